This design comes from an exercise in tuning for small area, a short achievable clock period and few clock cycles on the open sky130 flow, not from production work. The RTL was checked by simulation tests, not by an equivalence proof against the original design. Runs are listed by start time; runs that overlapped did not see each other's results, and the first one shown may already differ from the original design. Not every run is shown, and edits may drop behaviour that the tests do not exercise.

==> flow/design.v <==
`timescale 1ns / 1ps
package dfs_pkg;
    localparam int MAX_VERTICES = 32;
    localparam int VIDX_W       = $clog2(MAX_VERTICES);
    localparam int CNT_W        = VIDX_W + 1;
    typedef enum logic {
        OP_LOAD   = 1'b0,
        OP_SEARCH = 1'b1
    } t_op;
    typedef struct packed {
        t_op                       op;
        logic [VIDX_W-1:0]         row_index;
        logic [MAX_VERTICES-1:0]   row_bits;
        logic [VIDX_W-1:0]         start_vertex;
    } t_item;
    typedef struct packed {
        logic [VIDX_W-1:0] vertex;
        logic [VIDX_W-1:0] parent;
        logic              reached;
        logic              last;
    } t_result;
endpackage
`timescale 1ns / 1ps
module dfs_ram #(
    parameter int WIDTH = 32,
    parameter int DEPTH = 32,
    parameter int AW    = $clog2(DEPTH)
) (
    input  logic             i_clk,
    input  logic             i_we,
    input  logic [AW-1:0]    i_waddr,
    input  logic [WIDTH-1:0] i_wdata,
    input  logic             i_re,
    input  logic [AW-1:0]    i_raddr,
    output logic [WIDTH-1:0] o_rdata
);
    logic [WIDTH-1:0] r_mem [0:DEPTH-1];
    logic [WIDTH-1:0] r_rdata;
    always_ff @(posedge i_clk) begin
        if (i_we) begin
            r_mem[i_waddr] <= i_wdata;
        end
    end
    always_ff @(posedge i_clk) begin
        if (i_re) begin
            r_rdata <= r_mem[i_raddr];
        end
    end
    assign o_rdata = r_rdata;
endmodule
`timescale 1ns / 1ps
import dfs_pkg::*;
module dfs_search (
    input  logic             i_clk,
    input  logic             i_rst_n,
    input  dfs_pkg::t_item   i_item,
    input  logic             i_item_valid,
    output logic             o_item_ready,
    input  logic [dfs_pkg::CNT_W-1:0] i_num,
    output dfs_pkg::t_result o_res,
    output logic             o_res_valid,
    input  logic             i_res_ready
);
    typedef enum logic [1:0] {
        S_IDLE,
        S_POP,
        S_SCAN,
        S_EMIT
    } t_state;
    t_state                  r_state;
    logic [CNT_W-1:0]        r_count;
    logic [VIDX_W-1:0]       r_v;
    logic [VIDX_W-1:0]       r_w;
    logic [VIDX_W-1:0]       r_k;
    logic [MAX_VERTICES-1:0] r_visited;
    logic [MAX_VERTICES-1:0] r_reached;
    logic [VIDX_W-1:0]       r_parent [0:MAX_VERTICES-1];
    logic [VIDX_W-1:0]       r_stack  [0:MAX_VERTICES-1];
    dfs_pkg::t_result        r_res;
    logic                    r_res_valid;
    logic                    accept;
    logic                    ram_we;
    logic                    ram_re;
    logic [VIDX_W-1:0]       ram_raddr;
    logic [MAX_VERTICES-1:0] row;
    logic [VIDX_W-1:0]       last_idx;
    logic [VIDX_W-1:0]       top_idx;
    logic                    out_free;
    logic                    emit_fire;
    logic                    hit;
    assign o_item_ready = (r_state == S_IDLE);
    assign accept       = i_item_valid && o_item_ready;
    assign last_idx     = VIDX_W'(i_num - CNT_W'(1));
    assign top_idx      = VIDX_W'(r_count - CNT_W'(1));
    assign out_free     = !r_res_valid || i_res_ready;
    assign emit_fire    = (r_state == S_EMIT) && out_free;
    assign hit          = row[r_w] && !r_visited[r_w];
    assign ram_we    = accept && (i_item.op == OP_LOAD);
    assign ram_re    = (r_state == S_POP) && (r_count != '0);
    assign ram_raddr = r_stack[top_idx];
    dfs_ram #(
        .WIDTH (MAX_VERTICES),
        .DEPTH (MAX_VERTICES)
    ) u_rows (
        .i_clk   (i_clk),
        .i_we    (ram_we),
        .i_waddr (i_item.row_index),
        .i_wdata (i_item.row_bits),
        .i_re    (ram_re),
        .i_raddr (ram_raddr),
        .o_rdata (row)
    );
    always_ff @(posedge i_clk) begin
        if (!i_rst_n) begin
            r_state     <= S_IDLE;
            r_count     <= '0;
            r_visited   <= '0;
            r_reached   <= '0;
            r_res_valid <= 1'b0;
            r_w         <= '0;
            r_k         <= '0;
        end else begin
            if (r_res_valid && i_res_ready && !emit_fire) begin
                r_res_valid <= 1'b0;
            end
            unique case (r_state)
                S_IDLE: begin
                    if (accept && (i_item.op == OP_SEARCH)) begin
                        r_visited <= '0;
                        r_k       <= '0;
                        if (CNT_W'(i_item.start_vertex) < i_num) begin
                            r_stack[0]                     <= i_item.start_vertex;
                            r_count                        <= CNT_W'(1);
                            r_parent[i_item.start_vertex]  <= i_item.start_vertex;
                            r_reached <= MAX_VERTICES'(1) << i_item.start_vertex;
                            r_state                        <= S_POP;
                        end else begin
                            r_count   <= '0;
                            r_reached <= '0;
                            r_state   <= S_EMIT;
                        end
                    end
                end
                S_POP: begin
                    if (r_count == '0) begin
                        r_state <= S_EMIT;
                    end else begin
                        r_count              <= r_count - CNT_W'(1);
                        r_v                  <= r_stack[top_idx];
                        r_visited[r_stack[top_idx]] <= 1'b1;
                        r_w                  <= '0;
                        r_state              <= S_SCAN;
                    end
                end
                S_SCAN: begin
                    if (hit) begin
                        r_parent[r_w]  <= r_v;
                        r_reached[r_w] <= 1'b1;
                        if (r_count < i_num) begin
                            r_stack[r_count[VIDX_W-1:0]] <= r_w;
                            r_count                      <= r_count + CNT_W'(1);
                        end
                    end
                    if (r_w == last_idx) begin
                        r_state <= S_POP;
                    end else begin
                        r_w <= r_w + VIDX_W'(1);
                    end
                end
                S_EMIT: begin
                    if (out_free) begin
                        r_res.vertex  <= r_k;
                        r_res.parent  <= r_reached[r_k] ? r_parent[r_k] : '0;
                        r_res.reached <= r_reached[r_k];
                        r_res.last    <= (r_k == last_idx);
                        r_res_valid   <= 1'b1;
                        if (r_k == last_idx) begin
                            r_state <= S_IDLE;
                        end else begin
                            r_k <= r_k + VIDX_W'(1);
                        end
                    end
                end
                default: begin
                    r_state <= S_IDLE;
                end
            endcase
        end
    end
    assign o_res       = r_res;
    assign o_res_valid = r_res_valid;
endmodule
`timescale 1ns / 1ps
import dfs_pkg::*;
module dfs_parent_tree_adjacency_matrix (
    input  logic        i_clk,
    input  logic        i_rst_n,
    input  logic        i_cfg_we,
    input  logic [5:0]  i_cfg_wdata,       
    input  logic        s_axis_tvalid,
    output logic        s_axis_tready,
    input  logic [47:0] s_axis_tdata,      
    input  logic        s_axis_tuser,      
    output logic        m_axis_tvalid,
    input  logic        m_axis_tready,
    output logic [15:0] m_axis_tdata,      
    output logic        m_axis_tlast
);
    logic [5:0]       r_num_vertices;
    logic [CNT_W-1:0] num;
    dfs_pkg::t_item   item;
    dfs_pkg::t_result res;
    always_ff @(posedge i_clk) begin
        if (!i_rst_n) begin
            r_num_vertices <= 6'd32;
        end else if (i_cfg_we) begin
            r_num_vertices <= i_cfg_wdata;
        end
    end
    always_comb begin
        priority if (r_num_vertices == '0) begin
            num = CNT_W'(1);
        end else if (CNT_W'(r_num_vertices) > CNT_W'(MAX_VERTICES)) begin
            num = CNT_W'(MAX_VERTICES);
        end else begin
            num = CNT_W'(r_num_vertices);
        end
    end
    assign item.op           = dfs_pkg::t_op'(s_axis_tuser);
    assign item.row_index    = s_axis_tdata[4:0];
    assign item.row_bits     = s_axis_tdata[36:5];
    assign item.start_vertex = s_axis_tdata[41:37];
    dfs_search u_search (
        .i_clk        (i_clk),
        .i_rst_n      (i_rst_n),
        .i_item       (item),
        .i_item_valid (s_axis_tvalid),
        .o_item_ready (s_axis_tready),
        .i_num        (num),
        .o_res        (res),
        .o_res_valid  (m_axis_tvalid),
        .i_res_ready  (m_axis_tready)
    );
    assign m_axis_tdata = {5'd0, res.reached, res.parent, res.vertex};
    assign m_axis_tlast = res.last;
endmodule
==> flow/run.sh <==
#!/bin/bash
# synth_recipe.tcl (not shown) runs the flow's synth.tcl, then flattens the netlist and writes it again
# the make line also repeats each setting of config.mk as NAME=value (left out here)
make -C /OpenROAD-flow-scripts/flow DESIGN_CONFIG=/design/flow/config.mk WORK_HOME=/design/flow/orfs CLKGATE_MAP_FILE= SYNTH_SCRIPT=/design/flow/synth_recipe.tcl finish
==> flow/config.mk <==
export PLATFORM = sky130hd
export DESIGN_NAME = dfs_parent_tree_adjacency_matrix
export DESIGN_NICKNAME = dfs_parent_tree_adjacency_matrix
export VERILOG_FILES = /design/flow/design.v
export SDC_FILE = /design/flow/constraint.sdc
export NUM_CORES = 4
export LEC_CHECK = 0
export CAP_MARGIN = 20
export CORE_MARGIN = 2
export CORE_UTILIZATION = 40
export SLEW_MARGIN = 20
==> flow/constraint.sdc <==
create_clock -name core_clock -period 6.0 [get_ports {i_clk}]
set_input_delay 1.2000 -clock core_clock [delete_from_list [all_inputs] [get_ports {i_clk}]]
set_output_delay 1.2000 -clock core_clock [all_outputs]
set_load 0.01 [all_outputs]
==> results of run 1 <==
## final timing paths
kind                                                    end  cells after the start
worst max register to register  u_search.u_rows.r_rdata[16]                     12
worst min register to register       u_search.r_visited[19]                      2
worst max-delay path            u_search.u_rows.r_rdata[16]                     12
worst min-delay path                 u_search.r_visited[19]                      2
## state kept, by name, indices dropped and copies added (netlist names)
name and cells:
r_num_vertices 6, u_search.r_count 6, u_search.r_k 5, u_search.r_parent 160, u_search.r_reached 32, u_search.r_res 12, u_search.r_res_valid 1, u_search.r_stack 160
u_search.r_state 2, u_search.r_v 5, u_search.r_visited 32, u_search.r_w 5, u_search.u_rows.r_mem 1024, u_search.u_rows.r_rdata 32
## layout make-up
| type | count | area, um^2 |
|---|---|---|
| clock buffer | 185 | 4020 |
| clock inverter | 84 | 766 |
| fill | 12652 | 80000 |
| inverter | 43 | 176 |
| multi-input combinational | 1759 | 14900 |
| sequential | 1482 | 43600 |
| tap | 1930 | 2410 |
| timing repair buffer | 192 | 1560 |
## metrics by stage
step | setup WS (ns) | hold slack, ns | util | std cells | cell area (um^2)
after floorplan | 1.37 | 0.406 | - | 3499 | 59300
after global placement | 0.525 | 0.437 | 0.426 | 5404 | 62800
after detailed placement | 0.455 | 0.444 | 0.426 | 5405 | 62800
after CTS | 0.449 | 0.452 | 0.458 | 5674 | 67500
after global routing | 0.0920 | 0.471 | 0.457 | 5675 | 67500
final | 0.320 | 0.448 | 0.457 | 5675 | 67500
## worst max-delay path: cells and delay by family (launching register included)
family          cells  cell delay (ns)
compound gates      3             0.59
flops               1             0.43
mux                 2             0.68
simple gates        2             1.34
buf+inv             3             1.03
xor+xnor            1             0.58
fa+ha+maj           1             0.38
## cells in the final DEF, fill, tap and decap left out, drive strengths merged, types with 48 or more instances in the layout
cell type	Yosys	layout
clkinv	3	63
o22ai	129	129
mux2i	496	496
buf	89	151
dfxtp	89	89
o2bb2ai	64	64
a22oi	65	65
nand3	48	48
o21ai	145	145
nor2	200	200
a21oi	53	53
a211oi	69	69
nand2	90	90
mux4	112	112
clkbuf	126	186
edfxtp	1393	1393
inv	40	49
## logic make-up (layout without fill, tap and decap cells)
| group | count (synthesis) | after routing | share of synthesized area |
|---|---|---|---|
| adders and majority gates | 28 | 28 | 0.00591 |
| muxes | 612 | 612 | 0.127 |
| AOI/OAI and AO/OA | 619 | 619 | 0.0694 |
| other | 1 | 5 | 0.0000633 |
| and+or+nand+nor | 468 | 468 | 0.0365 |
| xor gates and xnor gates | 27 | 27 | 0.00551 |
| buffers and inverters | 258 | 504 | 0.0198 |
| DFF | 1482 | 1482 | 0.736 |
## routing by layer
metal  up-vias  part of all wire  GRT usage
li1      14287                 -          -
met4         4             0.019     0.0466
met1     16306              0.44      0.257
met2      1021              0.48      0.296
met5         -           0.00019          0
met3       203             0.059     0.0305
==> impl_metrics.py, run 1 <==
metrics = {
    "synthesis": {
        "synth_area_per_cell_um2": 17.0,
        "synth.top_cells.by_count": "sky130_fd_sc_hd__edfxtp_1, sky130_fd_sc_hd__mux2i_1, sky130_fd_sc_hd__nor2_1",
        "dominantRegCellSynth": "sky130_fd_sc_hd__edfxtp_1",
        "synth.most_common_cell": "sky130_fd_sc_hd__edfxtp_1",
        "synth_sequential_area_ratio": 0.736,
        "synth.area.top_cells": "sky130_fd_sc_hd__edfxtp_1, sky130_fd_sc_hd__mux2i_1, sky130_fd_sc_hd__mux4_2",
        "ys_async_sr_fraction": 0,
        "post-synth-top-area-fraction": 0.706,
        "syn-instance-count": 3495,
        "synth_enable_flop_cells": 1393,
        "yosysWarnings": 3,
        "post-synth-top-area-cell": "sky130_fd_sc_hd__edfxtp_1",
        "yosysUniqueCellTypes": 67,
        "post_synth_instance_area_um2": 59300,
        "synth.ff_latch_count": 1482,
    },
    "detailed_routing": {
        "drtIter0Drc": 2785,
        "wl_per_cell_um": 24.7,
        "drt_drc_violations_left": 0,
        "postRouteWirelength_um": 140000,
        "vias": 31821,
        "drt_pass1_iterations": 6,
        "ant_nets": 0,
        "via_per_inst": 5.61,
    },
    "critical_path": {
        "kind_of_start_point_of_the_critical_path": "flop",
        "worst_reg_to_reg_setup_slack_ns": 0.32,
        "critical_path_class": "reg -> reg",
        "timing.critical_path.to_type": "flop",
        "critPathSlowestCell": "sky130_fd_sc_hd__nor4_1",
        "worst-path-max-fanout": 136,
        "startpoint": "u_search.r_count[0]",
        "series_of_cell_instances_along_the_critical_path": "inv_1 > ha_1 > nor3b_2 > xor2_2 > mux4_2 > o211ai_2 > inv_8 > buf_12 > mux2i_1 > o22ai_1 > nor4_1 > a211oi_1",
        "critical_path.reg2reg.startpoint": "u_search.r_count[0]",
        "endpoint_arrival_time_on_the_critical_path_ns": 6.15,
        "critical-path-max-stage-delay_ns": 0.96,
        "cp_data_required_time_ns": 6.47,
    },
    "sta": {
        "fin_skew_ns": 0.0392,
        "hold_violations": 0,
        "worst_slew_pin_slew_ns": 1.17,
        "fin_crit_sh": 0.947,
        "tns_ns": 0,
        "finalCriticalPeriod_ns": 5.68,
        "clock.fmax_ghz": 0.176,
        "timing.slew.headroom": 0.211,
        "final_count_of_pins_violating_max_slew": 0,
        "final-setup-viol-count": 0,
        "grt_setup_unrepaired": "false",
    },
    "floorplan": {
        "io_pins": 79,
        "initial_util": 0.402,
        "die_area_um2": 151000,
        "die-width_um": 389,
        "die_h_um": 389,
        "placementRows": 141,
        "core_area_um2": 147000,
    },
    "global_route": {
        "initial_antenna_violation_count": 6,
        "grt_use_total": 0.183,
        "grt.overflow.total": 0,
        "first_global_vias": 31371,
        "first_pass_grt_wire_length_um": 206000,
        "pin_count_of_the_biggest_net_entering_global_routing": 137,
    },
    "clocking": {
        "number_of_buffers_added_to_fix_hold_violations_after_cts": 0,
        "clk_latency_ns": 0.78,
        "max-clock-path-buffers": 3,
        "cts.clk_slew.worst_paths_ns": 0.06,
        "cts_root_buffer": "sky130_fd_sc_hd__clkbuf_16",
        "cts_setup_buffers": 0,
        "post_cts.resized_instances": 0,
        "cts-buffers-inserted": 151,
        "htree_levels": 4,
        "clkSinkCount": 1482,
        "clock_tree_from_tritoncts": "done",
    },
    "placed_design": {
        "post-dp-hpwl_um": 84900,
        "portBuffers": 67,
        "gp_congestion": 0.830,
    },
    "min_path": {
        "hold_start": "u_search.r_visited[19]",
        "timing.hold.worst.class": "reg -> reg",
    },
    "outcome": {
        "run_status": "timing/DRC/antenna clean",
    },
    "finish": {
        "post_route_cells_drive_above_1_share": 0.148,
        "area_growth_syn_to_layout_pct": 13.8,
        "final_net_count": 3717,
        "antenna_cells": 0,
    },
    "flow_run": {
        "drv_cap": 0,
    },
}
Testbench counts, summed over its fixed seeds: cycles 509,394.
Power of run 1 is not shown: the default activity estimate is doubtful for this run.
==> inputs of run 2 (changes only) <==
==> flow/design.v (replaced) <==
`timescale 1ns / 1ps
package dfs_pkg;
    localparam int MAX_VERTICES = 32;
    localparam int VIDX_W       = $clog2(MAX_VERTICES);
    localparam int CNT_W        = VIDX_W + 1;
    typedef enum logic {
        OP_LOAD   = 1'b0,
        OP_SEARCH = 1'b1
    } t_op;
    typedef struct packed {
        t_op                       op;
        logic [VIDX_W-1:0]         row_index;
        logic [MAX_VERTICES-1:0]   row_bits;
        logic [VIDX_W-1:0]         start_vertex;
    } t_item;
    typedef struct packed {
        logic [VIDX_W-1:0] vertex;
        logic [VIDX_W-1:0] parent;
        logic              reached;
        logic              last;
    } t_result;
endpackage
`timescale 1ns / 1ps
module dfs_ram #(
    parameter int WIDTH = 32,
    parameter int DEPTH = 32,
    parameter int AW    = $clog2(DEPTH)
) (
    input  logic                   i_clk,
    input  logic                   i_we,
    input  logic [AW-1:0]          i_waddr,
    input  logic [WIDTH-1:0]       i_wdata,
    output logic [DEPTH*WIDTH-1:0] o_rows
);
    logic [WIDTH-1:0] r_mem [0:DEPTH-1];
    always_ff @(posedge i_clk) begin
        if (i_we) begin
            r_mem[i_waddr] <= i_wdata;
        end
    end
    genvar g;
    generate
        for (g = 0; g < DEPTH; g++) begin : g_out
            assign o_rows[g*WIDTH +: WIDTH] = r_mem[g];
        end
    endgenerate
endmodule
`timescale 1ns / 1ps
module dfs_search (
    input  logic        i_clk,
    input  logic        i_rst_n,
    input  logic [5:0]  i_num_raw,
    input  logic        i_valid,
    output logic        o_ready,
    input  logic        i_op,
    input  logic [4:0]  i_row_index,
    input  logic [31:0] i_row_bits,
    input  logic [4:0]  i_start,
    output logic        o_res_valid,
    input  logic        i_res_ready,
    output logic [15:0] o_res_data,
    output logic        o_res_last
);
    function automatic logic [31:0] f_sor(input logic [31:0] x);
        logic [31:0] s;
        s = x;
        s = s | (s >> 1);
        s = s | (s >> 2);
        s = s | (s >> 4);
        s = s | (s >> 8);
        s = s | (s >> 16);
        f_sor = s;
    endfunction
    function automatic logic [4:0] f_enc(input logic [31:0] oh);
        logic [4:0] e;
        e = '0;
        for (int i = 0; i < 32; i++) begin
            for (int b = 0; b < 5; b++) begin
                if ((i >> b) & 1) e[b] = e[b] | oh[i];
            end
        end
        f_enc = e;
    endfunction
    function automatic logic [5:0] f_pop(input logic [31:0] x);
        logic [1:0] p1 [0:15];
        logic [2:0] p2 [0:7];
        logic [3:0] p3 [0:3];
        logic [4:0] p4 [0:1];
        for (int i = 0; i < 16; i++) p1[i] = {1'b0, x[2*i]} + {1'b0, x[2*i+1]};
        for (int i = 0; i < 8; i++)  p2[i] = {1'b0, p1[2*i]} + {1'b0, p1[2*i+1]};
        for (int i = 0; i < 4; i++)  p3[i] = {1'b0, p2[2*i]} + {1'b0, p2[2*i+1]};
        for (int i = 0; i < 2; i++)  p4[i] = {1'b0, p3[2*i]} + {1'b0, p3[2*i+1]};
        f_pop = {1'b0, p4[0]} + {1'b0, p4[1]};
    endfunction
    function automatic logic [31:0] f_low(input logic [31:0] x);
        f_low = x & (~x + 32'd1);
    endfunction
    logic [5:0]  nn;
    logic [4:0]  nm1;
    logic [31:0] nmask;
    always_comb begin
        if (i_num_raw == 6'd0)       nn = 6'd1;
        else if (i_num_raw > 6'd32)  nn = 6'd32;
        else                         nn = i_num_raw;
        nm1 = 5'(nn - 6'd1);
        for (int i = 0; i < 32; i++) nmask[i] = (6'(i) < nn);
    end
    logic        st_idle, st_run, st_done;
    logic        pend_v;
    logic [4:0]  pend_s;
    logic [31:0] cur;         
    logic        cur_v;
    logic [31:0] tf, f1;      
    logic [159:0] sm;         
    logic [31:0] am;          
    logic [5:0]  cmem;        
    logic [31:0] wp;          
    logic [31:0] visited, dirty, reached;
    logic [159:0] par;
    logic        chk;         
    logic [31:0] hp;          
    logic [5:0]  mp;          
    logic [4:0]  srcb;        
    logic        kp;          
    logic        rep;         
    logic        o_v, o_last;
    logic [4:0]  o_k;
    logic [31:0] o_r;
    logic [159:0] o_p;
    logic        fire, ld, srch;
    logic [1023:0] rows;
    assign o_ready = (st_idle | st_done) & ~pend_v;
    assign fire    = i_valid & o_ready;
    assign ld      = fire & ~i_op;
    assign srch    = fire & i_op;
    dfs_ram #(.WIDTH(32), .DEPTH(32)) u_rows (
        .i_clk   (i_clk),
        .i_we    (ld),
        .i_waddr (i_row_index),
        .i_wdata (i_row_bits),
        .o_rows  (rows)
    );
    logic out_free, take, copy;
    assign take     = o_v & i_res_ready;
    assign out_free = ~o_v | (i_res_ready & o_last);
    assign copy     = st_done & out_free;
    assign o_res_valid = o_v;
    assign o_res_last  = o_last;
    assign o_res_data  = {5'd0, o_r[0], o_p[4:0] & {5{o_r[0]}}, o_k};
    logic        start;
    logic [4:0]  sv;
    logic        s_ok;
    logic [31:0] s_oh;
    assign sv    = pend_v ? pend_s : i_start;
    assign start = (st_idle & (pend_v | srch)) | (copy & pend_v);
    assign s_ok  = (6'(sv) < nn);
    assign s_oh  = 32'd1 << sv;
    logic [4:0]  bcur;
    logic [31:0] vis_new, rowc, hits, h_hi;
    logic        fresh, hits_any;
    logic [31:0] dead_old, dead_new;
    logic [31:0] tfa, tf_s, tf_hi, tf_above;
    logic        tf_any;
    logic [31:0] f1a, f1_s, f1_hi, f1_above;
    logic        f1_any;
    logic [31:0] a_s, a_hi, a_above;
    logic        a_any;
    logic [4:0]  mem_val;
    logic [31:0] lo;
    logic [4:0]  lo_b;
    logic        lo_dead;
    logic        tf_nz, f1_nz;
    logic [5:0]  cb;
    logic        drop, in_rep, stall, proc, pop;
    logic        spill_en;
    logic [31:0] l1, l2;
    logic [31:0] eq_cur, eq_src;
    always_comb begin
        bcur     = f_enc(cur);
        vis_new  = visited | cur;
        fresh    = ~|(cur & visited);
        for (int j = 0; j < 32; j++) begin
            logic acc;
            acc = 1'b0;
            for (int i = 0; i < 32; i++) acc = acc | (cur[i] & rows[i*32 + j]);
            rowc[j] = acc;
        end
        hits     = rowc & nmask & ~vis_new;
        hits_any = |hits;
        h_hi     = hits & ~(f_sor(hits) >> 1);
        dead_old = visited & ~dirty;
        dead_new = vis_new & ~dirty;
        tfa      = tf & ~dead_new;
        tf_s     = f_sor(tfa);
        tf_above = tf_s >> 1;
        tf_hi    = tfa & ~tf_above;
        tf_any   = tf_s[0];
        f1a      = f1 & ~dead_old;
        f1_s     = f_sor(f1a);
        f1_above = f1_s >> 1;
        f1_hi    = f1a & ~f1_above;
        f1_any   = f1_s[0];
        a_s      = f_sor(am);
        a_above  = a_s >> 1;
        a_hi     = am & ~a_above;
        a_any    = a_s[0];
        mem_val  = '0;
        for (int i = 0; i < 32; i++) mem_val = mem_val | (sm[i*5 +: 5] & {5{a_hi[i]}});
        lo       = f_low(f1);
        lo_b     = f_enc(lo);
        lo_dead  = |(lo & dead_old);
        tf_nz    = |tf;
        f1_nz    = |f1;
        cb       = cmem + f_pop(tf) + f_pop(f1);
        drop     = chk & (f_pop(hp) > mp);
        in_rep   = rep | drop;
        stall    = ~in_rep & cur_v & tf_nz & f1_nz;
        proc     = ~in_rep & cur_v & ~stall;
        pop      = ~in_rep & ~cur_v;
        spill_en = st_run & ~drop & f1_nz & (stall | rep | (proc & ~|(lo & cur)));
        l1       = f_low(hp);
        l2       = f_low(hp & ~l1);
        for (int i = 0; i < 32; i++) begin
            eq_cur[i] = (sm[i*5 +: 5] == bcur);
            eq_src[i] = (sm[i*5 +: 5] == srcb);
        end
    end
    always_ff @(posedge i_clk) begin
        if (!i_rst_n) begin
            st_idle <= 1'b1;
            st_run  <= 1'b0;
            st_done <= 1'b0;
            pend_v  <= 1'b0;
            o_v     <= 1'b0;
        end else begin
            if (srch & st_done) begin
                pend_v <= 1'b1;
                pend_s <= i_start;
            end else if (start & pend_v) begin
                pend_v <= 1'b0;
            end
            if (copy) begin
                o_v    <= 1'b1;
                o_k    <= 5'd0;
                o_last <= (nm1 == 5'd0);
                o_r    <= reached;
                o_p    <= par;
            end else if (take) begin
                o_k    <= o_k + 5'd1;
                o_last <= ((o_k + 5'd1) == nm1);
                o_r    <= {1'b0, o_r[31:1]};
                o_p    <= {5'd0, o_p[159:5]};
                if (o_last) o_v <= 1'b0;
            end
            if (start) begin
                st_idle <= 1'b0;
                st_run  <= s_ok;
                st_done <= ~s_ok;
                cur     <= s_oh;
                cur_v   <= s_ok;
                tf      <= '0;
                f1      <= '0;
                am      <= '0;
                cmem    <= '0;
                wp      <= 32'd1;
                visited <= '0;
                dirty   <= '0;
                reached <= s_ok ? s_oh : 32'd0;
                for (int i = 0; i < 32; i++) begin
                    if (s_oh[i]) par[i*5 +: 5] <= sv;
                end
                chk     <= 1'b0;
                kp      <= 1'b0;
                rep     <= 1'b0;
            end else if (copy) begin
                st_idle <= 1'b1;
                st_done <= 1'b0;
            end else if (st_run) begin
                begin
                    logic [31:0] a1, kill;
                    a1 = am;
                    if (pop & ~f1_any & a_any) a1 = am & a_above;
                    kill = '0;
                    if (proc & fresh & ~hits_any) kill = kill | eq_cur;
                    if (kp & ~drop)               kill = kill | eq_src;
                    for (int i = 0; i < 32; i++) begin
                        if (spill_en & wp[i]) begin
                            am[i]          <= ~lo_dead;
                            sm[i*5 +: 5]   <= lo_b;
                        end else begin
                            am[i]          <= a1[i] & ~kill[i];
                        end
                    end
                    if (spill_en) begin
                        cmem <= cmem + 6'd1;
                        wp   <= wp << 1;
                    end else if (pop & ~f1_any & a_any) begin
                        cmem <= {1'b0, f_enc(a_hi)};
                        wp   <= a_hi;
                    end
                end
                kp  <= proc & fresh & hits_any;
                chk <= proc & hits_any;
                if (in_rep) begin
                    logic [31:0] base;
                    base = drop ? 32'd0 : tf;
                    if (drop) dirty <= dirty | (32'd1 << srcb);
                    if (mp == 6'd1) begin
                        cur   <= l1;
                        cur_v <= 1'b1;
                        tf    <= base;
                        rep   <= 1'b0;
                    end else if (mp == 6'd2) begin
                        cur   <= l2;
                        cur_v <= 1'b1;
                        tf    <= base | l1;
                        rep   <= 1'b0;
                    end else begin
                        cur_v <= 1'b0;
                        cur   <= '0;
                        tf    <= base | l1 | l2;
                        hp    <= hp & ~(l1 | l2);
                        mp    <= mp - 6'd2;
                        rep   <= 1'b1;
                    end
                    if (spill_en) f1 <= f1 & ~lo;
                end else if (stall) begin
                    f1 <= f1 & ~lo;
                end else if (proc) begin
                    visited <= vis_new;
                    reached <= reached | hits;
                    for (int i = 0; i < 32; i++) begin
                        if (hits[i]) par[i*5 +: 5] <= bcur;
                    end
                    hp   <= hits;
                    mp   <= nn - cb;
                    srcb <= bcur;
                    f1   <= (spill_en ? (f1 & ~lo) : f1) | (hits_any ? tf : 32'd0);
                    if (hits_any) begin
                        cur   <= h_hi;
                        cur_v <= 1'b1;
                        tf    <= hits & ~h_hi;
                    end else begin
                        cur   <= tf_hi;
                        cur_v <= tf_any;
                        tf    <= tf_any ? (tf & tf_above) : 32'd0;
                    end
                end else begin
                    tf <= '0;
                    if (f1_any) begin
                        cur   <= f1_hi;
                        cur_v <= 1'b1;
                        f1    <= f1 & f1_above;
                    end else if (a_any) begin
                        cur   <= 32'd1 << mem_val;
                        cur_v <= 1'b1;
                        f1    <= '0;
                    end else begin
                        cur_v   <= 1'b0;
                        f1      <= '0;
                        st_run  <= 1'b0;
                        st_done <= 1'b1;
                    end
                end
            end
        end
    end
endmodule
`timescale 1ns / 1ps
module dfs_parent_tree_adjacency_matrix (
    input  logic        i_clk,
    input  logic        i_rst_n,
    input  logic        i_cfg_we,
    input  logic [5:0]  i_cfg_wdata,       
    input  logic        s_axis_tvalid,
    output logic        s_axis_tready,
    input  logic [47:0] s_axis_tdata,      
    input  logic        s_axis_tuser,      
    output logic        m_axis_tvalid,
    input  logic        m_axis_tready,
    output logic [15:0] m_axis_tdata,      
    output logic        m_axis_tlast
);
    logic [5:0] r_num_vertices;
    always_ff @(posedge i_clk) begin
        if (!i_rst_n) begin
            r_num_vertices <= 6'd32;
        end else if (i_cfg_we) begin
            r_num_vertices <= i_cfg_wdata;
        end
    end
    dfs_search u_search (
        .i_clk         (i_clk),
        .i_rst_n       (i_rst_n),
        .i_num_raw     (r_num_vertices),
        .i_valid       (s_axis_tvalid),
        .o_ready       (s_axis_tready),
        .i_op          (s_axis_tuser),
        .i_row_index   (s_axis_tdata[4:0]),
        .i_row_bits    (s_axis_tdata[36:5]),
        .i_start       (s_axis_tdata[41:37]),
        .o_res_valid   (m_axis_tvalid),
        .i_res_ready   (m_axis_tready),
        .o_res_data    (m_axis_tdata),
        .o_res_last    (m_axis_tlast)
    );
endmodule
==> run 2 against run 1 <==
  * Core utilization rose by 4.0 points
  * Cell count grew 89%
  * Die area rose by 46%
  * Now fails the layout checks on setup timing
  * Highest routed layer unchanged
  * Clock skew rose by 0.067 ns
  * Flip-flop and latch count increased by 385
  * Routed wire length grew to 2.8 times the previous value
==> impl_metrics.py, run 2 <==
metrics = {
    "outcome": {
        "run_status": "failed layout checks",
        "check.faults": "setup timing",
    },
    "floorplan": {
        "initial_util": 0.401,
        "core_area_um2": 217000,
        "die_h_um": 470,
        "die_area_um2": 221000,
        "io_pins": 79,
        "die-width_um": 470,
        "placementRows": 171,
    },
    "finish": {
        "layout_commonest_cell": "sky130_fd_sc_hd__edfxtp_1",
        "post_route_cells_drive_above_1_share": 0.204,
        "final_cell_mix": "sky130_fd_sc_hd__edfxtp_1, sky130_fd_sc_hd__nand2_1, sky130_fd_sc_hd__buf_4, sky130_fd_sc_hd__a22oi_1, sky130_fd_sc_hd__nor2_1",
        "regMostFlops": "u_search.u_rows.r_mem",
        "final_core_utilization": 0.497,
        "total_area_of_sequential_cells_um2": 56000,
        "area_growth_syn_to_layout_pct": 23.8,
        "post-route-cell-area_um2": 108000,
        "largest_register_ffs": 1024,
        "final_net_count": 7894,
        "multiInputGateArea_um2": 31000,
        "layout.filler_cells": 18894,
    },
    "detailed_routing": {
        "drt_drc_violations_left": 0,
        "vias": 68906,
        "drtIter0Drc": 11657,
        "drt_pass1_iterations": 6,
        "via_per_inst": 6.44,
        "postRouteWirelength_um": 390000,
        "wl_per_cell_um": 36.5,
        "routed-wl-met2_um": 167000,
        "route.top_layer_used": "met5",
        "routed-wl-met3_um": 46400,
        "wl_met1_um": 157000,
        "ant_nets": 0,
    },
    "synthesis": {
        "dominantRegCellSynth": "sky130_fd_sc_hd__edfxtp_1",
        "synth.most_common_cell": "sky130_fd_sc_hd__edfxtp_1",
        "yosysUniqueCellTypes": 94,
        "yosysWarnings": 15,
        "synth.area.top_cells": "sky130_fd_sc_hd__edfxtp_1, sky130_fd_sc_hd__a22oi_1, sky130_fd_sc_hd__nand2_1",
        "post-synth-top-area-fraction": 0.641,
        "post_synth_instance_area_um2": 87000,
        "synth_sequential_area_ratio": 0.643,
        "synth.top_cells.by_count": "sky130_fd_sc_hd__edfxtp_1, sky130_fd_sc_hd__nand2_1, sky130_fd_sc_hd__a22oi_1",
        "syn-instance-count": 6960,
        "synth_enable_flop_cells": 1856,
        "synth.ff_latch_count": 1867,
        "post-synth-top-area-cell": "sky130_fd_sc_hd__edfxtp_1",
        "synth_area_per_cell_um2": 12.5,
        "ys_async_sr_fraction": 0,
    },
    "clocking": {
        "cts_root_buffer": "sky130_fd_sc_hd__clkbuf_16",
        "max-clock-path-buffers": 3,
        "clk_latency_ns": 0.92,
        "number_of_buffers_added_to_fix_hold_violations_after_cts": 0,
        "cts.clk_slew.worst_paths_ns": 0.06,
        "cts-buffers-inserted": 198,
        "clkSinkCount": 1867,
        "clock_tree_from_tritoncts": "done",
        "htree_levels": 4,
    },
    "placed_design": {
        "post_dp_cell_area_um2": 96600,
        "gp_congestion": 1.04,
        "portBuffers": 67,
        "post-dp-hpwl_um": 257000,
    },
    "sta": {
        "final_count_of_pins_violating_max_slew": 0,
        "worst_slew_pin_slew_ns": 1.21,
        "clock.fmax_ghz": 0.136,
        "finalCriticalPeriod_ns": 7.37,
        "fin_skew_ns": 0.107,
        "fin_crit_sh": 1.23,
        "final_critical_path_setup_slack_ns": -1.37,
        "final-setup-viol-count": 772,
        "timing.slew.headroom": 0.183,
        "grt_setup_unrepaired": "true",
        "hold_violations": 0,
    },
    "critical_path": {
        "timing.critical_path.to_type": "flop",
        "timing.critical_path.mode_cell": "sky130_fd_sc_hd__fa_1",
        "critPathSlowestCell": "sky130_fd_sc_hd__fa_1",
        "worst-path-max-fanout": 2,
        "ff_to_ff_path_depth": 22,
        "critical_path_class": "reg -> reg",
        "critical_path.reg2reg.startpoint": "u_search.tf[23]",
        "kind_of_start_point_of_the_critical_path": "flop",
        "worst_reg_to_reg_setup_slack_ns": -1.37,
        "rr_endpoint": "u_search.mp[5]",
        "cp_data_required_time_ns": 6.57,
        "series_of_cell_instances_along_the_critical_path": "inv_1 > fa_1 > fa_1 > fa_1 > inv_1 > fa_1 > inv_1 > fa_1 > fa_1 > fa_1 > fa_1 > fa_1 > fa_1 > ha_1 > inv_1 > fa_1 > xnor2_1 > xnor2_1 > xnor2_1 > xnor2_1 > nand2_1 > o21ai_0",
        "critical-path-max-stage-delay_ns": 0.55,
        "endpoint_arrival_time_on_the_critical_path_ns": 7.95,
    },
    "global_route": {
        "initial_antenna_violation_count": 20,
        "first_pass_grt_wire_length_um": 527000,
        "first_global_vias": 64710,
        "grt.overflow.total": 0,
        "pin_count_of_the_biggest_net_entering_global_routing": 120,
        "grt_use_total": 0.339,
    },
    "min_path": {
        "timing.hold.worst_path_depth": 2,
        "hold_path_end": "u_search.o_p[69]",
        "hold_start": "u_search.par[69]",
        "timing.hold.worst.class": "reg -> reg",
    },
    "flow_run": {
        "drv_cap": 0,
    },
}
[run 2: changes by cell type after synthesis, sizes merged, moves of 133 or more]
cell	delta
xnor2	+224
edfxtp	+463
nand4	+201
a22oi	+464
mux2i	-482
clkbuf	+169
nand2	+883
nand3	+133
inv	+188
nor2	+155
[run 2: how the worst max path moves through the flow]
stage | from | endpoint | cells after the start
4_1_cts | u_search.hp[21] | u_search.am[5] | 28
5_1_grt | u_search.hp[17] | u_search.am[19] | 28
2_1_floorplan | u_search.hp[23] | u_search.par[125] | 28
3_5_place_dp | u_search.hp[19] | u_search.am[24] | 27
3_3_place_gp | u_search.hp[19] | u_search.am[27] | 27
6_report | u_search.tf[23] | u_search.mp[5] | 22
[run 2: worst max-delay path: cells and delay by family, from the launching register on]
family	cells	cell delay (ns)
xor gates and xnor gates	4	0.61
DFF	1	0.54
and+or+nand+nor	1	0.07
buffers and inverters	4	0.34
AOI/OAI and AO/OA	1	0.07
adders and majority gates	12	5.45
[run 2: metrics by stage]
step / instances / TNS (ns) / worst slack [ns] / hold slack [ns]
2_1_floorplan: 6964 / -831.69 / -1.94 / 0.483
3_3_place_gp: 10185 / -1189.35 / -1.99 / 0.487
3_5_place_dp: 10185 / -1049.36 / -1.81 / 0.492
4_1_cts: 10624 / -1044.27 / -1.62 / 0.465
5_1_grt: 10689 / -1116.92 / -1.68 / 0.485
6_report: 10698 / -884.67 / -1.37 / 0.471
[run 2: cell type report]
class	instances	share of cell area
Clock inverter	136	0.0153
Tap cell	2854	0.0332
Timing Repair Buffer	938	0.0884
Sequential cell	1867	0.520
Antenna cell	10	0.000232
Clock buffer	239	0.0474
Inverter	228	0.00802
Multi-Input combinational cell	4426	0.288
[run 2: cell families (layout without fill, tap and decap cells)]
family | after synthesis | count (layout) | share of synthesized area
AOI/OAI and AO/OA | 1503 | 1503 | 0.124
xor gates and xnor gates | 348 | 348 | 0.0350
adders and majority gates | 179 | 179 | 0.0329
buffers and inverters | 671 | 1541 | 0.0310
DFF | 1867 | 1867 | 0.643
muxes | 24 | 24 | 0.00291
other | 1 | 15 | 0.0000431
and+or+nand+nor | 2367 | 2367 | 0.131
[run 2: what timing repair did]
item / CTS / global route
gates cloned: 13 / 23
resized for setup: 298 / 357
hold endpoints to repair: 0 / 0
setup buffers: 60 / 60
setup endpoints to repair: 772 / 772
pin swaps: 94 / 132
[run 2: per-layer routing]
layer,GRT usage,up-vias
met3,0.0834,918
met4,0.146,26
met5,0,-
li1,-,28083
met1,0.480,34975
met2,0.496,4904
Testbench counts for the RTL of run 2, summed over its fixed seeds: cycles 25,678.
Power of run 2 is not shown: the default activity estimate is doubtful for this run.
==> inputs of run 3 (changes only) <==
==> flow/design.v (replaced) <==
`timescale 1ns / 1ps
package dfs_pkg;
    localparam int MAX_VERTICES = 32;
    localparam int VIDX_W       = $clog2(MAX_VERTICES);
    localparam int CNT_W        = VIDX_W + 1;
    typedef enum logic {
        OP_LOAD   = 1'b0,
        OP_SEARCH = 1'b1
    } t_op;
    typedef struct packed {
        t_op                       op;
        logic [VIDX_W-1:0]         row_index;
        logic [MAX_VERTICES-1:0]   row_bits;
        logic [VIDX_W-1:0]         start_vertex;
    } t_item;
    typedef struct packed {
        logic [VIDX_W-1:0] vertex;
        logic [VIDX_W-1:0] parent;
        logic              reached;
        logic              last;
    } t_result;
endpackage
`timescale 1ns / 1ps
module dfs_ram #(
    parameter int WIDTH = 32,
    parameter int DEPTH = 32,
    parameter int AW    = $clog2(DEPTH)
) (
    input  logic                   i_clk,
    input  logic                   i_we,
    input  logic [AW-1:0]          i_waddr,
    input  logic [WIDTH-1:0]       i_wdata,
    output logic [DEPTH*WIDTH-1:0] o_rows
);
    logic [WIDTH-1:0] r_mem [0:DEPTH-1];
    always_ff @(posedge i_clk) begin
        if (i_we) begin
            r_mem[i_waddr] <= i_wdata;
        end
    end
    genvar g;
    generate
        for (g = 0; g < DEPTH; g++) begin : g_out
            assign o_rows[g*WIDTH +: WIDTH] = r_mem[g];
        end
    endgenerate
endmodule
`timescale 1ns / 1ps
module dfs_search (
    input  logic        i_clk,
    input  logic        i_rst_n,
    input  logic [5:0]  i_num_raw,
    input  logic        i_valid,
    output logic        o_ready,
    input  logic        i_op,
    input  logic [4:0]  i_row_index,
    input  logic [31:0] i_row_bits,
    input  logic [4:0]  i_start,
    output logic        o_res_valid,
    input  logic        i_res_ready,
    output logic [15:0] o_res_data,
    output logic        o_res_last
);
    function automatic logic [31:0] f_sor(input logic [31:0] x);
        logic [31:0] s;
        s = x;
        s = s | (s >> 1);
        s = s | (s >> 2);
        s = s | (s >> 4);
        s = s | (s >> 8);
        s = s | (s >> 16);
        f_sor = s;
    endfunction
    function automatic logic [31:0] f_por(input logic [31:0] x);
        logic [31:0] s;
        s = x;
        s = s | (s << 1);
        s = s | (s << 2);
        s = s | (s << 4);
        s = s | (s << 8);
        s = s | (s << 16);
        f_por = s;
    endfunction
    function automatic logic [31:0] f_high(input logic [31:0] x);
        f_high = x & ~(f_sor(x) >> 1);
    endfunction
    function automatic logic [31:0] f_low(input logic [31:0] x);
        f_low = x & ~(f_por(x) << 1);
    endfunction
    function automatic logic [4:0] f_enc(input logic [31:0] oh);
        logic [4:0] e;
        e = '0;
        for (int i = 0; i < 32; i++) begin
            for (int b = 0; b < 5; b++) begin
                if ((i >> b) & 1) e[b] = e[b] | oh[i];
            end
        end
        f_enc = e;
    endfunction
    function automatic logic [23:0] f_pop4(input logic [31:0] x);
        logic [23:0] r;
        for (int g = 0; g < 8; g++) begin
            r[g*3 +: 3] = 3'(x[g*4]) + 3'(x[g*4+1]) + 3'(x[g*4+2]) + 3'(x[g*4+3]);
        end
        f_pop4 = r;
    endfunction
    function automatic logic [5:0] f_sum8(input logic [23:0] r);
        logic [3:0] a0, a1, a2, a3;
        logic [4:0] b0, b1;
        a0 = 4'(r[2:0])   + 4'(r[5:3]);
        a1 = 4'(r[8:6])   + 4'(r[11:9]);
        a2 = 4'(r[14:12]) + 4'(r[17:15]);
        a3 = 4'(r[20:18]) + 4'(r[23:21]);
        b0 = 5'(a0) + 5'(a1);
        b1 = 5'(a2) + 5'(a3);
        f_sum8 = 6'(b0) + 6'(b1);
    endfunction
    logic [5:0]  nn;
    logic [4:0]  nm1;
    logic [31:0] nmask;
    always_comb begin
        if (i_num_raw == 6'd0)       nn = 6'd1;
        else if (i_num_raw > 6'd32)  nn = 6'd32;
        else                         nn = i_num_raw;
        nm1 = 5'(nn - 6'd1);
        for (int i = 0; i < 32; i++) nmask[i] = (6'(i) < nn);
    end
    logic        st_idle, st_run, st_done;
    logic        rdy;
    logic        pend_v;
    logic [4:0]  pend_s;
    logic [31:0] cur;         
    logic        cur_v;
    logic [31:0] tf, f1;      
    logic [159:0] sm;         
    logic [31:0] am;          
    logic [5:0]  cmem;        
    logic [31:0] wp;          
    logic [5:0]  cnt;         
    logic [31:0] visited, dirty, reached;
    logic [159:0] par;
    logic        chk;         
    logic [31:0] hp;          
    logic [23:0] hpc;         
    logic [5:0]  mr;          
    logic [4:0]  srcb;        
    logic        kp;          
    logic        rep;         
    logic        o_v, o_last;
    logic [4:0]  o_k;
    logic [31:0] o_r;
    logic [159:0] o_p;
    logic        fire, ld, srch;
    logic [1023:0] rows;
    assign o_ready = rdy;
    assign fire    = i_valid & rdy;
    assign ld      = fire & ~i_op;
    assign srch    = fire & i_op;
    dfs_ram #(.WIDTH(32), .DEPTH(32)) u_rows (
        .i_clk   (i_clk),
        .i_we    (ld),
        .i_waddr (i_row_index),
        .i_wdata (i_row_bits),
        .o_rows  (rows)
    );
    logic out_free, take, copy;
    assign take     = o_v & i_res_ready;
    assign out_free = ~o_v | (i_res_ready & o_last);
    assign copy     = st_done & out_free;
    assign o_res_valid = o_v;
    assign o_res_last  = o_last;
    assign o_res_data  = {5'd0, o_r[0], o_p[4:0] & {5{o_r[0]}}, o_k};
    logic        start;
    logic        s_ok;
    logic [31:0] s_oh;
    logic        st_idle_n, st_done_n, pend_v_n;
    logic        fin;
    assign start = pend_v & (st_idle | copy);
    assign s_ok  = (6'(pend_s) < nn);
    assign s_oh  = 32'd1 << pend_s;
    logic [4:0]  bcur;
    logic [31:0] vis_new, rowc, hits, h_hi, hrest;
    logic        fresh, hits_any;
    logic [31:0] hb1, hb2, hb3;
    logic        ge2, ge3, ge4;
    logic [5:0]  room;
    logic        unsafe;
    logic [31:0] dead_old, dead_new;
    logic [31:0] tf_hi;
    logic [31:0] f1a_n, f1t;
    logic        f1_any_n, f1_any_o, f1t_dead, top_killed_pop;
    logic [31:0] a_s, a_above, a_hi;
    logic        a_any;
    logic [4:0]  mem_val;
    logic [31:0] mem_oh;
    logic        top_killed, mpop_p, fdone;
    logic        f1_nz, tf_nz, f1_small;
    logic [31:0] lo1, lo2, lo3, fb1, fb2, fb3, f1_sp, wp2, wp3;
    logic [4:0]  lob1, lob2, lob3;
    logic        ld1, ld2, ld3, s1, s2, s3, sp_base;
    logic [1:0]  nsp;
    logic        stall, proc, pop, mpop;
    logic [5:0]  pcnt;
    logic        drop;
    logic [5:0]  mcut;
    logic [31:0] l1, l2;
    logic [31:0] eq_cur, eq_src;
    logic [5:0]  cnt_p0, cnt_p1, cnt_p2, cnt_m1;
    always_comb begin
        bcur     = f_enc(cur);
        vis_new  = visited | cur;
        fresh    = ~|(cur & visited);
        for (int j = 0; j < 32; j++) begin
            logic acc;
            acc = 1'b0;
            for (int i = 0; i < 32; i++) acc = acc | (cur[i] & rows[i*32 + j]);
            rowc[j] = acc;
        end
        hits     = rowc & nmask & ~vis_new;
        hits_any = |hits;
        h_hi     = f_high(hits);
        hrest    = hits & ~h_hi;
        hb1      = f_por(hits) << 1;             
        hb2      = f_por(hits & hb1) << 1;       
        hb3      = f_por(hits & hb2) << 1;       
        ge2      = |(hits & hb1);
        ge3      = |(hits & hb2);
        ge4      = |(hits & hb3);
        room     = nn - cnt;
        unsafe   = ge4 | (ge2 & (room == 6'd1)) | (ge3 & (room == 6'd2));
        cnt_p0   = cnt;
        cnt_p1   = cnt + 6'd1;
        cnt_p2   = cnt + 6'd2;
        cnt_m1   = cnt - 6'd1;
        dead_old = visited & ~dirty;
        dead_new = vis_new & ~dirty;
        tf_nz    = |tf;
        f1_nz    = |f1;
        tf_hi    = f_high(tf);
        f1a_n    = f1 & ~dead_new;
        f1_any_n = |f1a_n;
        f1_any_o = |(f1 & ~dead_old);
        f1t      = f_high(f1);
        f1t_dead = |(f1t & dead_old);
        a_s      = f_sor(am);
        a_above  = a_s >> 1;
        a_hi     = am & ~a_above;
        a_any    = a_s[0];
        mem_val  = '0;
        for (int i = 0; i < 32; i++) mem_val = mem_val | (sm[i*5 +: 5] & {5{a_hi[i]}});
        mem_oh   = 32'd1 << mem_val;
        for (int i = 0; i < 32; i++) begin
            eq_cur[i] = (sm[i*5 +: 5] == bcur);
            eq_src[i] = (sm[i*5 +: 5] == srcb);
        end
        top_killed = |(a_hi & ((fresh ? eq_cur : 32'd0) | (kp ? eq_src : 32'd0)));
        top_killed_pop = |(a_hi & (kp ? eq_src : 32'd0));
        fb1      = f_por(f1) << 1;
        fb2      = f_por(f1 & fb1) << 1;
        fb3      = f_por(f1 & fb2) << 1;
        lo1      = f1 & ~fb1;
        lo2      = f1 & fb1 & ~fb2;
        lo3      = f1 & fb2 & ~fb3;
        f1_small = ~|(f1 & fb3);                 
        lob1     = f_enc(lo1);
        lob2     = f_enc(lo2);
        lob3     = f_enc(lo3);
        ld1      = |(lo1 & dead_old);
        ld2      = |(lo2 & dead_old);
        ld3      = |(lo3 & dead_old);
        wp2      = wp << 1;
        wp3      = wp << 2;
        stall    = st_run & ~chk & ~rep & cur_v & tf_nz & f1_nz & ~(f1_small & ~|(f1 & cur));
        proc     = st_run & ~chk & ~rep & cur_v & ~stall;
        pop      = st_run & ~chk & ~rep & ~cur_v;
        sp_base  = stall | rep | proc;
        s1       = sp_base & f1_nz & ~(proc & |(lo1 & cur));
        s2       = s1 & (|lo2) & ~(proc & |(lo2 & cur));
        s3       = s2 & (|lo3) & ~(proc & |(lo3 & cur));
        nsp      = 2'(s1) + 2'(s2) + 2'(s3);
        f1_sp    = f1 & ~(s1 ? lo1 : 32'd0) & ~(s2 ? lo2 : 32'd0) & ~(s3 ? lo3 : 32'd0);
        mpop_p   = ~tf_nz & ~f1_any_n & a_any & ~top_killed;
        fdone    = ~tf_nz & ~f1_any_n & ~a_any;
        mpop     = (proc & ~hits_any & mpop_p) |
                   (pop & ~f1_any_o & a_any & ~top_killed_pop);
        pcnt     = f_sum8(hpc);
        drop     = chk & (pcnt > (nn - cnt));
        mcut     = rep ? mr : (nn - cnt);
        l1       = f_low(hp);
        l2       = f_low(hp & ~l1);
    end
    always_comb begin
        fin       = (proc & ~hits_any & fdone) | (pop & ~f1_any_o & ~a_any);
        st_idle_n = st_idle;
        st_done_n = st_done;
        pend_v_n  = pend_v;
        if (srch) pend_v_n = 1'b1;
        if (start) begin
            pend_v_n  = 1'b0;
            st_idle_n = 1'b0;
            st_done_n = ~s_ok;
        end else if (copy) begin
            st_idle_n = 1'b1;
            st_done_n = 1'b0;
        end else if (fin) begin
            st_done_n = 1'b1;
        end
    end
    always_ff @(posedge i_clk) begin
        if (!i_rst_n) begin
            st_idle <= 1'b1;
            st_run  <= 1'b0;
            st_done <= 1'b0;
            pend_v  <= 1'b0;
            rdy     <= 1'b1;
            o_v     <= 1'b0;
        end else begin
            st_idle <= st_idle_n;
            st_done <= st_done_n;
            pend_v  <= pend_v_n;
            rdy     <= (st_idle_n | st_done_n) & ~pend_v_n;
            if (srch) pend_s <= i_start;
            if (copy) begin
                o_v    <= 1'b1;
                o_k    <= 5'd0;
                o_last <= (nm1 == 5'd0);
                o_r    <= reached;
                o_p    <= par;
            end else if (take) begin
                o_k    <= o_k + 5'd1;
                o_last <= ((o_k + 5'd1) == nm1);
                o_r    <= {1'b0, o_r[31:1]};
                o_p    <= {5'd0, o_p[159:5]};
                if (o_last) o_v <= 1'b0;
            end
            if (start) begin
                st_run  <= s_ok;
                cur     <= s_oh;
                cur_v   <= s_ok;
                tf      <= '0;
                f1      <= '0;
                am      <= '0;
                cmem    <= '0;
                wp      <= 32'd1;
                cnt     <= '0;
                visited <= '0;
                dirty   <= '0;
                reached <= s_ok ? s_oh : 32'd0;
                for (int i = 0; i < 32; i++) begin
                    if (s_oh[i]) par[i*5 +: 5] <= pend_s;
                end
                chk     <= 1'b0;
                kp      <= 1'b0;
                rep     <= 1'b0;
            end else if (st_run) begin
                if (fin) st_run <= 1'b0;
                begin
                    logic [31:0] a1, kill;
                    a1 = am;
                    if (mpop) a1 = am & a_above;
                    kill = (kp & ~chk) ? eq_src : 32'd0;
                    for (int i = 0; i < 32; i++) begin
                        if (s1 & wp[i]) begin
                            am[i]          <= ~ld1;
                            sm[i*5 +: 5]   <= lob1;
                        end else if (s2 & wp2[i]) begin
                            am[i]          <= ~ld2;
                            sm[i*5 +: 5]   <= lob2;
                        end else if (s3 & wp3[i]) begin
                            am[i]          <= ~ld3;
                            sm[i*5 +: 5]   <= lob3;
                        end else begin
                            am[i]          <= a1[i] & ~kill[i];
                        end
                    end
                    if (mpop) begin
                        cmem <= {1'b0, f_enc(a_hi)};
                        wp   <= a_hi;
                    end else begin
                        cmem <= cmem + 6'(nsp);
                        wp   <= (nsp == 2'd0) ? wp : (nsp == 2'd1) ? wp2 : (nsp == 2'd2) ? wp3 : (wp << 3);
                    end
                end
                if (chk) begin
                    chk <= 1'b0;
                    kp  <= kp & ~drop;
                    if (drop) begin
                        dirty <= dirty | (32'd1 << srcb);
                        cnt   <= nn - 6'd1;
                    end else begin
                        cnt   <= cnt + pcnt - 6'd1;
                    end
                end else if (!rep) begin
                    kp  <= proc & fresh;
                end
                if (drop | rep) begin
                    logic [31:0] base;
                    base = rep ? tf : 32'd0;
                    if (mcut == 6'd1) begin
                        cur   <= l1;
                        cur_v <= 1'b1;
                        tf    <= base;
                        rep   <= 1'b0;
                    end else if (mcut == 6'd2) begin
                        cur   <= l2;
                        cur_v <= 1'b1;
                        tf    <= base | l1;
                        rep   <= 1'b0;
                    end else begin
                        cur_v <= 1'b0;
                        tf    <= base | l1 | l2;
                        hp    <= hp & ~(l1 | l2);
                        mr    <= mcut - 6'd2;
                        rep   <= 1'b1;
                    end
                    f1 <= f1_sp;
                end else if (stall) begin
                    f1 <= f1_sp;
                end else if (proc) begin
                    visited <= vis_new;
                    reached <= reached | hits;
                    for (int i = 0; i < 32; i++) begin
                        if (hits[i]) par[i*5 +: 5] <= bcur;
                    end
                    hp   <= hits;
                    hpc  <= f_pop4(hits);
                    srcb <= bcur;
                    if (hits_any) begin
                        f1    <= f1_sp | tf;
                        cur   <= h_hi;
                        cur_v <= 1'b1;
                        tf    <= hrest;
                        if (unsafe) begin
                            chk <= 1'b1;
                        end else begin
                            cnt <= ge3 ? cnt_p2 : ge2 ? cnt_p1 : cnt_p0;
                        end
                    end else if (tf_nz) begin
                        f1    <= f1_sp;
                        cur   <= tf_hi;
                        cur_v <= 1'b1;
                        tf    <= tf & ~tf_hi;
                        cnt   <= cnt_m1;
                    end else begin
                        f1    <= mpop_p ? 32'd0 : f1_sp;
                        cur   <= mem_oh;
                        cur_v <= mpop_p;
                        if (mpop_p) cnt <= {1'b0, f_enc(a_hi)};
                    end
                end else if (!chk) begin
                    tf <= '0;
                    if (f1_any_o) begin
                        f1    <= f1 & ~f1t;
                        cnt   <= cnt_m1;
                        cur   <= f1t;
                        cur_v <= ~f1t_dead;
                    end else if (a_any & ~top_killed_pop) begin
                        f1    <= '0;
                        cur   <= mem_oh;
                        cur_v <= 1'b1;
                        cnt   <= {1'b0, f_enc(a_hi)};
                    end else if (!a_any) begin
                        f1    <= '0;
                        cur_v <= 1'b0;
                    end
                end
            end
        end
    end
endmodule
`timescale 1ns / 1ps
module dfs_parent_tree_adjacency_matrix (
    input  logic        i_clk,
    input  logic        i_rst_n,
    input  logic        i_cfg_we,
    input  logic [5:0]  i_cfg_wdata,       
    input  logic        s_axis_tvalid,
    output logic        s_axis_tready,
    input  logic [47:0] s_axis_tdata,      
    input  logic        s_axis_tuser,      
    output logic        m_axis_tvalid,
    input  logic        m_axis_tready,
    output logic [15:0] m_axis_tdata,      
    output logic        m_axis_tlast
);
    logic [5:0] r_num_vertices;
    always_ff @(posedge i_clk) begin
        if (!i_rst_n) begin
            r_num_vertices <= 6'd32;
        end else if (i_cfg_we) begin
            r_num_vertices <= i_cfg_wdata;
        end
    end
    dfs_search u_search (
        .i_clk         (i_clk),
        .i_rst_n       (i_rst_n),
        .i_num_raw     (r_num_vertices),
        .i_valid       (s_axis_tvalid),
        .o_ready       (s_axis_tready),
        .i_op          (s_axis_tuser),
        .i_row_index   (s_axis_tdata[4:0]),
        .i_row_bits    (s_axis_tdata[36:5]),
        .i_start       (s_axis_tdata[41:37]),
        .o_res_valid   (m_axis_tvalid),
        .i_res_ready   (m_axis_tready),
        .o_res_data    (m_axis_tdata),
        .o_res_last    (m_axis_tlast)
    );
endmodule
==> run 3 against run 2 <==
  * Still fails the layout checks on setup timing
  * Final area grew 14%
  * Synthesized area grew 11%
  * Critical path depth grew 2
  * Clock skew grew 0.030 ns
  * Via count grew 28%
  * Setup slack gained 0.74 ns
  * Critical endpoint is now u_search.wp[21]
  * Highest routed layer unchanged
==> impl_metrics.py, run 3 <==
metrics = {
    "detailed_routing": {
        "via_per_inst": 6.51,
        "ant_nets": 0,
        "vias": 88093,
        "postRouteWirelength_um": 490000,
        "drt_drc_violations_left": 0,
        "wl_per_cell_um": 36.2,
        "drtIter0Drc": 14248,
        "drt_pass1_iterations": 9,
    },
    "sta": {
        "worst_hold_slack_ns": 0.457,
        "fin_skew_ns": 0.136,
        "worst_slew_pin_slew_ns": 1.25,
        "clock.fmax_ghz": 0.151,
        "fin_crit_sh": 1.11,
        "final_count_of_pins_violating_max_slew": 0,
        "final_critical_path_setup_slack_ns": -0.631,
        "final-setup-viol-count": 810,
        "grt_setup_unrepaired": "true",
        "finalCriticalPeriod_ns": 6.63,
        "timing.slew.headroom": 0.167,
        "tns_ns": -188.23,
        "hold_violations": 0,
    },
    "min_path": {
        "timing.hold.worst.class": "reg -> reg",
        "hold_start": "u_search.par[74]",
        "timing.hold.worst_path_depth": 2,
        "hold_path_end": "u_search.o_p[74]",
    },
    "finish": {
        "post-route-cell-area_um2": 123000,
        "post_route_cells_drive_above_1_share": 0.242,
        "layoutNonFillerInstCount": 13531,
        "largest_register_ffs": 1024,
        "layout.filler_cells": 21414,
        "layout_commonest_cell": "sky130_fd_sc_hd__edfxtp_1",
        "final_net_count": 10308,
        "regMostFlops": "u_search.u_rows.r_mem",
        "area_growth_syn_to_layout_pct": 27.7,
        "final_cell_mix": "sky130_fd_sc_hd__edfxtp_1, sky130_fd_sc_hd__buf_4, sky130_fd_sc_hd__nand2_1, sky130_fd_sc_hd__nor2_1, sky130_fd_sc_hd__a22oi_1",
    },
    "synthesis": {
        "synth.top_cells.by_count": "sky130_fd_sc_hd__edfxtp_1, sky130_fd_sc_hd__nand2_1, sky130_fd_sc_hd__nor2_1",
        "synth_area_per_cell_um2": 11.0,
        "synth.most_common_cell": "sky130_fd_sc_hd__edfxtp_1",
        "yosysUniqueCellTypes": 105,
        "synth_sequential_area_ratio": 0.588,
        "post-synth-top-area-cell": "sky130_fd_sc_hd__edfxtp_1",
        "syn-instance-count": 8782,
        "post_synth_instance_area_um2": 96500,
        "synth.area.top_cells": "sky130_fd_sc_hd__edfxtp_1, sky130_fd_sc_hd__a22oi_1, sky130_fd_sc_hd__nand2_1",
        "synth_enable_flop_cells": 1880,
        "ys_async_sr_fraction": 0,
        "post-synth-top-area-fraction": 0.585,
        "yosysWarnings": 3,
        "synth.ff_latch_count": 1892,
        "dominantRegCellSynth": "sky130_fd_sc_hd__edfxtp_1",
    },
    "global_route": {
        "grt.overflow.total": 0,
        "pin_count_of_the_biggest_net_entering_global_routing": 200,
        "grt_use_total": 0.387,
        "first_global_vias": 82465,
        "initial_antenna_violation_count": 37,
        "first_pass_grt_wire_length_um": 663000,
    },
    "critical_path": {
        "worst-path-max-fanout": 8,
        "kind_of_start_point_of_the_critical_path": "flop",
        "ff_to_ff_path_depth": 24,
        "timing.critical_path.to_type": "flop",
        "critical_path_class": "reg -> reg",
        "endpoint_arrival_time_on_the_critical_path_ns": 7.36,
        "worst_reg_to_reg_setup_slack_ns": -0.63,
        "critical_path.reg2reg.startpoint": "u_search.f1[2]",
        "rr_endpoint": "u_search.wp[21]",
        "cp_data_required_time_ns": 6.73,
    },
    "placed_design": {
        "post_dp_cell_area_um2": 113000,
        "portBuffers": 67,
        "post-dp-hpwl_um": 348000,
        "gp_congestion": 1.10,
        "place.detailed.instances": 13041,
    },
    "floorplan": {
        "initial_util": 0.402,
        "die_area_um2": 245000,
        "die-width_um": 495,
        "die_h_um": 495,
        "io_pins": 79,
        "placementRows": 180,
        "core_area_um2": 240000,
    },
    "clocking": {
        "cts.clk_slew.worst_paths_ns": 0.07,
        "clock_tree_from_tritoncts": "done",
        "number_of_buffers_added_to_fix_hold_violations_after_cts": 0,
        "clk_latency_ns": 0.95,
        "cts-buffers-inserted": 203,
        "cts_root_buffer": "sky130_fd_sc_hd__clkbuf_16",
        "htree_levels": 4,
        "max-clock-path-buffers": 3,
        "clkSinkCount": 1892,
    },
    "flow_run": {
        "drv_cap": 0,
    },
    "outcome": {
        "check.faults": "setup timing",
        "run_status": "failed layout checks",
    },
}
[run 3: cells by family (layout without fill, tap and decap cells)]
logic type / Yosys count / count (layout) / synth area share
compound gates: 2256 / 2256 / 0.156
simple gates: 3128 / 3128 / 0.154
xor+xnor: 360 / 360 / 0.0327
flops: 1892 / 1892 / 0.588
buf+inv: 857 / 2399 / 0.0350
other cells: 1 / 23 / 0.0000389
mux: 185 / 185 / 0.0194
fa+ha+maj: 103 / 103 / 0.0153
[run 3: metrics by stage]
stage / util / setup WS (ns)
finish: 0.513 / -0.631
global route: 0.513 / -0.707
CTS: 0.508 / -0.480
detailed placement: 0.471 / -0.976
global placement: 0.471 / -0.930
floorplan: - / -0.256
[run 3: per-layer routing]
metal / wire length (um) / up-vias / GRT usage
li1: - / 36328 / -
met1: 197000 / 44231 / 0.545
met4: 23000 / 20 / 0.152
met3: 65100 / 1085 / 0.111
met2: 205000 / 6429 / 0.559
met5: 116 / - / 0
[run 3: area by class of cell]
type | count | area [um^2] | area share
well taps | 3185 | 3990 | 0.0323
multi-input cells | 6037 | 38500 | 0.313
inverters | 185 | 701 | 0.00569
clock inverters | 139 | 2040 | 0.0165
diodes | 18 | 45.0 | 0.000366
flip-flops and latches | 1892 | 56700 | 0.460
repair buffers | 1837 | 16000 | 0.130
clock buffers | 238 | 5210 | 0.0423
[run 3: worst max path at each step]
stage,startpoint,slack [ns],end
after floorplan,u_search.f1[13],-0.26,u_search.wp[10]
after global placement,u_search.f1[2],-0.93,u_search.cur[11]
after detailed placement,u_search.f1[2],-0.98,u_search.cur[11]
after CTS,u_search.f1[2],-0.48,u_search.wp[21]
after global routing,u_search.f1[2],-0.71,u_search.wp[31]
final,u_search.f1[2],-0.63,u_search.wp[21]
[run 3: what timing repair did]
item	4_1_cts	5_1_grt
setup endpoints to repair	873	873
resized for setup	224	231
pin swaps	68	55
setup buffers	56	35
cloned	5	7
[run 3: critical path, stage by stage (launching register included)]
cell	delay [ns]
sky130_fd_sc_hd__edfxtp_1	0.52
sky130_fd_sc_hd__buf_6	0.18
sky130_fd_sc_hd__or4_4	0.48
sky130_fd_sc_hd__buf_4	0.18
sky130_fd_sc_hd__nor4_1	0.52
sky130_fd_sc_hd__and2_1	0.25
sky130_fd_sc_hd__o2111ai_1	0.14
sky130_fd_sc_hd__or4_4	0.57
sky130_fd_sc_hd__a22oi_2	0.24
sky130_fd_sc_hd__nand2_1	0.08
sky130_fd_sc_hd__or4_4	0.44
sky130_fd_sc_hd__a222oi_1	0.41
sky130_fd_sc_hd__nand4_1	0.16
sky130_fd_sc_hd__buf_4	0.19
sky130_fd_sc_hd__o211ai_1	0.15
sky130_fd_sc_hd__buf_4	0.20
sky130_fd_sc_hd__a31oi_4	0.10
sky130_fd_sc_hd__inv_2	0.08
sky130_fd_sc_hd__fa_2	0.46
sky130_fd_sc_hd__nand2b_4	0.20
sky130_fd_sc_hd__nand2_8	0.13
sky130_fd_sc_hd__clkbuf_16	0.19
sky130_fd_sc_hd__nor2_1	0.04
sky130_fd_sc_hd__or3_1	0.39
sky130_fd_sc_hd__a21oi_2	0.14
Testbench counts for the RTL of run 3, summed over its fixed seeds: cycles 19,230.
Power of run 3 is not shown: the default activity estimate is doubtful for this run.
==> inputs of run 4 (changes only) <==
--- a/flow/design.v
+++ b/flow/design.v
@@ -104,6 +104,36 @@
         end
         f_pop4 = r;
     endfunction
+    function automatic logic [3:0] f_th4(input logic [31:0] x);
+        logic [3:0] t [0:31];
+        logic [3:0] a, b;
+        for (int i = 0; i < 32; i++) t[i] = {3'b000, x[i]};
+        for (int l = 0; l < 5; l++) begin
+            for (int i = 0; i < (16 >> l); i++) begin
+                a = t[2*i];
+                b = t[2*i+1];
+                t[i] = {a[3] | b[3] | (a[2] & b[0]) | (a[1] & b[1]) | (a[0] & b[2]),
+                        a[2] | b[2] | (a[1] & b[0]) | (a[0] & b[1]),
+                        a[1] | b[1] | (a[0] & b[0]),
+                        a[0] | b[0]};
+            end
+        end
+        f_th4 = t[0];
+    endfunction
+    function automatic logic [15:0] f_pop8(input logic [31:0] x);
+        logic [15:0] r;
+        for (int g = 0; g < 4; g++) begin
+            r[g*4 +: 4] = 4'(x[g*8])   + 4'(x[g*8+1]) + 4'(x[g*8+2]) + 4'(x[g*8+3]) +
+                          4'(x[g*8+4]) + 4'(x[g*8+5]) + 4'(x[g*8+6]) + 4'(x[g*8+7]);
+        end
+        f_pop8 = r;
+    endfunction
+    function automatic logic [5:0] f_sum4(input logic [15:0] r);
+        logic [4:0] a0, a1;
+        a0 = 5'(r[3:0])  + 5'(r[7:4]);
+        a1 = 5'(r[11:8]) + 5'(r[15:12]);
+        f_sum4 = 6'(a0) + 6'(a1);
+    endfunction
     function automatic logic [5:0] f_sum8(input logic [23:0] r);
         logic [3:0] a0, a1, a2, a3;
         logic [4:0] b0, b1;
@@ -131,21 +161,22 @@
     logic [4:0]  pend_s;
     logic [31:0] cur;         
     logic        cur_v;
-    logic [31:0] tf, f1;      
+    logic [31:0] tf, f1, f2;  
     logic [159:0] sm;         
     logic [31:0] am;          
     logic [5:0]  cmem;        
-    logic [31:0] wp;          
     logic [5:0]  cnt;         
     logic [31:0] visited, dirty, reached;
     logic [159:0] par;
-    logic        chk;         
+    logic        pd;          
+    logic [15:0] hpc;         
     logic [31:0] hp;          
-    logic [23:0] hpc;         
+    logic [5:0]  mp;          
     logic [5:0]  mr;          
     logic [4:0]  srcb;        
     logic        kp;          
     logic        rep;         
+    logic        tl;          
     logic        o_v, o_last;
     logic [4:0]  o_k;
     logic [31:0] o_r;
@@ -181,31 +212,32 @@
     logic [4:0]  bcur;
     logic [31:0] vis_new, rowc, hits, h_hi, hrest;
     logic        fresh, hits_any;
-    logic [31:0] hb1, hb2, hb3;
-    logic        ge2, ge3, ge4;
-    logic [5:0]  room;
-    logic        unsafe;
-    logic [31:0] dead_old, dead_new;
+    logic [5:0]  cnt_eff, cnt_dec;
+    logic        drop, sdrop, room1;
+    logic [5:0]  hsum, dlim;
+    logic [31:0] h_lo;
+    logic [31:0] dead_old, dead_spill;
+    logic [5:0]  cmem1, cmem2, cmem3;
     logic [31:0] tf_hi;
-    logic [31:0] f1a_n, f1t;
-    logic        f1_any_n, f1_any_o, f1t_dead, top_killed_pop;
+    logic        tf_nz, f1_nz, f2_nz;
+    logic [31:0] fx, fx_t;
+    logic        fx_dead;
     logic [31:0] a_s, a_above, a_hi;
     logic        a_any;
     logic [4:0]  mem_val;
     logic [31:0] mem_oh;
-    logic        top_killed, mpop_p, fdone;
-    logic        f1_nz, tf_nz, f1_small;
-    logic [31:0] lo1, lo2, lo3, fb1, fb2, fb3, f1_sp, wp2, wp3;
+    logic        top_killed, top_killed_pop, mpop_p;
+    logic [31:0] lo1, lo2, lo3, fb1, fb2, fb3, f2_sp, wp1, wp2, wp3;
+    logic        f2_clear;
+    logic [3:0]  f2th;
+    logic [5:0]  cntm1;
     logic [4:0]  lob1, lob2, lob3;
-    logic        ld1, ld2, ld3, s1, s2, s3, sp_base;
+    logic        ld1, ld2, ld3, s1, s2, s3;
     logic [1:0]  nsp;
-    logic        stall, proc, pop, mpop;
-    logic [5:0]  pcnt;
-    logic        drop;
+    logic        stall, proc, pop, mpop, cut;
     logic [5:0]  mcut;
     logic [31:0] l1, l2;
-    logic [31:0] eq_cur, eq_src;
-    logic [5:0]  cnt_p0, cnt_p1, cnt_p2, cnt_m1;
+    logic [31:0] eq_src;
     always_comb begin
         bcur     = f_enc(cur);
         vis_new  = visited | cur;
@@ -220,28 +252,28 @@
         hits_any = |hits;
         h_hi     = f_high(hits);
         hrest    = hits & ~h_hi;
-        hb1      = f_por(hits) << 1;             
-        hb2      = f_por(hits & hb1) << 1;       
-        hb3      = f_por(hits & hb2) << 1;       
-        ge2      = |(hits & hb1);
-        ge3      = |(hits & hb2);
-        ge4      = |(hits & hb3);
-        room     = nn - cnt;
-        unsafe   = ge4 | (ge2 & (room == 6'd1)) | (ge3 & (room == 6'd2));
-        cnt_p0   = cnt;
-        cnt_p1   = cnt + 6'd1;
-        cnt_p2   = cnt + 6'd2;
-        cnt_m1   = cnt - 6'd1;
+        hsum     = f_sum4(hpc);
+        dlim     = {1'b0, nm1} - cnt;
+        sdrop    = st_run & pd & (hsum > dlim);
+        drop     = sdrop & ~tl;
+        cnt_eff  = sdrop ? {1'b0, nm1} : (cnt + (pd ? hsum : 6'd0));
+        room1    = pd ? (mp == {1'b0, nm1}) : (cnt == {1'b0, nm1});
+        cntm1    = cnt - 6'd1;
+        cnt_dec  = sdrop ? ({1'b0, nm1} - 6'd1) : (cntm1 + (pd ? hsum : 6'd0));
+        cut      = drop | rep;
+        h_lo     = f_low(hits);
         dead_old = visited & ~dirty;
-        dead_new = vis_new & ~dirty;
+        dead_spill = dead_old & ~(pd ? (32'd1 << srcb) : 32'd0);
+        cmem1    = cmem + 6'd1;
+        cmem2    = cmem + 6'd2;
+        cmem3    = cmem + 6'd3;
         tf_nz    = |tf;
         f1_nz    = |f1;
+        f2_nz    = |f2;
         tf_hi    = f_high(tf);
-        f1a_n    = f1 & ~dead_new;
-        f1_any_n = |f1a_n;
-        f1_any_o = |(f1 & ~dead_old);
-        f1t      = f_high(f1);
-        f1t_dead = |(f1t & dead_old);
+        fx       = f1_nz ? f1 : f2;
+        fx_t     = f_high(fx);
+        fx_dead  = |(fx_t & dead_old);
         a_s      = f_sor(am);
         a_above  = a_s >> 1;
         a_hi     = am & ~a_above;
@@ -249,48 +281,43 @@
         mem_val  = '0;
         for (int i = 0; i < 32; i++) mem_val = mem_val | (sm[i*5 +: 5] & {5{a_hi[i]}});
         mem_oh   = 32'd1 << mem_val;
-        for (int i = 0; i < 32; i++) begin
-            eq_cur[i] = (sm[i*5 +: 5] == bcur);
-            eq_src[i] = (sm[i*5 +: 5] == srcb);
-        end
-        top_killed = |(a_hi & ((fresh ? eq_cur : 32'd0) | (kp ? eq_src : 32'd0)));
-        top_killed_pop = |(a_hi & (kp ? eq_src : 32'd0));
-        fb1      = f_por(f1) << 1;
-        fb2      = f_por(f1 & fb1) << 1;
-        fb3      = f_por(f1 & fb2) << 1;
-        lo1      = f1 & ~fb1;
-        lo2      = f1 & fb1 & ~fb2;
-        lo3      = f1 & fb2 & ~fb3;
-        f1_small = ~|(f1 & fb3);                 
+        for (int i = 0; i < 32; i++) eq_src[i] = (sm[i*5 +: 5] == srcb);
+        top_killed_pop = kp & (mem_val == srcb);
+        top_killed     = top_killed_pop | (fresh & (mem_val == bcur));
+        stall    = st_run & ~rep & cur_v & tf_nz & f1_nz & f2_nz;
+        proc     = st_run & ~rep & cur_v & ~stall;
+        pop      = st_run & ~rep & ~cur_v;
+        fb1      = f_por(f2) << 1;
+        fb2      = f_por(f2 & fb1) << 1;
+        lo1      = f2 & ~fb1;
+        lo2      = f2 & fb1 & ~fb2;
+        lo3      = f_low(f2 & fb2);
         lob1     = f_enc(lo1);
         lob2     = f_enc(lo2);
         lob3     = f_enc(lo3);
-        ld1      = |(lo1 & dead_old);
-        ld2      = |(lo2 & dead_old);
-        ld3      = |(lo3 & dead_old);
-        wp2      = wp << 1;
-        wp3      = wp << 2;
-        stall    = st_run & ~chk & ~rep & cur_v & tf_nz & f1_nz & ~(f1_small & ~|(f1 & cur));
-        proc     = st_run & ~chk & ~rep & cur_v & ~stall;
-        pop      = st_run & ~chk & ~rep & ~cur_v;
-        sp_base  = stall | rep | proc;
-        s1       = sp_base & f1_nz & ~(proc & |(lo1 & cur));
-        s2       = s1 & (|lo2) & ~(proc & |(lo2 & cur));
-        s3       = s2 & (|lo3) & ~(proc & |(lo3 & cur));
+        ld1      = |(lo1 & dead_spill);
+        ld2      = |(lo2 & dead_spill);
+        ld3      = |(lo3 & dead_spill);
+        wp1      = 32'd1 << cmem[4:0];
+        wp2      = wp1 << 1;
+        wp3      = wp1 << 2;
+        f2th     = f_th4(f2);
+        s1       = st_run & f2_nz & ~pop;
+        s2       = s1 & f2th[1];
+        s3       = s1 & f2th[2];
         nsp      = 2'(s1) + 2'(s2) + 2'(s3);
-        f1_sp    = f1 & ~(s1 ? lo1 : 32'd0) & ~(s2 ? lo2 : 32'd0) & ~(s3 ? lo3 : 32'd0);
-        mpop_p   = ~tf_nz & ~f1_any_n & a_any & ~top_killed;
-        fdone    = ~tf_nz & ~f1_any_n & ~a_any;
-        mpop     = (proc & ~hits_any & mpop_p) |
-                   (pop & ~f1_any_o & a_any & ~top_killed_pop);
-        pcnt     = f_sum8(hpc);
-        drop     = chk & (pcnt > (nn - cnt));
-        mcut     = rep ? mr : (nn - cnt);
+        f2_sp    = f2 & ~(s1 ? lo1 : 32'd0) & ~(s2 ? lo2 : 32'd0) & ~(s3 ? lo3 : 32'd0);
+        f2_clear = ~f2_nz | (st_run & ~pop & ~f2th[3]);
+        mpop_p   = ~tf_nz & ~f1_nz & ~f2_nz & a_any & ~top_killed;
+        mpop     = ~drop & ((proc & ~hits_any & mpop_p) |
+                            (pop & ~f1_nz & ~f2_nz & a_any & ~top_killed_pop));
+        mcut     = rep ? mr : (nn - mp);
         l1       = f_low(hp);
         l2       = f_low(hp & ~l1);
     end
     always_comb begin
-        fin       = (proc & ~hits_any & fdone) | (pop & ~f1_any_o & ~a_any);
+        fin       = ~drop & ((proc & ~hits_any & ~tf_nz & ~f1_nz & ~f2_nz & ~a_any) |
+                             (pop & ~f1_nz & ~f2_nz & ~a_any));
         st_idle_n = st_idle;
         st_done_n = st_done;
         pend_v_n  = pend_v;
@@ -339,9 +366,9 @@
                 cur_v   <= s_ok;
                 tf      <= '0;
                 f1      <= '0;
+                f2      <= '0;
                 am      <= '0;
                 cmem    <= '0;
-                wp      <= 32'd1;
                 cnt     <= '0;
                 visited <= '0;
                 dirty   <= '0;
@@ -349,18 +376,19 @@
                 for (int i = 0; i < 32; i++) begin
                     if (s_oh[i]) par[i*5 +: 5] <= pend_s;
                 end
-                chk     <= 1'b0;
+                pd      <= 1'b0;
                 kp      <= 1'b0;
                 rep     <= 1'b0;
             end else if (st_run) begin
                 if (fin) st_run <= 1'b0;
+                if (sdrop) dirty <= dirty | (32'd1 << srcb);
                 begin
                     logic [31:0] a1, kill;
                     a1 = am;
                     if (mpop) a1 = am & a_above;
-                    kill = (kp & ~chk) ? eq_src : 32'd0;
+                    kill = (kp & ~sdrop) ? eq_src : 32'd0;
                     for (int i = 0; i < 32; i++) begin
-                        if (s1 & wp[i]) begin
+                        if (s1 & wp1[i]) begin
                             am[i]          <= ~ld1;
                             sm[i*5 +: 5]   <= lob1;
                         end else if (s2 & wp2[i]) begin
@@ -375,27 +403,16 @@
                     end
                     if (mpop) begin
                         cmem <= {1'b0, f_enc(a_hi)};
-                        wp   <= a_hi;
                     end else begin
-                        cmem <= cmem + 6'(nsp);
-                        wp   <= (nsp == 2'd0) ? wp : (nsp == 2'd1) ? wp2 : (nsp == 2'd2) ? wp3 : (wp << 3);
+                        cmem <= s3 ? cmem3 : s2 ? cmem2 : s1 ? cmem1 : cmem;
                     end
                 end
-                if (chk) begin
-                    chk <= 1'b0;
-                    kp  <= kp & ~drop;
-                    if (drop) begin
-                        dirty <= dirty | (32'd1 << srcb);
-                        cnt   <= nn - 6'd1;
-                    end else begin
-                        cnt   <= cnt + pcnt - 6'd1;
-                    end
-                end else if (!rep) begin
-                    kp  <= proc & fresh;
-                end
-                if (drop | rep) begin
+                if (cut) begin
                     logic [31:0] base;
                     base = rep ? tf : 32'd0;
+                    pd  <= 1'b0;
+                    kp  <= 1'b0;
+                    cnt <= nn - 6'd1;
                     if (mcut == 6'd1) begin
                         cur   <= l1;
                         cur_v <= 1'b1;
@@ -413,9 +430,22 @@
                         mr    <= mcut - 6'd2;
                         rep   <= 1'b1;
                     end
-                    f1 <= f1_sp;
+                    if (f2_clear & f1_nz) begin
+                        f1 <= '0;
+                        f2 <= f1;
+                    end else begin
+                        f2 <= f2_sp;
+                    end
                 end else if (stall) begin
-                    f1 <= f1_sp;
+                    pd  <= 1'b0;
+                    kp  <= 1'b0;
+                    cnt <= cnt_eff;
+                    if (f2_clear) begin
+                        f1 <= '0;
+                        f2 <= f1;
+                    end else begin
+                        f2 <= f2_sp;
+                    end
                 end else if (proc) begin
                     visited <= vis_new;
                     reached <= reached | hits;
@@ -423,45 +453,77 @@
                         if (hits[i]) par[i*5 +: 5] <= bcur;
                     end
                     hp   <= hits;
-                    hpc  <= f_pop4(hits);
+                    hpc  <= f_pop8(hits);
+                    mp   <= cnt_eff;
+                    tl   <= room1;
                     srcb <= bcur;
-                    if (hits_any) begin
-                        f1    <= f1_sp | tf;
+                    kp   <= fresh;
+                    pd   <= hits_any;
+                    if (hits_any & room1) begin
+                        cnt   <= cnt_dec;
+                        cur   <= h_lo;
+                        cur_v <= 1'b1;
+                        if (f2_clear & f1_nz) begin
+                            f1 <= '0;
+                            f2 <= f1;
+                        end else begin
+                            f2 <= f2_sp;
+                        end
+                    end else if (hits_any) begin
+                        cnt   <= cnt_dec;
                         cur   <= h_hi;
                         cur_v <= 1'b1;
                         tf    <= hrest;
-                        if (unsafe) begin
-                            chk <= 1'b1;
+                        if (tf_nz) begin
+                            if (f1_nz) begin
+                                f1 <= tf;
+                                f2 <= f1;
+                            end else if (f2_clear) begin
+                                f1 <= '0;
+                                f2 <= tf;
+                            end else begin
+                                f1 <= tf;
+                                f2 <= f2_sp;
+                            end
+                        end else if (f2_clear & f1_nz) begin
+                            f1 <= '0;
+                            f2 <= f1;
                         end else begin
-                            cnt <= ge3 ? cnt_p2 : ge2 ? cnt_p1 : cnt_p0;
+                            f2 <= f2_sp;
                         end
-                    end else if (tf_nz) begin
-                        f1    <= f1_sp;
-                        cur   <= tf_hi;
-                        cur_v <= 1'b1;
-                        tf    <= tf & ~tf_hi;
-                        cnt   <= cnt_m1;
                     end else begin
-                        f1    <= mpop_p ? 32'd0 : f1_sp;
-                        cur   <= mem_oh;
-                        cur_v <= mpop_p;
-                        if (mpop_p) cnt <= {1'b0, f_enc(a_hi)};
+                        if (tf_nz) begin
+                            cnt   <= cnt_dec;
+                            cur   <= tf_hi;
+                            cur_v <= 1'b1;
+                            tf    <= tf & ~tf_hi;
+                        end else begin
+                            cnt   <= mpop_p ? {1'b0, f_enc(a_hi)} : cnt_eff;
+                            cur   <= mem_oh;
+                            cur_v <= mpop_p;
+                        end
+                        if (f2_clear & f1_nz) begin
+                            f1 <= '0;
+                            f2 <= f1;
+                        end else begin
+                            f2 <= f2_sp;
+                        end
                     end
-                end else if (!chk) begin
-                    tf <= '0;
-                    if (f1_any_o) begin
-                        f1    <= f1 & ~f1t;
-                        cnt   <= cnt_m1;
-                        cur   <= f1t;
-                        cur_v <= ~f1t_dead;
+                end else begin
+                    pd  <= 1'b0;
+                    kp  <= 1'b0;
+                    if (f1_nz | f2_nz) begin
+                        if (f1_nz) f1 <= f1 & ~fx_t;
+                        else       f2 <= f2 & ~fx_t;
+                        cnt   <= cnt_dec;
+                        cur   <= fx_t;
+                        cur_v <= ~fx_dead;
                     end else if (a_any & ~top_killed_pop) begin
-                        f1    <= '0;
                         cur   <= mem_oh;
                         cur_v <= 1'b1;
                         cnt   <= {1'b0, f_enc(a_hi)};
-                    end else if (!a_any) begin
-                        f1    <= '0;
-                        cur_v <= 1'b0;
+                    end else begin
+                        cnt   <= cnt_eff;
                     end
                 end
             end
--- a/flow/config.mk
+++ b/flow/config.mk
@@ -8,4 +8,5 @@
 export CAP_MARGIN = 20
 export CORE_MARGIN = 2
 export CORE_UTILIZATION = 40
+export SETUP_SLACK_MARGIN = 1.0
 export SLEW_MARGIN = 20
==> run 4 against run 3 <==
  * Non-clock buffer count decreased by 880
  * Core utilization decreased by 2.9 points
  * Routed wire length decreased by 11%
  * Setup slack improved by 1.5 ns
  * Flip-flop and latch count increased by 4
  * Critical path depth decreased by 6
  * Maximum frequency increased by 29%
  * Die area decreased by 1.1%
  * Critical path type unchanged
  * Global-route usage decreased by 4.3 points
  * The run now finishes clean
  * Synthesized area decreased by 1.1%
  * Largest cell class unchanged
  * Sequential share of layout area increased by 3.4 points
  * Clock-buffer cell count increased by 1
==> impl_metrics.py, run 4 <==
metrics = {
    "outcome": {
        "run_status": "timing/DRC/antenna clean",
    },
    "synthesis": {
        "synth_enable_flop_cells": 1884,
        "post-synth-top-area-cell": "sky130_fd_sc_hd__edfxtp_1",
        "ys_async_sr_fraction": 0,
        "synth_sequential_area_ratio": 0.595,
        "post_synth_instance_area_um2": 95400,
        "synth.most_common_cell": "sky130_fd_sc_hd__edfxtp_1",
        "dominantRegCellSynth": "sky130_fd_sc_hd__edfxtp_1",
        "synth_area_per_cell_um2": 11.1,
        "synth.area.top_cells": "sky130_fd_sc_hd__edfxtp_1, sky130_fd_sc_hd__nand2_1, sky130_fd_sc_hd__a22oi_1",
        "synth.ff_latch_count": 1896,
        "yosysWarnings": 4,
        "post-synth-top-area-fraction": 0.593,
        "syn-instance-count": 8614,
        "synth.top_cells.by_count": "sky130_fd_sc_hd__edfxtp_1, sky130_fd_sc_hd__nand2_1, sky130_fd_sc_hd__nor2_1",
        "yosysUniqueCellTypes": 122,
    },
    "finish": {
        "final_core_utilization": 0.484,
        "layoutNonFillerInstCount": 12509,
        "final_net_count": 9330,
        "post_route_cells_drive_above_1_share": 0.181,
        "final_cell_mix": "sky130_fd_sc_hd__edfxtp_1, sky130_fd_sc_hd__nand2_1, sky130_fd_sc_hd__buf_4, sky130_fd_sc_hd__nor2_1, sky130_fd_sc_hd__a22oi_1",
        "layout.filler_cells": 21278,
        "area_growth_syn_to_layout_pct": 20.5,
        "layout_commonest_cell": "sky130_fd_sc_hd__edfxtp_1",
        "regMostFlops": "u_search.u_rows.r_mem",
        "largest_register_ffs": 1024,
    },
    "floorplan": {
        "initial_util": 0.402,
        "die_area_um2": 242000,
        "io_pins": 79,
        "die_h_um": 492,
        "die-width_um": 492,
        "core_area_um2": 238000,
        "placementRows": 179,
    },
    "critical_path": {
        "series_of_cell_instances_along_the_critical_path": "buf_4 > buf_4 > a22oi_1 > nand4_1 > or4_4 > a222oi_1 > buf_4 > nor4b_4 > buf_4 > nand4_1 > nor4_2 > buf_4 > nand2_1 > o21ai_1 > a21oi_1 > a311o_1 > o311ai_1 > buf_4",
        "critPathTopFamily": "simple AND/OR/NAND/NOR gates",
        "kind_of_start_point_of_the_critical_path": "flop",
        "critical_path_class": "reg -> reg",
        "timing.critical_path.mode_cell": "sky130_fd_sc_hd__buf_4",
        "cp_data_required_time_ns": 6.73,
        "critical-path-max-stage-delay_ns": 0.65,
        "critPathBufInv": 6,
        "timing.critical_path.to_type": "flop",
        "endpoint_arrival_time_on_the_critical_path_ns": 5.88,
        "critPathSlowestCell": "sky130_fd_sc_hd__or4_4",
        "worst-path-max-fanout": 7,
    },
    "sta": {
        "fin_crit_sh": 0.857,
        "fin_skew_ns": 0.144,
        "grt_setup_unrepaired": "true",
        "clock.fmax_ghz": 0.194,
        "worst_hold_slack_ns": 0.449,
        "timing.slew.headroom": 0.218,
        "finalCriticalPeriod_ns": 5.14,
        "tns_ns": 0,
        "worst_slew_pin_slew_ns": 1.17,
        "hold_violations": 0,
        "final_count_of_pins_violating_max_slew": 0,
        "final-setup-viol-count": 0,
    },
    "global_route": {
        "pin_count_of_the_biggest_net_entering_global_routing": 197,
        "initial_antenna_violation_count": 29,
        "grt.overflow.total": 0,
        "first_global_vias": 77167,
        "grt_use_total": 0.344,
        "first_pass_grt_wire_length_um": 596000,
    },
    "placed_design": {
        "place.detailed.instances": 11935,
        "portBuffers": 67,
        "post-dp-hpwl_um": 291000,
        "gp_congestion": 1.08,
    },
    "detailed_routing": {
        "postRouteWirelength_um": 438000,
        "via_per_inst": 6.69,
        "drtIter0Drc": 14937,
        "ant_nets": 0,
        "drt_pass1_iterations": 8,
        "drt_drc_violations_left": 0,
        "vias": 83693,
        "wl_per_cell_um": 35.0,
    },
    "clocking": {
        "clk_latency_ns": 0.96,
        "max-clock-path-buffers": 3,
        "cts-buffers-inserted": 202,
        "cts.clk_slew.worst_paths_ns": 0.06,
        "clkSinkCount": 1896,
        "cts_root_buffer": "sky130_fd_sc_hd__clkbuf_16",
        "number_of_buffers_added_to_fix_hold_violations_after_cts": 0,
        "clock_tree_from_tritoncts": "done",
        "htree_levels": 4,
    },
    "min_path": {
        "timing.hold.worst.class": "reg -> reg",
    },
    "flow_run": {
        "drv_cap": 0,
    },
}
run 4: cell types whose count changed after synthesis, sizes merged, moves of 28 or more:
cell	before	now
nor3	211	154
nand4	251	201
o21ai	393	490
a31oi	133	93
a21oi	488	460
xor2	205	90
nand2	1122	1211
mux2i	172	17
clkbuf	468	439
o31ai	22	53
run 4: cell type report:
cell class | instances | area (um^2) | share of cell area
Antenna cell | 9 | 22.5 | 0.000196
Clock buffer | 239 | 5190 | 0.0452
Clock inverter | 133 | 1530 | 0.0133
Inverter | 173 | 662 | 0.00575
Multi-Input combinational cell | 5935 | 38000 | 0.330
Sequential cell | 1896 | 56800 | 0.494
Tap cell | 3167 | 3960 | 0.0344
Timing Repair Buffer | 957 | 8890 | 0.0773
run 4: path summary, 6_finish.rpt:
path	from	slack [ns]	endpoint	cells past startpoint
worst min register to register	u_search.par[81]	0.45	u_search.o_p[81]	2
worst max register to register	u_search.cur[3]	0.86	u_search.cur[8]	18
worst max-delay path	u_search.cur[3]	0.86	u_search.cur[8]	18
worst min-delay path	u_search.par[81]	0.45	u_search.o_p[81]	2
run 4: cell families after synthesis:
kind of cell / after synthesis / share of synthesized area
compound gates: 2432 / 0.173
buf+inv: 790 / 0.0335
xor+xnor: 224 / 0.0207
simple gates: 3114 / 0.156
flops: 1896 / 0.595
mux: 29 / 0.00320
fa+ha+maj: 128 / 0.0184
other cells: 1 / 0.0000393
run 4: routing by layer:
metal,vias up,track usage,wire (um)
li1,34271,-,-
met1,41400,0.454,163000
met2,6590,0.526,192000
met3,1406,0.0815,54200
met4,26,0.179,28500
met5,-,0,153
run 4: timing repair:
| item | CTS | global route |
|---|---|---|
| pin swaps | 34 | 111 |
| cloned | 3 | 13 |
| endpoints found under the hold margin | 0 | 0 |
| gates resized for setup | 136 | 256 |
| endpoints found under the setup margin | 762 | 734 |
| setup buffers | 73 | 103 |
run 4: through the flow:
stage,area (um^2),setup WS [ns]
final,115000,0.856
after global routing,115000,0.852
after CTS,113000,0.931
after detailed placement,104000,0.218
after global placement,104000,0.190
after floorplan,95700,0.331
run 4: worst min-delay path: stages, from the launching register on:
cell	delay (ns)
sky130_fd_sc_hd__edfxtp_1	0.32
sky130_fd_sc_hd__nand2_1	0.05
sky130_fd_sc_hd__nand2_1	0.05
Testbench counts for the RTL of run 4, summed over its fixed seeds: cycles 16,823.
Power of run 4 is not shown: the default activity estimate is doubtful for this run.
==> inputs of run 5 (changes only) <==
--- a/flow/design.v
+++ b/flow/design.v
@@ -49,7 +49,8 @@
 module dfs_search (
     input  logic        i_clk,
     input  logic        i_rst_n,
-    input  logic [5:0]  i_num_raw,
+    input  logic        i_cfg_we,
+    input  logic [5:0]  i_cfg_wdata,
     input  logic        i_valid,
     output logic        o_ready,
     input  logic        i_op,
@@ -128,6 +129,18 @@
         end
         f_pop8 = r;
     endfunction
+    function automatic logic [9:0] f_pop16(input logic [31:0] x);
+        logic [9:0] r;
+        for (int g = 0; g < 2; g++) begin
+            logic [3:0] a, b;
+            a = 4'(x[g*16])    + 4'(x[g*16+1])  + 4'(x[g*16+2])  + 4'(x[g*16+3]) +
+                4'(x[g*16+4])  + 4'(x[g*16+5])  + 4'(x[g*16+6])  + 4'(x[g*16+7]);
+            b = 4'(x[g*16+8])  + 4'(x[g*16+9])  + 4'(x[g*16+10]) + 4'(x[g*16+11]) +
+                4'(x[g*16+12]) + 4'(x[g*16+13]) + 4'(x[g*16+14]) + 4'(x[g*16+15]);
+            r[g*5 +: 5] = 5'(a) + 5'(b);
+        end
+        f_pop16 = r;
+    endfunction
     function automatic logic [5:0] f_sum4(input logic [15:0] r);
         logic [4:0] a0, a1;
         a0 = 5'(r[3:0])  + 5'(r[7:4]);
@@ -148,12 +161,22 @@
     logic [5:0]  nn;
     logic [4:0]  nm1;
     logic [31:0] nmask;
+    logic [5:0]  cfg_n;
     always_comb begin
-        if (i_num_raw == 6'd0)       nn = 6'd1;
-        else if (i_num_raw > 6'd32)  nn = 6'd32;
-        else                         nn = i_num_raw;
-        nm1 = 5'(nn - 6'd1);
-        for (int i = 0; i < 32; i++) nmask[i] = (6'(i) < nn);
+        if (i_cfg_wdata == 6'd0)       cfg_n = 6'd1;
+        else if (i_cfg_wdata > 6'd32)  cfg_n = 6'd32;
+        else                           cfg_n = i_cfg_wdata;
+    end
+    always_ff @(posedge i_clk) begin
+        if (!i_rst_n) begin
+            nn    <= 6'd32;
+            nm1   <= 5'd31;
+            nmask <= '1;
+        end else if (i_cfg_we) begin
+            nn    <= cfg_n;
+            nm1   <= 5'(cfg_n - 6'd1);
+            for (int i = 0; i < 32; i++) nmask[i] <= (6'(i) < cfg_n);
+        end
     end
     logic        st_idle, st_run, st_done;
     logic        rdy;
@@ -169,10 +192,9 @@
     logic [31:0] visited, dirty, reached;
     logic [159:0] par;
     logic        pd;          
-    logic [15:0] hpc;         
-    logic [31:0] hp;          
+    logic [9:0]  hpc;         
     logic [5:0]  mp;          
-    logic [5:0]  mr;          
+    logic [5:0]  er;          
     logic [4:0]  srcb;        
     logic        kp;          
     logic        rep;         
@@ -204,11 +226,13 @@
     logic        start;
     logic        s_ok;
     logic [31:0] s_oh;
+    logic [4:0]  sv;
     logic        st_idle_n, st_done_n, pend_v_n;
     logic        fin;
-    assign start = pend_v & (st_idle | copy);
-    assign s_ok  = (6'(pend_s) < nn);
-    assign s_oh  = 32'd1 << pend_s;
+    assign start = (pend_v & (st_idle | copy)) | (st_idle & srch);
+    assign sv    = pend_v ? pend_s : i_start;
+    assign s_ok  = (6'(sv) < nn);
+    assign s_oh  = 32'd1 << sv;
     logic [4:0]  bcur;
     logic [31:0] vis_new, rowc, hits, h_hi, hrest;
     logic        fresh, hits_any;
@@ -216,12 +240,13 @@
     logic        drop, sdrop, room1;
     logic [5:0]  hsum, dlim;
     logic [31:0] h_lo;
-    logic [31:0] dead_old, dead_spill;
+    logic [31:0] dead_old, dead_new, dead_spill;
     logic [5:0]  cmem1, cmem2, cmem3;
     logic [31:0] tf_hi;
     logic        tf_nz, f1_nz, f2_nz;
     logic [31:0] fx, fx_t;
-    logic        fx_dead;
+    logic        fx_dead, f1t_live;
+    logic [31:0] f1t;
     logic [31:0] a_s, a_above, a_hi;
     logic        a_any;
     logic [4:0]  mem_val;
@@ -235,8 +260,7 @@
     logic        ld1, ld2, ld3, s1, s2, s3;
     logic [1:0]  nsp;
     logic        stall, proc, pop, mpop, cut;
-    logic [5:0]  mcut;
-    logic [31:0] l1, l2;
+    logic [5:0]  ecut;
     logic [31:0] eq_src;
     always_comb begin
         bcur     = f_enc(cur);
@@ -252,7 +276,7 @@
         hits_any = |hits;
         h_hi     = f_high(hits);
         hrest    = hits & ~h_hi;
-        hsum     = f_sum4(hpc);
+        hsum     = 6'(hpc[4:0]) + 6'(hpc[9:5]);
         dlim     = {1'b0, nm1} - cnt;
         sdrop    = st_run & pd & (hsum > dlim);
         drop     = sdrop & ~tl;
@@ -263,6 +287,7 @@
         cut      = drop | rep;
         h_lo     = f_low(hits);
         dead_old = visited & ~dirty;
+        dead_new = vis_new & ~dirty;
         dead_spill = dead_old & ~(pd ? (32'd1 << srcb) : 32'd0);
         cmem1    = cmem + 6'd1;
         cmem2    = cmem + 6'd2;
@@ -274,6 +299,8 @@
         fx       = f1_nz ? f1 : f2;
         fx_t     = f_high(fx);
         fx_dead  = |(fx_t & dead_old);
+        f1t      = f_high(f1);
+        f1t_live = ~|(f1t & dead_new);
         a_s      = f_sor(am);
         a_above  = a_s >> 1;
         a_hi     = am & ~a_above;
@@ -311,9 +338,7 @@
         mpop_p   = ~tf_nz & ~f1_nz & ~f2_nz & a_any & ~top_killed;
         mpop     = ~drop & ((proc & ~hits_any & mpop_p) |
                             (pop & ~f1_nz & ~f2_nz & a_any & ~top_killed_pop));
-        mcut     = rep ? mr : (nn - mp);
-        l1       = f_low(hp);
-        l2       = f_low(hp & ~l1);
+        ecut     = rep ? er : (hsum + mp - nn);
     end
     always_comb begin
         fin       = ~drop & ((proc & ~hits_any & ~tf_nz & ~f1_nz & ~f2_nz & ~a_any) |
@@ -321,7 +346,7 @@
         st_idle_n = st_idle;
         st_done_n = st_done;
         pend_v_n  = pend_v;
-        if (srch) pend_v_n = 1'b1;
+        if (srch & st_done) pend_v_n = 1'b1;
         if (start) begin
             pend_v_n  = 1'b0;
             st_idle_n = 1'b0;
@@ -374,7 +399,7 @@
                 dirty   <= '0;
                 reached <= s_ok ? s_oh : 32'd0;
                 for (int i = 0; i < 32; i++) begin
-                    if (s_oh[i]) par[i*5 +: 5] <= pend_s;
+                    if (s_oh[i]) par[i*5 +: 5] <= sv;
                 end
                 pd      <= 1'b0;
                 kp      <= 1'b0;
@@ -408,28 +433,14 @@
                     end
                 end
                 if (cut) begin
-                    logic [31:0] base;
-                    base = rep ? tf : 32'd0;
-                    pd  <= 1'b0;
-                    kp  <= 1'b0;
-                    cnt <= nn - 6'd1;
-                    if (mcut == 6'd1) begin
-                        cur   <= l1;
-                        cur_v <= 1'b1;
-                        tf    <= base;
-                        rep   <= 1'b0;
-                    end else if (mcut == 6'd2) begin
-                        cur   <= l2;
-                        cur_v <= 1'b1;
-                        tf    <= base | l1;
-                        rep   <= 1'b0;
-                    end else begin
-                        cur_v <= 1'b0;
-                        tf    <= base | l1 | l2;
-                        hp    <= hp & ~(l1 | l2);
-                        mr    <= mcut - 6'd2;
-                        rep   <= 1'b1;
-                    end
+                    pd    <= 1'b0;
+                    kp    <= 1'b0;
+                    cnt   <= nn - 6'd1;
+                    cur   <= tf_hi;
+                    cur_v <= 1'b1;
+                    tf    <= tf & ~tf_hi;
+                    rep   <= (ecut != 6'd1);
+                    er    <= ecut - 6'd1;
                     if (f2_clear & f1_nz) begin
                         f1 <= '0;
                         f2 <= f1;
@@ -452,8 +463,7 @@
                     for (int i = 0; i < 32; i++) begin
                         if (hits[i]) par[i*5 +: 5] <= bcur;
                     end
-                    hp   <= hits;
-                    hpc  <= f_pop8(hits);
+                    hpc  <= f_pop16(hits);
                     mp   <= cnt_eff;
                     tl   <= room1;
                     srcb <= bcur;
@@ -492,11 +502,18 @@
                             f2 <= f2_sp;
                         end
                     end else begin
+                        logic [31:0] f1n;
+                        f1n = f1;
                         if (tf_nz) begin
                             cnt   <= cnt_dec;
                             cur   <= tf_hi;
                             cur_v <= 1'b1;
                             tf    <= tf & ~tf_hi;
+                        end else if (f1_nz & f1t_live) begin
+                            cnt   <= cnt_dec;
+                            cur   <= f1t;
+                            cur_v <= 1'b1;
+                            f1n   = f1 & ~f1t;
                         end else begin
                             cnt   <= mpop_p ? {1'b0, f_enc(a_hi)} : cnt_eff;
                             cur   <= mem_oh;
@@ -504,8 +521,9 @@
                         end
                         if (f2_clear & f1_nz) begin
                             f1 <= '0;
-                            f2 <= f1;
+                            f2 <= f1n;
                         end else begin
+                            f1 <= f1n;
                             f2 <= f2_sp;
                         end
                     end
@@ -545,18 +563,11 @@
     output logic [15:0] m_axis_tdata,      
     output logic        m_axis_tlast
 );
-    logic [5:0] r_num_vertices;
-    always_ff @(posedge i_clk) begin
-        if (!i_rst_n) begin
-            r_num_vertices <= 6'd32;
-        end else if (i_cfg_we) begin
-            r_num_vertices <= i_cfg_wdata;
-        end
-    end
     dfs_search u_search (
         .i_clk         (i_clk),
         .i_rst_n       (i_rst_n),
-        .i_num_raw     (r_num_vertices),
+        .i_cfg_we      (i_cfg_we),
+        .i_cfg_wdata   (i_cfg_wdata),
         .i_valid       (s_axis_tvalid),
         .o_ready       (s_axis_tready),
         .i_op          (s_axis_tuser),
--- a/flow/config.mk
+++ b/flow/config.mk
@@ -8,5 +8,5 @@
 export CAP_MARGIN = 20
 export CORE_MARGIN = 2
 export CORE_UTILIZATION = 40
-export SETUP_SLACK_MARGIN = 1.0
+export SETUP_SLACK_MARGIN = 1.5
 export SLEW_MARGIN = 20
==> run 5 against run 4 <==
  * Synthesized area increased by 0.21%
  * Hold slack improved by 0.010 ns
  * Routed wire length increased by 11%
  * Die area increased by 0.21%
  * Final area increased by 7.3%
  * First-iteration DRC count increased by 4.5%
  * Cell count increased by 4.3%
  * Non-clock buffer count increased by 373
  * Sequential share of layout area decreased by 3.7 points
  * Register-to-register slack got worse by 0.11 ns
  * Flip-flop and latch count decreased by 3
  * Global-route usage increased by 3.7 points
  * Critical endpoint is now u_search.am[4]
  * Largest cell class unchanged
==> impl_metrics.py, run 5 <==
metrics = {
    "outcome": {
        "run_status": "timing/DRC/antenna clean",
    },
    "finish": {
        "post-route-cell-area_um2": 123000,
        "area_growth_syn_to_layout_pct": 29.0,
        "post_route_cells_drive_above_1_share": 0.258,
        "final_core_utilization": 0.519,
        "final_net_count": 9864,
        "final_cell_mix": "sky130_fd_sc_hd__edfxtp_1, sky130_fd_sc_hd__nand2_1, sky130_fd_sc_hd__buf_4, sky130_fd_sc_hd__nor2_1, sky130_fd_sc_hd__a22oi_1",
        "layout_commonest_cell": "sky130_fd_sc_hd__edfxtp_1",
        "regMostFlops": "u_search.u_rows.r_mem",
        "largest_register_ffs": 1024,
        "layoutNonFillerInstCount": 13044,
    },
    "synthesis": {
        "yosysUniqueCellTypes": 107,
        "synth.area.top_cells": "sky130_fd_sc_hd__edfxtp_1, sky130_fd_sc_hd__nand2_1, sky130_fd_sc_hd__a22oi_1",
        "synth.most_common_cell": "sky130_fd_sc_hd__edfxtp_1",
        "synth.top_cells.by_count": "sky130_fd_sc_hd__edfxtp_1, sky130_fd_sc_hd__nand2_1, sky130_fd_sc_hd__nor2_1",
        "yosysWarnings": 3,
        "post-synth-top-area-fraction": 0.579,
        "synth.ff_latch_count": 1893,
        "syn-instance-count": 8811,
        "synth_enable_flop_cells": 1845,
        "synth_area_per_cell_um2": 10.9,
        "dominantRegCellSynth": "sky130_fd_sc_hd__edfxtp_1",
        "synth_sequential_area_ratio": 0.589,
        "post-synth-top-area-cell": "sky130_fd_sc_hd__edfxtp_1",
        "post_synth_instance_area_um2": 95600,
        "ys_async_sr_fraction": 0,
    },
    "clocking": {
        "cts.clk_slew.worst_paths_ns": 0.06,
        "htree_levels": 4,
        "clk_latency_ns": 0.94,
        "cts-buffers-inserted": 198,
        "cts_root_buffer": "sky130_fd_sc_hd__clkbuf_16",
        "number_of_buffers_added_to_fix_hold_violations_after_cts": 0,
        "clkSinkCount": 1893,
        "clock_tree_from_tritoncts": "done",
        "max-clock-path-buffers": 3,
    },
    "min_path": {
        "timing.hold.worst.class": "reg -> reg",
        "hold_path_end": "u_search.nmask[19]",
        "hold_start": "u_search.nmask[19]",
        "timing.hold.worst_path_depth": 1,
    },
    "detailed_routing": {
        "vias": 88879,
        "drtIter0Drc": 15615,
        "postRouteWirelength_um": 488000,
        "drt_pass1_iterations": 19,
        "ant_nets": 0,
        "wl_per_cell_um": 37.4,
        "drt_drc_violations_left": 0,
        "via_per_inst": 6.81,
    },
    "critical_path": {
        "worst_reg_to_reg_setup_slack_ns": 0.75,
        "timing.critical_path.to_type": "flop",
        "ff_to_ff_path_depth": 18,
        "worst-path-max-fanout": 7,
        "endpoint_arrival_time_on_the_critical_path_ns": 5.82,
        "critical_path_class": "reg -> reg",
        "cp_data_required_time_ns": 6.57,
        "rr_endpoint": "u_search.am[4]",
        "critical_path.reg2reg.startpoint": "u_search.f2[0]",
        "kind_of_start_point_of_the_critical_path": "flop",
    },
    "sta": {
        "final_count_of_pins_violating_max_slew": 0,
        "timing.slew.headroom": 0.165,
        "fin_crit_sh": 0.876,
        "fin_skew_ns": 0.143,
        "tns_ns": 0,
        "hold_violations": 0,
        "grt_setup_unrepaired": "true",
        "finalCriticalPeriod_ns": 5.25,
        "final-setup-viol-count": 0,
        "worst_slew_pin_slew_ns": 1.24,
        "clock.fmax_ghz": 0.190,
    },
    "placed_design": {
        "post_dp_cell_area_um2": 105000,
        "place.detailed.instances": 12158,
        "post-dp-hpwl_um": 314000,
        "gp_congestion": 1.11,
        "portBuffers": 67,
    },
    "floorplan": {
        "core_area_um2": 238000,
        "io_pins": 79,
        "die-width_um": 493,
        "placementRows": 179,
        "die_h_um": 493,
        "die_area_um2": 243000,
        "initial_util": 0.402,
    },
    "global_route": {
        "first_pass_grt_wire_length_um": 653000,
        "grt.overflow.total": 0,
        "pin_count_of_the_biggest_net_entering_global_routing": 198,
        "grt_use_total": 0.381,
        "initial_antenna_violation_count": 31,
        "first_global_vias": 81081,
    },
    "flow_run": {
        "drv_cap": 0,
    },
}
## run 5: cell types whose count changed after synthesis, moves of 39 or more
cell                       change
sky130_fd_sc_hd__a22oi_1      -55
sky130_fd_sc_hd__nor2_1       +46
sky130_fd_sc_hd__nand3_1      +70
sky130_fd_sc_hd__clkbuf_1    +101
sky130_fd_sc_hd__o21ai_0      -57
sky130_fd_sc_hd__edfxtp_1     -39
sky130_fd_sc_hd__buf_2        -62
## run 5: how the worst max path moves through the flow
stage,start,endpoint,cells after the start
floorplan,u_search.cur[21],u_search.hpc[3],20
global placement,u_search.f2[0],u_search.am[4],15
detailed placement,u_search.f2[0],u_search.am[7],15
CTS,u_search.cur[5],u_search.hpc[8],17
global route,u_search.f2[0],u_search.am[23],18
finish,u_search.f2[0],u_search.am[4],18
## run 5: cells by family after synthesis
group,Yosys count,share of synthesized area
AND/OR/NAND/NOR,3172,0.156
buffers and inverters,845,0.0345
adder cells (fa/ha/maj),125,0.0181
XOR/XNOR,231,0.0212
AO/OA/AOI/OAI,2506,0.177
multiplexers,38,0.00412
other,1,0.0000392
flip-flops,1893,0.589
## run 5: cell type report
cell class | instances | area [um^2]
inverter | 190 | 746
multi-input combinational | 6079 | 41900
sequential | 1893 | 56400
timing repair buffer | 1330 | 13600
tap | 3167 | 3960
clock buffer | 235 | 5140
fill | 20850 | 114000
clock inverter | 136 | 1690
antenna | 14 | 35.0
## run 5: routing by layer
| metal | track usage | share of wire | routed length, um | up-vias |
|---|---|---|---|---|
| met4 | 0.215 | 0.075 | 36400 | 28 |
| met1 | 0.509 | 0.37 | 179000 | 44009 |
| li1 | - | - | - | 35614 |
| met5 | 0.000196 | 0.00037 | 181 | - |
| met3 | 0.104 | 0.14 | 66500 | 1855 |
| met2 | 0.559 | 0.42 | 206000 | 7373 |
## run 5: critical path, cell delays in order (launching register included)
cell and delay [ns]:
sky130_fd_sc_hd__edfxtp_1 0.55, sky130_fd_sc_hd__or4_4 0.63, sky130_fd_sc_hd__buf_12 0.17, sky130_fd_sc_hd__or3_4 0.40
sky130_fd_sc_hd__a21o_4 0.23, sky130_fd_sc_hd__or4_4 0.47, sky130_fd_sc_hd__or3_4 0.49, sky130_fd_sc_hd__buf_6 0.15
sky130_fd_sc_hd__buf_6 0.10, sky130_fd_sc_hd__o31ai_4 0.21, sky130_fd_sc_hd__nand3_1 0.16, sky130_fd_sc_hd__o22ai_1 0.23
sky130_fd_sc_hd__o2bb2ai_4 0.19, sky130_fd_sc_hd__buf_6 0.17, sky130_fd_sc_hd__nor2_4 0.07, sky130_fd_sc_hd__buf_12 0.14
sky130_fd_sc_hd__buf_16 0.14, sky130_fd_sc_hd__a311oi_1 0.30, sky130_fd_sc_hd__o32ai_1 0.13
## run 5: timing repair
| item | in CTS | in global routing |
|---|---|---|
| setup endpoints to repair | 869 | 810 |
| gates resized for setup | 590 | 792 |
| cloned | 32 | 19 |
| setup buffers | 241 | 208 |
| pin swaps | 225 | 426 |
## run 5: metrics by stage
step / hold WS [ns] / worst slack [ns]
2_1_floorplan: 0.430 / 1.15
5_1_grt: 0.484 / 0.760
4_1_cts: 0.456 / 0.995
6_report: 0.459 / 0.746
3_5_place_dp: 0.444 / 0.339
3_3_place_gp: 0.437 / 0.312
Testbench counts for the RTL of run 5, summed over its fixed seeds: cycles 16,834.
Power of run 5 is not shown: the default activity estimate is doubtful for this run.
==> inputs of run 6 (changes only) <==
--- a/flow/config.mk
+++ b/flow/config.mk
@@ -8,5 +8,5 @@
 export CAP_MARGIN = 20
 export CORE_MARGIN = 2
 export CORE_UTILIZATION = 40
-export SETUP_SLACK_MARGIN = 1.5
+export SETUP_SLACK_MARGIN = 1.0
 export SLEW_MARGIN = 20
==> run 6 against run 5 <==
  * Routed wire length decreased by 2.1%
  * First-iteration DRC count decreased by 11%
  * Setup slack improved by 0.063 ns
  * Die area unchanged
  * Cell count decreased by 2.1%
  * Critical path type unchanged
==> impl_metrics.py, run 6 <==
metrics = {
    "outcome": {
        "run_status": "timing/DRC/antenna clean",
    },
    "clocking": {
        "clk_latency_ns": 0.96,
        "clock_tree_from_tritoncts": "done",
        "clkSinkCount": 1893,
        "number_of_buffers_added_to_fix_hold_violations_after_cts": 0,
        "cts-buffers-inserted": 202,
        "htree_levels": 4,
        "cts_root_buffer": "sky130_fd_sc_hd__clkbuf_16",
        "max-clock-path-buffers": 3,
        "cts.clk_slew.worst_paths_ns": 0.06,
    },
    "sta": {
        "fin_crit_sh": 0.865,
        "final_count_of_pins_violating_max_slew": 0,
        "final-setup-viol-count": 0,
        "worst_slew_pin_slew_ns": 1.18,
        "fin_skew_ns": 0.145,
        "timing.slew.headroom": 0.210,
        "grt_setup_unrepaired": "true",
        "clock.fmax_ghz": 0.193,
        "hold_violations": 0,
        "finalCriticalPeriod_ns": 5.19,
        "tns_ns": 0,
    },
    "synthesis": {
        "synth_enable_flop_cells": 1845,
        "ys_async_sr_fraction": 0,
        "post-synth-top-area-fraction": 0.579,
        "post-synth-top-area-cell": "sky130_fd_sc_hd__edfxtp_1",
        "combinational_family_with_the_most_area_after_synthesis": "compound AO/OA/AOI/OAI gates",
        "synth.ff_latch_count": 1893,
        "synth_fa_ha_area_frac": 0.0181,
        "synth_area_per_cell_um2": 10.9,
        "synth_compound_gate_area_share": 0.177,
        "yosysUniqueCellTypes": 107,
        "synth.top_cells.by_count": "sky130_fd_sc_hd__edfxtp_1, sky130_fd_sc_hd__nand2_1, sky130_fd_sc_hd__nor2_1",
        "synth-xor-area-share": 0.0212,
        "dominantRegCellSynth": "sky130_fd_sc_hd__edfxtp_1",
        "synth_simple_gate_area_frac": 0.156,
        "synth.mux.area_fraction": 0.00412,
        "synth.most_common_cell": "sky130_fd_sc_hd__edfxtp_1",
        "syn-instance-count": 8811,
        "synth_sequential_area_ratio": 0.589,
        "yosysWarnings": 3,
        "synth.area.top_cells": "sky130_fd_sc_hd__edfxtp_1, sky130_fd_sc_hd__nand2_1, sky130_fd_sc_hd__a22oi_1",
        "post_synth_instance_area_um2": 95600,
    },
    "critical_path": {
        "timing.critical_path.mode_cell": "sky130_fd_sc_hd__fa_2",
        "critical-path-max-stage-delay_ns": 0.63,
        "kind_of_start_point_of_the_critical_path": "flop",
        "cp_data_required_time_ns": 6.61,
        "timing.critical_path.to_type": "flop",
        "critPathSlowestCell": "sky130_fd_sc_hd__fa_2",
        "series_of_cell_instances_along_the_critical_path": "buf_6 > buf_12 > a22o_1 > a221oi_2 > nand4_1 > o311a_4 > inv_4 > ha_4 > inv_2 > fa_2 > fa_1 > fa_2 > fa_2 > inv_1 > ha_1 > a21o_1 > a21oi_2 > xnor2_1",
        "endpoint_arrival_time_on_the_critical_path_ns": 5.80,
        "critPathTopFamily": "adder cells",
        "critPathBufInv": 5,
        "critical_path_class": "reg -> reg",
        "worst-path-max-fanout": 6,
    },
    "finish": {
        "total_area_of_sequential_cells_um2": 56400,
        "largest_register_ffs": 1024,
        "regMostFlops": "u_search.u_rows.r_mem",
        "post_route_cells_drive_above_1_share": 0.171,
        "multiInputGateArea_um2": 37700,
        "final_net_count": 9597,
        "final_cell_mix": "sky130_fd_sc_hd__edfxtp_1, sky130_fd_sc_hd__nand2_1, sky130_fd_sc_hd__buf_4, sky130_fd_sc_hd__nor2_1, sky130_fd_sc_hd__a22oi_1",
        "area_growth_syn_to_layout_pct": 20.3,
        "layout_commonest_cell": "sky130_fd_sc_hd__edfxtp_1",
        "layout.filler_cells": 21631,
    },
    "detailed_routing": {
        "drt_pass1_iterations": 18,
        "wl_per_cell_um": 37.4,
        "drtIter0Drc": 13908,
        "postRouteWirelength_um": 477000,
        "via_per_inst": 6.69,
        "vias": 85423,
        "drt_drc_violations_left": 0,
        "ant_nets": 0,
    },
    "floorplan": {
        "initial_util": 0.402,
        "die_h_um": 493,
        "placementRows": 179,
        "die_area_um2": 243000,
        "die-width_um": 493,
        "io_pins": 79,
        "core_area_um2": 238000,
    },
    "global_route": {
        "grt.overflow.total": 0,
        "grt_use_total": 0.377,
        "pin_count_of_the_biggest_net_entering_global_routing": 198,
        "first_pass_grt_wire_length_um": 643000,
        "first_global_vias": 78467,
        "initial_antenna_violation_count": 38,
    },
    "flow_run": {
        "drv_cap": 0,
    },
    "placed_design": {
        "gp_congestion": 1.07,
        "post-dp-hpwl_um": 323000,
        "portBuffers": 67,
    },
    "min_path": {
        "timing.hold.worst.class": "reg -> reg",
    },
}
==> run 6: repair_timing <==
item | in CTS | in global routing
cloned | 4 | 8
setup endpoints to repair | 555 | 510
setup buffers | 85 | 69
pin swaps | 41 | 63
resized for setup | 118 | 181
==> run 6: logic make-up after synthesis <==
group | after synthesis
and+or+nand+nor | 3172
other | 1
adders and majority gates | 125
DFF | 1893
muxes | 38
AOI/OAI and AO/OA | 2506
buffers and inverters | 845
xor gates and xnor gates | 231
==> run 6: cell type report <==
class                   instances  area share
clock buffers                 252      0.0458
well taps                    3167      0.0344
multi-input cells            6078       0.328
clock inverters               113      0.0107
diodes                         17    0.000370
flip-flops and latches       1893       0.490
inverters                     190     0.00640
repair buffers               1060      0.0843
==> run 6: worst paths after layout <==
| check | depth (start not counted) | from | to | slack (ns) |
|---|---|---|---|---|
| max | 18 | u_search.cur[0] | u_search.hpc[3] | 0.81 |
| min | 2 | u_search.par[52] | u_search.o_p[52] | 0.42 |
| max reg2reg | 18 | u_search.cur[0] | u_search.hpc[3] | 0.81 |
| min reg2reg | 2 | u_search.par[52] | u_search.o_p[52] | 0.42 |
==> run 6: tightest hold or removal path, cell delays in order, from the launching register on <==
cell	delay (ns)
sky130_fd_sc_hd__edfxtp_1	0.32
sky130_fd_sc_hd__nand2_1	0.05
sky130_fd_sc_hd__nand2_1	0.05
==> run 6: metrics by stage <==
stage	hold slack, ns	utilization	worst slack (ns)	cell area (um^2)	instances
floorplan	0.430	-	0.748	95700	8815
global placement	0.438	0.444	0.0204	106000	12218
detailed placement	0.444	0.444	-0.0247	106000	12220
CTS	0.405	0.477	0.812	113000	12674
global route	0.437	0.483	0.772	115000	12759
finish	0.416	0.484	0.808	115000	12770
==> run 6: layer usage <==
layer	up-vias	GRT usage	routed length, um
met1	42823	0.519	188000
met3	1320	0.0913	57200
met5	-	0.00235	287
met2	6244	0.557	204000
met4	34	0.183	28400
li1	35002	-	-
Power of run 6 is not shown: the default activity estimate is doubtful for this run.
==> inputs of run 7 (changes only) <==
--- a/flow/config.mk
+++ b/flow/config.mk
@@ -7,6 +7,6 @@
 export LEC_CHECK = 0
 export CAP_MARGIN = 20
 export CORE_MARGIN = 2
-export CORE_UTILIZATION = 40
+export CORE_UTILIZATION = 55
 export SETUP_SLACK_MARGIN = 1.0
 export SLEW_MARGIN = 20
==> run 7 against run 6 <==
  * Still clean
  * Non-clock buffer count shrank 216
  * Clock-buffer cell count shrank 25
  * Hold slack gained 0.046 ns
  * Maximum frequency grew 0.69%
  * Cell count shrank 8.3%
  * Critical path type unchanged
  * Highest routed layer unchanged
==> impl_metrics.py, run 7 <==
metrics = {
    "synthesis": {
        "synth.top_cells.by_count": "sky130_fd_sc_hd__edfxtp_1, sky130_fd_sc_hd__nand2_1, sky130_fd_sc_hd__nor2_1",
        "synth.area.top_cells": "sky130_fd_sc_hd__edfxtp_1, sky130_fd_sc_hd__nand2_1, sky130_fd_sc_hd__a22oi_1",
        "synth_enable_flop_cells": 1845,
        "post_synth_instance_area_um2": 95600,
        "synth.ff_latch_count": 1893,
        "synth_area_per_cell_um2": 10.9,
        "syn-instance-count": 8811,
        "post-synth-top-area-cell": "sky130_fd_sc_hd__edfxtp_1",
        "dominantRegCellSynth": "sky130_fd_sc_hd__edfxtp_1",
        "yosysWarnings": 3,
        "ys_async_sr_fraction": 0,
        "synth_sequential_area_ratio": 0.589,
        "yosysUniqueCellTypes": 107,
        "synth.most_common_cell": "sky130_fd_sc_hd__edfxtp_1",
        "post-synth-top-area-fraction": 0.579,
    },
    "global_route": {
        "pin_count_of_the_biggest_net_entering_global_routing": 198,
        "grt_use_total": 0.479,
        "first_pass_grt_wire_length_um": 605000,
        "first_global_vias": 79797,
        "grt.overflow.total": 0,
        "initial_antenna_violation_count": 41,
    },
    "clocking": {
        "cts-buffers-inserted": 189,
        "htree_levels": 4,
        "clock_tree_from_tritoncts": "done",
        "max-clock-path-buffers": 3,
        "cts.clk_slew.worst_paths_ns": 0.07,
        "number_of_buffers_added_to_fix_hold_violations_after_cts": 0,
        "cts_root_buffer": "sky130_fd_sc_hd__clkbuf_16",
        "clkSinkCount": 1893,
        "clk_latency_ns": 0.91,
    },
    "sta": {
        "finalCriticalPeriod_ns": 5.16,
        "worst_slew_pin_slew_ns": 1.28,
        "final-setup-viol-count": 0,
        "clock.fmax_ghz": 0.194,
        "grt_setup_unrepaired": "true",
        "fin_skew_ns": 0.0790,
        "hold_violations": 0,
        "fin_crit_sh": 0.859,
        "final_critical_path_setup_slack_ns": 0.844,
        "final_count_of_pins_violating_max_slew": 0,
        "timing.slew.headroom": 0.143,
    },
    "critical_path": {
        "kind_of_start_point_of_the_critical_path": "flop",
        "timing.critical_path.to_type": "flop",
        "critical-path-max-stage-delay_ns": 0.63,
        "cp_data_required_time_ns": 6.60,
        "endpoint_arrival_time_on_the_critical_path_ns": 5.75,
        "critical_path_class": "reg -> reg",
        "worst-path-max-fanout": 40,
        "critPathTopFamily": "simple AND/OR/NAND/NOR gates",
        "critPathBufInv": 3,
        "critPathSlowestCell": "sky130_fd_sc_hd__edfxtp_1",
        "series_of_cell_instances_along_the_critical_path": "nor2_1 > nand4bb_1 > nor4_1 > buf_4 > and2_1 > buf_4 > nor3_1 > nor2_4 > buf_6 > nand2_1 > nor3_1 > o21ai_0 > a2111oi_1",
    },
    "flow_run": {
        "drv_cap": 0,
    },
    "floorplan": {
        "die-width_um": 421,
        "placementRows": 153,
        "die_area_um2": 177000,
        "io_pins": 79,
        "core_area_um2": 173000,
        "initial_util": 0.552,
        "die_h_um": 421,
    },
    "detailed_routing": {
        "via_per_inst": 7.35,
        "wl_per_cell_um": 37.4,
        "drtIter0Drc": 15974,
        "vias": 86017,
        "drt_pass1_iterations": 7,
        "postRouteWirelength_um": 438000,
        "drt_drc_violations_left": 0,
        "ant_nets": 0,
    },
    "finish": {
        "layout.filler_cells": 13235,
        "total_area_of_sequential_cells_um2": 56400,
        "largest_register_ffs": 1024,
        "final_net_count": 9368,
        "final_cell_mix": "sky130_fd_sc_hd__edfxtp_1, sky130_fd_sc_hd__nand2_1, sky130_fd_sc_hd__nor2_1, sky130_fd_sc_hd__buf_4, sky130_fd_sc_hd__a22oi_1",
        "regMostFlops": "u_search.u_rows.r_mem",
        "multiInputGateArea_um2": 37500,
        "final_core_utilization": 0.645,
        "area_growth_syn_to_layout_pct": 16.9,
        "post_route_cells_drive_above_1_share": 0.147,
        "layout_commonest_cell": "sky130_fd_sc_hd__edfxtp_1",
    },
    "placed_design": {
        "dpl_worst_slack_ns": 0.305,
        "post-dp-hpwl_um": 294000,
        "gp_congestion": 1.10,
        "portBuffers": 67,
    },
    "min_path": {
        "timing.hold.worst.class": "reg -> reg",
    },
    "outcome": {
        "run_status": "timing/DRC/antenna clean",
    },
}
-- run 7: cell count changes in the layout (fill, tap and decap cells not counted), sizes merged --
cell	before	now
clkinv	92	89
clkdlybuf4s15	0	1
o21ai	468	469
a21oi	491	490
bufinv	11	20
clkinvlp	12	16
inv	188	194
buf	997	777
clkdlybuf4s50	54	58
diode	17	24
clkbuf	258	232
-- run 7: metal layers --
metal,up-vias,GRT usage,wire length (um)
li1,34555,-,-
met1,41266,0.585,145000
met2,8010,0.715,189000
met3,2160,0.145,60900
met4,26,0.368,43600
met5,-,0,177
-- run 7: logic make-up after synthesis --
logic type,Yosys count,synth area share
AOI/OAI and AO/OA,2506,0.177
DFF,1893,0.589
adders and majority gates,125,0.0181
other,1,0.0000392
buffers and inverters,845,0.0345
and+or+nand+nor,3172,0.156
xor gates and xnor gates,231,0.0212
muxes,38,0.00412
-- run 7: worst paths after layout --
check / startpoint / end / slack, ns / cells after the start
setup / recovery: u_search.tf[30] / u_search.cnt[5] / 0.84 / 13
hold / removal: u_search.nmask[19] / u_search.nmask[19] / 0.46 / 1
hold reg to reg: u_search.nmask[19] / u_search.nmask[19] / 0.46 / 1
setup reg to reg: u_search.tf[30] / u_search.cnt[5] / 0.84 / 13
-- run 7: worst reg2reg max path, stage by stage, from the launching register on --
cell	delay (ns)
sky130_fd_sc_hd__edfxtp_1	0.63
sky130_fd_sc_hd__nor2_1	0.53
sky130_fd_sc_hd__nand4bb_1	0.42
sky130_fd_sc_hd__nor4_1	0.36
sky130_fd_sc_hd__buf_4	0.22
sky130_fd_sc_hd__and2_1	0.16
sky130_fd_sc_hd__buf_4	0.26
sky130_fd_sc_hd__nor3_1	0.26
sky130_fd_sc_hd__nor2_4	0.33
sky130_fd_sc_hd__buf_6	0.46
sky130_fd_sc_hd__nand2_1	0.31
sky130_fd_sc_hd__nor3_1	0.27
sky130_fd_sc_hd__o21ai_0	0.11
sky130_fd_sc_hd__a2111oi_1	0.58
-- run 7: per-stage QoR --
step	instance area, um^2	hold slack (ns)	std cells	setup TNS [ns]
5_1_grt	112000	0.486	11699	0
3_3_place_gp	103000	0.440	11183	-0.00449
4_1_cts	111000	0.461	11617	0
3_5_place_dp	103000	0.445	11184	0
2_1_floorplan	95700	0.430	8815	0
6_report	112000	0.461	11710	0
-- run 7: what timing repair did --
action                                  CTS  global route
endpoints found under the setup margin  512           537
gates resized for setup                  92           106
cloned                                    5             4
setup buffers                            72            60
pin swaps                                22            44
-- run 7: area by class of cell --
cell class              count  share of cell area
flip-flops and latches   1893               0.504
multi-input cells        6078               0.335
repair buffers            844              0.0701
clock buffers             227              0.0446
well taps                2325              0.0260
clock inverters           129              0.0123
inverters                 190             0.00651
diodes                     24            0.000537
Power of run 7 is not shown: the default activity estimate is doubtful for this run.
==> inputs of run 8 (changes only) <==
--- a/flow/config.mk
+++ b/flow/config.mk
@@ -7,6 +7,6 @@
 export LEC_CHECK = 0
 export CAP_MARGIN = 20
 export CORE_MARGIN = 2
-export CORE_UTILIZATION = 55
+export CORE_UTILIZATION = 65
 export SETUP_SLACK_MARGIN = 1.0
 export SLEW_MARGIN = 20
==> run 8 against run 7 <==
  * The flow now stops in 5_1_grt
  * Synthesized area did not move
  * Synthesized cell count did not move
==> impl_metrics.py, run 8 <==
metrics = {
    "clocking": {
        "cts-buffers-inserted": 180,
        "max-clock-path-buffers": 3,
        "cts_root_buffer": "sky130_fd_sc_hd__clkbuf_16",
        "htree_levels": 4,
        "clkSinkCount": 1893,
        "number_of_buffers_added_to_fix_hold_violations_after_cts": 0,
    },
    "synthesis": {
        "yosysUniqueCellTypes": 107,
        "synth_sequential_area_ratio": 0.589,
        "post-synth-top-area-fraction": 0.579,
        "synth.ff_latch_count": 1893,
        "dominantRegCellSynth": "sky130_fd_sc_hd__edfxtp_1",
        "synth.top_cells.by_count": "sky130_fd_sc_hd__edfxtp_1, sky130_fd_sc_hd__nand2_1, sky130_fd_sc_hd__nor2_1",
        "post-synth-top-area-cell": "sky130_fd_sc_hd__edfxtp_1",
        "synth.most_common_cell": "sky130_fd_sc_hd__edfxtp_1",
        "ys_async_sr_fraction": 0,
        "syn-instance-count": 8811,
        "post_synth_instance_area_um2": 95600,
        "synth_enable_flop_cells": 1845,
        "synth_area_per_cell_um2": 10.9,
        "synth.area.top_cells": "sky130_fd_sc_hd__edfxtp_1, sky130_fd_sc_hd__nand2_1, sky130_fd_sc_hd__a22oi_1",
        "yosysWarnings": 3,
    },
    "sta": {
        "worst-endpoint-pin-kind": "sequential cell input",
        "grt-worst-endpoint": "u_search.hpc[2]$_DFFE_PP_/D",
    },
    "placed_design": {
        "portBuffers": 67,
        "post-dp-hpwl_um": 295000,
        "gp_congestion": 1.15,
    },
    "floorplan": {
        "die_h_um": 388,
        "placementRows": 140,
        "io_pins": 79,
        "die-width_um": 388,
        "initial_util": 0.655,
    },
    "global_route": {
        "grt_use_total": 0.764,
        "grt.overflow.total": 90,
        "initial_antenna_violation_count": 80,
        "pin_count_of_the_biggest_net_entering_global_routing": 197,
    },
    "outcome": {
        "run_error": "[ERROR GRT-0232] Routing congestion too high. Check the congestion heatmap in the GUI.",
        "run_status": "stopped before the end",
        "haltStage": "5_1_grt",
    },
}
==> run 8: cell counts after synthesis <==
Identical to the previous run, type by type.
==> run 8: cells by family after synthesis <==
| logic type | count (synthesis) | synth area share |
|---|---|---|
| compound gates | 2506 | 0.177 |
| flops | 1893 | 0.589 |
| other cells | 1 | 0.0000392 |
| mux | 38 | 0.00412 |
| fa+ha+maj | 125 | 0.0181 |
| xor+xnor | 231 | 0.0212 |
| simple gates | 3172 | 0.156 |
| buf+inv | 845 | 0.0345 |
==> run 8: how the worst max path moves through the flow <==
stage / slack, ns / startpoint / depth (start not counted) / to
2_1_floorplan: 0.75 / m_axis_tready / 11 / u_search.reached[0]
3_3_place_gp: 0.40 / u_search.cur[9] / 15 / u_search.hpc[8]
3_5_place_dp: 0.30 / u_search.cur[9] / 15 / u_search.hpc[8]
4_1_cts: 0.82 / u_search.cur[13] / 18 / u_search.hpc[3]
==> run 8: per-layer routing <==
layer / GRT usage / GRT overflow
met5: 0.329 / 0
met1: 0.787 / 2
met2: 0.906 / 44
met4: 0.703 / 38
met3: 0.640 / 6
==> run 8: stage by stage <==
step / hold slack, ns / util / area (um^2) / std cells / worst slack (ns)
after CTS: 0.478 / 0.754 / 110000 / 11159 / 0.821
after detailed placement: 0.446 / 0.699 / 102000 / 10740 / 0.300
after floorplan: 0.430 / - / 95700 / 8815 / 0.748
after global placement: 0.441 / 0.699 / 102000 / 10740 / 0.398
==> run 8: repair_timing <==
item | 4_1_cts
setup buffers | 74
pin swaps | 54
endpoints found under the hold margin | 0
resized for setup | 167
endpoints found under the setup margin | 575
gates cloned | 10
==> inputs of run 9 (changes only) <==
--- a/flow/config.mk
+++ b/flow/config.mk
@@ -7,6 +7,6 @@
 export LEC_CHECK = 0
 export CAP_MARGIN = 20
 export CORE_MARGIN = 2
-export CORE_UTILIZATION = 65
-export SETUP_SLACK_MARGIN = 1.0
+export CORE_UTILIZATION = 45
+export SETUP_SLACK_MARGIN = 0.8
 export SLEW_MARGIN = 20
==> run 9 against run 8 <==
  * The run now finishes clean
  * Synthesized cell count unchanged
  * Synthesized area unchanged
==> impl_metrics.py, run 9 <==
metrics = {
    "placed_design": {
        "gp_congestion": 1.09,
        "place.detailed.instances": 11889,
        "post-dp-hpwl_um": 328000,
        "portBuffers": 67,
        "dpl_worst_slack_ns": 0.0738,
    },
    "detailed_routing": {
        "vias": 86324,
        "routed-wl-met3_um": 62600,
        "route.top_layer_used": "met5",
        "drt_drc_violations_left": 0,
        "via_per_inst": 6.99,
        "postRouteWirelength_um": 475000,
        "drtIter0Drc": 15310,
        "wl_met1_um": 186000,
        "wl_per_cell_um": 38.4,
        "routed-wl-met2_um": 200000,
        "ant_nets": 0,
        "drt_pass1_iterations": 9,
    },
    "sta": {
        "grt_setup_unrepaired": "true",
        "final_count_of_pins_violating_max_slew": 0,
        "timing.slew.headroom": 0.232,
        "worst_slew_pin_slew_ns": 1.15,
        "final-setup-viol-count": 0,
        "clock.fmax_ghz": 0.192,
        "hold_violations": 0,
        "fin_crit_sh": 0.869,
        "finalCriticalPeriod_ns": 5.22,
        "tns_ns": 0,
        "fin_skew_ns": 0.0989,
        "final_critical_path_setup_slack_ns": 0.785,
    },
    "clocking": {
        "clk_latency_ns": 0.90,
        "max-clock-path-buffers": 3,
        "number_of_buffers_added_to_fix_hold_violations_after_cts": 0,
        "cts.clk_slew.worst_paths_ns": 0.06,
        "htree_levels": 4,
        "clkSinkCount": 1893,
        "cts_root_buffer": "sky130_fd_sc_hd__clkbuf_16",
        "clock_tree_from_tritoncts": "done",
        "cts-buffers-inserted": 196,
    },
    "synthesis": {
        "post-synth-top-area-fraction": 0.579,
        "post-synth-top-area-cell": "sky130_fd_sc_hd__edfxtp_1",
        "synth_fa_ha_area_frac": 0.0181,
        "yosysWarnings": 3,
        "synth_sequential_area_ratio": 0.589,
        "synth-xor-area-share": 0.0212,
        "synth.mux.area_fraction": 0.00412,
        "yosysUniqueCellTypes": 107,
        "combinational_family_with_the_most_area_after_synthesis": "compound AO/OA/AOI/OAI gates",
        "ys_async_sr_fraction": 0,
        "synth.top_cells.by_count": "sky130_fd_sc_hd__edfxtp_1, sky130_fd_sc_hd__nand2_1, sky130_fd_sc_hd__nor2_1",
        "synth.ff_latch_count": 1893,
        "post_synth_instance_area_um2": 95600,
        "synth_compound_gate_area_share": 0.177,
        "syn-instance-count": 8811,
        "synth.area.top_cells": "sky130_fd_sc_hd__edfxtp_1, sky130_fd_sc_hd__nand2_1, sky130_fd_sc_hd__a22oi_1",
        "synth.most_common_cell": "sky130_fd_sc_hd__edfxtp_1",
        "synth_area_per_cell_um2": 10.9,
        "synth_enable_flop_cells": 1845,
        "synth_simple_gate_area_frac": 0.156,
        "dominantRegCellSynth": "sky130_fd_sc_hd__edfxtp_1",
    },
    "floorplan": {
        "placementRows": 169,
        "io_pins": 79,
        "die-width_um": 465,
        "core_area_um2": 212000,
        "die_h_um": 465,
        "initial_util": 0.452,
        "die_area_um2": 216000,
    },
    "critical_path": {
        "worst-path-max-fanout": 13,
        "startpoint": "u_search.f2[4]",
        "critical_path_class": "reg -> reg",
        "kind_of_start_point_of_the_critical_path": "flop",
        "ff_to_ff_path_depth": 18,
        "worst_reg_to_reg_setup_slack_ns": 0.78,
        "cp_data_required_time_ns": 6.72,
        "critical-path-max-stage-delay_ns": 0.64,
        "critPathCapture": "u_search.am[18]",
        "critPathSlowestCell": "sky130_fd_sc_hd__or4_4",
        "series_of_cell_instances_along_the_critical_path": "or4_4 > buf_4 > nor4_4 > buf_6 > nand2_1 > maj3_1 > o21a_1 > nand2b_1 > a32oi_1 > nor4b_2 > buf_4 > a2111o_1 > buf_12 > nor2_4 > buf_12 > buf_4 > nand3_1 > a31oi_1",
        "timing.critical_path.mode_cell": "sky130_fd_sc_hd__buf_4",
        "timing.critical_path.to_type": "flop",
        "critical_path.reg2reg.startpoint": "u_search.f2[4]",
        "endpoint_arrival_time_on_the_critical_path_ns": 5.94,
        "rr_endpoint": "u_search.am[18]",
    },
    "finish": {
        "multiInputGateArea_um2": 37300,
        "final_cell_mix": "sky130_fd_sc_hd__edfxtp_1, sky130_fd_sc_hd__nand2_1, sky130_fd_sc_hd__buf_4, sky130_fd_sc_hd__nor2_1, sky130_fd_sc_hd__a22oi_1",
        "regMostFlops": "u_search.u_rows.r_mem",
        "post_route_cells_drive_above_1_share": 0.156,
        "layout.filler_cells": 18557,
        "layoutNonFillerInstCount": 12355,
        "layout_commonest_cell": "sky130_fd_sc_hd__edfxtp_1",
        "area_growth_syn_to_layout_pct": 18.7,
        "final_core_utilization": 0.536,
        "largest_register_ffs": 1024,
        "final_net_count": 9531,
        "total_area_of_sequential_cells_um2": 56400,
    },
    "global_route": {
        "first_global_vias": 79550,
        "grt.overflow.total": 0,
        "initial_antenna_violation_count": 39,
        "pin_count_of_the_biggest_net_entering_global_routing": 198,
        "grt_use_total": 0.425,
        "first_pass_grt_wire_length_um": 644000,
    },
    "min_path": {
        "hold_start": "u_search.nmask[15]",
        "timing.hold.worst.class": "reg -> reg",
    },
    "flow_run": {
        "drv_cap": 0,
    },
    "outcome": {
        "run_status": "timing/DRC/antenna clean",
    },
}
[run 9: cell counts after synthesis]
No cell type changed its count.
[run 9: how the worst min path moves through the flow]
stage	cells after the start	end	slack (ns)
4_1_cts	2	u_search.nmask[15]	0.46
3_5_place_dp	2	u_search.nmask[15]	0.44
3_3_place_gp	1	u_search.nmask[19]	0.44
5_1_grt	2	u_search.nmask[15]	0.48
2_1_floorplan	1	u_search.nmask[19]	0.43
6_report	2	u_search.nmask[15]	0.47
[run 9: metrics by stage]
| stage | area (um^2) | hold WS [ns] |
|---|---|---|
| final | 113000 | 0.466 |
| after global routing | 113000 | 0.483 |
| after CTS | 112000 | 0.462 |
| after detailed placement | 106000 | 0.443 |
| after global placement | 106000 | 0.438 |
| after floorplan | 95700 | 0.430 |
[run 9: what timing repair did]
| item | 4_1_cts | 5_1_grt |
|---|---|---|
| gates resized for setup | 37 | 100 |
| setup buffers | 43 | 43 |
| gates cloned | 1 | 5 |
| pin swaps | 7 | 28 |
| setup endpoints to repair | 354 | 449 |
[run 9: final cells by class]
cell class,instances,area share
multi-input cells,6080,0.329
well taps,2821,0.0311
inverters,190,0.00635
clock inverters,119,0.0109
repair buffers,998,0.0808
clock buffers,238,0.0448
diodes,16,0.000353
flip-flops and latches,1893,0.497
[run 9: kinds of logic after synthesis]
| kind of cell | count (synthesis) |
|---|---|
| fa+ha+maj | 125 |
| simple gates | 3172 |
| other cells | 1 |
| xor+xnor | 231 |
| compound gates | 2506 |
| buf+inv | 845 |
| flops | 1893 |
| mux | 38 |
[run 9: critical path: cells and delay by family, from the launching register on]
| kind | cells | cell delay [ns] |
|---|---|---|
| simple gates | 7 | 1.84 |
| fa+ha+maj | 1 | 0.38 |
| flops | 1 | 0.50 |
| compound gates | 4 | 1.18 |
| buf+inv | 6 | 1.14 |
[run 9: per-layer routing]
metal  global-route usage  vias to the layer above
met5                    0                        -
met4                0.185                       20
met3                0.116                     1346
met2                0.616                     6867
met1                0.596                    43183
li1                     -                    34908
Power of run 9 is not shown: the default activity estimate is doubtful for this run.
==> inputs of run 10 (changes only) <==
--- a/flow/config.mk
+++ b/flow/config.mk
@@ -7,6 +7,6 @@
 export LEC_CHECK = 0
 export CAP_MARGIN = 20
 export CORE_MARGIN = 2
-export CORE_UTILIZATION = 45
-export SETUP_SLACK_MARGIN = 0.8
+export CORE_UTILIZATION = 50
+export SETUP_SLACK_MARGIN = 1.2
 export SLEW_MARGIN = 20
==> run 10 against run 9 <==
  * Still clean
  * Critical path depth is the same
  * Hold slack worse by 0.0097 ns
  * Setup slack better by 0.085 ns
  * Flip-flop and latch count did not move
  * Cell count shrank 1.4%
  * Routed wire length decreased by 1.1%
  * First-iteration DRC count is 4.1% higher
  * Register-to-register slack improved by 0.09 ns
  * Die area shrank 9.9%
  * Critical path type unchanged
  * Largest cell class unchanged
==> impl_metrics.py, run 10 <==
metrics = {
    "clocking": {
        "clock_tree_from_tritoncts": "done",
        "cts.clk_slew.worst_paths_ns": 0.07,
        "clkSinkCount": 1893,
        "cts-buffers-inserted": 192,
        "max-clock-path-buffers": 3,
        "cts_root_buffer": "sky130_fd_sc_hd__clkbuf_16",
        "clk_latency_ns": 0.89,
        "htree_levels": 4,
    },
    "outcome": {
        "run_status": "timing/DRC/antenna clean",
    },
    "floorplan": {
        "die_area_um2": 195000,
        "die-width_um": 441,
        "core_area_um2": 190000,
        "io_pins": 79,
        "initial_util": 0.503,
        "die_h_um": 441,
        "placementRows": 160,
    },
    "global_route": {
        "grt.overflow.total": 0,
        "first_pass_grt_wire_length_um": 634000,
        "grt_use_total": 0.466,
        "initial_antenna_violation_count": 31,
        "first_global_vias": 80837,
        "pin_count_of_the_biggest_net_entering_global_routing": 107,
    },
    "synthesis": {
        "synth.area.top_cells": "sky130_fd_sc_hd__edfxtp_1, sky130_fd_sc_hd__nand2_1, sky130_fd_sc_hd__a22oi_1",
        "syn-instance-count": 8811,
        "dominantRegCellSynth": "sky130_fd_sc_hd__edfxtp_1",
        "yosysWarnings": 3,
        "synth_sequential_area_ratio": 0.589,
        "post-synth-top-area-cell": "sky130_fd_sc_hd__edfxtp_1",
        "post_synth_instance_area_um2": 95600,
        "synth_area_per_cell_um2": 10.9,
        "ys_async_sr_fraction": 0,
        "synth.top_cells.by_count": "sky130_fd_sc_hd__edfxtp_1, sky130_fd_sc_hd__nand2_1, sky130_fd_sc_hd__nor2_1",
        "synth.most_common_cell": "sky130_fd_sc_hd__edfxtp_1",
        "post-synth-top-area-fraction": 0.579,
        "synth.ff_latch_count": 1893,
        "yosysUniqueCellTypes": 107,
        "synth_enable_flop_cells": 1845,
    },
    "sta": {
        "worst_slew_pin_slew_ns": 1.18,
        "fin_skew_ns": 0.0850,
        "final_count_of_pins_violating_max_slew": 0,
        "fin_crit_sh": 0.855,
        "hold_violations": 0,
        "grt_setup_unrepaired": "true",
        "tns_ns": 0,
        "timing.slew.headroom": 0.202,
        "finalCriticalPeriod_ns": 5.13,
        "final-setup-viol-count": 0,
        "clock.fmax_ghz": 0.195,
    },
    "finish": {
        "area_growth_syn_to_layout_pct": 21.6,
        "largest_register_ffs": 1024,
        "layout_commonest_cell": "sky130_fd_sc_hd__edfxtp_1",
        "total_area_of_sequential_cells_um2": 56400,
        "post_route_cells_drive_above_1_share": 0.194,
        "multiInputGateArea_um2": 38800,
        "layout.filler_cells": 15297,
        "final_cell_mix": "sky130_fd_sc_hd__edfxtp_1, sky130_fd_sc_hd__nand2_1, sky130_fd_sc_hd__buf_4, sky130_fd_sc_hd__nor2_1, sky130_fd_sc_hd__a22oi_1",
        "final_net_count": 9663,
        "regMostFlops": "u_search.u_rows.r_mem",
        "layoutNonFillerInstCount": 12180,
    },
    "detailed_routing": {
        "drtIter0Drc": 15938,
        "drt_pass1_iterations": 10,
        "vias": 88151,
        "ant_nets": 0,
        "wl_per_cell_um": 38.6,
        "via_per_inst": 7.24,
        "drt_drc_violations_left": 0,
        "postRouteWirelength_um": 470000,
    },
    "critical_path": {
        "timing.critical_path.to_type": "flop",
        "series_of_cell_instances_along_the_critical_path": "buf_6 > buf_4 > buf_4 > a22oi_1 > nand4_1 > nor4_1 > buf_4 > nor2_1 > inv_1 > fa_1 > fa_1 > fa_2 > fa_2 > inv_1 > ha_1 > a21o_1 > a21oi_2 > xnor2_1",
        "timing.critical_path.mode_cell": "sky130_fd_sc_hd__buf_4",
        "endpoint_arrival_time_on_the_critical_path_ns": 5.70,
        "worst-path-max-fanout": 15,
        "kind_of_start_point_of_the_critical_path": "flop",
        "critPathTopFamily": "adder cells",
        "cp_data_required_time_ns": 6.57,
        "critical_path_class": "reg -> reg",
        "critPathBufInv": 6,
        "critPathSlowestCell": "sky130_fd_sc_hd__fa_2",
        "critical-path-max-stage-delay_ns": 0.57,
    },
    "placed_design": {
        "post-dp-hpwl_um": 309000,
        "gp_congestion": 1.09,
        "portBuffers": 67,
        "place.detailed.instances": 11499,
    },
    "flow_run": {
        "drv_cap": 0,
    },
    "min_path": {
        "timing.hold.worst.class": "reg -> reg",
    },
}
[run 10: changes by cell type in the layout (fill, tap and decap cells not counted), sizes merged]
| cell | delta |
|---|---|
| buf | +113 |
| clkinv | +6 |
| inv | -6 |
| clkdlybuf4s50 | +9 |
| diode | +2 |
| clkinvlp | +11 |
| clkbuf | -7 |
| or4 | -1 |
| bufinv | -1 |
| bufbuf | +9 |
[run 10: layer usage]
layer  share of wire  global-route usage
met1            0.35               0.609
met3            0.15               0.156
met2            0.41               0.670
met5         0.00034                   0
met4           0.080               0.288
[run 10: timing repair]
| action | in CTS | in global routing |
|---|---|---|
| pin swaps | 92 | 96 |
| hold buffers | 0 | 0 |
| cloned | 19 | 11 |
| hold endpoints to repair | 0 | 0 |
| setup buffers | 176 | 102 |
| gates resized for setup | 247 | 309 |
| endpoints found under the setup margin | 679 | 706 |
[run 10: path summary, 6_finish.rpt]
check / from / end / slack, ns / depth (start not counted)
worst min register to register: u_search.nmask[19] / u_search.nmask[19] / 0.46 / 1
worst max-delay path: u_search.cur[10] / u_search.hpc[8] / 0.87 / 18
worst min-delay path: u_search.nmask[19] / u_search.nmask[19] / 0.46 / 1
worst max register to register: u_search.cur[10] / u_search.hpc[8] / 0.87 / 18
[run 10: area by class of cell]
class / count / area share
flip-flops and latches: 1893 / 0.485
multi-input cells: 6079 / 0.334
repair buffers: 1135 / 0.0941
clock buffers: 225 / 0.0428
well taps: 2511 / 0.0270
clock inverters: 129 / 0.0110
inverters: 190 / 0.00632
diodes: 18 / 0.000387
[run 10: logic make-up after synthesis]
family | synth area share
muxes | 0.00412
AOI/OAI and AO/OA | 0.177
buffers and inverters | 0.0345
other | 0.0000392
DFF | 0.589
xor gates and xnor gates | 0.0212
and+or+nand+nor | 0.156
adders and majority gates | 0.0181
[run 10: per-stage QoR]
stage           util  hold WS, ns  setup slack [ns]  cell area [um^2]
2_1_floorplan      -        0.430             0.900             96400
3_5_place_dp   0.547        0.443             0.264            104000
3_3_place_gp   0.547        0.439             0.165            104000
5_1_grt        0.611        0.485             0.836            116000
6_report       0.611        0.456             0.870            116000
4_1_cts        0.598        0.458              1.01            114000
Power of run 10 is not shown: the default activity estimate is doubtful for this run.

[afterwards: timing with drivers on the ports]
In the flow no input, the clock included, has a driving cell. The finished layouts below were timed again as built, in two steps.
Step 1 assumes that a clkbuf_16 drives the clock port and a buf_2 every other input.
Step 2, shift: input delay + t, output delay - t, t = (earliest + latest rising clock arrival at the registers) / 2. This alone moves slack from input paths to output paths.
Three values: no drivers, after step 1, after step 2; two values: the first two.
run | t (ns) | setup slack, ns | worst setup path at the end | cell pins on the clock port's net
run 1 | 0.837 | 0.320 / 0.320 / 0.320 | register to register | 1
run 2 | 0.952 | -1.373 / -1.373 / -1.373 | register to register | 1
run 3 | 0.980 | -0.631 / -0.631 / -0.631 | register to register | 1
run 4 | 0.986 | 0.856 / 0.856 / 0.856 | register to register | 1
run 5 | 0.957 | 0.746 / 0.746 / 0.746 | register to register | 1
run 6 | 0.982 | 0.808 / 0.808 / 0.524 | input to register | 1
run 7 | 0.974 | 0.844 / 0.844 / 0.798 | input to register | 1
run 9 | 0.958 | 0.785 / 0.785 / 0.785 | register to register | 1
run 10 | 0.936 | 0.870 / 0.870 / 0.718 | input to register | 1
For run 6, which loses most, drivers alone change the setup slack by 0.000 ns; drivers and shift together by -0.284 ns.
